Context: an optimization exercise on an open-source flow, tuned for small area, a short achievable clock period and few clock cycles per item. The choices shown serve that exercise and are no tape-out recipe.
Function was checked by simulation only, so behaviour that the tests miss may differ from the original.
Order is by start time. A run may have started before the one above it ended, and the first run may already hold edits.
The series may have gaps, and a smaller design here may also do less where the tests do not look.

## flow/config.mk

```make
export PLATFORM = sky130hd
export DESIGN_NAME = hash_search
export DESIGN_NICKNAME = hash_search
export VERILOG_FILES = /design/flow/design.v
export SDC_FILE = /design/flow/constraint.sdc
export NUM_CORES = 4
export LEC_CHECK = 0
export CAP_MARGIN = 20
export CELL_PAD_IN_SITES_DETAIL_PLACEMENT = 1
export CELL_PAD_IN_SITES_GLOBAL_PLACEMENT = 2
export CORE_MARGIN = 2
export CORE_UTILIZATION = 30
export PLACE_DENSITY = 0.4
export SLEW_MARGIN = 20
```

## flow/constraint.sdc

```tcl
create_clock -name core_clock -period 10.0 [get_ports {clk}]
set_input_delay 2.0000 -clock core_clock [delete_from_list [all_inputs] [get_ports {clk}]]
set_output_delay 2.0000 -clock core_clock [all_outputs]
set_load 0.01 [all_outputs]
```

## flow/design.v

```verilog
`default_nettype none
package hash_search_pkg;
    localparam int pattern_w    = 8;
    localparam int nibble_w     = 4;
    localparam int store_depth  = 256;
    localparam int index_w      = 8;
    localparam int bucket_count = 16;
    localparam int bucket_slots = 16;
    localparam int slot_w       = 4;
    localparam int fill_w       = 5;     
    localparam int dist_w       = 4;     
    localparam int rank_depth   = 3;
    localparam int count_w      = 2;     
    localparam int state_w = 3;
    localparam logic [state_w-1:0] st_idle    = 3'd0;
    localparam logic [state_w-1:0] st_scan_lo = 3'd1;
    localparam logic [state_w-1:0] st_scan_hi = 3'd2;
    localparam logic [state_w-1:0] st_drain   = 3'd3;
    localparam logic [state_w-1:0] st_finish  = 3'd4;
    typedef union packed {
        logic [pattern_w-1:0] word;
        struct packed {
            logic [nibble_w-1:0] hi;
            logic [nibble_w-1:0] lo;
        } nib;
    } pattern_word_t;
endpackage
`default_nettype wire
`timescale 1ns/10ps
`default_nettype none
module pattern_store (
    input  logic                                  clk,
    input  logic                                  store_write,
    input  logic [hash_search_pkg::index_w-1:0]   write_index,
    input  logic [hash_search_pkg::pattern_w-1:0] write_data,
    input  logic [hash_search_pkg::index_w-1:0]   read_index,
    output logic [hash_search_pkg::pattern_w-1:0] read_data
);
    logic [hash_search_pkg::pattern_w-1:0] mem [hash_search_pkg::store_depth];
    always_ff @(posedge clk)
    begin
        if (store_write)
        begin
            mem[write_index] <= write_data;
        end
        read_data <= mem[read_index];     
    end
endmodule
`default_nettype wire
`timescale 1ns/10ps
`default_nettype none
module bucket_index (
    input  logic                                  clk,
    input  logic                                  reset,
    input  logic                                  store_write,
    input  logic [hash_search_pkg::pattern_w-1:0] write_data,
    input  logic [hash_search_pkg::index_w-1:0]   write_index,
    input  logic [hash_search_pkg::nibble_w-1:0]  read_key_lo,
    input  logic [hash_search_pkg::nibble_w-1:0]  read_key_hi,
    input  logic                                  scan_high,
    input  logic [hash_search_pkg::slot_w-1:0]    slot,
    output logic [hash_search_pkg::fill_w-1:0]    fill_lo,
    output logic [hash_search_pkg::fill_w-1:0]    fill_hi,
    output logic [hash_search_pkg::index_w-1:0]   read_index
);
    logic [hash_search_pkg::index_w-1:0] bucket_mem [2][hash_search_pkg::bucket_count]
                                                      [hash_search_pkg::bucket_slots];
    logic [hash_search_pkg::fill_w-1:0]   fill [2][hash_search_pkg::bucket_count];
    hash_search_pkg::pattern_word_t       word;
    logic [hash_search_pkg::nibble_w-1:0] write_key [2];
    logic [hash_search_pkg::slot_w-1:0]   write_slot [2];
    logic [1:0]                           has_room;
    assign word         = write_data;
    assign write_key[0] = word.nib.lo;
    assign write_key[1] = word.nib.hi;
    always_comb
    begin
        for (int t = 0; t < 2; t++)
        begin
            has_room[t]   = fill[t][write_key[t]] < hash_search_pkg::bucket_slots;
            write_slot[t] = fill[t][write_key[t]][hash_search_pkg::slot_w-1:0];
        end
    end
    always_ff @(posedge clk)
    begin
        if (reset)
        begin
            for (int t = 0; t < 2; t++)
            begin
                for (int b = 0; b < hash_search_pkg::bucket_count; b++)
                begin
                    fill[t][b] <= '0;
                end
            end
        end
        else if (store_write)
        begin
            for (int t = 0; t < 2; t++)
            begin
                if (has_room[t])
                begin
                    fill[t][write_key[t]] <= fill[t][write_key[t]] + 1'b1;     
                end
            end
        end
    end
    always_ff @(posedge clk)
    begin
        for (int t = 0; t < 2; t++)
        begin
            if (store_write && has_room[t])
            begin
                bucket_mem[t][write_key[t]][write_slot[t]] <= write_index;
            end
        end
    end
    assign fill_lo    = fill[0][read_key_lo];
    assign fill_hi    = fill[1][read_key_hi];
    assign read_index = scan_high ? bucket_mem[1][read_key_hi][slot]
                                  : bucket_mem[0][read_key_lo][slot];
endmodule
`default_nettype wire
`timescale 1ns/10ps
`default_nettype none
module slot_counter (
    input  logic                               clk,
    input  logic                               reset,
    input  logic                               count_start,
    input  logic [hash_search_pkg::fill_w-1:0] count_fill,
    output logic [hash_search_pkg::slot_w-1:0] slot,
    output logic                               active,
    output logic                               last
);
    logic [hash_search_pkg::fill_w-1:0] fill_q;
    always_ff @(posedge clk)
    begin
        if (reset)
        begin
            slot   <= '0;
            fill_q <= '0;
            active <= 1'b0;
        end
        else if (count_start)
        begin
            slot   <= '0;
            fill_q <= count_fill;
            active <= (count_fill != '0);     
        end
        else if (active)
        begin
            slot   <= slot + 1'b1;
            active <= !last;
        end
    end
    assign last = active && ({1'b0, slot} == fill_q - 1'b1);
endmodule
`default_nettype wire
`timescale 1ns/10ps
`default_nettype none
module search_fsm (
    input  logic                                  clk,
    input  logic                                  reset,
    input  logic                                  load_valid,
    input  logic                                  query_start,
    input  logic [hash_search_pkg::pattern_w-1:0] query_data,
    input  logic [hash_search_pkg::fill_w-1:0]    fill_lo,
    input  logic [hash_search_pkg::fill_w-1:0]    fill_hi,
    input  logic                                  active,
    input  logic                                  last,
    output logic                                  store_write,
    output logic [hash_search_pkg::index_w-1:0]   write_index,
    output logic                                  entry_full,
    output logic [hash_search_pkg::pattern_w-1:0] query_key,
    output logic                                  count_start,
    output logic [hash_search_pkg::fill_w-1:0]    count_fill,
    output logic                                  scan_high,
    output logic                                  candidate_valid,
    output logic                                  rank_clear,
    output logic                                  rank_finish,
    output logic                                  busy,
    output logic                                  done
);
    logic [hash_search_pkg::state_w-1:0] state;
    logic setup;        
    logic query_ok;
    logic lo_done;
    logic hi_empty;
    assign busy        = (state != hash_search_pkg::st_idle) || done;
    assign query_ok    = !busy && query_start;
    assign store_write = !busy && load_valid && !entry_full;
    assign rank_clear  = query_ok;
    assign rank_finish = (state == hash_search_pkg::st_finish);
    assign hi_empty = (fill_hi == '0);
    assign lo_done  = setup ? (fill_lo == '0) : last;
    assign count_start = (state == hash_search_pkg::st_scan_lo) && (setup || lo_done);
    assign count_fill  = lo_done ? fill_hi : fill_lo;
    always_ff @(posedge clk)
    begin
        if (reset)
        begin
            write_index <= '0;
            entry_full  <= 1'b0;
        end
        else if (store_write)
        begin
            {entry_full, write_index} <= {1'b0, write_index} + 1'b1;
        end
    end
    always_ff @(posedge clk)
    begin
        if (query_ok)
        begin
            query_key <= query_data;
        end
    end
    always_ff @(posedge clk)
    begin
        if (reset)
        begin
            state           <= hash_search_pkg::st_idle;
            setup           <= 1'b0;
            scan_high       <= 1'b0;
            candidate_valid <= 1'b0;
            done            <= 1'b0;
        end
        else
        begin
            setup           <= query_ok;
            candidate_valid <= active;     
            done            <= (state == hash_search_pkg::st_finish);
            case (state)
                hash_search_pkg::st_idle:
                begin
                    if (query_ok)
                    begin
                        state     <= hash_search_pkg::st_scan_lo;
                        scan_high <= 1'b0;
                    end
                end
                hash_search_pkg::st_scan_lo:
                begin
                    if (lo_done && hi_empty)
                    begin
                        state <= hash_search_pkg::st_drain;
                    end
                    else if (lo_done)
                    begin
                        state     <= hash_search_pkg::st_scan_hi;
                        scan_high <= 1'b1;
                    end
                end
                hash_search_pkg::st_scan_hi:
                begin
                    if (last)
                    begin
                        state <= hash_search_pkg::st_drain;
                    end
                end
                hash_search_pkg::st_drain:
                begin
                    state <= hash_search_pkg::st_finish;     
                end
                default:
                begin
                    state <= hash_search_pkg::st_idle;
                end
            endcase
        end
    end
endmodule
`default_nettype wire
`timescale 1ns/10ps
`default_nettype none
module distance_rank (
    input  logic                                  clk,
    input  logic                                  reset,
    input  logic [hash_search_pkg::pattern_w-1:0] query_data,
    input  logic                                  candidate_valid,
    input  logic                                  candidate_high,
    input  logic [hash_search_pkg::pattern_w-1:0] candidate,
    input  logic                                  rank_clear,
    input  logic                                  rank_finish,
    output logic [hash_search_pkg::count_w-1:0]   match_count,
    output logic [hash_search_pkg::pattern_w-1:0] match0,
    output logic [hash_search_pkg::pattern_w-1:0] match1,
    output logic [hash_search_pkg::pattern_w-1:0] match2,
    output logic [hash_search_pkg::dist_w-1:0]    dist0,
    output logic [hash_search_pkg::dist_w-1:0]    dist1,
    output logic [hash_search_pkg::dist_w-1:0]    dist2
);
    hash_search_pkg::pattern_word_t         query_word;
    hash_search_pkg::pattern_word_t         cand_word;
    logic [hash_search_pkg::pattern_w-1:0]  diff;
    logic [hash_search_pkg::dist_w-1:0]     cand_dist;
    logic                                   high_q;
    logic                                   take;
    logic [hash_search_pkg::count_w-1:0]    keep_count;
    logic [hash_search_pkg::pattern_w-1:0]  keep_pat [hash_search_pkg::rank_depth];
    logic [hash_search_pkg::dist_w-1:0]     keep_dist [hash_search_pkg::rank_depth];
    logic [hash_search_pkg::rank_depth-1:0] beats;     
    logic [hash_search_pkg::rank_depth-1:0] lands;     
    assign query_word = query_data;
    assign cand_word  = candidate;
    assign diff       = query_word.word ^ cand_word.word;
    always_comb
    begin
        cand_dist = '0;
        for (int i = 0; i < hash_search_pkg::pattern_w; i++)
        begin
            cand_dist = cand_dist + {{(hash_search_pkg::dist_w-1){1'b0}}, diff[i]};
        end
    end
    always_ff @(posedge clk)
    begin
        if (reset)
        begin
            high_q <= 1'b0;
        end
        else
        begin
            high_q <= candidate_high;
        end
    end
    assign take = candidate_valid && !(high_q && (cand_word.nib.lo == query_word.nib.lo));
    always_comb
    begin
        for (int i = 0; i < hash_search_pkg::rank_depth; i++)
        begin
            beats[i] = (i >= keep_count) || (cand_dist < keep_dist[i]);     
        end
        lands[0] = beats[0];
        for (int i = 1; i < hash_search_pkg::rank_depth; i++)
        begin
            lands[i] = beats[i] && !beats[i-1];
        end
    end
    always_ff @(posedge clk)
    begin
        if (reset || rank_clear)
        begin
            keep_count <= '0;
        end
        else if (take && (keep_count < hash_search_pkg::rank_depth))
        begin
            keep_count <= keep_count + 1'b1;
        end
    end
    always_ff @(posedge clk)
    begin
        if (take)
        begin
            if (lands[0])
            begin
                keep_pat[0]  <= candidate;
                keep_dist[0] <= cand_dist;
            end
            for (int i = 1; i < hash_search_pkg::rank_depth; i++)
            begin
                if (lands[i])
                begin
                    keep_pat[i]  <= candidate;
                    keep_dist[i] <= cand_dist;
                end
                else if (beats[i])
                begin
                    keep_pat[i]  <= keep_pat[i-1];     
                    keep_dist[i] <= keep_dist[i-1];
                end
            end
        end
    end
    always_ff @(posedge clk)
    begin
        if (reset)
        begin
            match_count <= '0;
        end
        else if (rank_finish)
        begin
            match_count <= keep_count;
        end
    end
    always_ff @(posedge clk)
    begin
        if (rank_finish)
        begin
            match0 <= keep_pat[0];
            match1 <= keep_pat[1];
            match2 <= keep_pat[2];
            dist0  <= keep_dist[0];
            dist1  <= keep_dist[1];
            dist2  <= keep_dist[2];
        end
    end
endmodule
`default_nettype wire
`timescale 1ns/10ps
`default_nettype none
module hash_search (
    input  logic                                  clk,
    input  logic                                  reset,
    input  logic                                  load_valid,
    input  logic [hash_search_pkg::pattern_w-1:0] load_data,
    input  logic                                  query_start,
    input  logic [hash_search_pkg::pattern_w-1:0] query_data,
    output logic                                  busy,
    output logic                                  done,
    output logic [hash_search_pkg::count_w-1:0]   match_count,
    output logic [hash_search_pkg::pattern_w-1:0] match0,
    output logic [hash_search_pkg::pattern_w-1:0] match1,
    output logic [hash_search_pkg::pattern_w-1:0] match2,
    output logic [hash_search_pkg::dist_w-1:0]    dist0,
    output logic [hash_search_pkg::dist_w-1:0]    dist1,
    output logic [hash_search_pkg::dist_w-1:0]    dist2
);
    logic                                  store_write;
    logic [hash_search_pkg::index_w-1:0]   write_index;
    logic [hash_search_pkg::pattern_w-1:0] query_key;
    logic                                  count_start;
    logic [hash_search_pkg::fill_w-1:0]    count_fill;
    logic                                  scan_high;
    logic                                  candidate_valid;
    logic                                  rank_clear;
    logic                                  rank_finish;
    logic [hash_search_pkg::fill_w-1:0]    fill_lo;
    logic [hash_search_pkg::fill_w-1:0]    fill_hi;
    logic [hash_search_pkg::slot_w-1:0]    slot;
    logic                                  active;
    logic                                  last;
    logic [hash_search_pkg::index_w-1:0]   read_index;
    logic [hash_search_pkg::pattern_w-1:0] read_data;
    search_fsm u_fsm (
        .clk             (clk),
        .reset           (reset),
        .load_valid      (load_valid),
        .query_start     (query_start),
        .query_data      (query_data),
        .fill_lo         (fill_lo),
        .fill_hi         (fill_hi),
        .active          (active),
        .last            (last),
        .store_write     (store_write),
        .write_index     (write_index),
        .entry_full      (),
        .query_key       (query_key),
        .count_start     (count_start),
        .count_fill      (count_fill),
        .scan_high       (scan_high),
        .candidate_valid (candidate_valid),
        .rank_clear      (rank_clear),
        .rank_finish     (rank_finish),
        .busy            (busy),
        .done            (done)
    );
    slot_counter u_counter (
        .clk         (clk),
        .reset       (reset),
        .count_start (count_start),
        .count_fill  (count_fill),
        .slot        (slot),
        .active      (active),
        .last        (last)
    );
    pattern_store u_store (
        .clk         (clk),
        .store_write (store_write),
        .write_index (write_index),
        .write_data  (load_data),
        .read_index  (read_index),
        .read_data   (read_data)
    );
    bucket_index u_index (
        .clk         (clk),
        .reset       (reset),
        .store_write (store_write),
        .write_data  (load_data),
        .write_index (write_index),
        .read_key_lo (query_key[3:0]),
        .read_key_hi (query_key[7:4]),
        .scan_high   (scan_high),
        .slot        (slot),
        .fill_lo     (fill_lo),
        .fill_hi     (fill_hi),
        .read_index  (read_index)
    );
    distance_rank u_rank (
        .clk             (clk),
        .reset           (reset),
        .query_data      (query_key),
        .candidate_valid (candidate_valid),
        .candidate_high  (scan_high),
        .candidate       (read_data),
        .rank_clear      (rank_clear),
        .rank_finish     (rank_finish),
        .match_count     (match_count),
        .match0          (match0),
        .match1          (match1),
        .match2          (match2),
        .dist0           (dist0),
        .dist1           (dist1),
        .dist2           (dist2)
    );
endmodule
`default_nettype wire
```

## flow/run.sh

```bash
#!/bin/bash
# synth_recipe.tcl (not shown) runs the flow's synth.tcl, then flattens the netlist and writes it again
# the make line also repeats each setting of config.mk as NAME=value (left out here)
make -C /OpenROAD-flow-scripts/flow DESIGN_CONFIG=/design/flow/config.mk WORK_HOME=/design/flow/orfs CLKGATE_MAP_FILE= SYNTH_SCRIPT=/design/flow/synth_recipe.tcl finish
```

==> run_summary.xml, run 1 <==
<?xml version="1.0" encoding="UTF-8"?>
<metrics>
  <group name="setup_path">
    <metric name="setup.worst_path.start_class" unit="">register</metric>
    <metric name="timing.critical_path.fanout_max" unit="">78</metric>
    <metric name="crit-reg2reg-launch" unit="">u_counter.slot[0]$_SDFFE_PP0P_</metric>
    <metric name="r2r_end" unit="">u_store.read_data[2]$_DFF_P_</metric>
    <metric name="r2r_cells" unit="">20</metric>
    <metric name="crit_required" unit="ns">10.98</metric>
    <metric name="timing.setup.critical_path_class" unit="">register to register</metric>
    <metric name="cp-end-kind" unit="">register</metric>
    <metric name="critical_path_arrival" unit="ns">9.96</metric>
    <metric name="ff2ff_setup_slack" unit="ns">1.02</metric>
  </group>
  <group name="synth">
    <metric name="postSynth.asyncResetShare" unit="%">0</metric>
    <metric name="synth_warnings" unit="">9</metric>
    <metric name="synthesis.instances" unit="">13910</metric>
    <metric name="syn-cell-area" unit="um^2">255000</metric>
    <metric name="synth.avg_cell_area" unit="um^2">18.33</metric>
    <metric name="synth_top_cell_by_area" unit="">edfxtp_1</metric>
    <metric name="yosys_register_bits" unit="">6427</metric>
    <metric name="synth-edff-count" unit="">6384</metric>
    <metric name="postSynth.topFlopCell" unit="">edfxtp_1</metric>
    <metric name="synth_top_cell_area_share" unit="%">75.17</metric>
    <metric name="synth.area.top_cells" unit="">edfxtp_1, mux4_2, mux2i_1</metric>
    <metric name="synth.lib_cells_used.distinct" unit="">102</metric>
    <metric name="sequential_to_total_area_share_from_yosys_stat" unit="%">75.51</metric>
  </group>
  <group name="floorplanning">
    <metric name="core_area" unit="um^2">847100</metric>
    <metric name="start_util" unit="%">30.11</metric>
    <metric name="die-area" unit="um^2">857500</metric>
    <metric name="dieHeight" unit="um">926.0</metric>
    <metric name="rows" unit="">338</metric>
    <metric name="floorplan.die.width" unit="um">926.0</metric>
    <metric name="io_pins" unit="">60</metric>
  </group>
  <group name="cts">
    <metric name="setup_bufs_post_cts" unit="">0</metric>
    <metric name="clock_insertion_delay_worst_skew" unit="ns">1.17</metric>
    <metric name="numCtsBuffers" unit="">748</metric>
    <metric name="post_cts_resize_count" unit="">0</metric>
    <metric name="ctsLongestPathBuffers" unit="">4</metric>
    <metric name="clock_root_buffer" unit="">clkbuf_16</metric>
    <metric name="cts_tree" unit="">done</metric>
    <metric name="postCtsHoldBufs" unit="">0</metric>
    <metric name="h-tree-depth" unit="">6</metric>
    <metric name="cts.clk_slew.worst_paths" unit="ns">0.06</metric>
    <metric name="cts.sinks" unit="">6427</metric>
  </group>
  <group name="sta">
    <metric name="final_max_slew_viol_count" unit="">0</metric>
    <metric name="period_minus_slack" unit="ns">8.978</metric>
    <metric name="timing.max_slew.rel_slack" unit="%">17.83</metric>
    <metric name="rsz0062_at_grt" unit="">false</metric>
    <metric name="finClkSkew" unit="ns">0.04376</metric>
    <metric name="setup_viol" unit="">0</metric>
    <metric name="layout_worst_path_cycle_share" unit="%">89.78</metric>
    <metric name="worst_pin_slew" unit="ns">1.233</metric>
    <metric name="tns" unit="ns">0</metric>
    <metric name="final.hold.worst_slack" unit="ns">0.4150</metric>
    <metric name="maximum_operating_frequency" unit="MHz">111.4</metric>
    <metric name="timing.final.hold_violations" unit="">0</metric>
  </group>
  <group name="grt">
    <metric name="globalRouteTotalUtil" unit="%">22.43</metric>
    <metric name="global_route.overflow_total" unit="">0</metric>
    <metric name="largest_net_degree_at_the_start_of_global_routing" unit="">200</metric>
    <metric name="grt_pass1_wl" unit="um">1326000</metric>
    <metric name="grt_pass1_vias" unit="">144100</metric>
    <metric name="antenna_found_initial" unit="">123</metric>
  </group>
  <group name="hold_path">
    <metric name="hold-path-cell-count" unit="">0</metric>
    <metric name="hold_start" unit="">u_rank.keep_pat[2][0]$_DFFE_PP_</metric>
    <metric name="hold_path_end" unit="">u_rank.match2[0]$_DFFE_PP_</metric>
    <metric name="timing.hold.worst.class" unit="">register to register</metric>
  </group>
  <group name="detailed_routing">
    <metric name="firstDrtPassIters" unit="">6</metric>
    <metric name="drt-total-wl" unit="um">986800</metric>
    <metric name="drt.antenna.violating_nets" unit="">0</metric>
    <metric name="post-route-drc-count" unit="">0</metric>
    <metric name="drt-initial-drc-count" unit="">12480</metric>
    <metric name="drt-wirelength-per-cell" unit="um">37.56</metric>
    <metric name="routed-via-count" unit="">137200</metric>
    <metric name="viasPerCell" unit="">5.221</metric>
  </group>
  <group name="finish">
    <metric name="layout-drive-gt1-share" unit="%">20.37</metric>
    <metric name="final_area" unit="um^2">295200</metric>
    <metric name="area_delta_synth_final" unit="%">15.75</metric>
    <metric name="finish.net_count" unit="">14480</metric>
    <metric name="stdcell_count" unit="">26270</metric>
  </group>
  <group name="placed_design">
    <metric name="placed_area" unit="um^2">270900</metric>
    <metric name="io_buffers" unit="">59</metric>
    <metric name="hpwlAfterDp" unit="um">640300</metric>
    <metric name="place.gp.congestion" unit="">0.7735</metric>
    <metric name="placed_cells" unit="">24880</metric>
  </group>
  <group name="job">
    <metric name="max_cap_check_violation_count" unit="">0</metric>
  </group>
  <group name="run_status">
    <metric name="outcome" unit="">timing/DRC/antenna clean</metric>
  </group>
</metrics>
synthesized netlist by cell type (all sizes together) (13+ instances only):
cell type and n:
o21ai 233, nor2b 153, a211oi 107, xnor2 18, a221oi 46, mux4 1140
clkbuf 347, nor4 39, nand2b 67, a32oi 99, a2111oi 15, edfxtp 6384
nand2 1197, a221o 15, buf 560, dfxtp 43, a21o 13, o22ai 24
nand3 433, and3 38, or2 17, a22oi 296, a22o 22, a31oi 118
nand4 65, a32o 14, o31ai 13, ha 31, mux2i 620, inv 38
a21oi 314, nor2 1080, and2 28, o2111ai 22, nor3 42, mux2 81
flip-flops by register name, summed over array words and instances, names as in the netlist, 2 cells and up, named ones only:
signal	flops
u_rank.match2	8
u_fsm.state	3
u_rank.match1	8
u_index.fill	160
u_fsm.query_key	8
u_rank.match_count	2
u_store.mem	2048
u_counter.fill_q	5
u_rank.keep_pat	24
u_store.read_data	8
u_rank.match0	8
u_rank.dist1	4
u_counter.slot	4
u_rank.keep_dist	12
u_rank.dist2	4
u_fsm.write_index	8
u_rank.dist0	4
u_rank.keep_count	2
u_index.bucket_mem	4096
per-stage QoR:
| step | setup slack, ns | util, % |
|---|---|---|
| detailed placement | 0.9664 | 31.98 |
| finish | 1.022 | 34.85 |
| global placement | 0.4799 | 31.95 |
| global route | 1.011 | 34.84 |
| floorplan | 0.6686 | - |
| CTS | 0.8721 | 34.81 |
cells by family (layout without fill, tap and decap cells):
| group | Yosys count | after routing | synth area share [%] |
|---|---|---|---|
| xor gates and xnor gates | 29 | 29 | 0.09959 |
| muxes | 1841 | 1841 | 12.86 |
| buffers and inverters | 946 | 2058 | 2.093 |
| and+or+nand+nor | 3208 | 3208 | 5.465 |
| DFF | 6427 | 6427 | 75.51 |
| AOI/OAI and AO/OA | 1426 | 1426 | 3.790 |
| adders and majority gates | 35 | 35 | 0.1835 |
| other | 0 | 30 | 0 |
cells in the final DEF (no fill, tap or decap), types with 117 or more instances in the layout:
cell type     n
edfxtp_1   6384
nand2_1    1177
mux4_2     1140
nor2_1     1023
clkbuf_16   754
mux2i_1     614
buf_4       508
nand3_1     420
a22oi_1     296
a21oi_1     296
o21ai_0     229
clkinv_1    175
clkbuf_1    158
nor2b_1     143
a31oi_1     117
routing by layer:
layer  global-route usage, %  vias to the layer above  wire, um
met2                   37.38                     3448    475900
met3                   2.710                      963     42080
met4                   3.951                       10     19170
li1                        -                    56880         -
met1                   32.00                    75870    449500
met5                       0                        -        66
critical path: stages, from the launching register on:
cell and delay, ns:
dfxtp_4 0.64, buf_16 0.29, buf_12 0.25, buf_12 0.21, buf_4 0.45, mux4_2 0.59, mux2_2 0.28, a2111oi_0 0.74
a311oi_1 0.12, o2111ai_1 0.28, o22a_1 0.79, nand2_4 0.36, buf_12 0.33, buf_4 0.34, a2111oi_0 0.83, a221oi_1 0.26
nand3_1 0.37, nand3_1 0.17, o31ai_1 0.84, buf_4 0.29, nand4_1 0.09
worst max-delay path by stage:
| stage | from | slack [ns] | to | cells after the start |
|---|---|---|---|---|
| floorplan | u_fsm.write_index[1]$_SDFFE_PP0P_ | 0.67 | u_store.mem[191][0]$_DFFE_PP_ | 3 |
| global placement | u_counter.slot[0]$_SDFFE_PP0P_ | 0.48 | u_store.read_data[4]$_DFF_P_ | 20 |
| detailed placement | u_counter.slot[0]$_SDFFE_PP0P_ | 0.97 | u_store.read_data[2]$_DFF_P_ | 20 |
| CTS | u_counter.slot[0]$_SDFFE_PP0P_ | 0.87 | u_store.read_data[2]$_DFF_P_ | 20 |
| global route | u_counter.slot[0]$_SDFFE_PP0P_ | 1.01 | u_store.read_data[2]$_DFF_P_ | 20 |
| finish | u_counter.slot[0]$_SDFFE_PP0P_ | 1.02 | u_store.read_data[2]$_DFF_P_ | 20 |
cell type report:
class                      instances  area, um^2
fill                           83060      551900
sequential                      6427      192600
multi-input combinational       6539       57950
clock buffer                     914       19490
tap                            11220       14040
timing repair buffer             668        6460
clock inverter                   437        4434
inverter                          39       151.4
antenna                           30       75.07
Testbench counts, summed over its fixed seeds: cycles 68,845, queries 2,400.
Power of run 1 is not shown: the default activity estimate is doubtful for this run.
==> inputs of run 2 (changes only) <==
==> flow/design.v (replaced) <==
`default_nettype none
package hash_search_pkg;
    localparam int pattern_w    = 8;
    localparam int nibble_w     = 4;
    localparam int bucket_count = 16;
    localparam int bucket_slots = 16;
    localparam int fill_w       = 5;     
    localparam int row_w        = nibble_w * bucket_slots;
    localparam int key_w        = 5;     
    localparam int elem_w       = key_w + nibble_w;
    localparam int list_w       = 3 * elem_w;
endpackage
`default_nettype wire
`timescale 1ns/10ps
`default_nettype none
module bucket_index (
    input  logic                                    clk,
    input  logic                                    reset,
    input  logic                                    store_write,
    input  logic [hash_search_pkg::pattern_w-1:0]   write_data,
    input  logic [hash_search_pkg::pattern_w-1:0]   read_key,
    output logic [hash_search_pkg::row_w-1:0]       row_lo,
    output logic [hash_search_pkg::row_w-1:0]       row_hi,
    output logic [hash_search_pkg::fill_w-1:0]      fill_lo,
    output logic [hash_search_pkg::fill_w-1:0]      fill_hi
);
    localparam int nb = hash_search_pkg::bucket_count;
    localparam int rw = hash_search_pkg::row_w;
    localparam int fw = hash_search_pkg::fill_w;
    logic [nb-1:0][rw-1:0] tab_lo;
    logic [nb-1:0][rw-1:0] tab_hi;
    logic [nb-1:0][fw-1:0] cnt_lo;
    logic [nb-1:0][fw-1:0] cnt_hi;
    logic [nb-1:0]         we_lo;
    logic [nb-1:0]         we_hi;
    always_comb
    begin
        for (int b = 0; b < nb; b++)
        begin
            we_lo[b] = store_write && (write_data[3:0] == b) && !cnt_lo[b][fw-1];
            we_hi[b] = store_write && (write_data[7:4] == b) && !cnt_hi[b][fw-1];
        end
    end
    always_ff @(posedge clk)
    begin
        for (int b = 0; b < nb; b++)
        begin
            if (we_lo[b])
            begin
                tab_lo[b] <= {tab_lo[b][rw-5:0], write_data[7:4]};
            end
            if (we_hi[b])
            begin
                tab_hi[b] <= {tab_hi[b][rw-5:0], write_data[3:0]};
            end
        end
    end
    always_ff @(posedge clk)
    begin
        for (int b = 0; b < nb; b++)
        begin
            if (reset || we_lo[b])
            begin
                cnt_lo[b] <= reset ? '0 : cnt_lo[b] + 1'b1;
            end
            if (reset || we_hi[b])
            begin
                cnt_hi[b] <= reset ? '0 : cnt_hi[b] + 1'b1;
            end
        end
    end
    assign row_lo  = tab_lo[read_key[3:0]];
    assign row_hi  = tab_hi[read_key[7:4]];
    assign fill_lo = cnt_lo[read_key[3:0]];
    assign fill_hi = cnt_hi[read_key[7:4]];
endmodule
`default_nettype wire
`timescale 1ns/10ps
`default_nettype none
module distance_rank #(
    parameter bit skip_same = 1'b0     
) (
    input  logic [hash_search_pkg::row_w-1:0]     row,
    input  logic [hash_search_pkg::fill_w-1:0]    fill,
    input  logic [hash_search_pkg::nibble_w-1:0]  ref_nib,
    input  logic                                  extra_valid,
    input  logic [hash_search_pkg::nibble_w-1:0]  extra_nib,
    output logic [hash_search_pkg::list_w-1:0]    best
);
    localparam int kw = hash_search_pkg::key_w;
    localparam int ew = hash_search_pkg::elem_w;
    localparam int lw = hash_search_pkg::list_w;
    function automatic logic [ew-1:0] elem(input logic valid, input logic [3:0] nib, input logic [3:0] r);
        logic [3:0] x;
        logic [4:0] t;
        x = nib ^ r;
        t[0] = |x;
        t[1] = (x[0] & x[1]) | (x[0] & x[2]) | (x[0] & x[3]) | (x[1] & x[2]) | (x[1] & x[3]) | (x[2] & x[3]);
        t[2] = (x[0] & x[1] & x[2]) | (x[0] & x[1] & x[3]) | (x[0] & x[2] & x[3]) | (x[1] & x[2] & x[3]);
        t[3] = &x;
        t[4] = 1'b0;
        if (!valid || (skip_same && !t[0]))
        begin
            t = '1;
        end
        elem = {t, nib};
    endfunction
    function automatic logic beats(input logic [ew-1:0] b, input logic [ew-1:0] a);
        beats = |(a[ew-1:ew-kw] & ~b[ew-1:ew-kw]);
    endfunction
    logic [ew-1:0] item [17];     
    logic [ew-1:0] grp  [4][3];   
    always_comb
    begin
        for (int k = 0; k < 16; k++)
        begin
            item[k] = elem((15 - k) < fill, row[4*(15-k) +: 4], ref_nib);
        end
        item[16] = elem(extra_valid, extra_nib, ref_nib);
    end
    function automatic logic exactly(input logic [3:0] v, input int n, input int k);
        logic r;
        r = 1'b0;
        if (k == 0)
        begin
            r = 1'b1;
            for (int a = 0; a < n; a++) r = r & !v[a];
        end
        else if (k == 1)
        begin
            for (int a = 0; a < n; a++)
            begin
                logic t;
                t = v[a];
                for (int b = 0; b < n; b++) if (b != a) t = t & !v[b];
                r = r | t;
            end
        end
        else
        begin
            for (int a = 0; a < n; a++)
            begin
                for (int b = a + 1; b < n; b++)
                begin
                    logic t;
                    t = v[a] & v[b];
                    for (int c = 0; c < n; c++) if (c != a && c != b) t = t & !v[c];
                    r = r | t;
                end
            end
        end
        exactly = r;
    endfunction
    for (genvar g = 0; g < 4; g++)
    begin : g_grp
        localparam int n = (g == 3) ? 5 : 4;
        logic [3:0] ahead [n];     
        logic       at [n][3];     
        always_comb
        begin
            for (int i = 0; i < n; i++)
            begin
                int m;
                m = 0;
                ahead[i] = '0;
                for (int j = 0; j < n; j++)
                begin
                    if (j < i)
                    begin
                        ahead[i][m] = !beats(item[4*g+i], item[4*g+j]);
                        m++;
                    end
                    else if (j > i)
                    begin
                        ahead[i][m] = beats(item[4*g+j], item[4*g+i]);
                        m++;
                    end
                end
                for (int k = 0; k < 3; k++)
                begin
                    at[i][k] = exactly(ahead[i], n - 1, k);
                end
            end
            for (int k = 0; k < 3; k++)
            begin
                grp[g][k] = '0;
                for (int i = 0; i < n; i++)
                begin
                    grp[g][k] = grp[g][k] | ({ew{at[i][k]}} & item[4*g+i]);
                end
            end
        end
    end
    logic [ew-1:0] o [3];
    logic          zero [4][3][4];     
    logic          one  [4][3][4];     
    logic          two  [4][3][4];     
    logic          place [4][3][3];    
    always_comb
    begin
        for (int x = 0; x < 4; x++)
        begin
            for (int i = 0; i < 3; i++)
            begin
                for (int y = 0; y < 4; y++)
                begin
                    logic [2:0] f;
                    for (int j = 0; j < 3; j++)
                    begin
                        f[j] = (y < x) ? !beats(grp[x][i], grp[y][j]) : beats(grp[y][j], grp[x][i]);
                    end
                    zero[x][i][y] = !f[0];
                    one[x][i][y]  = f[0] & !f[1];
                    two[x][i][y]  = f[1] & !f[2];
                end
                for (int k = 0; k < 3; k++)
                begin
                    logic r;
                    r = 1'b0;
                    if (k == i)
                    begin
                        r = 1'b1;
                        for (int y = 0; y < 4; y++) if (y != x) r = r & zero[x][i][y];
                    end
                    else if (k == i + 1)
                    begin
                        for (int y = 0; y < 4; y++)
                        begin
                            if (y != x)
                            begin
                                logic t;
                                t = one[x][i][y];
                                for (int z = 0; z < 4; z++) if (z != x && z != y) t = t & zero[x][i][z];
                                r = r | t;
                            end
                        end
                    end
                    else if (k == i + 2)
                    begin
                        for (int y = 0; y < 4; y++)
                        begin
                            if (y != x)
                            begin
                                logic t;
                                t = two[x][i][y];
                                for (int z = 0; z < 4; z++) if (z != x && z != y) t = t & zero[x][i][z];
                                r = r | t;
                                for (int w = y + 1; w < 4; w++)
                                begin
                                    if (w != x)
                                    begin
                                        t = one[x][i][y] & one[x][i][w];
                                        for (int z = 0; z < 4; z++) if (z != x && z != y && z != w) t = t & zero[x][i][z];
                                        r = r | t;
                                    end
                                end
                            end
                        end
                    end
                    place[x][i][k] = r;
                end
            end
        end
        for (int k = 0; k < 3; k++)
        begin
            o[k] = '0;
            for (int x = 0; x < 4; x++)
            begin
                for (int i = 0; i <= k; i++)
                begin
                    o[k] = o[k] | ({ew{place[x][i][k]}} & grp[x][i]);
                end
            end
        end
    end
    assign best = {o[2], o[1], o[0]};
endmodule
`default_nettype wire
`timescale 1ns/10ps
`default_nettype none
module hash_search (
    input  logic                                  clk,
    input  logic                                  reset,
    input  logic                                  load_valid,
    input  logic [hash_search_pkg::pattern_w-1:0] load_data,
    input  logic                                  query_start,
    input  logic [hash_search_pkg::pattern_w-1:0] query_data,
    output logic                                  busy,
    output logic                                  done,
    output logic [1:0]                            match_count,
    output logic [hash_search_pkg::pattern_w-1:0] match0,
    output logic [hash_search_pkg::pattern_w-1:0] match1,
    output logic [hash_search_pkg::pattern_w-1:0] match2,
    output logic [3:0]                            dist0,
    output logic [3:0]                            dist1,
    output logic [3:0]                            dist2
);
    localparam int rw = hash_search_pkg::row_w;
    localparam int fw = hash_search_pkg::fill_w;
    localparam int ew = hash_search_pkg::elem_w;
    localparam int lw = hash_search_pkg::list_w;
    localparam int kw = hash_search_pkg::key_w;
    localparam int ow = kw + 8;     
    localparam int xw = ow + 4;     
    logic          busy_q;
    logic          rank_q;      
    logic          done_q;
    logic          store_full;
    logic [7:0]    store_count;
    logic          load_ok;
    logic          query_ok;
    logic          store_write;
    logic [rw-1:0] row_lo, row_hi;
    logic [fw-1:0] fill_lo, fill_hi;
    logic [rw-1:0] row_lo_q, row_hi_q;
    logic [fw-1:0] fill_lo_q, fill_hi_q;
    logic [7:0]    key_q;
    logic          extra_q;
    logic [7:0]    extra_data_q;
    logic [lw-1:0] best_lo, best_hi;
    logic [lw-1:0] res_lo, res_hi;
    logic [7:0]    res_key;
    assign busy        = busy_q;
    assign done        = done_q;
    assign load_ok     = load_valid && !busy_q;
    assign query_ok    = query_start && !busy_q;
    assign store_write = load_ok && !store_full;
    always_ff @(posedge clk)
    begin
        if (reset)
        begin
            busy_q <= 1'b0;
            rank_q <= 1'b0;
            done_q <= 1'b0;
        end
        else
        begin
            busy_q <= query_ok || rank_q;
            rank_q <= query_ok;
            done_q <= rank_q;
        end
    end
    always_ff @(posedge clk)
    begin
        if (reset)
        begin
            store_count <= '0;
            store_full  <= 1'b0;
        end
        else if (store_write)
        begin
            {store_full, store_count} <= {1'b0, store_count} + 1'b1;
        end
    end
    bucket_index u_index (
        .clk         (clk),
        .reset       (reset),
        .store_write (store_write),
        .write_data  (load_data),
        .read_key    (query_data),
        .row_lo      (row_lo),
        .row_hi      (row_hi),
        .fill_lo     (fill_lo),
        .fill_hi     (fill_hi)
    );
    always_ff @(posedge clk)
    begin
        row_lo_q     <= row_lo;
        row_hi_q     <= row_hi;
        fill_lo_q    <= fill_lo;
        fill_hi_q    <= fill_hi;
        key_q        <= query_data;
        extra_q      <= store_write;
        extra_data_q <= load_data;
    end
    distance_rank #(.skip_same(1'b0)) u_rank_lo (
        .row         (row_lo_q),
        .fill        (fill_lo_q),
        .ref_nib     (key_q[7:4]),
        .extra_valid (extra_q && (extra_data_q[3:0] == key_q[3:0]) && !fill_lo_q[fw-1]),
        .extra_nib   (extra_data_q[7:4]),
        .best        (best_lo)
    );
    distance_rank #(.skip_same(1'b1)) u_rank_hi (
        .row         (row_hi_q),
        .fill        (fill_hi_q),
        .ref_nib     (key_q[3:0]),
        .extra_valid (extra_q && (extra_data_q[7:4] == key_q[7:4]) && !fill_hi_q[fw-1]),
        .extra_nib   (extra_data_q[3:0]),
        .best        (best_hi)
    );
    always_ff @(posedge clk)
    begin
        if (rank_q)
        begin
            res_lo  <= best_lo;
            res_hi  <= best_hi;
            res_key <= key_q;
        end
    end
    function automatic logic beats(input logic [ow-1:0] b, input logic [ow-1:0] a);
        beats = |(a[ow-1:ow-kw] & ~b[ow-1:ow-kw]);
    endfunction
    logic [ow-1:0] a0, a1, a2, b0, b1, b2;
    logic [xw-1:0] xa0, xa1, xa2, xb0, xb1, xb2, o0, o1, o2;
    logic          c00, c10, c01, c20, c11, c02;
    always_comb
    begin
        a0 = {res_lo[0+4 +: kw], res_lo[0 +: 4], res_key[3:0]};
        a1 = {res_lo[9+4 +: kw], res_lo[9 +: 4], res_key[3:0]};
        a2 = {res_lo[18+4 +: kw], res_lo[18 +: 4], res_key[3:0]};
        b0 = {res_hi[0+4 +: kw], res_key[7:4], res_hi[0 +: 4]};
        b1 = {res_hi[9+4 +: kw], res_key[7:4], res_hi[9 +: 4]};
        b2 = {res_hi[18+4 +: kw], res_key[7:4], res_hi[18 +: 4]};
        c00 = beats(b0, a0);
        c10 = beats(b0, a1);
        c01 = beats(b1, a0);
        c20 = beats(b0, a2);
        c11 = beats(b1, a1);
        c02 = beats(b2, a0);
        xa0 = {key_dist(a0), a0};
        xa1 = {key_dist(a1), a1};
        xa2 = {key_dist(a2), a2};
        xb0 = {key_dist(b0), b0};
        xb1 = {key_dist(b1), b1};
        xb2 = {key_dist(b2), b2};
        o0 = c00 ? xb0 : xa0;
        o1 = c00 ? (c01 ? xb1 : xa0) : (c10 ? xb0 : xa1);
        o2 = c00 ? (c01 ? (c02 ? xb2 : xa0) : (c11 ? xb1 : xa1))
                 : (c10 ? (c11 ? xb1 : xa1) : (c20 ? xb0 : xa2));
    end
    function automatic logic [3:0] key_dist(input logic [ow-1:0] e);
        key_dist = {1'b0, e[11], e[9] & !e[11], (e[8] & !e[9]) | (e[10] & !e[11])};
    endfunction
    assign match0 = o0[7:0];
    assign match1 = o1[7:0];
    assign match2 = o2[7:0];
    assign dist0  = o0[xw-1:ow];
    assign dist1  = o1[xw-1:ow];
    assign dist2  = o2[xw-1:ow];
    assign match_count = !o2[ow-1] ? 2'd3
                       : !o1[ow-1] ? 2'd2
                       : !o0[ow-1] ? 2'd1 : 2'd0;
endmodule
`default_nettype wire
--- a/flow/config.mk
+++ b/flow/config.mk
@@ -11,4 +11,5 @@
 export CORE_MARGIN = 2
 export CORE_UTILIZATION = 30
 export PLACE_DENSITY = 0.4
+export SETUP_SLACK_MARGIN = 5
 export SLEW_MARGIN = 20
==> run 2 against run 1 <==
Critical path type unchanged. First-iteration DRC count decreased by 49%. Maximum frequency rose by 68%. Count of clock-buffer cells in the layout decreased by 525. Sequential share of layout area is 17 points lower. Still clean on timing, DRC and antenna. Synthesized cell count fell by 48%. Hold slack better by 0.0030 ns. Highest routed layer unchanged. Critical endpoint is now res_hi[19]$_DFFE_PP_. Critical path depth is the same. Non-clock buffer count increased by 526. Register-to-register slack better by 3.6 ns. Final cell count is 48% lower. Wire length decreased by 55%.
==> run_summary.xml, run 2 <==
<?xml version="1.0" encoding="UTF-8"?>
<metrics>
  <group name="cts">
    <metric name="h-tree-depth" unit="">5</metric>
    <metric name="cts_tree" unit="">done</metric>
    <metric name="cts.clk_slew.worst_paths" unit="ns">0.06</metric>
    <metric name="clock_root_buffer" unit="">clkbuf_16</metric>
    <metric name="numCtsBuffers" unit="">290</metric>
    <metric name="postCtsHoldBufs" unit="">0</metric>
    <metric name="cts.sinks" unit="">2437</metric>
    <metric name="clock_insertion_delay_worst_skew" unit="ns">0.91</metric>
    <metric name="ctsLongestPathBuffers" unit="">4</metric>
  </group>
  <group name="sta">
    <metric name="layout_worst_path_cycle_share" unit="%">53.33</metric>
    <metric name="timing.max_slew.rel_slack" unit="%">19.82</metric>
    <metric name="timing.final.hold_violations" unit="">0</metric>
    <metric name="rsz0062_at_grt" unit="">true</metric>
    <metric name="finClkSkew" unit="ns">0.08488</metric>
    <metric name="worst_pin_slew" unit="ns">1.203</metric>
    <metric name="setup_viol" unit="">0</metric>
    <metric name="tns" unit="ns">0</metric>
    <metric name="final.hold.worst_slack" unit="ns">0.4180</metric>
    <metric name="final_max_slew_viol_count" unit="">0</metric>
    <metric name="period_minus_slack" unit="ns">5.333</metric>
    <metric name="maximum_operating_frequency" unit="MHz">187.5</metric>
  </group>
  <group name="placed_design">
    <metric name="placed_area" unit="um^2">121400</metric>
    <metric name="io_buffers" unit="">56</metric>
    <metric name="place.gp.congestion" unit="">0.8832</metric>
    <metric name="hpwlAfterDp" unit="um">305200</metric>
  </group>
  <group name="synth">
    <metric name="synth.avg_cell_area" unit="um^2">15.69</metric>
    <metric name="synth.top_cells.by_count" unit="">edfxtp_1, mux4_2, nand2_1, nor2_1, nand3_1</metric>
    <metric name="synth_warnings" unit="">34</metric>
    <metric name="synth-edff-count" unit="">2270</metric>
    <metric name="yosys.cell_count.top_type" unit="">edfxtp_1</metric>
    <metric name="postSynth.topFlopCell" unit="">edfxtp_1</metric>
    <metric name="synth_top_cell_area_share" unit="%">59.79</metric>
    <metric name="yosys_register_bits" unit="">2437</metric>
    <metric name="sequential_to_total_area_share_from_yosys_stat" unit="%">62.72</metric>
    <metric name="syn-cell-area" unit="um^2">114000</metric>
    <metric name="synth_top_cell_by_area" unit="">edfxtp_1</metric>
    <metric name="postSynth.asyncResetShare" unit="%">0</metric>
    <metric name="synth.area.top_cells" unit="">edfxtp_1, mux4_2, dfxtp_1</metric>
    <metric name="synth.lib_cells_used.distinct" unit="">130</metric>
    <metric name="synthesis.instances" unit="">7268</metric>
  </group>
  <group name="floorplanning">
    <metric name="floorplan.die.width" unit="um">620.5</metric>
    <metric name="rows" unit="">226</metric>
    <metric name="die-area" unit="um^2">385000</metric>
    <metric name="dieHeight" unit="um">620.5</metric>
    <metric name="core_area" unit="um^2">378600</metric>
    <metric name="start_util" unit="%">30.11</metric>
    <metric name="io_pins" unit="">60</metric>
  </group>
  <group name="detailed_routing">
    <metric name="met2_routed_wirelength" unit="um">192200</metric>
    <metric name="post-route-drc-count" unit="">0</metric>
    <metric name="firstDrtPassIters" unit="">9</metric>
    <metric name="drt-initial-drc-count" unit="">6350</metric>
    <metric name="routed-via-count" unit="">75750</metric>
    <metric name="drt-wirelength-per-cell" unit="um">32.30</metric>
    <metric name="detailroute.wirelength.met3" unit="um">20120</metric>
    <metric name="drt-total-wl" unit="um">440800</metric>
    <metric name="met1_length" unit="um">216200</metric>
    <metric name="drt.antenna.violating_nets" unit="">0</metric>
    <metric name="highest-signal-layer" unit="">met5</metric>
    <metric name="viasPerCell" unit="">5.550</metric>
  </group>
  <group name="setup_path">
    <metric name="critical_path_arrival" unit="ns">5.92</metric>
    <metric name="crit_required" unit="ns">10.59</metric>
    <metric name="timing.setup.critical_path_class" unit="">register to register</metric>
    <metric name="setup.worst_path.start_class" unit="">register</metric>
    <metric name="timing.critical_path.fanout_max" unit="">8</metric>
    <metric name="cp-end-kind" unit="">register</metric>
  </group>
  <group name="finish">
    <metric name="final_cell_mix" unit="">edfxtp_1, buf_4, mux4_2, nand2_1, nor2_1</metric>
    <metric name="finish.net_count" unit="">8455</metric>
    <metric name="area_delta_synth_final" unit="%">30.35</metric>
    <metric name="final_area" unit="um^2">148600</metric>
    <metric name="layout-drive-gt1-share" unit="%">42.08</metric>
    <metric name="final_common_cell" unit="">edfxtp_1</metric>
    <metric name="postLayoutCoreUtil" unit="%">39.25</metric>
  </group>
  <group name="grt">
    <metric name="largest_net_degree_at_the_start_of_global_routing" unit="">96</metric>
    <metric name="antenna_found_initial" unit="">53</metric>
    <metric name="grt_pass1_wl" unit="um">625300</metric>
    <metric name="globalRouteTotalUtil" unit="%">22.48</metric>
    <metric name="grt_pass1_vias" unit="">79880</metric>
    <metric name="global_route.overflow_total" unit="">0</metric>
  </group>
  <group name="run_status">
    <metric name="outcome" unit="">timing/DRC/antenna clean</metric>
  </group>
  <group name="hold_path">
    <metric name="timing.hold.worst.class" unit="">register to register</metric>
  </group>
  <group name="job">
    <metric name="max_cap_check_violation_count" unit="">0</metric>
  </group>
</metrics>
-- run 2: cell types whose count changed in the layout (fill, tap and decap cells not counted), moves of 231 or more --
cell,change
edfxtp_1,-4114
nand2_1,-838
nor2_1,-716
mux2i_1,-608
clkbuf_16,-455
mux4_2,-450
buf_4,+405
nand3_1,-231
-- run 2: worst paths after layout --
path,from,to,slack (ns),cells after the start
setup / recovery,key_q[3]$_DFF_P_,res_hi[19]$_DFFE_PP_,4.67,20
hold / removal,u_index.tab_hi[497]$_DFFE_PP_,u_index.tab_hi[501]$_DFFE_PP_,0.42,0
setup reg to reg,key_q[3]$_DFF_P_,res_hi[19]$_DFFE_PP_,4.67,20
hold reg to reg,u_index.tab_hi[497]$_DFFE_PP_,u_index.tab_hi[501]$_DFFE_PP_,0.42,0
-- run 2: area by class of cell --
type / count / area [um^2]
Fill cell: 37340 / 230000
Sequential cell: 2437 / 71640
Multi-Input combinational cell: 4422 / 50190
Timing Repair Buffer: 1194 / 10990
Clock buffer: 389 / 7983
Tap cell: 5016 / 6276
Clock inverter: 128 / 1300
Inverter: 57 / 231.5
Antenna cell: 6 / 15.01
-- run 2: worst max-delay path, stage by stage (launching register included) --
cell and delay [ns]:
dfxtp_4 0.40, buf_12 0.16, buf_16 0.17, xor2_4 0.22
buf_6 0.18, a221oi_4 0.36, nand2_4 0.14, a221oi_4 0.36
buf_6 0.18, xnor2_4 0.13, o22ai_2 0.11, or4_4 0.59
a222oi_1 0.37, buf_4 0.19, buf_6 0.09, a211oi_2 0.05
a31o_2 0.24, nand4b_1 0.26, nand4_1 0.32, nor4b_2 0.37
nand3_1 0.12
-- run 2: logic make-up (layout without fill, tap and decap cells) --
logic type | after synthesis | in the layout | share of synthesized area (%)
multiplexers | 716 | 716 | 13.88
XOR/XNOR | 402 | 402 | 3.282
AND/OR/NAND/NOR | 1776 | 1781 | 7.952
other | 2 | 11 | 0.006587
buffers and inverters | 420 | 1768 | 1.668
flip-flops | 2437 | 2437 | 62.72
AO/OA/AOI/OAI | 1477 | 1480 | 10.09
adder cells (fa/ha/maj) | 38 | 38 | 0.4093
-- run 2: per-layer routing --
| metal | track usage, % | up-vias |
|---|---|---|
| met5 | 0 | - |
| met4 | 5.522 | 10 |
| met3 | 2.902 | 665 |
| met2 | 33.81 | 2042 |
| met1 | 34.12 | 40280 |
| li1 | - | 32750 |
-- run 2: stage by stage --
step | setup slack [ns] | std cells
6_report | 4.667 | 13650
4_1_cts | 4.695 | 13430
3_5_place_dp | 2.043 | 12190
2_1_floorplan | 4.245 | 7271
5_1_grt | 4.537 | 13650
3_3_place_gp | 1.912 | 12190
-- run 2: repair_timing --
| item | in CTS | in global routing |
|---|---|---|
| cloned | 25 | 4 |
| resized for setup | 1590 | 389 |
| setup buffers | 694 | 203 |
| setup endpoints to repair | 495 | 70 |
| pin swaps | 431 | 239 |
Testbench counts for the RTL of run 2, summed over its fixed seeds: cycles 8,795, queries 2,400.
Power of run 2 is not shown: the default activity estimate is doubtful for this run.
==> inputs of run 3 (changes only) <==
==> flow/design.v (replaced) <==
`default_nettype none
package hash_search_pkg;
    localparam int pattern_w    = 8;
    localparam int nibble_w     = 4;
    localparam int bucket_count = 16;
    localparam int bucket_slots = 16;
    localparam int fill_w       = 5;     
    localparam int row_w        = nibble_w * bucket_slots;
    localparam int key_w        = 5;     
    localparam int elem_w       = key_w + nibble_w;
    localparam int list_w       = 3 * elem_w;
endpackage
`default_nettype wire
`timescale 1ns/10ps
`default_nettype none
module bucket_index (
    input  logic                                    clk,
    input  logic                                    reset,
    input  logic                                    store_write,
    input  logic [hash_search_pkg::pattern_w-1:0]   write_data,
    input  logic [hash_search_pkg::pattern_w-1:0]   read_key,
    output logic [hash_search_pkg::row_w-1:0]       row_lo,
    output logic [hash_search_pkg::row_w-1:0]       row_hi,
    output logic [hash_search_pkg::fill_w-1:0]      fill_lo,
    output logic [hash_search_pkg::fill_w-1:0]      fill_hi
);
    localparam int nb = hash_search_pkg::bucket_count;
    localparam int rw = hash_search_pkg::row_w;
    localparam int fw = hash_search_pkg::fill_w;
    logic [nb-1:0][rw-1:0] tab_lo;
    logic [nb-1:0][rw-1:0] tab_hi;
    logic [nb-1:0][fw-1:0] cnt_lo;
    logic [nb-1:0][fw-1:0] cnt_hi;
    logic [nb-1:0]         we_lo;
    logic [nb-1:0]         we_hi;
    always_comb
    begin
        for (int b = 0; b < nb; b++)
        begin
            we_lo[b] = store_write && (write_data[3:0] == b) && !cnt_lo[b][fw-1];
            we_hi[b] = store_write && (write_data[7:4] == b) && !cnt_hi[b][fw-1];
        end
    end
    always_ff @(posedge clk)
    begin
        for (int b = 0; b < nb; b++)
        begin
            if (we_lo[b])
            begin
                tab_lo[b] <= {tab_lo[b][rw-5:0], write_data[7:4]};
            end
            if (we_hi[b])
            begin
                tab_hi[b] <= {tab_hi[b][rw-5:0], write_data[3:0]};
            end
        end
    end
    always_ff @(posedge clk)
    begin
        for (int b = 0; b < nb; b++)
        begin
            if (reset || we_lo[b])
            begin
                cnt_lo[b] <= reset ? '0 : cnt_lo[b] + 1'b1;
            end
            if (reset || we_hi[b])
            begin
                cnt_hi[b] <= reset ? '0 : cnt_hi[b] + 1'b1;
            end
        end
    end
    logic [nb-1:0] sel_lo;
    logic [nb-1:0] sel_hi;
    always_comb
    begin
        row_lo  = '0;
        row_hi  = '0;
        fill_lo = '0;
        fill_hi = '0;
        for (int b = 0; b < nb; b++)
        begin
            sel_lo[b] = (read_key[3:0] == b);
            sel_hi[b] = (read_key[7:4] == b);
            row_lo    = row_lo  | ({rw{sel_lo[b]}} & tab_lo[b]);
            row_hi    = row_hi  | ({rw{sel_hi[b]}} & tab_hi[b]);
            fill_lo   = fill_lo | ({fw{sel_lo[b]}} & cnt_lo[b]);
            fill_hi   = fill_hi | ({fw{sel_hi[b]}} & cnt_hi[b]);
        end
    end
endmodule
`default_nettype wire
`timescale 1ns/10ps
`default_nettype none
module distance_rank #(
    parameter bit skip_same = 1'b0     
) (
    input  logic [hash_search_pkg::row_w-1:0]     row,
    input  logic [hash_search_pkg::fill_w-1:0]    fill,
    input  logic                                  extra_valid,
    input  logic [hash_search_pkg::nibble_w-1:0]  extra_diff,
    output logic [hash_search_pkg::list_w-1:0]    best
);
    localparam int kw = hash_search_pkg::key_w;
    localparam int ew = hash_search_pkg::elem_w;
    function automatic logic [ew-1:0] elem(input logic valid, input logic [3:0] x);
        logic [4:0] t;
        t[0] = |x;
        t[1] = (x[0] & x[1]) | (x[0] & x[2]) | (x[0] & x[3]) | (x[1] & x[2]) | (x[1] & x[3]) | (x[2] & x[3]);
        t[2] = (x[0] & x[1] & x[2]) | (x[0] & x[1] & x[3]) | (x[0] & x[2] & x[3]) | (x[1] & x[2] & x[3]);
        t[3] = &x;
        t[4] = 1'b0;
        if (!valid || (skip_same && !t[0]))
        begin
            t = '1;
        end
        elem = {t, x};
    endfunction
    function automatic logic beats(input logic [ew-1:0] b, input logic [ew-1:0] a);
        beats = |(a[ew-1:ew-kw] & ~b[ew-1:ew-kw]);
    endfunction
    logic [ew-1:0] item [17];     
    always_comb
    begin
        for (int k = 0; k < 16; k++)
        begin
            item[k] = elem((15 - k) < fill, row[4*(15-k) +: 4]);
        end
        item[16] = elem(extra_valid, extra_diff);
    end
    logic [3:0] ga0_0;
    logic [3:0] ga0_1;
    logic [3:0] ga0_2;
    logic [3:0] ga0_3;
    logic [3:0] ga0_4;
    logic [ew-1:0] grp0_0;
    logic [ew-1:0] grp0_1;
    logic [ew-1:0] grp0_2;
    logic [4:0] ga1_0;
    logic [4:0] ga1_1;
    logic [4:0] ga1_2;
    logic [4:0] ga1_3;
    logic [4:0] ga1_4;
    logic [4:0] ga1_5;
    logic [ew-1:0] grp1_0;
    logic [ew-1:0] grp1_1;
    logic [ew-1:0] grp1_2;
    logic [4:0] ga2_0;
    logic [4:0] ga2_1;
    logic [4:0] ga2_2;
    logic [4:0] ga2_3;
    logic [4:0] ga2_4;
    logic [4:0] ga2_5;
    logic [ew-1:0] grp2_0;
    logic [ew-1:0] grp2_1;
    logic [ew-1:0] grp2_2;
    always_comb
    begin
        ga0_0[0] = beats(item[1], item[0]);
        ga0_0[1] = beats(item[2], item[0]);
        ga0_0[2] = beats(item[3], item[0]);
        ga0_0[3] = beats(item[4], item[0]);
        ga0_1[0] = !beats(item[1], item[0]);
        ga0_1[1] = beats(item[2], item[1]);
        ga0_1[2] = beats(item[3], item[1]);
        ga0_1[3] = beats(item[4], item[1]);
        ga0_2[0] = !beats(item[2], item[0]);
        ga0_2[1] = !beats(item[2], item[1]);
        ga0_2[2] = beats(item[3], item[2]);
        ga0_2[3] = beats(item[4], item[2]);
        ga0_3[0] = !beats(item[3], item[0]);
        ga0_3[1] = !beats(item[3], item[1]);
        ga0_3[2] = !beats(item[3], item[2]);
        ga0_3[3] = beats(item[4], item[3]);
        ga0_4[0] = !beats(item[4], item[0]);
        ga0_4[1] = !beats(item[4], item[1]);
        ga0_4[2] = !beats(item[4], item[2]);
        ga0_4[3] = !beats(item[4], item[3]);
        grp0_0 = ({ew{(!ga0_0[0] & !ga0_0[1] & !ga0_0[2] & !ga0_0[3])}} & item[0])
            | ({ew{(!ga0_1[0] & !ga0_1[1] & !ga0_1[2] & !ga0_1[3])}} & item[1])
            | ({ew{(!ga0_2[0] & !ga0_2[1] & !ga0_2[2] & !ga0_2[3])}} & item[2])
            | ({ew{(!ga0_3[0] & !ga0_3[1] & !ga0_3[2] & !ga0_3[3])}} & item[3])
            | ({ew{(!ga0_4[0] & !ga0_4[1] & !ga0_4[2] & !ga0_4[3])}} & item[4]);
        grp0_1 = ({ew{(ga0_0[0] & !ga0_0[1] & !ga0_0[2] & !ga0_0[3]) | (!ga0_0[0] & ga0_0[1] & !ga0_0[2] & !ga0_0[3]) | (!ga0_0[0] & !ga0_0[1] & ga0_0[2] & !ga0_0[3]) | (!ga0_0[0] & !ga0_0[1] & !ga0_0[2] & ga0_0[3])}} & item[0])
            | ({ew{(ga0_1[0] & !ga0_1[1] & !ga0_1[2] & !ga0_1[3]) | (!ga0_1[0] & ga0_1[1] & !ga0_1[2] & !ga0_1[3]) | (!ga0_1[0] & !ga0_1[1] & ga0_1[2] & !ga0_1[3]) | (!ga0_1[0] & !ga0_1[1] & !ga0_1[2] & ga0_1[3])}} & item[1])
            | ({ew{(ga0_2[0] & !ga0_2[1] & !ga0_2[2] & !ga0_2[3]) | (!ga0_2[0] & ga0_2[1] & !ga0_2[2] & !ga0_2[3]) | (!ga0_2[0] & !ga0_2[1] & ga0_2[2] & !ga0_2[3]) | (!ga0_2[0] & !ga0_2[1] & !ga0_2[2] & ga0_2[3])}} & item[2])
            | ({ew{(ga0_3[0] & !ga0_3[1] & !ga0_3[2] & !ga0_3[3]) | (!ga0_3[0] & ga0_3[1] & !ga0_3[2] & !ga0_3[3]) | (!ga0_3[0] & !ga0_3[1] & ga0_3[2] & !ga0_3[3]) | (!ga0_3[0] & !ga0_3[1] & !ga0_3[2] & ga0_3[3])}} & item[3])
            | ({ew{(ga0_4[0] & !ga0_4[1] & !ga0_4[2] & !ga0_4[3]) | (!ga0_4[0] & ga0_4[1] & !ga0_4[2] & !ga0_4[3]) | (!ga0_4[0] & !ga0_4[1] & ga0_4[2] & !ga0_4[3]) | (!ga0_4[0] & !ga0_4[1] & !ga0_4[2] & ga0_4[3])}} & item[4]);
        grp0_2 = ({ew{(ga0_0[0] & ga0_0[1] & !ga0_0[2] & !ga0_0[3]) | (ga0_0[0] & !ga0_0[1] & ga0_0[2] & !ga0_0[3]) | (ga0_0[0] & !ga0_0[1] & !ga0_0[2] & ga0_0[3]) | (!ga0_0[0] & ga0_0[1] & ga0_0[2] & !ga0_0[3]) | (!ga0_0[0] & ga0_0[1] & !ga0_0[2] & ga0_0[3]) | (!ga0_0[0] & !ga0_0[1] & ga0_0[2] & ga0_0[3])}} & item[0])
            | ({ew{(ga0_1[0] & ga0_1[1] & !ga0_1[2] & !ga0_1[3]) | (ga0_1[0] & !ga0_1[1] & ga0_1[2] & !ga0_1[3]) | (ga0_1[0] & !ga0_1[1] & !ga0_1[2] & ga0_1[3]) | (!ga0_1[0] & ga0_1[1] & ga0_1[2] & !ga0_1[3]) | (!ga0_1[0] & ga0_1[1] & !ga0_1[2] & ga0_1[3]) | (!ga0_1[0] & !ga0_1[1] & ga0_1[2] & ga0_1[3])}} & item[1])
            | ({ew{(ga0_2[0] & ga0_2[1] & !ga0_2[2] & !ga0_2[3]) | (ga0_2[0] & !ga0_2[1] & ga0_2[2] & !ga0_2[3]) | (ga0_2[0] & !ga0_2[1] & !ga0_2[2] & ga0_2[3]) | (!ga0_2[0] & ga0_2[1] & ga0_2[2] & !ga0_2[3]) | (!ga0_2[0] & ga0_2[1] & !ga0_2[2] & ga0_2[3]) | (!ga0_2[0] & !ga0_2[1] & ga0_2[2] & ga0_2[3])}} & item[2])
            | ({ew{(ga0_3[0] & ga0_3[1] & !ga0_3[2] & !ga0_3[3]) | (ga0_3[0] & !ga0_3[1] & ga0_3[2] & !ga0_3[3]) | (ga0_3[0] & !ga0_3[1] & !ga0_3[2] & ga0_3[3]) | (!ga0_3[0] & ga0_3[1] & ga0_3[2] & !ga0_3[3]) | (!ga0_3[0] & ga0_3[1] & !ga0_3[2] & ga0_3[3]) | (!ga0_3[0] & !ga0_3[1] & ga0_3[2] & ga0_3[3])}} & item[3])
            | ({ew{(ga0_4[0] & ga0_4[1] & !ga0_4[2] & !ga0_4[3]) | (ga0_4[0] & !ga0_4[1] & ga0_4[2] & !ga0_4[3]) | (ga0_4[0] & !ga0_4[1] & !ga0_4[2] & ga0_4[3]) | (!ga0_4[0] & ga0_4[1] & ga0_4[2] & !ga0_4[3]) | (!ga0_4[0] & ga0_4[1] & !ga0_4[2] & ga0_4[3]) | (!ga0_4[0] & !ga0_4[1] & ga0_4[2] & ga0_4[3])}} & item[4]);
        ga1_0[0] = beats(item[6], item[5]);
        ga1_0[1] = beats(item[7], item[5]);
        ga1_0[2] = beats(item[8], item[5]);
        ga1_0[3] = beats(item[9], item[5]);
        ga1_0[4] = beats(item[10], item[5]);
        ga1_1[0] = !beats(item[6], item[5]);
        ga1_1[1] = beats(item[7], item[6]);
        ga1_1[2] = beats(item[8], item[6]);
        ga1_1[3] = beats(item[9], item[6]);
        ga1_1[4] = beats(item[10], item[6]);
        ga1_2[0] = !beats(item[7], item[5]);
        ga1_2[1] = !beats(item[7], item[6]);
        ga1_2[2] = beats(item[8], item[7]);
        ga1_2[3] = beats(item[9], item[7]);
        ga1_2[4] = beats(item[10], item[7]);
        ga1_3[0] = !beats(item[8], item[5]);
        ga1_3[1] = !beats(item[8], item[6]);
        ga1_3[2] = !beats(item[8], item[7]);
        ga1_3[3] = beats(item[9], item[8]);
        ga1_3[4] = beats(item[10], item[8]);
        ga1_4[0] = !beats(item[9], item[5]);
        ga1_4[1] = !beats(item[9], item[6]);
        ga1_4[2] = !beats(item[9], item[7]);
        ga1_4[3] = !beats(item[9], item[8]);
        ga1_4[4] = beats(item[10], item[9]);
        ga1_5[0] = !beats(item[10], item[5]);
        ga1_5[1] = !beats(item[10], item[6]);
        ga1_5[2] = !beats(item[10], item[7]);
        ga1_5[3] = !beats(item[10], item[8]);
        ga1_5[4] = !beats(item[10], item[9]);
        grp1_0 = ({ew{(!ga1_0[0] & !ga1_0[1] & !ga1_0[2] & !ga1_0[3] & !ga1_0[4])}} & item[5])
            | ({ew{(!ga1_1[0] & !ga1_1[1] & !ga1_1[2] & !ga1_1[3] & !ga1_1[4])}} & item[6])
            | ({ew{(!ga1_2[0] & !ga1_2[1] & !ga1_2[2] & !ga1_2[3] & !ga1_2[4])}} & item[7])
            | ({ew{(!ga1_3[0] & !ga1_3[1] & !ga1_3[2] & !ga1_3[3] & !ga1_3[4])}} & item[8])
            | ({ew{(!ga1_4[0] & !ga1_4[1] & !ga1_4[2] & !ga1_4[3] & !ga1_4[4])}} & item[9])
            | ({ew{(!ga1_5[0] & !ga1_5[1] & !ga1_5[2] & !ga1_5[3] & !ga1_5[4])}} & item[10]);
        grp1_1 = ({ew{(ga1_0[0] & !ga1_0[1] & !ga1_0[2] & !ga1_0[3] & !ga1_0[4]) | (!ga1_0[0] & ga1_0[1] & !ga1_0[2] & !ga1_0[3] & !ga1_0[4]) | (!ga1_0[0] & !ga1_0[1] & ga1_0[2] & !ga1_0[3] & !ga1_0[4]) | (!ga1_0[0] & !ga1_0[1] & !ga1_0[2] & ga1_0[3] & !ga1_0[4]) | (!ga1_0[0] & !ga1_0[1] & !ga1_0[2] & !ga1_0[3] & ga1_0[4])}} & item[5])
            | ({ew{(ga1_1[0] & !ga1_1[1] & !ga1_1[2] & !ga1_1[3] & !ga1_1[4]) | (!ga1_1[0] & ga1_1[1] & !ga1_1[2] & !ga1_1[3] & !ga1_1[4]) | (!ga1_1[0] & !ga1_1[1] & ga1_1[2] & !ga1_1[3] & !ga1_1[4]) | (!ga1_1[0] & !ga1_1[1] & !ga1_1[2] & ga1_1[3] & !ga1_1[4]) | (!ga1_1[0] & !ga1_1[1] & !ga1_1[2] & !ga1_1[3] & ga1_1[4])}} & item[6])
            | ({ew{(ga1_2[0] & !ga1_2[1] & !ga1_2[2] & !ga1_2[3] & !ga1_2[4]) | (!ga1_2[0] & ga1_2[1] & !ga1_2[2] & !ga1_2[3] & !ga1_2[4]) | (!ga1_2[0] & !ga1_2[1] & ga1_2[2] & !ga1_2[3] & !ga1_2[4]) | (!ga1_2[0] & !ga1_2[1] & !ga1_2[2] & ga1_2[3] & !ga1_2[4]) | (!ga1_2[0] & !ga1_2[1] & !ga1_2[2] & !ga1_2[3] & ga1_2[4])}} & item[7])
            | ({ew{(ga1_3[0] & !ga1_3[1] & !ga1_3[2] & !ga1_3[3] & !ga1_3[4]) | (!ga1_3[0] & ga1_3[1] & !ga1_3[2] & !ga1_3[3] & !ga1_3[4]) | (!ga1_3[0] & !ga1_3[1] & ga1_3[2] & !ga1_3[3] & !ga1_3[4]) | (!ga1_3[0] & !ga1_3[1] & !ga1_3[2] & ga1_3[3] & !ga1_3[4]) | (!ga1_3[0] & !ga1_3[1] & !ga1_3[2] & !ga1_3[3] & ga1_3[4])}} & item[8])
            | ({ew{(ga1_4[0] & !ga1_4[1] & !ga1_4[2] & !ga1_4[3] & !ga1_4[4]) | (!ga1_4[0] & ga1_4[1] & !ga1_4[2] & !ga1_4[3] & !ga1_4[4]) | (!ga1_4[0] & !ga1_4[1] & ga1_4[2] & !ga1_4[3] & !ga1_4[4]) | (!ga1_4[0] & !ga1_4[1] & !ga1_4[2] & ga1_4[3] & !ga1_4[4]) | (!ga1_4[0] & !ga1_4[1] & !ga1_4[2] & !ga1_4[3] & ga1_4[4])}} & item[9])
            | ({ew{(ga1_5[0] & !ga1_5[1] & !ga1_5[2] & !ga1_5[3] & !ga1_5[4]) | (!ga1_5[0] & ga1_5[1] & !ga1_5[2] & !ga1_5[3] & !ga1_5[4]) | (!ga1_5[0] & !ga1_5[1] & ga1_5[2] & !ga1_5[3] & !ga1_5[4]) | (!ga1_5[0] & !ga1_5[1] & !ga1_5[2] & ga1_5[3] & !ga1_5[4]) | (!ga1_5[0] & !ga1_5[1] & !ga1_5[2] & !ga1_5[3] & ga1_5[4])}} & item[10]);
        grp1_2 = ({ew{(ga1_0[0] & ga1_0[1] & !ga1_0[2] & !ga1_0[3] & !ga1_0[4]) | (ga1_0[0] & !ga1_0[1] & ga1_0[2] & !ga1_0[3] & !ga1_0[4]) | (ga1_0[0] & !ga1_0[1] & !ga1_0[2] & ga1_0[3] & !ga1_0[4]) | (ga1_0[0] & !ga1_0[1] & !ga1_0[2] & !ga1_0[3] & ga1_0[4]) | (!ga1_0[0] & ga1_0[1] & ga1_0[2] & !ga1_0[3] & !ga1_0[4]) | (!ga1_0[0] & ga1_0[1] & !ga1_0[2] & ga1_0[3] & !ga1_0[4]) | (!ga1_0[0] & ga1_0[1] & !ga1_0[2] & !ga1_0[3] & ga1_0[4]) | (!ga1_0[0] & !ga1_0[1] & ga1_0[2] & ga1_0[3] & !ga1_0[4]) | (!ga1_0[0] & !ga1_0[1] & ga1_0[2] & !ga1_0[3] & ga1_0[4]) | (!ga1_0[0] & !ga1_0[1] & !ga1_0[2] & ga1_0[3] & ga1_0[4])}} & item[5])
            | ({ew{(ga1_1[0] & ga1_1[1] & !ga1_1[2] & !ga1_1[3] & !ga1_1[4]) | (ga1_1[0] & !ga1_1[1] & ga1_1[2] & !ga1_1[3] & !ga1_1[4]) | (ga1_1[0] & !ga1_1[1] & !ga1_1[2] & ga1_1[3] & !ga1_1[4]) | (ga1_1[0] & !ga1_1[1] & !ga1_1[2] & !ga1_1[3] & ga1_1[4]) | (!ga1_1[0] & ga1_1[1] & ga1_1[2] & !ga1_1[3] & !ga1_1[4]) | (!ga1_1[0] & ga1_1[1] & !ga1_1[2] & ga1_1[3] & !ga1_1[4]) | (!ga1_1[0] & ga1_1[1] & !ga1_1[2] & !ga1_1[3] & ga1_1[4]) | (!ga1_1[0] & !ga1_1[1] & ga1_1[2] & ga1_1[3] & !ga1_1[4]) | (!ga1_1[0] & !ga1_1[1] & ga1_1[2] & !ga1_1[3] & ga1_1[4]) | (!ga1_1[0] & !ga1_1[1] & !ga1_1[2] & ga1_1[3] & ga1_1[4])}} & item[6])
            | ({ew{(ga1_2[0] & ga1_2[1] & !ga1_2[2] & !ga1_2[3] & !ga1_2[4]) | (ga1_2[0] & !ga1_2[1] & ga1_2[2] & !ga1_2[3] & !ga1_2[4]) | (ga1_2[0] & !ga1_2[1] & !ga1_2[2] & ga1_2[3] & !ga1_2[4]) | (ga1_2[0] & !ga1_2[1] & !ga1_2[2] & !ga1_2[3] & ga1_2[4]) | (!ga1_2[0] & ga1_2[1] & ga1_2[2] & !ga1_2[3] & !ga1_2[4]) | (!ga1_2[0] & ga1_2[1] & !ga1_2[2] & ga1_2[3] & !ga1_2[4]) | (!ga1_2[0] & ga1_2[1] & !ga1_2[2] & !ga1_2[3] & ga1_2[4]) | (!ga1_2[0] & !ga1_2[1] & ga1_2[2] & ga1_2[3] & !ga1_2[4]) | (!ga1_2[0] & !ga1_2[1] & ga1_2[2] & !ga1_2[3] & ga1_2[4]) | (!ga1_2[0] & !ga1_2[1] & !ga1_2[2] & ga1_2[3] & ga1_2[4])}} & item[7])
            | ({ew{(ga1_3[0] & ga1_3[1] & !ga1_3[2] & !ga1_3[3] & !ga1_3[4]) | (ga1_3[0] & !ga1_3[1] & ga1_3[2] & !ga1_3[3] & !ga1_3[4]) | (ga1_3[0] & !ga1_3[1] & !ga1_3[2] & ga1_3[3] & !ga1_3[4]) | (ga1_3[0] & !ga1_3[1] & !ga1_3[2] & !ga1_3[3] & ga1_3[4]) | (!ga1_3[0] & ga1_3[1] & ga1_3[2] & !ga1_3[3] & !ga1_3[4]) | (!ga1_3[0] & ga1_3[1] & !ga1_3[2] & ga1_3[3] & !ga1_3[4]) | (!ga1_3[0] & ga1_3[1] & !ga1_3[2] & !ga1_3[3] & ga1_3[4]) | (!ga1_3[0] & !ga1_3[1] & ga1_3[2] & ga1_3[3] & !ga1_3[4]) | (!ga1_3[0] & !ga1_3[1] & ga1_3[2] & !ga1_3[3] & ga1_3[4]) | (!ga1_3[0] & !ga1_3[1] & !ga1_3[2] & ga1_3[3] & ga1_3[4])}} & item[8])
            | ({ew{(ga1_4[0] & ga1_4[1] & !ga1_4[2] & !ga1_4[3] & !ga1_4[4]) | (ga1_4[0] & !ga1_4[1] & ga1_4[2] & !ga1_4[3] & !ga1_4[4]) | (ga1_4[0] & !ga1_4[1] & !ga1_4[2] & ga1_4[3] & !ga1_4[4]) | (ga1_4[0] & !ga1_4[1] & !ga1_4[2] & !ga1_4[3] & ga1_4[4]) | (!ga1_4[0] & ga1_4[1] & ga1_4[2] & !ga1_4[3] & !ga1_4[4]) | (!ga1_4[0] & ga1_4[1] & !ga1_4[2] & ga1_4[3] & !ga1_4[4]) | (!ga1_4[0] & ga1_4[1] & !ga1_4[2] & !ga1_4[3] & ga1_4[4]) | (!ga1_4[0] & !ga1_4[1] & ga1_4[2] & ga1_4[3] & !ga1_4[4]) | (!ga1_4[0] & !ga1_4[1] & ga1_4[2] & !ga1_4[3] & ga1_4[4]) | (!ga1_4[0] & !ga1_4[1] & !ga1_4[2] & ga1_4[3] & ga1_4[4])}} & item[9])
            | ({ew{(ga1_5[0] & ga1_5[1] & !ga1_5[2] & !ga1_5[3] & !ga1_5[4]) | (ga1_5[0] & !ga1_5[1] & ga1_5[2] & !ga1_5[3] & !ga1_5[4]) | (ga1_5[0] & !ga1_5[1] & !ga1_5[2] & ga1_5[3] & !ga1_5[4]) | (ga1_5[0] & !ga1_5[1] & !ga1_5[2] & !ga1_5[3] & ga1_5[4]) | (!ga1_5[0] & ga1_5[1] & ga1_5[2] & !ga1_5[3] & !ga1_5[4]) | (!ga1_5[0] & ga1_5[1] & !ga1_5[2] & ga1_5[3] & !ga1_5[4]) | (!ga1_5[0] & ga1_5[1] & !ga1_5[2] & !ga1_5[3] & ga1_5[4]) | (!ga1_5[0] & !ga1_5[1] & ga1_5[2] & ga1_5[3] & !ga1_5[4]) | (!ga1_5[0] & !ga1_5[1] & ga1_5[2] & !ga1_5[3] & ga1_5[4]) | (!ga1_5[0] & !ga1_5[1] & !ga1_5[2] & ga1_5[3] & ga1_5[4])}} & item[10]);
        ga2_0[0] = beats(item[12], item[11]);
        ga2_0[1] = beats(item[13], item[11]);
        ga2_0[2] = beats(item[14], item[11]);
        ga2_0[3] = beats(item[15], item[11]);
        ga2_0[4] = beats(item[16], item[11]);
        ga2_1[0] = !beats(item[12], item[11]);
        ga2_1[1] = beats(item[13], item[12]);
        ga2_1[2] = beats(item[14], item[12]);
        ga2_1[3] = beats(item[15], item[12]);
        ga2_1[4] = beats(item[16], item[12]);
        ga2_2[0] = !beats(item[13], item[11]);
        ga2_2[1] = !beats(item[13], item[12]);
        ga2_2[2] = beats(item[14], item[13]);
        ga2_2[3] = beats(item[15], item[13]);
        ga2_2[4] = beats(item[16], item[13]);
        ga2_3[0] = !beats(item[14], item[11]);
        ga2_3[1] = !beats(item[14], item[12]);
        ga2_3[2] = !beats(item[14], item[13]);
        ga2_3[3] = beats(item[15], item[14]);
        ga2_3[4] = beats(item[16], item[14]);
        ga2_4[0] = !beats(item[15], item[11]);
        ga2_4[1] = !beats(item[15], item[12]);
        ga2_4[2] = !beats(item[15], item[13]);
        ga2_4[3] = !beats(item[15], item[14]);
        ga2_4[4] = beats(item[16], item[15]);
        ga2_5[0] = !beats(item[16], item[11]);
        ga2_5[1] = !beats(item[16], item[12]);
        ga2_5[2] = !beats(item[16], item[13]);
        ga2_5[3] = !beats(item[16], item[14]);
        ga2_5[4] = !beats(item[16], item[15]);
        grp2_0 = ({ew{(!ga2_0[0] & !ga2_0[1] & !ga2_0[2] & !ga2_0[3] & !ga2_0[4])}} & item[11])
            | ({ew{(!ga2_1[0] & !ga2_1[1] & !ga2_1[2] & !ga2_1[3] & !ga2_1[4])}} & item[12])
            | ({ew{(!ga2_2[0] & !ga2_2[1] & !ga2_2[2] & !ga2_2[3] & !ga2_2[4])}} & item[13])
            | ({ew{(!ga2_3[0] & !ga2_3[1] & !ga2_3[2] & !ga2_3[3] & !ga2_3[4])}} & item[14])
            | ({ew{(!ga2_4[0] & !ga2_4[1] & !ga2_4[2] & !ga2_4[3] & !ga2_4[4])}} & item[15])
            | ({ew{(!ga2_5[0] & !ga2_5[1] & !ga2_5[2] & !ga2_5[3] & !ga2_5[4])}} & item[16]);
        grp2_1 = ({ew{(ga2_0[0] & !ga2_0[1] & !ga2_0[2] & !ga2_0[3] & !ga2_0[4]) | (!ga2_0[0] & ga2_0[1] & !ga2_0[2] & !ga2_0[3] & !ga2_0[4]) | (!ga2_0[0] & !ga2_0[1] & ga2_0[2] & !ga2_0[3] & !ga2_0[4]) | (!ga2_0[0] & !ga2_0[1] & !ga2_0[2] & ga2_0[3] & !ga2_0[4]) | (!ga2_0[0] & !ga2_0[1] & !ga2_0[2] & !ga2_0[3] & ga2_0[4])}} & item[11])
            | ({ew{(ga2_1[0] & !ga2_1[1] & !ga2_1[2] & !ga2_1[3] & !ga2_1[4]) | (!ga2_1[0] & ga2_1[1] & !ga2_1[2] & !ga2_1[3] & !ga2_1[4]) | (!ga2_1[0] & !ga2_1[1] & ga2_1[2] & !ga2_1[3] & !ga2_1[4]) | (!ga2_1[0] & !ga2_1[1] & !ga2_1[2] & ga2_1[3] & !ga2_1[4]) | (!ga2_1[0] & !ga2_1[1] & !ga2_1[2] & !ga2_1[3] & ga2_1[4])}} & item[12])
            | ({ew{(ga2_2[0] & !ga2_2[1] & !ga2_2[2] & !ga2_2[3] & !ga2_2[4]) | (!ga2_2[0] & ga2_2[1] & !ga2_2[2] & !ga2_2[3] & !ga2_2[4]) | (!ga2_2[0] & !ga2_2[1] & ga2_2[2] & !ga2_2[3] & !ga2_2[4]) | (!ga2_2[0] & !ga2_2[1] & !ga2_2[2] & ga2_2[3] & !ga2_2[4]) | (!ga2_2[0] & !ga2_2[1] & !ga2_2[2] & !ga2_2[3] & ga2_2[4])}} & item[13])
            | ({ew{(ga2_3[0] & !ga2_3[1] & !ga2_3[2] & !ga2_3[3] & !ga2_3[4]) | (!ga2_3[0] & ga2_3[1] & !ga2_3[2] & !ga2_3[3] & !ga2_3[4]) | (!ga2_3[0] & !ga2_3[1] & ga2_3[2] & !ga2_3[3] & !ga2_3[4]) | (!ga2_3[0] & !ga2_3[1] & !ga2_3[2] & ga2_3[3] & !ga2_3[4]) | (!ga2_3[0] & !ga2_3[1] & !ga2_3[2] & !ga2_3[3] & ga2_3[4])}} & item[14])
            | ({ew{(ga2_4[0] & !ga2_4[1] & !ga2_4[2] & !ga2_4[3] & !ga2_4[4]) | (!ga2_4[0] & ga2_4[1] & !ga2_4[2] & !ga2_4[3] & !ga2_4[4]) | (!ga2_4[0] & !ga2_4[1] & ga2_4[2] & !ga2_4[3] & !ga2_4[4]) | (!ga2_4[0] & !ga2_4[1] & !ga2_4[2] & ga2_4[3] & !ga2_4[4]) | (!ga2_4[0] & !ga2_4[1] & !ga2_4[2] & !ga2_4[3] & ga2_4[4])}} & item[15])
            | ({ew{(ga2_5[0] & !ga2_5[1] & !ga2_5[2] & !ga2_5[3] & !ga2_5[4]) | (!ga2_5[0] & ga2_5[1] & !ga2_5[2] & !ga2_5[3] & !ga2_5[4]) | (!ga2_5[0] & !ga2_5[1] & ga2_5[2] & !ga2_5[3] & !ga2_5[4]) | (!ga2_5[0] & !ga2_5[1] & !ga2_5[2] & ga2_5[3] & !ga2_5[4]) | (!ga2_5[0] & !ga2_5[1] & !ga2_5[2] & !ga2_5[3] & ga2_5[4])}} & item[16]);
        grp2_2 = ({ew{(ga2_0[0] & ga2_0[1] & !ga2_0[2] & !ga2_0[3] & !ga2_0[4]) | (ga2_0[0] & !ga2_0[1] & ga2_0[2] & !ga2_0[3] & !ga2_0[4]) | (ga2_0[0] & !ga2_0[1] & !ga2_0[2] & ga2_0[3] & !ga2_0[4]) | (ga2_0[0] & !ga2_0[1] & !ga2_0[2] & !ga2_0[3] & ga2_0[4]) | (!ga2_0[0] & ga2_0[1] & ga2_0[2] & !ga2_0[3] & !ga2_0[4]) | (!ga2_0[0] & ga2_0[1] & !ga2_0[2] & ga2_0[3] & !ga2_0[4]) | (!ga2_0[0] & ga2_0[1] & !ga2_0[2] & !ga2_0[3] & ga2_0[4]) | (!ga2_0[0] & !ga2_0[1] & ga2_0[2] & ga2_0[3] & !ga2_0[4]) | (!ga2_0[0] & !ga2_0[1] & ga2_0[2] & !ga2_0[3] & ga2_0[4]) | (!ga2_0[0] & !ga2_0[1] & !ga2_0[2] & ga2_0[3] & ga2_0[4])}} & item[11])
            | ({ew{(ga2_1[0] & ga2_1[1] & !ga2_1[2] & !ga2_1[3] & !ga2_1[4]) | (ga2_1[0] & !ga2_1[1] & ga2_1[2] & !ga2_1[3] & !ga2_1[4]) | (ga2_1[0] & !ga2_1[1] & !ga2_1[2] & ga2_1[3] & !ga2_1[4]) | (ga2_1[0] & !ga2_1[1] & !ga2_1[2] & !ga2_1[3] & ga2_1[4]) | (!ga2_1[0] & ga2_1[1] & ga2_1[2] & !ga2_1[3] & !ga2_1[4]) | (!ga2_1[0] & ga2_1[1] & !ga2_1[2] & ga2_1[3] & !ga2_1[4]) | (!ga2_1[0] & ga2_1[1] & !ga2_1[2] & !ga2_1[3] & ga2_1[4]) | (!ga2_1[0] & !ga2_1[1] & ga2_1[2] & ga2_1[3] & !ga2_1[4]) | (!ga2_1[0] & !ga2_1[1] & ga2_1[2] & !ga2_1[3] & ga2_1[4]) | (!ga2_1[0] & !ga2_1[1] & !ga2_1[2] & ga2_1[3] & ga2_1[4])}} & item[12])
            | ({ew{(ga2_2[0] & ga2_2[1] & !ga2_2[2] & !ga2_2[3] & !ga2_2[4]) | (ga2_2[0] & !ga2_2[1] & ga2_2[2] & !ga2_2[3] & !ga2_2[4]) | (ga2_2[0] & !ga2_2[1] & !ga2_2[2] & ga2_2[3] & !ga2_2[4]) | (ga2_2[0] & !ga2_2[1] & !ga2_2[2] & !ga2_2[3] & ga2_2[4]) | (!ga2_2[0] & ga2_2[1] & ga2_2[2] & !ga2_2[3] & !ga2_2[4]) | (!ga2_2[0] & ga2_2[1] & !ga2_2[2] & ga2_2[3] & !ga2_2[4]) | (!ga2_2[0] & ga2_2[1] & !ga2_2[2] & !ga2_2[3] & ga2_2[4]) | (!ga2_2[0] & !ga2_2[1] & ga2_2[2] & ga2_2[3] & !ga2_2[4]) | (!ga2_2[0] & !ga2_2[1] & ga2_2[2] & !ga2_2[3] & ga2_2[4]) | (!ga2_2[0] & !ga2_2[1] & !ga2_2[2] & ga2_2[3] & ga2_2[4])}} & item[13])
            | ({ew{(ga2_3[0] & ga2_3[1] & !ga2_3[2] & !ga2_3[3] & !ga2_3[4]) | (ga2_3[0] & !ga2_3[1] & ga2_3[2] & !ga2_3[3] & !ga2_3[4]) | (ga2_3[0] & !ga2_3[1] & !ga2_3[2] & ga2_3[3] & !ga2_3[4]) | (ga2_3[0] & !ga2_3[1] & !ga2_3[2] & !ga2_3[3] & ga2_3[4]) | (!ga2_3[0] & ga2_3[1] & ga2_3[2] & !ga2_3[3] & !ga2_3[4]) | (!ga2_3[0] & ga2_3[1] & !ga2_3[2] & ga2_3[3] & !ga2_3[4]) | (!ga2_3[0] & ga2_3[1] & !ga2_3[2] & !ga2_3[3] & ga2_3[4]) | (!ga2_3[0] & !ga2_3[1] & ga2_3[2] & ga2_3[3] & !ga2_3[4]) | (!ga2_3[0] & !ga2_3[1] & ga2_3[2] & !ga2_3[3] & ga2_3[4]) | (!ga2_3[0] & !ga2_3[1] & !ga2_3[2] & ga2_3[3] & ga2_3[4])}} & item[14])
            | ({ew{(ga2_4[0] & ga2_4[1] & !ga2_4[2] & !ga2_4[3] & !ga2_4[4]) | (ga2_4[0] & !ga2_4[1] & ga2_4[2] & !ga2_4[3] & !ga2_4[4]) | (ga2_4[0] & !ga2_4[1] & !ga2_4[2] & ga2_4[3] & !ga2_4[4]) | (ga2_4[0] & !ga2_4[1] & !ga2_4[2] & !ga2_4[3] & ga2_4[4]) | (!ga2_4[0] & ga2_4[1] & ga2_4[2] & !ga2_4[3] & !ga2_4[4]) | (!ga2_4[0] & ga2_4[1] & !ga2_4[2] & ga2_4[3] & !ga2_4[4]) | (!ga2_4[0] & ga2_4[1] & !ga2_4[2] & !ga2_4[3] & ga2_4[4]) | (!ga2_4[0] & !ga2_4[1] & ga2_4[2] & ga2_4[3] & !ga2_4[4]) | (!ga2_4[0] & !ga2_4[1] & ga2_4[2] & !ga2_4[3] & ga2_4[4]) | (!ga2_4[0] & !ga2_4[1] & !ga2_4[2] & ga2_4[3] & ga2_4[4])}} & item[15])
            | ({ew{(ga2_5[0] & ga2_5[1] & !ga2_5[2] & !ga2_5[3] & !ga2_5[4]) | (ga2_5[0] & !ga2_5[1] & ga2_5[2] & !ga2_5[3] & !ga2_5[4]) | (ga2_5[0] & !ga2_5[1] & !ga2_5[2] & ga2_5[3] & !ga2_5[4]) | (ga2_5[0] & !ga2_5[1] & !ga2_5[2] & !ga2_5[3] & ga2_5[4]) | (!ga2_5[0] & ga2_5[1] & ga2_5[2] & !ga2_5[3] & !ga2_5[4]) | (!ga2_5[0] & ga2_5[1] & !ga2_5[2] & ga2_5[3] & !ga2_5[4]) | (!ga2_5[0] & ga2_5[1] & !ga2_5[2] & !ga2_5[3] & ga2_5[4]) | (!ga2_5[0] & !ga2_5[1] & ga2_5[2] & ga2_5[3] & !ga2_5[4]) | (!ga2_5[0] & !ga2_5[1] & ga2_5[2] & !ga2_5[3] & ga2_5[4]) | (!ga2_5[0] & !ga2_5[1] & !ga2_5[2] & ga2_5[3] & ga2_5[4])}} & item[16]);
    end
    logic [2:0] f0_0_1;
    logic [2:0] f0_0_2;
    logic [2:0] f0_1_1;
    logic [2:0] f0_1_2;
    logic [2:0] f0_2_1;
    logic [2:0] f0_2_2;
    logic [2:0] f1_0_0;
    logic [2:0] f1_0_2;
    logic [2:0] f1_1_0;
    logic [2:0] f1_1_2;
    logic [2:0] f1_2_0;
    logic [2:0] f1_2_2;
    logic [2:0] f2_0_0;
    logic [2:0] f2_0_1;
    logic [2:0] f2_1_0;
    logic [2:0] f2_1_1;
    logic [2:0] f2_2_0;
    logic [2:0] f2_2_1;
    logic [ew-1:0] o [3];
    always_comb
    begin
        f0_0_1[0] = beats(grp1_0, grp0_0);
        f0_0_1[1] = beats(grp1_1, grp0_0);
        f0_0_1[2] = beats(grp1_2, grp0_0);
        f0_0_2[0] = beats(grp2_0, grp0_0);
        f0_0_2[1] = beats(grp2_1, grp0_0);
        f0_0_2[2] = beats(grp2_2, grp0_0);
        f0_1_1[0] = beats(grp1_0, grp0_1);
        f0_1_1[1] = beats(grp1_1, grp0_1);
        f0_1_1[2] = beats(grp1_2, grp0_1);
        f0_1_2[0] = beats(grp2_0, grp0_1);
        f0_1_2[1] = beats(grp2_1, grp0_1);
        f0_1_2[2] = beats(grp2_2, grp0_1);
        f0_2_1[0] = beats(grp1_0, grp0_2);
        f0_2_1[1] = beats(grp1_1, grp0_2);
        f0_2_1[2] = beats(grp1_2, grp0_2);
        f0_2_2[0] = beats(grp2_0, grp0_2);
        f0_2_2[1] = beats(grp2_1, grp0_2);
        f0_2_2[2] = beats(grp2_2, grp0_2);
        f1_0_0[0] = !beats(grp1_0, grp0_0);
        f1_0_0[1] = !beats(grp1_0, grp0_1);
        f1_0_0[2] = !beats(grp1_0, grp0_2);
        f1_0_2[0] = beats(grp2_0, grp1_0);
        f1_0_2[1] = beats(grp2_1, grp1_0);
        f1_0_2[2] = beats(grp2_2, grp1_0);
        f1_1_0[0] = !beats(grp1_1, grp0_0);
        f1_1_0[1] = !beats(grp1_1, grp0_1);
        f1_1_0[2] = !beats(grp1_1, grp0_2);
        f1_1_2[0] = beats(grp2_0, grp1_1);
        f1_1_2[1] = beats(grp2_1, grp1_1);
        f1_1_2[2] = beats(grp2_2, grp1_1);
        f1_2_0[0] = !beats(grp1_2, grp0_0);
        f1_2_0[1] = !beats(grp1_2, grp0_1);
        f1_2_0[2] = !beats(grp1_2, grp0_2);
        f1_2_2[0] = beats(grp2_0, grp1_2);
        f1_2_2[1] = beats(grp2_1, grp1_2);
        f1_2_2[2] = beats(grp2_2, grp1_2);
        f2_0_0[0] = !beats(grp2_0, grp0_0);
        f2_0_0[1] = !beats(grp2_0, grp0_1);
        f2_0_0[2] = !beats(grp2_0, grp0_2);
        f2_0_1[0] = !beats(grp2_0, grp1_0);
        f2_0_1[1] = !beats(grp2_0, grp1_1);
        f2_0_1[2] = !beats(grp2_0, grp1_2);
        f2_1_0[0] = !beats(grp2_1, grp0_0);
        f2_1_0[1] = !beats(grp2_1, grp0_1);
        f2_1_0[2] = !beats(grp2_1, grp0_2);
        f2_1_1[0] = !beats(grp2_1, grp1_0);
        f2_1_1[1] = !beats(grp2_1, grp1_1);
        f2_1_1[2] = !beats(grp2_1, grp1_2);
        f2_2_0[0] = !beats(grp2_2, grp0_0);
        f2_2_0[1] = !beats(grp2_2, grp0_1);
        f2_2_0[2] = !beats(grp2_2, grp0_2);
        f2_2_1[0] = !beats(grp2_2, grp1_0);
        f2_2_1[1] = !beats(grp2_2, grp1_1);
        f2_2_1[2] = !beats(grp2_2, grp1_2);
        o[0] = ({ew{(!f0_0_1[0] & !f0_0_2[0])}} & grp0_0)
            | ({ew{(!f1_0_0[0] & !f1_0_2[0])}} & grp1_0)
            | ({ew{(!f2_0_0[0] & !f2_0_1[0])}} & grp2_0);
        o[1] = ({ew{(!f0_0_1[0] & (f0_0_2[0] & !f0_0_2[1])) | ((f0_0_1[0] & !f0_0_1[1]) & !f0_0_2[0])}} & grp0_0)
            | ({ew{(!f0_1_1[0] & !f0_1_2[0])}} & grp0_1)
            | ({ew{(!f1_0_0[0] & (f1_0_2[0] & !f1_0_2[1])) | ((f1_0_0[0] & !f1_0_0[1]) & !f1_0_2[0])}} & grp1_0)
            | ({ew{(!f1_1_0[0] & !f1_1_2[0])}} & grp1_1)
            | ({ew{(!f2_0_0[0] & (f2_0_1[0] & !f2_0_1[1])) | ((f2_0_0[0] & !f2_0_0[1]) & !f2_0_1[0])}} & grp2_0)
            | ({ew{(!f2_1_0[0] & !f2_1_1[0])}} & grp2_1);
        o[2] = ({ew{(!f0_0_1[0] & (f0_0_2[1] & !f0_0_2[2])) | ((f0_0_1[0] & !f0_0_1[1]) & (f0_0_2[0] & !f0_0_2[1])) | ((f0_0_1[1] & !f0_0_1[2]) & !f0_0_2[0])}} & grp0_0)
            | ({ew{(!f0_1_1[0] & (f0_1_2[0] & !f0_1_2[1])) | ((f0_1_1[0] & !f0_1_1[1]) & !f0_1_2[0])}} & grp0_1)
            | ({ew{(!f0_2_1[0] & !f0_2_2[0])}} & grp0_2)
            | ({ew{(!f1_0_0[0] & (f1_0_2[1] & !f1_0_2[2])) | ((f1_0_0[0] & !f1_0_0[1]) & (f1_0_2[0] & !f1_0_2[1])) | ((f1_0_0[1] & !f1_0_0[2]) & !f1_0_2[0])}} & grp1_0)
            | ({ew{(!f1_1_0[0] & (f1_1_2[0] & !f1_1_2[1])) | ((f1_1_0[0] & !f1_1_0[1]) & !f1_1_2[0])}} & grp1_1)
            | ({ew{(!f1_2_0[0] & !f1_2_2[0])}} & grp1_2)
            | ({ew{(!f2_0_0[0] & (f2_0_1[1] & !f2_0_1[2])) | ((f2_0_0[0] & !f2_0_0[1]) & (f2_0_1[0] & !f2_0_1[1])) | ((f2_0_0[1] & !f2_0_0[2]) & !f2_0_1[0])}} & grp2_0)
            | ({ew{(!f2_1_0[0] & (f2_1_1[0] & !f2_1_1[1])) | ((f2_1_0[0] & !f2_1_0[1]) & !f2_1_1[0])}} & grp2_1)
            | ({ew{(!f2_2_0[0] & !f2_2_1[0])}} & grp2_2);
    end
    assign best = {o[2], o[1], o[0]};
endmodule
`default_nettype wire
`timescale 1ns/10ps
`default_nettype none
module hash_search (
    input  logic                                  clk,
    input  logic                                  reset,
    input  logic                                  load_valid,
    input  logic [hash_search_pkg::pattern_w-1:0] load_data,
    input  logic                                  query_start,
    input  logic [hash_search_pkg::pattern_w-1:0] query_data,
    output logic                                  busy,
    output logic                                  done,
    output logic [1:0]                            match_count,
    output logic [hash_search_pkg::pattern_w-1:0] match0,
    output logic [hash_search_pkg::pattern_w-1:0] match1,
    output logic [hash_search_pkg::pattern_w-1:0] match2,
    output logic [3:0]                            dist0,
    output logic [3:0]                            dist1,
    output logic [3:0]                            dist2
);
    localparam int rw = hash_search_pkg::row_w;
    localparam int fw = hash_search_pkg::fill_w;
    localparam int ew = hash_search_pkg::elem_w;
    localparam int lw = hash_search_pkg::list_w;
    localparam int kw = hash_search_pkg::key_w;
    localparam int ow = kw + 8;     
    localparam int xw = ow + 4;     
    logic          busy_q;
    logic          rank_q;      
    logic          done_q;
    logic          store_full;
    logic [7:0]    store_count;
    logic          load_ok;
    logic          query_ok;
    logic          store_write;
    logic [rw-1:0] row_lo, row_hi;
    logic [fw-1:0] fill_lo, fill_hi;
    logic [rw-1:0] row_lo_q, row_hi_q;
    logic [fw-1:0] fill_lo_q, fill_hi_q;
    logic [7:0]    key_q;
    logic          extra_lo_q;     
    logic          extra_hi_q;
    logic [7:0]    extra_diff_q;   
    logic [lw-1:0] best_lo, best_hi;
    logic [lw-1:0] res_lo, res_hi;
    logic [7:0]    res_key;
    assign busy        = busy_q;
    assign done        = done_q;
    assign load_ok     = load_valid && !busy_q;
    assign query_ok    = query_start && !busy_q;
    assign store_write = load_ok && !store_full;
    always_ff @(posedge clk)
    begin
        if (reset)
        begin
            busy_q <= 1'b0;
            rank_q <= 1'b0;
            done_q <= 1'b0;
        end
        else
        begin
            busy_q <= query_ok || rank_q;
            rank_q <= query_ok;
            done_q <= rank_q;
        end
    end
    always_ff @(posedge clk)
    begin
        if (reset)
        begin
            store_count <= '0;
            store_full  <= 1'b0;
        end
        else if (store_write)
        begin
            {store_full, store_count} <= {1'b0, store_count} + 1'b1;
        end
    end
    bucket_index u_index (
        .clk         (clk),
        .reset       (reset),
        .store_write (store_write),
        .write_data  (load_data),
        .read_key    (query_data),
        .row_lo      (row_lo),
        .row_hi      (row_hi),
        .fill_lo     (fill_lo),
        .fill_hi     (fill_hi)
    );
    always_ff @(posedge clk)
    begin
        row_lo_q     <= row_lo ^ {16{query_data[7:4]}};
        row_hi_q     <= row_hi ^ {16{query_data[3:0]}};
        fill_lo_q    <= fill_lo;
        fill_hi_q    <= fill_hi;
        key_q        <= query_data;
        extra_lo_q   <= store_write && (load_data[3:0] == query_data[3:0]);
        extra_hi_q   <= store_write && (load_data[7:4] == query_data[7:4]);
        extra_diff_q <= load_data ^ query_data;
    end
    distance_rank #(.skip_same(1'b0)) u_rank_lo (
        .row         (row_lo_q),
        .fill        (fill_lo_q),
        .extra_valid (extra_lo_q && !fill_lo_q[fw-1]),
        .extra_diff  (extra_diff_q[7:4]),
        .best        (best_lo)
    );
    distance_rank #(.skip_same(1'b1)) u_rank_hi (
        .row         (row_hi_q),
        .fill        (fill_hi_q),
        .extra_valid (extra_hi_q && !fill_hi_q[fw-1]),
        .extra_diff  (extra_diff_q[3:0]),
        .best        (best_hi)
    );
    always_ff @(posedge clk)
    begin
        if (rank_q)
        begin
            res_lo  <= best_lo;
            res_hi  <= best_hi;
            res_key <= key_q;
        end
    end
    function automatic logic beats(input logic [ow-1:0] b, input logic [ow-1:0] a);
        beats = |(a[ow-1:ow-kw] & ~b[ow-1:ow-kw]);
    endfunction
    logic [ow-1:0] a0, a1, a2, b0, b1, b2;
    logic [xw-1:0] xa0, xa1, xa2, xb0, xb1, xb2, o0, o1, o2;
    logic          c00, c10, c01, c20, c11, c02;
    always_comb
    begin
        a0 = {res_lo[0+4 +: kw], res_lo[0 +: 4] ^ res_key[7:4], res_key[3:0]};
        a1 = {res_lo[9+4 +: kw], res_lo[9 +: 4] ^ res_key[7:4], res_key[3:0]};
        a2 = {res_lo[18+4 +: kw], res_lo[18 +: 4] ^ res_key[7:4], res_key[3:0]};
        b0 = {res_hi[0+4 +: kw], res_key[7:4], res_hi[0 +: 4] ^ res_key[3:0]};
        b1 = {res_hi[9+4 +: kw], res_key[7:4], res_hi[9 +: 4] ^ res_key[3:0]};
        b2 = {res_hi[18+4 +: kw], res_key[7:4], res_hi[18 +: 4] ^ res_key[3:0]};
        c00 = beats(b0, a0);
        c10 = beats(b0, a1);
        c01 = beats(b1, a0);
        c20 = beats(b0, a2);
        c11 = beats(b1, a1);
        c02 = beats(b2, a0);
        xa0 = {key_dist(a0), a0};
        xa1 = {key_dist(a1), a1};
        xa2 = {key_dist(a2), a2};
        xb0 = {key_dist(b0), b0};
        xb1 = {key_dist(b1), b1};
        xb2 = {key_dist(b2), b2};
        o0 = c00 ? xb0 : xa0;
        o1 = c00 ? (c01 ? xb1 : xa0) : (c10 ? xb0 : xa1);
        o2 = c00 ? (c01 ? (c02 ? xb2 : xa0) : (c11 ? xb1 : xa1))
                 : (c10 ? (c11 ? xb1 : xa1) : (c20 ? xb0 : xa2));
    end
    function automatic logic [3:0] key_dist(input logic [ow-1:0] e);
        key_dist = {1'b0, e[11], e[9] & !e[11], (e[8] & !e[9]) | (e[10] & !e[11])};
    endfunction
    assign match0 = o0[7:0];
    assign match1 = o1[7:0];
    assign match2 = o2[7:0];
    assign dist0  = o0[xw-1:ow];
    assign dist1  = o1[xw-1:ow];
    assign dist2  = o2[xw-1:ow];
    assign match_count = !o2[ow-1] ? 2'd3
                       : !o1[ow-1] ? 2'd2
                       : !o0[ow-1] ? 2'd1 : 2'd0;
endmodule
`default_nettype wire
--- a/flow/config.mk
+++ b/flow/config.mk
@@ -9,7 +9,7 @@
 export CELL_PAD_IN_SITES_DETAIL_PLACEMENT = 1
 export CELL_PAD_IN_SITES_GLOBAL_PLACEMENT = 2
 export CORE_MARGIN = 2
-export CORE_UTILIZATION = 30
-export PLACE_DENSITY = 0.4
+export CORE_UTILIZATION = 50
+export PLACE_DENSITY = 0.62
 export SETUP_SLACK_MARGIN = 5
 export SLEW_MARGIN = 20
==> run 3 against run 2 <==
Wire length shrank 4.3%. Critical path depth grew 1. Sequential share of layout area grew 6.7 points. Via count grew 10%. Global-route usage grew 14 points. Critical path type unchanged. Critical endpoint is now res_hi[20]$_DFFE_PP_. Highest routed layer unchanged.
==> run_summary.xml, run 3 <==
<?xml version="1.0" encoding="UTF-8"?>
<metrics>
  <group name="run_status">
    <metric name="outcome" unit="">timing/DRC/antenna clean</metric>
  </group>
  <group name="floorplanning">
    <metric name="dieHeight" unit="um">472.4</metric>
    <metric name="core_area" unit="um^2">217600</metric>
    <metric name="start_util" unit="%">50.41</metric>
    <metric name="floorplan.die.width" unit="um">472.4</metric>
    <metric name="io_pins" unit="">60</metric>
    <metric name="die-area" unit="um^2">223100</metric>
    <metric name="rows" unit="">171</metric>
  </group>
  <group name="synth">
    <metric name="sequential_to_total_area_share_from_yosys_stat" unit="%">65.21</metric>
    <metric name="synth_top_cell_by_area" unit="">edfxtp_1</metric>
    <metric name="synth.area.top_cells" unit="">edfxtp_1, a221oi_1, a22o_1</metric>
    <metric name="synth.top_cells.by_count" unit="">edfxtp_1, a221oi_1, a22o_1, clkbuf_1, nand2_1</metric>
    <metric name="yosys_register_bits" unit="">2438</metric>
    <metric name="syn-cell-area" unit="um^2">109700</metric>
    <metric name="synth_warnings" unit="">8</metric>
    <metric name="synth-edff-count" unit="">2270</metric>
    <metric name="yosys.cell_count.top_type" unit="">edfxtp_1</metric>
    <metric name="synth_top_cell_area_share" unit="%">62.14</metric>
    <metric name="synth.avg_cell_area" unit="um^2">13.69</metric>
    <metric name="synth.lib_cells_used.distinct" unit="">137</metric>
    <metric name="postSynth.asyncResetShare" unit="%">0</metric>
    <metric name="postSynth.topFlopCell" unit="">edfxtp_1</metric>
    <metric name="synthesis.instances" unit="">8014</metric>
  </group>
  <group name="hold_path">
    <metric name="timing.hold.worst.class" unit="">register to register</metric>
  </group>
  <group name="sta">
    <metric name="timing.max_slew.rel_slack" unit="%">13.00</metric>
    <metric name="rsz0062_at_grt" unit="">true</metric>
    <metric name="tns" unit="ns">0</metric>
    <metric name="setup_viol" unit="">0</metric>
    <metric name="maximum_operating_frequency" unit="MHz">188.8</metric>
    <metric name="final_max_slew_viol_count" unit="">0</metric>
    <metric name="period_minus_slack" unit="ns">5.297</metric>
    <metric name="layout_worst_path_cycle_share" unit="%">52.97</metric>
    <metric name="worst_pin_slew" unit="ns">1.305</metric>
    <metric name="timing.final.hold_violations" unit="">0</metric>
    <metric name="final.hold.worst_slack" unit="ns">0.3545</metric>
    <metric name="finClkSkew" unit="ns">0.1296</metric>
  </group>
  <group name="placed_design">
    <metric name="io_buffers" unit="">56</metric>
    <metric name="hpwlAfterDp" unit="um">268900</metric>
    <metric name="place.gp.congestion" unit="">0.9712</metric>
  </group>
  <group name="setup_path">
    <metric name="cp-end-kind" unit="">register</metric>
    <metric name="crit_required" unit="ns">10.57</metric>
    <metric name="critical_path_arrival" unit="ns">5.87</metric>
    <metric name="r2r_cells" unit="">21</metric>
    <metric name="timing.critical_path.fanout_max" unit="">6</metric>
    <metric name="timing.setup.critical_path_class" unit="">register to register</metric>
    <metric name="r2r_end" unit="">res_hi[20]$_DFFE_PP_</metric>
    <metric name="ff2ff_setup_slack" unit="ns">4.70</metric>
    <metric name="crit-reg2reg-launch" unit="">fill_hi_q[4]$_DFF_P_</metric>
    <metric name="setup.worst_path.start" unit="">fill_hi_q[4]$_DFF_P_</metric>
    <metric name="setup.worst_path.start_class" unit="">register</metric>
    <metric name="capture_point_of_the_critical_path" unit="">res_hi[20]$_DFFE_PP_</metric>
  </group>
  <group name="detailed_routing">
    <metric name="drt.antenna.violating_nets" unit="">0</metric>
    <metric name="post-route-drc-count" unit="">0</metric>
    <metric name="viasPerCell" unit="">7.271</metric>
    <metric name="drt-initial-drc-count" unit="">11390</metric>
    <metric name="firstDrtPassIters" unit="">10</metric>
    <metric name="met2_routed_wirelength" unit="um">191800</metric>
    <metric name="highest-signal-layer" unit="">met5</metric>
    <metric name="routed-via-count" unit="">83700</metric>
    <metric name="drt-wirelength-per-cell" unit="um">36.66</metric>
    <metric name="detailroute.wirelength.met3" unit="um">43120</metric>
    <metric name="met1_length" unit="um">171400</metric>
    <metric name="drt-total-wl" unit="um">421900</metric>
  </group>
  <group name="cts">
    <metric name="postCtsHoldBufs" unit="">0</metric>
    <metric name="clock_root_buffer" unit="">clkbuf_16</metric>
    <metric name="h-tree-depth" unit="">4</metric>
    <metric name="cts_tree" unit="">done</metric>
    <metric name="numCtsBuffers" unit="">235</metric>
    <metric name="ctsLongestPathBuffers" unit="">3</metric>
    <metric name="cts.clk_slew.worst_paths" unit="ns">0.06</metric>
    <metric name="cts.sinks" unit="">2438</metric>
    <metric name="clock_insertion_delay_worst_skew" unit="ns">0.94</metric>
  </group>
  <group name="finish">
    <metric name="final_cell_mix" unit="">edfxtp_1, buf_4, a221oi_1, a22o_1, nand2_1</metric>
    <metric name="area_delta_synth_final" unit="%">19.04</metric>
    <metric name="final_common_cell" unit="">edfxtp_1</metric>
    <metric name="seq_area" unit="um^2">71700</metric>
    <metric name="layout-drive-gt1-share" unit="%">23.96</metric>
    <metric name="multiInputGateArea" unit="um^2">40470</metric>
    <metric name="layout.filler_cells" unit="">20250</metric>
    <metric name="finish.net_count" unit="">8498</metric>
  </group>
  <group name="grt">
    <metric name="grt_pass1_wl" unit="um">599200</metric>
    <metric name="grt_pass1_vias" unit="">84530</metric>
    <metric name="antenna_found_initial" unit="">18</metric>
    <metric name="global_route.overflow_total" unit="">0</metric>
    <metric name="largest_net_degree_at_the_start_of_global_routing" unit="">121</metric>
    <metric name="globalRouteTotalUtil" unit="%">36.46</metric>
  </group>
  <group name="job">
    <metric name="max_cap_check_violation_count" unit="">0</metric>
  </group>
</metrics>
[run 3: cell type report]
class	instances	area share [%]
diodes	8	0.01533
well taps	2854	2.735
clock inverters	155	1.305
flip-flops and latches	2438	54.91
multi-input cells	4938	30.99
inverters	64	0.1936
clock buffers	286	4.690
repair buffers	768	5.159
[run 3: per-stage QoR]
stage / area, um^2 / setup WS [ns] / util, % / instances
final: 130600 / 4.703 / 60.01 / 11510
after global routing: 130600 / 4.625 / 60.00 / 11510
after CTS: 127700 / 4.863 / 58.68 / 11340
after detailed placement: 113500 / 2.770 / 52.17 / 10530
after global placement: 113500 / 2.697 / 52.15 / 10530
after floorplan: 110100 / 3.995 / - / 8017
[run 3: worst min path at each step]
stage | start | endpoint | slack, ns | cells past startpoint
6_report | u_index.tab_lo[736]$_DFFE_PP_ | u_index.tab_lo[740]$_DFFE_PP_ | 0.35 | 0
5_1_grt | u_index.tab_lo[736]$_DFFE_PP_ | u_index.tab_lo[740]$_DFFE_PP_ | 0.36 | 0
4_1_cts | u_index.tab_lo[736]$_DFFE_PP_ | u_index.tab_lo[740]$_DFFE_PP_ | 0.35 | 0
3_5_place_dp | key_q[6]$_DFF_P_ | res_key[6]$_DFFE_PP_ | 0.39 | 0
3_3_place_gp | key_q[6]$_DFF_P_ | res_key[6]$_DFFE_PP_ | 0.39 | 0
2_1_floorplan | key_q[0]$_DFF_P_ | res_key[0]$_DFFE_PP_ | 0.39 | 0
[run 3: cell families (layout without fill, tap and decap cells)]
family / Yosys count / after routing / synth area share (%)
adder cells (fa/ha/maj): 63 / 63 / 0.6536
AND/OR/NAND/NOR: 1960 / 1964 / 9.451
AO/OA/AOI/OAI: 2494 / 2499 / 18.88
XOR/XNOR: 382 / 382 / 3.050
flip-flops: 2438 / 2438 / 65.21
multiplexers: 25 / 25 / 0.2373
buffers and inverters: 650 / 1273 / 2.509
other: 2 / 13 / 0.006846
[run 3: routing by layer]
metal / GRT usage, % / vias to the layer above
met5: 0 / -
met4: 12.23 / 16
met3: 7.451 / 994
met2: 56.83 / 5421
met1: 51.12 / 43140
li1: - / 34120
[run 3: critical path, cell delays in order (launching register included)]
cell	delay, ns
dfxtp_4	0.43
buf_8	0.17
nor3b_4	0.06
buf_4	0.17
a31o_4	0.25
buf_4	0.15
o31ai_2	0.29
nand4_1	0.17
buf_4	0.19
buf_4	0.16
xnor2_2	0.25
nor3_1	0.10
o311ai_2	0.38
o2111ai_4	0.22
a211oi_4	0.31
buf_12	0.16
nand2_1	0.05
o211ai_1	0.23
nor2_2	0.12
a211o_4	0.38
a221o_1	0.33
a2111o_1	0.45
[run 3: what timing repair did]
| item | CTS | global route |
|---|---|---|
| cloned | 14 | 11 |
| pin swaps | 183 | 156 |
| resized for setup | 874 | 366 |
| endpoints found under the setup margin | 84 | 86 |
| setup buffers | 350 | 149 |
Testbench counts for the RTL of run 3, summed over its fixed seeds: cycles 8,795, queries 2,400.
Power of run 3 is not shown: the default activity estimate is doubtful for this run.
==> inputs of run 4 (changes only) <==
--- a/flow/config.mk
+++ b/flow/config.mk
@@ -9,7 +9,7 @@
 export CELL_PAD_IN_SITES_DETAIL_PLACEMENT = 1
 export CELL_PAD_IN_SITES_GLOBAL_PLACEMENT = 2
 export CORE_MARGIN = 2
-export CORE_UTILIZATION = 50
-export PLACE_DENSITY = 0.62
+export CORE_UTILIZATION = 65
+export PLACE_DENSITY = 0.75
 export SETUP_SLACK_MARGIN = 5
 export SLEW_MARGIN = 20
==> run 4 against run 3 <==
The flow now stops in global routing (5_1_grt). Area after synthesis stayed put. Synthesized cell count is the same.
==> run_summary.xml, run 4 <==
<?xml version="1.0" encoding="UTF-8"?>
<metrics>
  <group name="run_status">
    <metric name="outcome" unit="">did not finish</metric>
    <metric name="outcome.stop_stage" unit="">global routing (5_1_grt)</metric>
    <metric name="first_logged_error_message" unit="">[ERROR GRT-0232] Routing congestion too high. Check the congestion heatmap in the GUI.</metric>
  </group>
  <group name="placed_design">
    <metric name="hpwlAfterDp" unit="um">272400</metric>
    <metric name="io_buffers" unit="">56</metric>
    <metric name="place.gp.congestion" unit="">1.101</metric>
  </group>
  <group name="synth">
    <metric name="synth.area.top_cells" unit="">edfxtp_1, a221oi_1, a22o_1</metric>
    <metric name="synth-edff-count" unit="">2270</metric>
    <metric name="synthesis.instances" unit="">8014</metric>
    <metric name="postSynth.asyncResetShare" unit="%">0</metric>
    <metric name="syn-cell-area" unit="um^2">109700</metric>
    <metric name="postSynth.topFlopCell" unit="">edfxtp_1</metric>
    <metric name="sequential_to_total_area_share_from_yosys_stat" unit="%">65.21</metric>
    <metric name="synth_top_cell_by_area" unit="">edfxtp_1</metric>
    <metric name="synth.avg_cell_area" unit="um^2">13.69</metric>
    <metric name="yosys.cell_count.top_type" unit="">edfxtp_1</metric>
    <metric name="synth_warnings" unit="">8</metric>
    <metric name="synth.lib_cells_used.distinct" unit="">137</metric>
    <metric name="synth.top_cells.by_count" unit="">edfxtp_1, a221oi_1, a22o_1, clkbuf_1, nand2_1</metric>
    <metric name="synth_top_cell_area_share" unit="%">62.14</metric>
    <metric name="yosys_register_bits" unit="">2438</metric>
  </group>
  <group name="grt">
    <metric name="global_route.overflow_total" unit="">976</metric>
    <metric name="globalRouteTotalUtil" unit="%">90.95</metric>
    <metric name="largest_net_degree_at_the_start_of_global_routing" unit="">124</metric>
  </group>
  <group name="floorplanning">
    <metric name="start_util" unit="%">65.52</metric>
    <metric name="dieHeight" unit="um">414.8</metric>
    <metric name="io_pins" unit="">60</metric>
    <metric name="rows" unit="">150</metric>
    <metric name="floorplan.die.width" unit="um">414.8</metric>
  </group>
  <group name="cts">
    <metric name="ctsLongestPathBuffers" unit="">3</metric>
    <metric name="clock_root_buffer" unit="">clkbuf_16</metric>
    <metric name="numCtsBuffers" unit="">221</metric>
    <metric name="h-tree-depth" unit="">4</metric>
    <metric name="cts.sinks" unit="">2438</metric>
  </group>
</metrics>
[run 4: cell counts after synthesis]
Identical to the previous run, type by type.
[run 4: worst min-delay path by stage]
| stage | start | to | slack (ns) |
|---|---|---|---|
| CTS | key_q[7]$_DFF_P_ | res_key[7]$_DFFE_PP_ | 0.42 |
| global placement | key_q[3]$_DFF_P_ | res_key[3]$_DFFE_PP_ | 0.39 |
| floorplan | key_q[0]$_DFF_P_ | res_key[0]$_DFFE_PP_ | 0.39 |
| detailed placement | key_q[3]$_DFF_P_ | res_key[3]$_DFFE_PP_ | 0.39 |
[run 4: what timing repair did]
item / CTS
pin swaps: 145
hold buffers: 0
hold endpoints to repair: 0
setup buffers: 316
resized for setup: 811
gates cloned: 16
setup endpoints to repair: 181
[run 4: metal layers]
metal  overflow  GRT usage, %
met1        101         91.29
met2        338         97.39
met3         92         85.42
met4        413         91.12
met5         32         64.57
[run 4: through the flow]
stage | std cells | setup WS [ns] | utilization (%) | instance area [um^2] | hold slack, ns
after floorplan | 8017 | 3.995 | - | 110100 | 0.3855
after global placement | 9847 | 3.109 | 67.17 | 112400 | 0.3880
after detailed placement | 9848 | 2.804 | 67.18 | 112500 | 0.3902
after CTS | 10590 | 4.781 | 74.98 | 125500 | 0.4187
[run 4: logic make-up after synthesis]
family / after synthesis / share of synthesized area [%]
muxes: 25 / 0.2373
AOI/OAI and AO/OA: 2494 / 18.88
xor gates and xnor gates: 382 / 3.050
other: 2 / 0.006846
buffers and inverters: 650 / 2.509
and+or+nand+nor: 1960 / 9.451
DFF: 2438 / 65.21
adders and majority gates: 63 / 0.6536
==> inputs of run 5 (changes only) <==
--- a/flow/design.v
+++ b/flow/design.v
@@ -95,7 +95,7 @@
     parameter bit skip_same = 1'b0     
 ) (
     input  logic [hash_search_pkg::row_w-1:0]     row,
-    input  logic [hash_search_pkg::fill_w-1:0]    fill,
+    input  logic [15:0]                           valid,     
     input  logic                                  extra_valid,
     input  logic [hash_search_pkg::nibble_w-1:0]  extra_diff,
     output logic [hash_search_pkg::list_w-1:0]    best
@@ -123,7 +123,7 @@
     begin
         for (int k = 0; k < 16; k++)
         begin
-            item[k] = elem((15 - k) < fill, row[4*(15-k) +: 4]);
+            item[k] = elem(valid[15 - k], row[4*(15-k) +: 4]);
         end
         item[16] = elem(extra_valid, extra_diff);
     end
@@ -421,7 +421,7 @@
     logic [rw-1:0] row_lo, row_hi;
     logic [fw-1:0] fill_lo, fill_hi;
     logic [rw-1:0] row_lo_q, row_hi_q;
-    logic [fw-1:0] fill_lo_q, fill_hi_q;
+    logic [15:0]   valid_lo_q, valid_hi_q;     
     logic [7:0]    key_q;
     logic          extra_lo_q;     
     logic          extra_hi_q;
@@ -476,8 +476,11 @@
     begin
         row_lo_q     <= row_lo ^ {16{query_data[7:4]}};
         row_hi_q     <= row_hi ^ {16{query_data[3:0]}};
-        fill_lo_q    <= fill_lo;
-        fill_hi_q    <= fill_hi;
+        for (int k = 0; k < 16; k++)
+        begin
+            valid_lo_q[k] <= (k < fill_lo);
+            valid_hi_q[k] <= (k < fill_hi);
+        end
         key_q        <= query_data;
         extra_lo_q   <= store_write && (load_data[3:0] == query_data[3:0]);
         extra_hi_q   <= store_write && (load_data[7:4] == query_data[7:4]);
@@ -485,15 +488,15 @@
     end
     distance_rank #(.skip_same(1'b0)) u_rank_lo (
         .row         (row_lo_q),
-        .fill        (fill_lo_q),
-        .extra_valid (extra_lo_q && !fill_lo_q[fw-1]),
+        .valid       (valid_lo_q),
+        .extra_valid (extra_lo_q && !valid_lo_q[15]),
         .extra_diff  (extra_diff_q[7:4]),
         .best        (best_lo)
     );
     distance_rank #(.skip_same(1'b1)) u_rank_hi (
         .row         (row_hi_q),
-        .fill        (fill_hi_q),
-        .extra_valid (extra_hi_q && !fill_hi_q[fw-1]),
+        .valid       (valid_hi_q),
+        .extra_valid (extra_hi_q && !valid_hi_q[15]),
         .extra_diff  (extra_diff_q[3:0]),
         .best        (best_hi)
     );
@@ -532,10 +535,13 @@
         xb0 = {key_dist(b0), b0};
         xb1 = {key_dist(b1), b1};
         xb2 = {key_dist(b2), b2};
-        o0 = c00 ? xb0 : xa0;
-        o1 = c00 ? (c01 ? xb1 : xa0) : (c10 ? xb0 : xa1);
-        o2 = c00 ? (c01 ? (c02 ? xb2 : xa0) : (c11 ? xb1 : xa1))
-                 : (c10 ? (c11 ? xb1 : xa1) : (c20 ? xb0 : xa2));
+        o0 = ({xw{c00}} & xb0) | ({xw{!c00}} & xa0);
+        o1 = ({xw{c00 & c01}} & xb1) | ({xw{c00 & !c01}} & xa0)
+           | ({xw{!c00 & c10}} & xb0) | ({xw{!c00 & !c10}} & xa1);
+        o2 = ({xw{c00 & c01 & c02}} & xb2) | ({xw{c00 & c01 & !c02}} & xa0)
+           | ({xw{((c00 & !c01) | (!c00 & c10)) & c11}} & xb1)
+           | ({xw{((c00 & !c01) | (!c00 & c10)) & !c11}} & xa1)
+           | ({xw{!c00 & !c10 & c20}} & xb0) | ({xw{!c00 & !c10 & !c20}} & xa2);
     end
     function automatic logic [3:0] key_dist(input logic [ow-1:0] e);
         key_dist = {1'b0, e[11], e[9] & !e[11], (e[8] & !e[9]) | (e[10] & !e[11])};
@@ -546,8 +552,10 @@
     assign dist0  = o0[xw-1:ow];
     assign dist1  = o1[xw-1:ow];
     assign dist2  = o2[xw-1:ow];
-    assign match_count = !o2[ow-1] ? 2'd3
-                       : !o1[ow-1] ? 2'd2
-                       : !o0[ow-1] ? 2'd1 : 2'd0;
+    logic ge1, ge2, ge3;
+    assign ge1 = !a0[ow-1] | !b0[ow-1];
+    assign ge2 = !a1[ow-1] | !b1[ow-1] | (!a0[ow-1] & !b0[ow-1]);
+    assign ge3 = !a2[ow-1] | !b2[ow-1] | (!a1[ow-1] & !b0[ow-1]) | (!a0[ow-1] & !b1[ow-1]);
+    assign match_count = {ge2, ge3 | (ge1 & !ge2)};
 endmodule
 `default_nettype wire
--- a/flow/config.mk
+++ b/flow/config.mk
@@ -9,7 +9,7 @@
 export CELL_PAD_IN_SITES_DETAIL_PLACEMENT = 1
 export CELL_PAD_IN_SITES_GLOBAL_PLACEMENT = 2
 export CORE_MARGIN = 2
-export CORE_UTILIZATION = 65
-export PLACE_DENSITY = 0.75
+export CORE_UTILIZATION = 55
+export PLACE_DENSITY = 0.66
 export SETUP_SLACK_MARGIN = 5
 export SLEW_MARGIN = 20
==> run 5 against run 4 <==
The run now finishes clean. Area after synthesis increased by 0.75%. Synthesized cell count increased by 2.4%.
==> run_summary.xml, run 5 <==
<?xml version="1.0" encoding="UTF-8"?>
<metrics>
  <group name="detailed_routing">
    <metric name="drt-initial-drc-count" unit="">14140</metric>
    <metric name="drt-wirelength-per-cell" unit="um">38.29</metric>
    <metric name="drt-total-wl" unit="um">438200</metric>
    <metric name="drt.antenna.violating_nets" unit="">0</metric>
    <metric name="post-route-drc-count" unit="">0</metric>
    <metric name="viasPerCell" unit="">7.646</metric>
    <metric name="firstDrtPassIters" unit="">13</metric>
    <metric name="routed-via-count" unit="">87500</metric>
  </group>
  <group name="setup_path">
    <metric name="timing.setup.critical_path_class" unit="">register to primary output</metric>
    <metric name="timing.critical_path.fanout_max" unit="">6</metric>
    <metric name="longest_individual_stage_delay_on_the_worst_path" unit="ns">0.45</metric>
    <metric name="setup.worst_path.start_class" unit="">register</metric>
    <metric name="cp-end-kind" unit="">primary output</metric>
    <metric name="critical_path_buf_inv_count" unit="">1</metric>
    <metric name="critical_path_arrival" unit="ns">3.36</metric>
    <metric name="crit_required" unit="ns">8.00</metric>
    <metric name="crit_slowest_cell" unit="">edfxtp_1</metric>
    <metric name="worst_path_top_cell_family_by_delay" unit="">compound AO/OA/AOI/OAI gates</metric>
    <metric name="critical_path.cell_chain" unit="">a222oi_1 -&gt; o221ai_2 -&gt; o21ai_4 -&gt; nor2_4 -&gt; or3_4 -&gt; nor2_4 -&gt; mux2_4 -&gt; o22ai_2 -&gt; buf_2</metric>
    <metric name="crit_top_cell" unit="">nor2_4</metric>
  </group>
  <group name="cts">
    <metric name="postCtsHoldBufs" unit="">0</metric>
    <metric name="clock_insertion_delay_worst_skew" unit="ns">0.92</metric>
    <metric name="numCtsBuffers" unit="">231</metric>
    <metric name="h-tree-depth" unit="">4</metric>
    <metric name="ctsLongestPathBuffers" unit="">3</metric>
    <metric name="cts.clk_slew.worst_paths" unit="ns">0.06</metric>
    <metric name="clock_root_buffer" unit="">clkbuf_16</metric>
    <metric name="cts_tree" unit="">done</metric>
    <metric name="cts.sinks" unit="">2460</metric>
  </group>
  <group name="synth">
    <metric name="synth_fa_ha_area_share" unit="%">0.6532</metric>
    <metric name="postSynth.topFlopCell" unit="">edfxtp_1</metric>
    <metric name="synth-edff-count" unit="">2270</metric>
    <metric name="synth_top_cell_area_share" unit="%">61.68</metric>
    <metric name="synth_compound_gate_area_share" unit="%">19.06</metric>
    <metric name="synth.area.top_cells" unit="">edfxtp_1, a221oi_1, a22o_1</metric>
    <metric name="synth.avg_cell_area" unit="um^2">13.47</metric>
    <metric name="syn-cell-area" unit="um^2">110500</metric>
    <metric name="synth_warnings" unit="">8</metric>
    <metric name="muxShareOfSynthArea" unit="%">0.1834</metric>
    <metric name="yosys.area_share.simple" unit="%">9.378</metric>
    <metric name="sequential_to_total_area_share_from_yosys_stat" unit="%">65.12</metric>
    <metric name="synth_comb_area_leader" unit="">compound AO/OA/AOI/OAI gates</metric>
    <metric name="synth_xor_area_share" unit="%">3.075</metric>
    <metric name="postSynth.asyncResetShare" unit="%">0</metric>
    <metric name="synth.top_cells.by_count" unit="">edfxtp_1, a221oi_1, a22o_1, nand2_1, nor2_1</metric>
    <metric name="yosys_register_bits" unit="">2460</metric>
    <metric name="synth.lib_cells_used.distinct" unit="">125</metric>
    <metric name="yosys.cell_count.top_type" unit="">edfxtp_1</metric>
    <metric name="synthesis.instances" unit="">8204</metric>
    <metric name="synth_top_cell_by_area" unit="">edfxtp_1</metric>
  </group>
  <group name="floorplanning">
    <metric name="rows" unit="">164</metric>
    <metric name="floorplan.die.width" unit="um">452.3</metric>
    <metric name="core_area" unit="um^2">199700</metric>
    <metric name="io_pins" unit="">60</metric>
    <metric name="dieHeight" unit="um">452.3</metric>
    <metric name="die-area" unit="um^2">204500</metric>
    <metric name="start_util" unit="%">55.35</metric>
  </group>
  <group name="grt">
    <metric name="largest_net_degree_at_the_start_of_global_routing" unit="">104</metric>
    <metric name="globalRouteMet1Util" unit="%">55.67</metric>
    <metric name="antenna_found_initial" unit="">26</metric>
    <metric name="global_route.overflow_total" unit="">0</metric>
    <metric name="grt_pass1_vias" unit="">87800</metric>
    <metric name="globalRouteTotalUtil" unit="%">41.16</metric>
    <metric name="met2_usage" unit="%">63.37</metric>
    <metric name="use_met3" unit="%">9.290</metric>
    <metric name="grt_pass1_wl" unit="um">618400</metric>
    <metric name="global_route.peak_usage_layer" unit="">met2</metric>
  </group>
  <group name="placed_design">
    <metric name="io_buffers" unit="">56</metric>
    <metric name="placed_area" unit="um^2">113900</metric>
    <metric name="hpwlAfterDp" unit="um">269900</metric>
    <metric name="worst_setup_slack_post_dpl" unit="ns">3.263</metric>
    <metric name="place.gp.congestion" unit="">1.001</metric>
  </group>
  <group name="sta">
    <metric name="worst_pin_slew" unit="ns">1.180</metric>
    <metric name="final_max_slew_viol_count" unit="">0</metric>
    <metric name="rsz0062_at_grt" unit="">true</metric>
    <metric name="tns" unit="ns">0</metric>
    <metric name="finClkSkew" unit="ns">0.07911</metric>
    <metric name="timing.max_slew.rel_slack" unit="%">21.30</metric>
    <metric name="postLayoutSetupSlackWorst" unit="ns">4.645</metric>
    <metric name="period_minus_slack" unit="ns">5.355</metric>
    <metric name="timing.final.hold_violations" unit="">0</metric>
    <metric name="layout_worst_path_cycle_share" unit="%">53.55</metric>
    <metric name="maximum_operating_frequency" unit="MHz">186.7</metric>
    <metric name="setup_viol" unit="">0</metric>
  </group>
  <group name="finish">
    <metric name="layout.filler_cells" unit="">18370</metric>
    <metric name="area_delta_synth_final" unit="%">17.51</metric>
    <metric name="final_cell_mix" unit="">edfxtp_1, buf_4, a22o_1, a221oi_1, nand2_1</metric>
    <metric name="finish.net_count" unit="">8635</metric>
    <metric name="final_common_cell" unit="">edfxtp_1</metric>
    <metric name="layout-drive-gt1-share" unit="%">22.30</metric>
    <metric name="final_area" unit="um^2">129900</metric>
    <metric name="postLayoutCoreUtil" unit="%">65.04</metric>
  </group>
  <group name="run_status">
    <metric name="outcome" unit="">timing/DRC/antenna clean</metric>
  </group>
  <group name="job">
    <metric name="max_cap_check_violation_count" unit="">0</metric>
  </group>
  <group name="hold_path">
    <metric name="timing.hold.worst.class" unit="">register to register</metric>
  </group>
</metrics>
## run 5: cell count changes after synthesis, moves of 21 or more
cell      before  now
dfxtp_1      168  190
a222oi_1      73  141
a221oi_1     612  578
nor3_1       129  154
o21ai_0      144  183
nand4_1      225  246
o221ai_1      67   42
nor2_1       364  428
buf_1         32   54
a22oi_1      168  210
## run 5: cell type report
cell class / count / area (um^2) / area share [%]
Timing Repair Buffer: 741 / 5954 / 4.585
Inverter: 79 / 299.0 / 0.2303
Multi-Input combinational cell: 5069 / 40180 / 30.94
Clock buffer: 296 / 6242 / 4.807
Antenna cell: 6 / 15.01 / 0.01156
Clock inverter: 138 / 1652 / 1.272
Tap cell: 2656 / 3323 / 2.559
Sequential cell: 2460 / 72200 / 55.59
## run 5: metal layers
metal	wire length [um]	vias to the layer above
met5	118	-
met4	22550	20
met3	55010	1455
met2	197700	7380
met1	162900	44000
li1	-	34650
## run 5: final timing paths
path / start / cells after the start / slack [ns] / endpoint
setup / recovery: res_lo[16]$_DFFE_PP_ / 9 / 4.64 / match2[6]
setup reg to reg: row_hi_q[0]$_DFF_P_ / 15 / 4.80 / res_hi[24]$_DFFE_PP_
hold reg to reg: key_q[4]$_DFF_P_ / 0 / 0.40 / res_key[4]$_DFFE_PP_
hold / removal: key_q[4]$_DFF_P_ / 0 / 0.40 / res_key[4]$_DFFE_PP_
## run 5: timing repair
action | CTS | global route
pin swaps | 183 | 169
setup endpoints to repair | 592 | 111
gates cloned | 4 | 6
setup buffers | 304 | 202
resized for setup | 678 | 376
endpoints found under the hold margin | 0 | 0
## run 5: kinds of logic (layout without fill, tap and decap cells)
kind of cell               after synthesis  in the layout
AOI/OAI and AO/OA                     2562           2563
DFF                                   2460           2460
and+or+nand+nor                       2025           2031
buffers and inverters                  685           1254
xor gates and xnor gates               388            388
adders and majority gates               63             63
muxes                                   19             19
other                                    2             11
## run 5: through the flow
step,instances,hold WS (ns)
after floorplan,8207,0.3855
after detailed placement,10490,0.3911
after global routing,11440,0.4135
after global placement,10490,0.3862
final,11450,0.4019
after CTS,11230,0.4052
Testbench counts for the RTL of run 5, summed over its fixed seeds: cycles 8,795, queries 2,400.
Power of run 5 is not shown: the default activity estimate is doubtful for this run.
==> inputs of run 6 (changes only) <==
--- a/flow/design.v
+++ b/flow/design.v
@@ -98,8 +98,9 @@
     input  logic [15:0]                           valid,     
     input  logic                                  extra_valid,
     input  logic [hash_search_pkg::nibble_w-1:0]  extra_diff,
-    output logic [hash_search_pkg::list_w-1:0]    best
-);
+    output logic [hash_search_pkg::list_w-1:0]    best,
+    output logic [14:0]                           counts     
+);                                                           
     localparam int kw = hash_search_pkg::key_w;
     localparam int ew = hash_search_pkg::elem_w;
     function automatic logic [ew-1:0] elem(input logic valid, input logic [3:0] x);
@@ -382,6 +383,20 @@
             | ({ew{(!f2_2_0[0] & !f2_2_1[0])}} & grp2_2);
     end
     assign best = {o[2], o[1], o[0]};
+    function automatic logic [2:0] add3(input logic [2:0] a, input logic [2:0] b);
+        add3[0] = a[0] | b[0];
+        add3[1] = a[1] | b[1] | (a[0] & b[0]);
+        add3[2] = a[2] | b[2] | (a[1] & b[0]) | (a[0] & b[1]);
+    endfunction
+    always_comb
+    begin
+        for (int t = 0; t < 5; t++)
+        begin
+            counts[3*t +: 3] = {!grp0_2[ew-kw+t], !grp0_1[ew-kw+t], !grp0_0[ew-kw+t]};
+            counts[3*t +: 3] = add3(counts[3*t +: 3], {!grp1_2[ew-kw+t], !grp1_1[ew-kw+t], !grp1_0[ew-kw+t]});
+            counts[3*t +: 3] = add3(counts[3*t +: 3], {!grp2_2[ew-kw+t], !grp2_1[ew-kw+t], !grp2_0[ew-kw+t]});
+        end
+    end
 endmodule
 `default_nettype wire
 `timescale 1ns/10ps
@@ -408,8 +423,6 @@
     localparam int ew = hash_search_pkg::elem_w;
     localparam int lw = hash_search_pkg::list_w;
     localparam int kw = hash_search_pkg::key_w;
-    localparam int ow = kw + 8;     
-    localparam int xw = ow + 4;     
     logic          busy_q;
     logic          rank_q;      
     logic          done_q;
@@ -427,8 +440,6 @@
     logic          extra_hi_q;
     logic [7:0]    extra_diff_q;   
     logic [lw-1:0] best_lo, best_hi;
-    logic [lw-1:0] res_lo, res_hi;
-    logic [7:0]    res_key;
     assign busy        = busy_q;
     assign done        = done_q;
     assign load_ok     = load_valid && !busy_q;
@@ -486,76 +497,110 @@
         extra_hi_q   <= store_write && (load_data[7:4] == query_data[7:4]);
         extra_diff_q <= load_data ^ query_data;
     end
+    logic [14:0] counts_lo, counts_hi;
     distance_rank #(.skip_same(1'b0)) u_rank_lo (
         .row         (row_lo_q),
         .valid       (valid_lo_q),
         .extra_valid (extra_lo_q && !valid_lo_q[15]),
         .extra_diff  (extra_diff_q[7:4]),
-        .best        (best_lo)
+        .best        (best_lo),
+        .counts      (counts_lo)
     );
     distance_rank #(.skip_same(1'b1)) u_rank_hi (
         .row         (row_hi_q),
         .valid       (valid_hi_q),
         .extra_valid (extra_hi_q && !valid_hi_q[15]),
         .extra_diff  (extra_diff_q[3:0]),
-        .best        (best_hi)
+        .best        (best_hi),
+        .counts      (counts_hi)
     );
+    function automatic logic [2:0] add3(input logic [2:0] a, input logic [2:0] b);
+        add3[0] = a[0] | b[0];
+        add3[1] = a[1] | b[1] | (a[0] & b[0]);
+        add3[2] = a[2] | b[2] | (a[1] & b[0]) | (a[0] & b[1]);
+    endfunction
+    function automatic logic ahead(input logic [14:0] ca, input logic [14:0] cb, input int i, input int j);
+        ahead = 1'b0;
+        for (int t = 0; t < 5; t++)
+        begin
+            ahead = ahead | (cb[3*t + j] & !ca[3*t + i]);
+        end
+    endfunction
+    logic        c00, c10, c01, c20, c11, c02;
+    logic [10:0] pick;          
+    logic [2:0]  both [5];      
+    logic [2:0]  place_dist [3];
+    logic [1:0]  count;
+    always_comb
+    begin
+        c00 = ahead(counts_lo, counts_hi, 0, 0);
+        c10 = ahead(counts_lo, counts_hi, 1, 0);
+        c01 = ahead(counts_lo, counts_hi, 0, 1);
+        c20 = ahead(counts_lo, counts_hi, 2, 0);
+        c11 = ahead(counts_lo, counts_hi, 1, 1);
+        c02 = ahead(counts_lo, counts_hi, 0, 2);
+        pick[0]  = c00;
+        pick[1]  = !c00 & !c10;
+        pick[2]  = !c00 & c10;
+        pick[3]  = c00 & !c01;
+        pick[4]  = c00 & c01;
+        pick[5]  = !c00 & !c10 & !c20;
+        pick[6]  = !c00 & !c10 & c20;
+        pick[7]  = ((c00 & !c01) | (!c00 & c10)) & !c11;
+        pick[8]  = ((c00 & !c01) | (!c00 & c10)) & c11;
+        pick[9]  = c00 & c01 & !c02;
+        pick[10] = c00 & c01 & c02;
+        for (int t = 0; t < 5; t++)
+        begin
+            both[t] = add3(counts_lo[3*t +: 3], counts_hi[3*t +: 3]);
+        end
+        for (int k = 0; k < 3; k++)
+        begin
+            place_dist[k] = {!both[3][k], !both[1][k] & both[3][k],
+                             (!both[0][k] & both[1][k]) | (!both[2][k] & both[3][k])};
+        end
+        count = {both[4][1], both[4][2] | (both[4][0] & !both[4][1])};
+    end
+    logic [3:0]  res_lo [3];     
+    logic [3:0]  res_hi [3];
+    logic [7:0]  res_key;
+    logic [10:0] res_pick;
+    logic [2:0]  res_dist [3];
+    logic [1:0]  res_count;
     always_ff @(posedge clk)
     begin
         if (rank_q)
         begin
-            res_lo  <= best_lo;
-            res_hi  <= best_hi;
-            res_key <= key_q;
+            for (int k = 0; k < 3; k++)
+            begin
+                res_lo[k]   <= best_lo[9*k +: 4];
+                res_hi[k]   <= best_hi[9*k +: 4];
+                res_dist[k] <= place_dist[k];
+            end
+            res_key   <= key_q;
+            res_pick  <= pick;
+            res_count <= count;
         end
     end
-    function automatic logic beats(input logic [ow-1:0] b, input logic [ow-1:0] a);
-        beats = |(a[ow-1:ow-kw] & ~b[ow-1:ow-kw]);
-    endfunction
-    logic [ow-1:0] a0, a1, a2, b0, b1, b2;
-    logic [xw-1:0] xa0, xa1, xa2, xb0, xb1, xb2, o0, o1, o2;
-    logic          c00, c10, c01, c20, c11, c02;
+    logic [7:0] a0, a1, a2, b0, b1, b2;
     always_comb
     begin
-        a0 = {res_lo[0+4 +: kw], res_lo[0 +: 4] ^ res_key[7:4], res_key[3:0]};
-        a1 = {res_lo[9+4 +: kw], res_lo[9 +: 4] ^ res_key[7:4], res_key[3:0]};
-        a2 = {res_lo[18+4 +: kw], res_lo[18 +: 4] ^ res_key[7:4], res_key[3:0]};
-        b0 = {res_hi[0+4 +: kw], res_key[7:4], res_hi[0 +: 4] ^ res_key[3:0]};
-        b1 = {res_hi[9+4 +: kw], res_key[7:4], res_hi[9 +: 4] ^ res_key[3:0]};
-        b2 = {res_hi[18+4 +: kw], res_key[7:4], res_hi[18 +: 4] ^ res_key[3:0]};
-        c00 = beats(b0, a0);
-        c10 = beats(b0, a1);
-        c01 = beats(b1, a0);
-        c20 = beats(b0, a2);
-        c11 = beats(b1, a1);
-        c02 = beats(b2, a0);
-        xa0 = {key_dist(a0), a0};
-        xa1 = {key_dist(a1), a1};
-        xa2 = {key_dist(a2), a2};
-        xb0 = {key_dist(b0), b0};
-        xb1 = {key_dist(b1), b1};
-        xb2 = {key_dist(b2), b2};
-        o0 = ({xw{c00}} & xb0) | ({xw{!c00}} & xa0);
-        o1 = ({xw{c00 & c01}} & xb1) | ({xw{c00 & !c01}} & xa0)
-           | ({xw{!c00 & c10}} & xb0) | ({xw{!c00 & !c10}} & xa1);
-        o2 = ({xw{c00 & c01 & c02}} & xb2) | ({xw{c00 & c01 & !c02}} & xa0)
-           | ({xw{((c00 & !c01) | (!c00 & c10)) & c11}} & xb1)
-           | ({xw{((c00 & !c01) | (!c00 & c10)) & !c11}} & xa1)
-           | ({xw{!c00 & !c10 & c20}} & xb0) | ({xw{!c00 & !c10 & !c20}} & xa2);
+        a0 = {res_lo[0] ^ res_key[7:4], res_key[3:0]};
+        a1 = {res_lo[1] ^ res_key[7:4], res_key[3:0]};
+        a2 = {res_lo[2] ^ res_key[7:4], res_key[3:0]};
+        b0 = {res_key[7:4], res_hi[0] ^ res_key[3:0]};
+        b1 = {res_key[7:4], res_hi[1] ^ res_key[3:0]};
+        b2 = {res_key[7:4], res_hi[2] ^ res_key[3:0]};
     end
-    function automatic logic [3:0] key_dist(input logic [ow-1:0] e);
-        key_dist = {1'b0, e[11], e[9] & !e[11], (e[8] & !e[9]) | (e[10] & !e[11])};
-    endfunction
-    assign match0 = o0[7:0];
-    assign match1 = o1[7:0];
-    assign match2 = o2[7:0];
-    assign dist0  = o0[xw-1:ow];
-    assign dist1  = o1[xw-1:ow];
-    assign dist2  = o2[xw-1:ow];
-    logic ge1, ge2, ge3;
-    assign ge1 = !a0[ow-1] | !b0[ow-1];
-    assign ge2 = !a1[ow-1] | !b1[ow-1] | (!a0[ow-1] & !b0[ow-1]);
-    assign ge3 = !a2[ow-1] | !b2[ow-1] | (!a1[ow-1] & !b0[ow-1]) | (!a0[ow-1] & !b1[ow-1]);
-    assign match_count = {ge2, ge3 | (ge1 & !ge2)};
+    assign match0 = ({8{res_pick[0]}} & b0) | ({8{!res_pick[0]}} & a0);
+    assign match1 = ({8{res_pick[1]}} & a1) | ({8{res_pick[2]}} & b0)
+                  | ({8{res_pick[3]}} & a0) | ({8{res_pick[4]}} & b1);
+    assign match2 = ({8{res_pick[5]}} & a2) | ({8{res_pick[6]}} & b0)
+                  | ({8{res_pick[7]}} & a1) | ({8{res_pick[8]}} & b1)
+                  | ({8{res_pick[9]}} & a0) | ({8{res_pick[10]}} & b2);
+    assign dist0  = {1'b0, res_dist[0]};
+    assign dist1  = {1'b0, res_dist[1]};
+    assign dist2  = {1'b0, res_dist[2]};
+    assign match_count = res_count;
 endmodule
 `default_nettype wire
--- a/flow/config.mk
+++ b/flow/config.mk
@@ -9,7 +9,7 @@
 export CELL_PAD_IN_SITES_DETAIL_PLACEMENT = 1
 export CELL_PAD_IN_SITES_GLOBAL_PLACEMENT = 2
 export CORE_MARGIN = 2
-export CORE_UTILIZATION = 55
-export PLACE_DENSITY = 0.66
+export CORE_UTILIZATION = 50
+export PLACE_DENSITY = 0.62
 export SETUP_SLACK_MARGIN = 5
 export SLEW_MARGIN = 20
==> run 6 against run 5 <==
Still clean on timing, DRC and antenna. Sequential cell count fell by 8. Largest cell class unchanged. Design area fell by 0.91%. Worst setup slack improved by 0.26 ns. Non-clock buffer count fell by 103. Clock skew rose by 0.015 ns. Critical path type is now register to register. Critical endpoint is now res_hi[2][2]$_DFFE_PP_. Final cell count rose by 0.65%. Wire length fell by 2.7%.
==> run_summary.xml, run 6 <==
<?xml version="1.0" encoding="UTF-8"?>
<metrics>
  <group name="synth">
    <metric name="muxShareOfSynthArea" unit="%">0.04874</metric>
    <metric name="synth.area.top_cells" unit="">edfxtp_1, a221oi_1, a22o_1</metric>
    <metric name="synth.lib_cells_used.distinct" unit="">125</metric>
    <metric name="sequential_to_total_area_share_from_yosys_stat" unit="%">64.98</metric>
    <metric name="syn-cell-area" unit="um^2">110400</metric>
    <metric name="synth_top_cell_area_share" unit="%">61.54</metric>
    <metric name="yosys.cell_count.top_type" unit="">edfxtp_1</metric>
    <metric name="synth.avg_cell_area" unit="um^2">13.54</metric>
    <metric name="synthesis.instances" unit="">8155</metric>
    <metric name="synth.top_cells.by_count" unit="">edfxtp_1, a221oi_1, a22o_1, nand2_1, nor2_1</metric>
    <metric name="postSynth.topFlopCell" unit="">edfxtp_1</metric>
    <metric name="synth_top_cell_by_area" unit="">edfxtp_1</metric>
    <metric name="postSynth.asyncResetShare" unit="%">0</metric>
    <metric name="yosys.area_share.simple" unit="%">9.930</metric>
    <metric name="synth_fa_ha_area_share" unit="%">0.5906</metric>
    <metric name="synth_comb_area_leader" unit="">compound AO/OA/AOI/OAI gates</metric>
    <metric name="synth-edff-count" unit="">2262</metric>
    <metric name="synth_xor_area_share" unit="%">3.197</metric>
    <metric name="yosys_register_bits" unit="">2452</metric>
    <metric name="synth_warnings" unit="">13</metric>
    <metric name="synth_compound_gate_area_share" unit="%">18.70</metric>
  </group>
  <group name="cts">
    <metric name="cts.sinks" unit="">2452</metric>
    <metric name="ctsLongestPathBuffers" unit="">3</metric>
    <metric name="h-tree-depth" unit="">4</metric>
    <metric name="cts.clk_slew.worst_paths" unit="ns">0.06</metric>
    <metric name="numCtsBuffers" unit="">237</metric>
    <metric name="cts_tree" unit="">done</metric>
    <metric name="clock_root_buffer" unit="">clkbuf_16</metric>
    <metric name="clock_insertion_delay_worst_skew" unit="ns">0.93</metric>
  </group>
  <group name="sta">
    <metric name="final_max_slew_viol_count" unit="">0</metric>
    <metric name="finClkSkew" unit="ns">0.09363</metric>
    <metric name="postLayoutSetupSlackWorst" unit="ns">4.907</metric>
    <metric name="tns" unit="ns">0</metric>
    <metric name="timing.final.hold_violations" unit="">0</metric>
    <metric name="timing.max_slew.rel_slack" unit="%">19.92</metric>
    <metric name="maximum_operating_frequency" unit="MHz">196.4</metric>
    <metric name="layout_worst_path_cycle_share" unit="%">50.93</metric>
    <metric name="worst_pin_slew" unit="ns">1.200</metric>
    <metric name="period_minus_slack" unit="ns">5.093</metric>
    <metric name="rsz0062_at_grt" unit="">true</metric>
    <metric name="setup_viol" unit="">0</metric>
  </group>
  <group name="placed_design">
    <metric name="hpwlAfterDp" unit="um">274200</metric>
    <metric name="io_buffers" unit="">56</metric>
    <metric name="place.gp.congestion" unit="">0.9697</metric>
    <metric name="placed_area" unit="um^2">114100</metric>
    <metric name="worst_setup_slack_post_dpl" unit="ns">3.378</metric>
  </group>
  <group name="detailed_routing">
    <metric name="viasPerCell" unit="">7.339</metric>
    <metric name="post-route-drc-count" unit="">0</metric>
    <metric name="routed-via-count" unit="">84540</metric>
    <metric name="drt-initial-drc-count" unit="">12090</metric>
    <metric name="drt-total-wl" unit="um">426200</metric>
    <metric name="firstDrtPassIters" unit="">10</metric>
    <metric name="drt.antenna.violating_nets" unit="">0</metric>
    <metric name="drt-wirelength-per-cell" unit="um">37.00</metric>
  </group>
  <group name="setup_path">
    <metric name="critical_path_buf_inv_count" unit="">2</metric>
    <metric name="longest_individual_stage_delay_on_the_worst_path" unit="ns">0.62</metric>
    <metric name="timing.setup.critical_path_class" unit="">register to register</metric>
    <metric name="crit_slowest_cell" unit="">a221oi_4</metric>
    <metric name="critical_path.cell_chain" unit="">buf_6 -&gt; o21a_1 -&gt; o32a_4 -&gt; a221oi_4 -&gt; xnor2_2 -&gt; a21oi_4 -&gt; buf_4 -&gt; o31ai_4 -&gt; a32o_2 -&gt; o32a_1 -&gt; o221a_4 -&gt; nor3_1 -&gt; or3_4 -&gt; o2bb2ai_1 -&gt; or4_1</metric>
    <metric name="timing.critical_path.fanout_max" unit="">7</metric>
    <metric name="crit_required" unit="ns">10.59</metric>
    <metric name="critical_path_arrival" unit="ns">5.68</metric>
    <metric name="setup.worst_path.start_class" unit="">register</metric>
    <metric name="worst_path_top_cell_family_by_delay" unit="">compound AO/OA/AOI/OAI gates</metric>
    <metric name="cp-end-kind" unit="">register</metric>
  </group>
  <group name="grt">
    <metric name="grt_pass1_wl" unit="um">606900</metric>
    <metric name="antenna_found_initial" unit="">27</metric>
    <metric name="global_route.overflow_total" unit="">0</metric>
    <metric name="grt_pass1_vias" unit="">84660</metric>
    <metric name="largest_net_degree_at_the_start_of_global_routing" unit="">113</metric>
    <metric name="globalRouteTotalUtil" unit="%">36.80</metric>
  </group>
  <group name="floorplanning">
    <metric name="rows" unit="">172</metric>
    <metric name="die-area" unit="um^2">224500</metric>
    <metric name="io_pins" unit="">60</metric>
    <metric name="core_area" unit="um^2">219500</metric>
    <metric name="start_util" unit="%">50.28</metric>
    <metric name="dieHeight" unit="um">473.9</metric>
    <metric name="floorplan.die.width" unit="um">473.9</metric>
  </group>
  <group name="finish">
    <metric name="final_area" unit="um^2">128700</metric>
    <metric name="layout-drive-gt1-share" unit="%">20.12</metric>
    <metric name="postLayoutCoreUtil" unit="%">58.62</metric>
    <metric name="finish.net_count" unit="">8490</metric>
    <metric name="area_delta_synth_final" unit="%">16.58</metric>
    <metric name="final_cell_mix" unit="">edfxtp_1, a22o_1, a221oi_1, buf_4, nand2_1</metric>
    <metric name="final_common_cell" unit="">edfxtp_1</metric>
  </group>
  <group name="run_status">
    <metric name="outcome" unit="">timing/DRC/antenna clean</metric>
  </group>
  <group name="hold_path">
    <metric name="timing.hold.worst.class" unit="">register to register</metric>
  </group>
  <group name="job">
    <metric name="max_cap_check_violation_count" unit="">0</metric>
  </group>
</metrics>
[run 6: changes by cell type after synthesis, sizes merged, moves of 24 or more]
cell    previous run  this run
a222oi           141       117
o211ai            65       106
buf              180       225
clkbuf           426       387
inv               79        54
o22ai             88        60
[run 6: worst paths after layout]
kind / start / end / slack, ns / cells past startpoint
worst max-delay path: row_hi_q[43]$_DFF_P_ / res_hi[2][2]$_DFFE_PP_ / 4.91 / 15
worst min register to register: key_q[6]$_DFF_P_ / res_key[6]$_DFFE_PP_ / 0.41 / 0
worst max register to register: row_hi_q[43]$_DFF_P_ / res_hi[2][2]$_DFFE_PP_ / 4.91 / 15
worst min-delay path: key_q[6]$_DFF_P_ / res_key[6]$_DFFE_PP_ / 0.41 / 0
[run 6: cell families (layout without fill, tap and decap cells)]
| family | after synthesis | after routing |
|---|---|---|
| muxes | 5 | 5 |
| and+or+nand+nor | 2091 | 2097 |
| other | 1 | 12 |
| DFF | 2452 | 2452 |
| xor gates and xnor gates | 402 | 402 |
| buffers and inverters | 666 | 1133 |
| AOI/OAI and AO/OA | 2482 | 2491 |
| adders and majority gates | 56 | 56 |
[run 6: cell type report]
cell class / instances / area [um^2]
tap: 2871 / 3592
clock buffer: 304 / 6304
clock inverter: 137 / 1476
sequential: 2452 / 71980
multi-input combinational: 5054 / 39900
inverter: 54 / 202.7
timing repair buffer: 638 / 5199
antenna: 9 / 22.52
fill: 20680 / 90830
[run 6: per-stage QoR]
| stage | hold slack, ns | std cells |
|---|---|---|
| floorplan | 0.3855 | 8157 |
| global placement | 0.3936 | 10660 |
| detailed placement | 0.3952 | 10660 |
| CTS | 0.4132 | 11360 |
| global route | 0.4261 | 11510 |
| finish | 0.4091 | 11520 |
[run 6: layer usage]
metal / GRT usage, % / vias up / share of wire, %
li1: - / 34320 / -
met1: 53.22 / 43650 / 42
met2: 55.54 / 5576 / 44
met3: 7.049 / 977 / 10
met4: 13.13 / 20 / 3.6
met5: 0 / - / 0.033
[run 6: worst reg2reg max path, stage by stage, from the launching register on]
cell	delay, ns
dfxtp_4	0.42
buf_6	0.18
o21a_1	0.24
o32a_4	0.41
a221oi_4	0.62
xnor2_2	0.24
a21oi_4	0.12
buf_4	0.16
o31ai_4	0.46
a32o_2	0.33
o32a_1	0.29
o221a_4	0.23
nor3_1	0.05
or3_4	0.44
o2bb2ai_1	0.14
or4_1	0.51
[run 6: timing repair]
item / CTS / global route
setup endpoints to repair: 386 / 69
pin swaps: 110 / 121
resized for setup: 480 / 328
gates cloned: 8 / 9
hold buffers: 0 / 0
setup buffers: 244 / 143
Testbench counts for the RTL of run 6, summed over its fixed seeds: cycles 8,795, queries 2,400.
Power of run 6 is not shown: the default activity estimate is doubtful for this run.
==> inputs of run 7 (changes only) <==
--- a/flow/config.mk
+++ b/flow/config.mk
@@ -10,6 +10,7 @@
 export CELL_PAD_IN_SITES_GLOBAL_PLACEMENT = 2
 export CORE_MARGIN = 2
 export CORE_UTILIZATION = 50
+export CTS_BUF_LIST = sky130_fd_sc_hd__clkbuf_4 sky130_fd_sc_hd__clkbuf_8
 export PLACE_DENSITY = 0.62
 export SETUP_SLACK_MARGIN = 5
 export SLEW_MARGIN = 20
==> run 7 against run 6 <==
Final cell count up 2.1%. Clock skew is 0.042 ns higher. Largest cell class unchanged. Still clean on timing, DRC and antenna. Critical path depth stayed put.
==> run_summary.xml, run 7 <==
<?xml version="1.0" encoding="UTF-8"?>
<metrics>
  <group name="synth">
    <metric name="synth_top_cell_by_area" unit="">edfxtp_1</metric>
    <metric name="synth.area.top_cells" unit="">edfxtp_1, a221oi_1, a22o_1</metric>
    <metric name="yosys.area_share.simple" unit="%">9.930</metric>
    <metric name="yosys.cell_count.top_type" unit="">edfxtp_1</metric>
    <metric name="postSynth.asyncResetShare" unit="%">0</metric>
    <metric name="synth_comb_area_leader" unit="">compound AO/OA/AOI/OAI gates</metric>
    <metric name="synth.lib_cells_used.distinct" unit="">125</metric>
    <metric name="synth_xor_area_share" unit="%">3.197</metric>
    <metric name="muxShareOfSynthArea" unit="%">0.04874</metric>
    <metric name="postSynth.topFlopCell" unit="">edfxtp_1</metric>
    <metric name="synthesis.instances" unit="">8155</metric>
    <metric name="synth-edff-count" unit="">2262</metric>
    <metric name="synth_fa_ha_area_share" unit="%">0.5906</metric>
    <metric name="synth.avg_cell_area" unit="um^2">13.54</metric>
    <metric name="yosys_register_bits" unit="">2452</metric>
    <metric name="synth_compound_gate_area_share" unit="%">18.70</metric>
    <metric name="synth_top_cell_area_share" unit="%">61.54</metric>
    <metric name="synth_warnings" unit="">13</metric>
    <metric name="sequential_to_total_area_share_from_yosys_stat" unit="%">64.98</metric>
    <metric name="synth.top_cells.by_count" unit="">edfxtp_1, a221oi_1, a22o_1, nand2_1, nor2_1</metric>
    <metric name="syn-cell-area" unit="um^2">110400</metric>
  </group>
  <group name="cts">
    <metric name="numCtsBuffers" unit="">399</metric>
    <metric name="cts.clk_slew.worst_paths" unit="ns">0.07</metric>
    <metric name="clock_root_buffer" unit="">clkbuf_8</metric>
    <metric name="clock_insertion_delay_worst_skew" unit="ns">1.17</metric>
    <metric name="h-tree-depth" unit="">5</metric>
    <metric name="cts.sinks" unit="">2452</metric>
    <metric name="cts_tree" unit="">done</metric>
    <metric name="ctsLongestPathBuffers" unit="">4</metric>
  </group>
  <group name="sta">
    <metric name="setup_viol" unit="">0</metric>
    <metric name="timing.max_slew.rel_slack" unit="%">15.60</metric>
    <metric name="tns" unit="ns">0</metric>
    <metric name="final_max_slew_viol_count" unit="">0</metric>
    <metric name="timing.final.hold_violations" unit="">0</metric>
    <metric name="worst_pin_slew" unit="ns">1.261</metric>
    <metric name="finClkSkew" unit="ns">0.1358</metric>
    <metric name="maximum_operating_frequency" unit="MHz">194.6</metric>
    <metric name="layout_worst_path_cycle_share" unit="%">51.39</metric>
    <metric name="period_minus_slack" unit="ns">5.139</metric>
    <metric name="rsz0062_at_grt" unit="">true</metric>
  </group>
  <group name="setup_path">
    <metric name="critical_path_arrival" unit="ns">5.92</metric>
    <metric name="timing.critical_path.fanout_max" unit="">9</metric>
    <metric name="crit-reg2reg-launch" unit="">row_hi_q[8]$_DFF_P_</metric>
    <metric name="setup.worst_path.start_class" unit="">register</metric>
    <metric name="setup.worst_path.start" unit="">row_hi_q[8]$_DFF_P_</metric>
    <metric name="timing.setup.critical_path_class" unit="">register to register</metric>
    <metric name="cp-end-kind" unit="">register</metric>
    <metric name="crit_required" unit="ns">10.78</metric>
  </group>
  <group name="finish">
    <metric name="final_common_cell" unit="">edfxtp_1</metric>
    <metric name="final_area" unit="um^2">128200</metric>
    <metric name="area_delta_synth_final" unit="%">16.13</metric>
    <metric name="finish.net_count" unit="">8622</metric>
    <metric name="layout.filler_cells" unit="">20980</metric>
    <metric name="layout-drive-gt1-share" unit="%">22.19</metric>
    <metric name="final_cell_mix" unit="">edfxtp_1, a22o_1, a221oi_1, buf_4, clkbuf_8</metric>
  </group>
  <group name="detailed_routing">
    <metric name="viasPerCell" unit="">7.196</metric>
    <metric name="drt-initial-drc-count" unit="">12070</metric>
    <metric name="drt.antenna.violating_nets" unit="">0</metric>
    <metric name="firstDrtPassIters" unit="">10</metric>
    <metric name="drt-total-wl" unit="um">419700</metric>
    <metric name="post-route-drc-count" unit="">0</metric>
    <metric name="routed-via-count" unit="">84600</metric>
    <metric name="drt-wirelength-per-cell" unit="um">35.70</metric>
  </group>
  <group name="floorplanning">
    <metric name="floorplan.die.width" unit="um">473.9</metric>
    <metric name="dieHeight" unit="um">473.9</metric>
    <metric name="start_util" unit="%">50.28</metric>
    <metric name="io_pins" unit="">60</metric>
    <metric name="rows" unit="">172</metric>
    <metric name="core_area" unit="um^2">219500</metric>
    <metric name="die-area" unit="um^2">224500</metric>
  </group>
  <group name="hold_path">
    <metric name="timing.hold.worst.class" unit="">register to register</metric>
    <metric name="hold_start" unit="">u_index.tab_hi[75]$_DFFE_PP_</metric>
  </group>
  <group name="placed_design">
    <metric name="placed_area" unit="um^2">114100</metric>
    <metric name="hpwlAfterDp" unit="um">274200</metric>
    <metric name="io_buffers" unit="">56</metric>
    <metric name="place.gp.congestion" unit="">0.9697</metric>
  </group>
  <group name="job">
    <metric name="max_cap_check_violation_count" unit="">0</metric>
  </group>
  <group name="grt">
    <metric name="antenna_found_initial" unit="">27</metric>
    <metric name="largest_net_degree_at_the_start_of_global_routing" unit="">113</metric>
    <metric name="global_route.overflow_total" unit="">0</metric>
    <metric name="globalRouteTotalUtil" unit="%">36.27</metric>
    <metric name="grt_pass1_vias" unit="">85180</metric>
    <metric name="grt_pass1_wl" unit="um">599600</metric>
  </group>
  <group name="run_status">
    <metric name="outcome" unit="">timing/DRC/antenna clean</metric>
  </group>
</metrics>
[run 7: changes by cell type in the layout (fill, tap and decap cells not counted), sizes merged, moves of 3 or more]
cell | previous run | this run
bufinv | 19 | 7
clkbuf | 305 | 564
inv | 58 | 55
diode | 9 | 16
clkinv | 108 | 126
buf | 591 | 565
[run 7: worst max-delay path, cell delays in order, from the launching register on]
cell and delay (ns):
dfxtp_2 0.56, and4_1 0.40, or2_2 0.22, o22ai_1 0.16, a221o_4 0.41, buf_12 0.16, or2_1 0.26, o22ai_1 0.29
a31oi_1 0.12, and4_2 0.27, and4b_1 0.22, a2111o_1 0.39, a21boi_4 0.18, o2bb2ai_1 0.15, or4_1 0.51, or4_1 0.53
[run 7: area by class of cell]
class / count / area [um^2] / share of cell area [%]
multi-input combinational: 5048 / 39640 / 30.93
tap: 2871 / 3592 / 2.802
sequential: 2452 / 71930 / 56.12
inverter: 54 / 206.4 / 0.1611
clock buffer: 562 / 6828 / 5.327
clock inverter: 140 / 819.5 / 0.6394
antenna: 16 / 40.04 / 0.03124
timing repair buffer: 614 / 5119 / 3.993
[run 7: logic make-up after synthesis]
logic type	count (synthesis)
other	1
muxes	5
buffers and inverters	666
and+or+nand+nor	2091
xor gates and xnor gates	402
DFF	2452
AOI/OAI and AO/OA	2482
adders and majority gates	56
[run 7: through the flow]
step	instances	setup WS (ns)	hold WS, ns	util [%]
after detailed placement	10660	3.378	0.3952	51.99
after floorplan	8157	4.191	0.3855	-
after global placement	10660	3.419	0.3936	51.97
after CTS	11630	4.987	0.3906	57.48
after global routing	11740	4.806	0.3983	58.38
final	11760	4.861	0.3834	58.39
[run 7: routing by layer]
metal / vias up / share of wire [%] / track usage, %
li1: 34600 / - / -
met1: 43470 / 42 / 52.57
met2: 5578 / 44 / 54.16
met3: 943 / 11 / 7.588
met4: 10 / 3.5 / 12.86
met5: - / 0.017 / 0
[run 7: worst paths after layout]
path	cells past startpoint	end	slack, ns
setup / recovery	15	res_hi[2][2]$_DFFE_PP_	4.86
hold / removal	0	u_index.tab_hi[79]$_DFFE_PP_	0.38
setup reg to reg	15	res_hi[2][2]$_DFFE_PP_	4.86
hold reg to reg	0	u_index.tab_hi[79]$_DFFE_PP_	0.38
[run 7: what timing repair did]
| item | 4_1_cts | 5_1_grt |
|---|---|---|
| endpoints found under the setup margin | 167 | 68 |
| gates resized for setup | 464 | 261 |
| gates cloned | 6 | 6 |
| hold buffers | 0 | 0 |
| setup buffers | 258 | 102 |
| pin swaps | 112 | 89 |
Power of run 7 is not shown: the default activity estimate is doubtful for this run.
==> inputs of run 8 (changes only) <==
--- a/flow/design.v
+++ b/flow/design.v
@@ -9,6 +9,7 @@
     localparam int key_w        = 5;     
     localparam int elem_w       = key_w + nibble_w;
     localparam int list_w       = 3 * elem_w;
+    localparam int group_count  = 3;     
 endpackage
 `default_nettype wire
 `timescale 1ns/10ps
@@ -91,42 +92,23 @@
 `default_nettype wire
 `timescale 1ns/10ps
 `default_nettype none
-module distance_rank #(
-    parameter bit skip_same = 1'b0     
-) (
-    input  logic [hash_search_pkg::row_w-1:0]     row,
-    input  logic [15:0]                           valid,     
-    input  logic                                  extra_valid,
-    input  logic [hash_search_pkg::nibble_w-1:0]  extra_diff,
+module distance_rank (
+    input  logic [17*hash_search_pkg::elem_w-1:0] items,      
     output logic [hash_search_pkg::list_w-1:0]    best,
-    output logic [14:0]                           counts     
+    output logic [14:0]                           counts      
 );                                                           
     localparam int kw = hash_search_pkg::key_w;
     localparam int ew = hash_search_pkg::elem_w;
-    function automatic logic [ew-1:0] elem(input logic valid, input logic [3:0] x);
-        logic [4:0] t;
-        t[0] = |x;
-        t[1] = (x[0] & x[1]) | (x[0] & x[2]) | (x[0] & x[3]) | (x[1] & x[2]) | (x[1] & x[3]) | (x[2] & x[3]);
-        t[2] = (x[0] & x[1] & x[2]) | (x[0] & x[1] & x[3]) | (x[0] & x[2] & x[3]) | (x[1] & x[2] & x[3]);
-        t[3] = &x;
-        t[4] = 1'b0;
-        if (!valid || (skip_same && !t[0]))
-        begin
-            t = '1;
-        end
-        elem = {t, x};
-    endfunction
     function automatic logic beats(input logic [ew-1:0] b, input logic [ew-1:0] a);
         beats = |(a[ew-1:ew-kw] & ~b[ew-1:ew-kw]);
     endfunction
-    logic [ew-1:0] item [17];     
+    logic [ew-1:0] item [17];
     always_comb
     begin
-        for (int k = 0; k < 16; k++)
+        for (int k = 0; k < 17; k++)
         begin
-            item[k] = elem(valid[15 - k], row[4*(15-k) +: 4]);
+            item[k] = items[k*ew +: ew];
         end
-        item[16] = elem(extra_valid, extra_diff);
     end
     logic [3:0] ga0_0;
     logic [3:0] ga0_1;
@@ -423,6 +405,8 @@
     localparam int ew = hash_search_pkg::elem_w;
     localparam int lw = hash_search_pkg::list_w;
     localparam int kw = hash_search_pkg::key_w;
+    localparam int ng = hash_search_pkg::group_count;
+    localparam int iw = 17 * ew;     
     logic          busy_q;
     logic          rank_q;      
     logic          done_q;
@@ -433,13 +417,9 @@
     logic          store_write;
     logic [rw-1:0] row_lo, row_hi;
     logic [fw-1:0] fill_lo, fill_hi;
-    logic [rw-1:0] row_lo_q, row_hi_q;
-    logic [15:0]   valid_lo_q, valid_hi_q;     
+    logic [iw-1:0] items_lo, items_hi;
+    logic [iw-1:0] items_lo_q, items_hi_q;
     logic [7:0]    key_q;
-    logic          extra_lo_q;     
-    logic          extra_hi_q;
-    logic [7:0]    extra_diff_q;   
-    logic [lw-1:0] best_lo, best_hi;
     assign busy        = busy_q;
     assign done        = done_q;
     assign load_ok     = load_valid && !busy_q;
@@ -483,36 +463,48 @@
         .fill_lo     (fill_lo),
         .fill_hi     (fill_hi)
     );
-    always_ff @(posedge clk)
+    function automatic logic [ew-1:0] elem(input logic valid, input logic [3:0] x, input logic skip_same);
+        logic [4:0] t;
+        t[0] = |x;
+        t[1] = (x[0] & x[1]) | (x[0] & x[2]) | (x[0] & x[3]) | (x[1] & x[2]) | (x[1] & x[3]) | (x[2] & x[3]);
+        t[2] = (x[0] & x[1] & x[2]) | (x[0] & x[1] & x[3]) | (x[0] & x[2] & x[3]) | (x[1] & x[2] & x[3]);
+        t[3] = &x;
+        t[4] = 1'b0;
+        if (!valid || (skip_same && !t[0]))
+        begin
+            t = '1;
+        end
+        elem = {t, x};
+    endfunction
+    always_comb
     begin
-        row_lo_q     <= row_lo ^ {16{query_data[7:4]}};
-        row_hi_q     <= row_hi ^ {16{query_data[3:0]}};
         for (int k = 0; k < 16; k++)
         begin
-            valid_lo_q[k] <= (k < fill_lo);
-            valid_hi_q[k] <= (k < fill_hi);
+            items_lo[k*ew +: ew] = elem(k >= 16 - fill_lo, row_lo[4*(15-k) +: 4] ^ query_data[7:4], 1'b0);
+            items_hi[k*ew +: ew] = elem(k >= 16 - fill_hi, row_hi[4*(15-k) +: 4] ^ query_data[3:0], 1'b1);
         end
-        key_q        <= query_data;
-        extra_lo_q   <= store_write && (load_data[3:0] == query_data[3:0]);
-        extra_hi_q   <= store_write && (load_data[7:4] == query_data[7:4]);
-        extra_diff_q <= load_data ^ query_data;
-    end
-    logic [14:0] counts_lo, counts_hi;
-    distance_rank #(.skip_same(1'b0)) u_rank_lo (
-        .row         (row_lo_q),
-        .valid       (valid_lo_q),
-        .extra_valid (extra_lo_q && !valid_lo_q[15]),
-        .extra_diff  (extra_diff_q[7:4]),
-        .best        (best_lo),
-        .counts      (counts_lo)
+        items_lo[16*ew +: ew] = elem(store_write && (load_data[3:0] == query_data[3:0]) && !fill_lo[fw-1],
+                                     load_data[7:4] ^ query_data[7:4], 1'b0);
+        items_hi[16*ew +: ew] = elem(store_write && (load_data[7:4] == query_data[7:4]) && !fill_hi[fw-1],
+                                     load_data[3:0] ^ query_data[3:0], 1'b1);
+    end
+    always_ff @(posedge clk)
+    begin
+        items_lo_q <= items_lo;
+        items_hi_q <= items_hi;
+        key_q      <= query_data;
+    end
+    logic [lw-1:0] best_lo, best_hi;
+    logic [14:0]   counts_lo, counts_hi;
+    distance_rank u_rank_lo (
+        .items  (items_lo_q),
+        .best   (best_lo),
+        .counts (counts_lo)
     );
-    distance_rank #(.skip_same(1'b1)) u_rank_hi (
-        .row         (row_hi_q),
-        .valid       (valid_hi_q),
-        .extra_valid (extra_hi_q && !valid_hi_q[15]),
-        .extra_diff  (extra_diff_q[3:0]),
-        .best        (best_hi),
-        .counts      (counts_hi)
+    distance_rank u_rank_hi (
+        .items  (items_hi_q),
+        .best   (best_hi),
+        .counts (counts_hi)
     );
     function automatic logic [2:0] add3(input logic [2:0] a, input logic [2:0] b);
         add3[0] = a[0] | b[0];
==> run 8 against run 7 <==
Hold slack got worse by 0.022 ns. First-iteration DRC count grew 3.9%. Global-route usage grew 0.31 points. Largest cell class unchanged. Clock skew increased by 0.016 ns. Count of clock-buffer cells in the layout rose by 52. Final cell count grew 5.6%. Wire length grew 5.3%. Core utilization shrank 1.8 points. Maximum frequency increased by 1.0%. Synthesized cell count rose by 8.2%. Critical endpoint is now items_lo_q[51]$_SDFF_PP1_.
==> run_summary.xml, run 8 <==
<?xml version="1.0" encoding="UTF-8"?>
<metrics>
  <group name="sta">
    <metric name="final_max_slew_viol_count" unit="">0</metric>
    <metric name="maximum_operating_frequency" unit="MHz">196.6</metric>
    <metric name="timing.max_slew.rel_slack" unit="%">19.68</metric>
    <metric name="timing.final.hold_violations" unit="">0</metric>
    <metric name="finClkSkew" unit="ns">0.1515</metric>
    <metric name="setup_viol" unit="">0</metric>
    <metric name="worst_pin_slew" unit="ns">1.196</metric>
    <metric name="tns" unit="ns">0</metric>
    <metric name="layout_worst_path_cycle_share" unit="%">50.87</metric>
    <metric name="period_minus_slack" unit="ns">5.087</metric>
    <metric name="rsz0062_at_grt" unit="">true</metric>
  </group>
  <group name="placed_design">
    <metric name="placed_area" unit="um^2">119000</metric>
    <metric name="hpwlAfterDp" unit="um">294100</metric>
    <metric name="io_buffers" unit="">56</metric>
    <metric name="place.gp.congestion" unit="">0.9972</metric>
    <metric name="placed_cells" unit="">11540</metric>
  </group>
  <group name="floorplanning">
    <metric name="start_util" unit="%">50.14</metric>
    <metric name="core_area" unit="um^2">229200</metric>
    <metric name="dieHeight" unit="um">483.4</metric>
    <metric name="die-area" unit="um^2">233700</metric>
    <metric name="io_pins" unit="">60</metric>
    <metric name="floorplan.die.width" unit="um">483.4</metric>
    <metric name="rows" unit="">176</metric>
  </group>
  <group name="job">
    <metric name="max_cap_check_violation_count" unit="">0</metric>
  </group>
  <group name="finish">
    <metric name="final_cell_mix" unit="">edfxtp_1, a221oi_1, a22o_1, nor2_1, clkbuf_8</metric>
    <metric name="final_common_cell" unit="">edfxtp_1</metric>
    <metric name="finish.net_count" unit="">9130</metric>
    <metric name="final_area" unit="um^2">129800</metric>
    <metric name="area_delta_synth_final" unit="%">12.91</metric>
    <metric name="stdcell_count" unit="">12410</metric>
    <metric name="layout-drive-gt1-share" unit="%">16.34</metric>
  </group>
  <group name="setup_path">
    <metric name="cp-end-kind" unit="">register</metric>
    <metric name="crit_required" unit="ns">10.96</metric>
    <metric name="setup.worst_path.start_class" unit="">input port</metric>
    <metric name="critical_path_arrival" unit="ns">6.05</metric>
    <metric name="timing.setup.critical_path_class" unit="">input port to register</metric>
    <metric name="timing.critical_path.fanout_max" unit="">34</metric>
  </group>
  <group name="grt">
    <metric name="grt_pass1_wl" unit="um">629800</metric>
    <metric name="largest_net_degree_at_the_start_of_global_routing" unit="">88</metric>
    <metric name="global_route.overflow_total" unit="">0</metric>
    <metric name="globalRouteTotalUtil" unit="%">36.59</metric>
    <metric name="antenna_found_initial" unit="">12</metric>
    <metric name="grt_pass1_vias" unit="">88030</metric>
  </group>
  <group name="detailed_routing">
    <metric name="drt-total-wl" unit="um">441900</metric>
    <metric name="firstDrtPassIters" unit="">9</metric>
    <metric name="post-route-drc-count" unit="">0</metric>
    <metric name="routed-via-count" unit="">88080</metric>
    <metric name="drt-initial-drc-count" unit="">12540</metric>
    <metric name="drt-wirelength-per-cell" unit="um">35.60</metric>
    <metric name="viasPerCell" unit="">7.096</metric>
    <metric name="drt.antenna.violating_nets" unit="">0</metric>
  </group>
  <group name="synth">
    <metric name="synth.top_cells.by_count" unit="">edfxtp_1, nor2_1, a221oi_1, a22o_1, nand2_1</metric>
    <metric name="synth-edff-count" unit="">2262</metric>
    <metric name="syn-cell-area" unit="um^2">114900</metric>
    <metric name="postSynth.asyncResetShare" unit="%">0</metric>
    <metric name="synth.lib_cells_used.distinct" unit="">117</metric>
    <metric name="postSynth.topFlopCell" unit="">edfxtp_1</metric>
    <metric name="synthesis.instances" unit="">8824</metric>
    <metric name="yosys.cell_count.top_type" unit="">edfxtp_1</metric>
    <metric name="synth_top_cell_by_area" unit="">edfxtp_1</metric>
    <metric name="yosys_register_bits" unit="">2588</metric>
    <metric name="sequential_to_total_area_share_from_yosys_stat" unit="%">64.78</metric>
    <metric name="synth.area.top_cells" unit="">edfxtp_1, dfxtp_1, a221oi_1</metric>
    <metric name="synth.avg_cell_area" unit="um^2">13.03</metric>
    <metric name="synth_top_cell_area_share" unit="%">59.10</metric>
    <metric name="synth_warnings" unit="">10</metric>
  </group>
  <group name="cts">
    <metric name="numCtsBuffers" unit="">421</metric>
    <metric name="clock_root_buffer" unit="">clkbuf_8</metric>
    <metric name="cts.sinks" unit="">2588</metric>
    <metric name="cts.clk_slew.worst_paths" unit="ns">0.06</metric>
    <metric name="h-tree-depth" unit="">5</metric>
    <metric name="cts_tree" unit="">done</metric>
    <metric name="clock_insertion_delay_worst_skew" unit="ns">1.15</metric>
    <metric name="ctsLongestPathBuffers" unit="">4</metric>
  </group>
  <group name="hold_path">
    <metric name="timing.hold.worst.class" unit="">register to register</metric>
  </group>
  <group name="run_status">
    <metric name="outcome" unit="">timing/DRC/antenna clean</metric>
  </group>
</metrics>
## run 8: cell count changes after synthesis, sizes merged, moves of 44 or more
cell,delta
a211oi,-44
a221oi,-73
a22o,-67
a22oi,+199
dfxtp,+136
inv,+178
nand3,+136
nor2,+86
o211ai,-44
o22ai,+66
xnor2,+72
## run 8: final timing paths
| check | depth (start not counted) | slack [ns] | to | start |
|---|---|---|---|---|
| max | 12 | 4.91 | items_lo_q[51]$_SDFF_PP1_ | query_data[0] |
| min | 0 | 0.36 | u_index.tab_hi[317]$_DFFE_PP_ | u_index.tab_hi[313]$_DFFE_PP_ |
| max reg2reg | 15 | 4.97 | res_lo[2][2]$_DFFE_PP_ | items_lo_q[103]$_SDFF_PP1_ |
| min reg2reg | 0 | 0.36 | u_index.tab_hi[317]$_DFFE_PP_ | u_index.tab_hi[313]$_DFFE_PP_ |
## run 8: area by class of cell
class / instances / area, um^2
tap: 3026 / 3786
antenna: 6 / 15.01
timing repair buffer: 379 / 3237
clock buffer: 614 / 7368
multi-input combinational: 5443 / 39080
fill: 22390 / 99470
sequential: 2588 / 74590
clock inverter: 122 / 813.3
inverter: 234 / 890.9
## run 8: timing repair
action | CTS | global route
pin swaps | 33 | 48
hold buffers | 0 | 0
resized for setup | 236 | 171
hold endpoints to repair | 0 | 0
setup buffers | 44 | 73
cloned | 4 | 4
endpoints found under the setup margin | 233 | 114
## run 8: routing by layer
| metal | global-route usage (%) | part of all wire, % | up-vias |
|---|---|---|---|
| met1 | 53.25 | 42 | 44940 |
| met2 | 53.85 | 43 | 5943 |
| li1 | - | - | 36200 |
| met4 | 12.65 | 3.5 | 2 |
| met5 | 0 | 0.0034 | - |
| met3 | 8.555 | 11 | 994 |
## run 8: stage by stage
step | hold slack (ns) | setup WS (ns) | util, %
floorplan | 0.3855 | 4.398 | -
global placement | 0.3887 | 2.816 | 51.92
detailed placement | 0.3906 | 2.768 | 51.92
CTS | 0.3515 | 4.965 | 56.03
global route | 0.3644 | 4.849 | 56.61
finish | 0.3617 | 4.913 | 56.61
## run 8: logic make-up after synthesis
| kind of cell | after synthesis | synth area share [%] |
|---|---|---|
| DFF | 2588 | 64.78 |
| AOI/OAI and AO/OA | 2481 | 17.21 |
| and+or+nand+nor | 2432 | 11.03 |
| buffers and inverters | 819 | 2.950 |
| xor gates and xnor gates | 431 | 3.307 |
| adders and majority gates | 63 | 0.6423 |
| muxes | 8 | 0.07076 |
| other | 2 | 0.006534 |
## run 8: critical path, cell delays in order
cell and delay [ns]:
buf_2 0.11, buf_12 0.24, nand2b_2 0.21, nor2_4 0.33
buf_4 0.57, buf_4 0.67, a221oi_1 0.19, nand4_1 0.16
xor2_1 0.92, maj3_1 0.32, nand2_1 0.06, nand3_1 0.12
Testbench counts for the RTL of run 8, summed over its fixed seeds: cycles 8,795, queries 2,400.
Power of run 8 is not shown: the default activity estimate is doubtful for this run.
==> inputs of run 9 (changes only) <==
==> flow/design.v: back to that of run 6 <==
==> flow/config.mk (replaced) <==
export PLATFORM = sky130hd
export DESIGN_NAME = hash_search
export DESIGN_NICKNAME = hash_search
export VERILOG_FILES = /design/flow/design.v
export SDC_FILE = /design/flow/constraint.sdc
export NUM_CORES = 4
export LEC_CHECK = 0
export CAP_MARGIN = 20
export CELL_PAD_IN_SITES_DETAIL_PLACEMENT = 0
export CELL_PAD_IN_SITES_GLOBAL_PLACEMENT = 1
export CORE_MARGIN = 2
export CORE_UTILIZATION = 50
export CTS_BUF_LIST = sky130_fd_sc_hd__clkbuf_4 sky130_fd_sc_hd__clkbuf_8
export PLACE_DENSITY = 0.7
export SETUP_SLACK_MARGIN = 5
export SLEW_MARGIN = 20
==> run 9 against run 8 <==
Count of clock-buffer cells in the layout decreased by 59. Final cell count is 6.2% lower. Worst setup slack got worse by 0.072 ns. Largest cell class unchanged.
==> run_summary.xml, run 9 <==
<?xml version="1.0" encoding="UTF-8"?>
<metrics>
  <group name="run_status">
    <metric name="outcome" unit="">timing/DRC/antenna clean</metric>
  </group>
  <group name="hold_path">
    <metric name="timing.hold.worst.class" unit="">register to register</metric>
    <metric name="hold_path_end" unit="">u_index.tab_hi[971]$_DFFE_PP_</metric>
    <metric name="hold-path-cell-count" unit="">0</metric>
    <metric name="hold_start" unit="">u_index.tab_hi[967]$_DFFE_PP_</metric>
  </group>
  <group name="job">
    <metric name="max_cap_check_violation_count" unit="">0</metric>
  </group>
  <group name="cts">
    <metric name="clock_insertion_delay_worst_skew" unit="ns">1.11</metric>
    <metric name="clock_root_buffer" unit="">clkbuf_8</metric>
    <metric name="cts.sinks" unit="">2452</metric>
    <metric name="cts_tree" unit="">done</metric>
    <metric name="ctsLongestPathBuffers" unit="">4</metric>
    <metric name="numCtsBuffers" unit="">400</metric>
    <metric name="h-tree-depth" unit="">5</metric>
    <metric name="postCtsHoldBufs" unit="">0</metric>
    <metric name="cts.clk_slew.worst_paths" unit="ns">0.06</metric>
  </group>
  <group name="finish">
    <metric name="final_cell_mix" unit="">edfxtp_1, a22o_1, a221oi_1, buf_4, clkbuf_8</metric>
    <metric name="finish.net_count" unit="">8520</metric>
    <metric name="final_common_cell" unit="">edfxtp_1</metric>
    <metric name="area_delta_synth_final" unit="%">14.72</metric>
    <metric name="layout.filler_cells" unit="">17450</metric>
    <metric name="postLayoutCoreUtil" unit="%">57.69</metric>
    <metric name="layout-drive-gt1-share" unit="%">20.32</metric>
  </group>
  <group name="synth">
    <metric name="yosys.cell_count.top_type" unit="">edfxtp_1</metric>
    <metric name="synth.avg_cell_area" unit="um^2">13.54</metric>
    <metric name="synth.lib_cells_used.distinct" unit="">125</metric>
    <metric name="synth_top_cell_by_area" unit="">edfxtp_1</metric>
    <metric name="postSynth.topFlopCell" unit="">edfxtp_1</metric>
    <metric name="synth_top_cell_area_share" unit="%">61.54</metric>
    <metric name="syn-cell-area" unit="um^2">110400</metric>
    <metric name="synthesis.instances" unit="">8155</metric>
    <metric name="synth_warnings" unit="">13</metric>
    <metric name="synth-edff-count" unit="">2262</metric>
    <metric name="postSynth.asyncResetShare" unit="%">0</metric>
    <metric name="synth.area.top_cells" unit="">edfxtp_1, a221oi_1, a22o_1</metric>
    <metric name="yosys_register_bits" unit="">2452</metric>
    <metric name="synth.top_cells.by_count" unit="">edfxtp_1, a221oi_1, a22o_1, nand2_1, nor2_1</metric>
    <metric name="sequential_to_total_area_share_from_yosys_stat" unit="%">64.98</metric>
  </group>
  <group name="grt">
    <metric name="globalRouteTotalUtil" unit="%">33.24</metric>
    <metric name="met2_usage" unit="%">47.24</metric>
    <metric name="largest_net_degree_at_the_start_of_global_routing" unit="">139</metric>
    <metric name="global_route.peak_usage_layer" unit="">met1</metric>
    <metric name="globalRouteMet1Util" unit="%">50.36</metric>
    <metric name="grt_pass1_vias" unit="">78880</metric>
    <metric name="grt_pass1_wl" unit="um">549500</metric>
    <metric name="global_route.overflow_total" unit="">0</metric>
    <metric name="antenna_found_initial" unit="">13</metric>
    <metric name="use_met3" unit="%">7.482</metric>
  </group>
  <group name="floorplanning">
    <metric name="floorplan.die.width" unit="um">473.9</metric>
    <metric name="start_util" unit="%">50.28</metric>
    <metric name="io_pins" unit="">60</metric>
    <metric name="rows" unit="">172</metric>
    <metric name="core_area" unit="um^2">219500</metric>
    <metric name="dieHeight" unit="um">473.9</metric>
    <metric name="die-area" unit="um^2">224500</metric>
  </group>
  <group name="setup_path">
    <metric name="r2r_end" unit="">res_hi[2][2]$_DFFE_PP_</metric>
    <metric name="timing.critical_path.fanout_max" unit="">13</metric>
    <metric name="ff2ff_setup_slack" unit="ns">4.84</metric>
    <metric name="worst_path_top_cell_family_by_delay" unit="">compound AO/OA/AOI/OAI gates</metric>
    <metric name="crit_slowest_cell" unit="">or4_1</metric>
    <metric name="critical_path_buf_inv_count" unit="">2</metric>
    <metric name="critical_path.cell_chain" unit="">o41ai_4 -&gt; nand2b_1 -&gt; a22o_1 -&gt; a31oi_1 -&gt; buf_4 -&gt; nand4_1 -&gt; nor2_4 -&gt; a221o_1 -&gt; a211oi_1 -&gt; buf_4 -&gt; and4b_1 -&gt; a2111o_1 -&gt; a21boi_4 -&gt; o2bb2ai_1 -&gt; or4_1 -&gt; or4_1</metric>
    <metric name="cp-end-kind" unit="">register</metric>
    <metric name="timing.setup.critical_path_class" unit="">register to register</metric>
    <metric name="crit_required" unit="ns">10.76</metric>
    <metric name="setup.worst_path.start_class" unit="">register</metric>
    <metric name="crit-reg2reg-launch" unit="">row_hi_q[27]$_DFF_P_</metric>
    <metric name="critical_path_arrival" unit="ns">5.92</metric>
    <metric name="r2r_cells" unit="">16</metric>
    <metric name="longest_individual_stage_delay_on_the_worst_path" unit="ns">0.53</metric>
  </group>
  <group name="sta">
    <metric name="period_minus_slack" unit="ns">5.159</metric>
    <metric name="timing.final.hold_violations" unit="">0</metric>
    <metric name="tns" unit="ns">0</metric>
    <metric name="worst_pin_slew" unit="ns">1.132</metric>
    <metric name="maximum_operating_frequency" unit="MHz">193.8</metric>
    <metric name="setup_viol" unit="">0</metric>
    <metric name="layout_worst_path_cycle_share" unit="%">51.59</metric>
    <metric name="rsz0062_at_grt" unit="">true</metric>
    <metric name="timing.max_slew.rel_slack" unit="%">24.31</metric>
    <metric name="finClkSkew" unit="ns">0.1192</metric>
    <metric name="final_max_slew_viol_count" unit="">0</metric>
  </group>
  <group name="placed_design">
    <metric name="place.gp.congestion" unit="">1.001</metric>
    <metric name="hpwlAfterDp" unit="um">252300</metric>
    <metric name="io_buffers" unit="">56</metric>
  </group>
  <group name="detailed_routing">
    <metric name="routed-via-count" unit="">81790</metric>
    <metric name="post-route-drc-count" unit="">0</metric>
    <metric name="viasPerCell" unit="">7.027</metric>
    <metric name="drt.antenna.violating_nets" unit="">0</metric>
    <metric name="drt-wirelength-per-cell" unit="um">32.87</metric>
    <metric name="drt-initial-drc-count" unit="">12930</metric>
    <metric name="firstDrtPassIters" unit="">17</metric>
    <metric name="drt-total-wl" unit="um">382600</metric>
  </group>
</metrics>
## run 9: changes by cell type after synthesis, moves of 66 or more
cell,before,now
a221oi_1,491,557
a22o_1,483,550
a22oi_1,391,191
dfxtp_1,326,190
inv_1,216,54
nand3_1,362,228
nor2_1,492,418
o22ai_1,125,59
xnor2_1,233,162
## run 9: through the flow
| stage | hold WS, ns | std cells | setup WS [ns] | area (um^2) |
|---|---|---|---|---|
| global route | 0.4033 | 11640 | 4.713 | 126600 |
| finish | 0.4013 | 11640 | 4.841 | 126600 |
| detailed placement | 0.4325 | 10660 | 3.630 | 114100 |
| global placement | 0.4281 | 10660 | 3.649 | 114100 |
| CTS | 0.3809 | 11520 | 4.817 | 124400 |
| floorplan | 0.3855 | 8157 | 4.191 | 110900 |
## run 9: worst max path at each step
stage	from	endpoint	slack (ns)	cells past startpoint
after global routing	valid_hi_q[15]$_DFF_P_	res_hi[2][2]$_DFFE_PP_	4.71	15
after floorplan	load_data[0]	u_index.cnt_lo[70]$_SDFFCE_PP0P_	4.19	4
after CTS	row_hi_q[13]$_DFF_P_	res_hi[2][2]$_DFFE_PP_	4.82	16
after global placement	extra_diff_q[2]$_DFF_P_	res_hi[2][2]$_DFFE_PP_	3.65	15
final	row_hi_q[27]$_DFF_P_	res_hi[2][2]$_DFFE_PP_	4.84	16
after detailed placement	row_hi_q[37]$_DFF_P_	res_hi[2][2]$_DFFE_PP_	3.63	14
## run 9: logic make-up (layout without fill, tap and decap cells)
family	Yosys count	in the layout	share of synthesized area, %
mux	5	5	0.04874
other cells	1	9	0.003397
compound gates	2482	2483	18.70
fa+ha+maj	56	56	0.5906
buf+inv	666	1267	2.545
xor+xnor	402	402	3.197
simple gates	2091	2095	9.930
flops	2452	2452	64.98
## run 9: timing repair
item / in CTS / in global routing
setup endpoints to repair: 55 / 53
gates resized for setup: 313 / 303
gates cloned: 2 / 3
setup buffers: 156 / 107
pin swaps: 81 / 74
## run 9: per-layer routing
layer	up-vias	wire length (um)
li1	34400	-
met1	41050	165100
met2	5483	161300
met3	845	43640
met4	8	12560
met5	-	55
## run 9: cell type report
class                      instances  area [um^2]  area share, %
antenna                            6        15.01        0.01186
inverter                          54        202.7         0.1601
clock buffer                     555         6788          5.361
sequential                      2452        71890          56.78
multi-input combinational       5044        39120          30.89
tap                             2871         3592          2.837
timing repair buffer             515         4213          3.327
clock inverter                   143        805.8         0.6363
Testbench counts for the RTL of run 9, summed over its fixed seeds: cycles 8,795, queries 2,400.
Power of run 9 is not shown: the default activity estimate is doubtful for this run.
==> inputs of run 10 (changes only) <==
==> flow/config.mk (replaced) <==
export PLATFORM = sky130hd
export DESIGN_NAME = hash_search
export DESIGN_NICKNAME = hash_search
export VERILOG_FILES = /design/flow/design.v
export SDC_FILE = /design/flow/constraint.sdc
export NUM_CORES = 4
export LEC_CHECK = 0
export CAP_MARGIN = 20
export CELL_PAD_IN_SITES_DETAIL_PLACEMENT = 1
export CELL_PAD_IN_SITES_GLOBAL_PLACEMENT = 2
export CORE_MARGIN = 2
export CORE_UTILIZATION = 55
export CTS_BUF_LIST = sky130_fd_sc_hd__clkbuf_4 sky130_fd_sc_hd__clkbuf_8
export PLACE_DENSITY = 0.66
export SETUP_SLACK_MARGIN = 5
export SLEW_MARGIN = 20
==> run 10 against run 9 <==
Non-clock buffer count grew 61. Worst setup slack lost 0.057 ns. Critical endpoint unchanged. Largest cell class unchanged. Global-route usage grew 7.5 points. Area after synthesis is the same.
==> run_summary.xml, run 10 <==
<?xml version="1.0" encoding="UTF-8"?>
<metrics>
  <group name="finish">
    <metric name="final_cell_mix" unit="">edfxtp_1, a22o_1, a221oi_1, buf_4, clkbuf_8</metric>
    <metric name="postLayoutCoreUtil" unit="%">63.80</metric>
    <metric name="final_area" unit="um^2">127400</metric>
    <metric name="finish.net_count" unit="">8570</metric>
    <metric name="final_common_cell" unit="">edfxtp_1</metric>
    <metric name="layout-drive-gt1-share" unit="%">21.28</metric>
    <metric name="stdcell_count" unit="">11470</metric>
    <metric name="layout.filler_cells" unit="">18650</metric>
    <metric name="area_delta_synth_final" unit="%">15.40</metric>
  </group>
  <group name="synth">
    <metric name="synthesis.instances" unit="">8155</metric>
    <metric name="muxShareOfSynthArea" unit="%">0.04874</metric>
    <metric name="yosys_register_bits" unit="">2452</metric>
    <metric name="synth_warnings" unit="">13</metric>
    <metric name="synth_xor_area_share" unit="%">3.197</metric>
    <metric name="postSynth.asyncResetShare" unit="%">0</metric>
    <metric name="synth_compound_gate_area_share" unit="%">18.70</metric>
    <metric name="synth_fa_ha_area_share" unit="%">0.5906</metric>
    <metric name="sequential_to_total_area_share_from_yosys_stat" unit="%">64.98</metric>
    <metric name="yosys.area_share.simple" unit="%">9.930</metric>
    <metric name="yosys.cell_count.top_type" unit="">edfxtp_1</metric>
    <metric name="synth.area.top_cells" unit="">edfxtp_1, a221oi_1, a22o_1</metric>
    <metric name="synth.avg_cell_area" unit="um^2">13.54</metric>
    <metric name="synth.top_cells.by_count" unit="">edfxtp_1, a221oi_1, a22o_1, nand2_1, nor2_1</metric>
    <metric name="syn-cell-area" unit="um^2">110400</metric>
    <metric name="synth.lib_cells_used.distinct" unit="">125</metric>
    <metric name="synth_top_cell_by_area" unit="">edfxtp_1</metric>
    <metric name="synth_comb_area_leader" unit="">compound AO/OA/AOI/OAI gates</metric>
    <metric name="postSynth.topFlopCell" unit="">edfxtp_1</metric>
    <metric name="synth_top_cell_area_share" unit="%">61.54</metric>
    <metric name="synth-edff-count" unit="">2262</metric>
  </group>
  <group name="cts">
    <metric name="numCtsBuffers" unit="">391</metric>
    <metric name="clock_root_buffer" unit="">clkbuf_8</metric>
    <metric name="ctsLongestPathBuffers" unit="">4</metric>
    <metric name="cts.clk_slew.worst_paths" unit="ns">0.07</metric>
    <metric name="cts.sinks" unit="">2452</metric>
    <metric name="clock_insertion_delay_worst_skew" unit="ns">1.11</metric>
    <metric name="h-tree-depth" unit="">5</metric>
    <metric name="cts_tree" unit="">done</metric>
  </group>
  <group name="sta">
    <metric name="timing.max_slew.rel_slack" unit="%">19.00</metric>
    <metric name="maximum_operating_frequency" unit="MHz">191.7</metric>
    <metric name="rsz0062_at_grt" unit="">true</metric>
    <metric name="layout_worst_path_cycle_share" unit="%">52.16</metric>
    <metric name="worst_pin_slew" unit="ns">1.215</metric>
    <metric name="tns" unit="ns">0</metric>
    <metric name="finClkSkew" unit="ns">0.1121</metric>
    <metric name="period_minus_slack" unit="ns">5.216</metric>
    <metric name="final_max_slew_viol_count" unit="">0</metric>
    <metric name="timing.final.hold_violations" unit="">0</metric>
    <metric name="setup_viol" unit="">0</metric>
  </group>
  <group name="grt">
    <metric name="use_met3" unit="%">10.24</metric>
    <metric name="largest_net_degree_at_the_start_of_global_routing" unit="">109</metric>
    <metric name="grt_pass1_wl" unit="um">612300</metric>
    <metric name="global_route.overflow_total" unit="">0</metric>
    <metric name="globalRouteTotalUtil" unit="%">40.71</metric>
    <metric name="global_route.peak_usage_layer" unit="">met2</metric>
    <metric name="antenna_found_initial" unit="">20</metric>
    <metric name="met2_usage" unit="%">61.93</metric>
    <metric name="grt_pass1_vias" unit="">87140</metric>
    <metric name="globalRouteMet1Util" unit="%">55.42</metric>
  </group>
  <group name="placed_design">
    <metric name="io_buffers" unit="">56</metric>
    <metric name="hpwlAfterDp" unit="um">269400</metric>
    <metric name="placed_cells" unit="">10440</metric>
    <metric name="placed_area" unit="um^2">113800</metric>
    <metric name="place.gp.congestion" unit="">1.008</metric>
  </group>
  <group name="detailed_routing">
    <metric name="viasPerCell" unit="">7.558</metric>
    <metric name="firstDrtPassIters" unit="">12</metric>
    <metric name="routed-via-count" unit="">86700</metric>
    <metric name="post-route-drc-count" unit="">0</metric>
    <metric name="drt-wirelength-per-cell" unit="um">37.67</metric>
    <metric name="drt.antenna.violating_nets" unit="">0</metric>
    <metric name="drt-total-wl" unit="um">432100</metric>
    <metric name="drt-initial-drc-count" unit="">13990</metric>
  </group>
  <group name="floorplanning">
    <metric name="floorplan.die.width" unit="um">452.0</metric>
    <metric name="io_pins" unit="">60</metric>
    <metric name="rows" unit="">164</metric>
    <metric name="start_util" unit="%">55.28</metric>
    <metric name="core_area" unit="um^2">199700</metric>
    <metric name="dieHeight" unit="um">452.0</metric>
    <metric name="die-area" unit="um^2">204300</metric>
  </group>
  <group name="setup_path">
    <metric name="timing.setup.critical_path_class" unit="">register to register</metric>
    <metric name="crit_required" unit="ns">10.77</metric>
    <metric name="timing.critical_path.fanout_max" unit="">13</metric>
    <metric name="setup.worst_path.start_class" unit="">register</metric>
    <metric name="critical_path_arrival" unit="ns">5.98</metric>
    <metric name="cp-end-kind" unit="">register</metric>
  </group>
  <group name="job">
    <metric name="max_cap_check_violation_count" unit="">0</metric>
  </group>
  <group name="run_status">
    <metric name="outcome" unit="">timing/DRC/antenna clean</metric>
  </group>
  <group name="hold_path">
    <metric name="timing.hold.worst.class" unit="">register to register</metric>
  </group>
</metrics>
==> run 10: cell counts after synthesis <==
Identical to the previous run, type by type.
==> run 10: repair_timing <==
action,4_1_cts,5_1_grt
pin swaps,81,100
hold buffers,0,0
resized for setup,384,301
endpoints found under the setup margin,63,54
cloned,0,4
setup buffers,186,144
==> run 10: cells by family after synthesis <==
| logic type | after synthesis |
|---|---|
| simple gates | 2091 |
| xor+xnor | 402 |
| fa+ha+maj | 56 |
| other cells | 1 |
| buf+inv | 666 |
| compound gates | 2482 |
| mux | 5 |
| flops | 2452 |
==> run 10: area by class of cell <==
type                    count  area (um^2)  share of cell area, %
diodes                      5        12.51               0.009822
clock buffers             560         6800                  5.338
well taps                2656         3323                  2.609
inverters                  54        206.4                 0.1621
clock inverters           126        909.6                 0.7141
multi-input cells        5042        39360                  30.90
flip-flops and latches   2452        71940                  56.48
repair buffers            576         4835                  3.795
==> run 10: metrics by stage <==
| step | hold slack [ns] | setup WS [ns] |
|---|---|---|
| 5_1_grt | 0.4137 | 4.709 |
| 6_report | 0.4062 | 4.784 |
| 3_3_place_gp | 0.3872 | 3.385 |
| 2_1_floorplan | 0.3855 | 4.191 |
| 3_5_place_dp | 0.3969 | 3.367 |
| 4_1_cts | 0.4044 | 4.809 |
==> run 10: worst max-delay path, stage by stage (launching register included) <==
cell,delay [ns]
dfxtp_4,0.43
or3_1,0.47
o21a_1,0.31
nand2_1,0.33
o221a_2,0.45
nor3_1,0.08
a222oi_1,0.36
buf_4,0.19
nand2_2,0.16
a2111oi_4,0.54
buf_4,0.19
a21oi_2,0.07
nor4_4,0.37
o31a_1,0.29
o2bb2ai_1,0.10
or4_1,0.53
==> run 10: worst paths after layout <==
kind                            slack (ns)  cells past startpoint            startpoint                      to
worst max register to register        4.78                     15  row_hi_q[21]$_DFF_P_  res_hi[2][2]$_DFFE_PP_
worst min-delay path                  0.41                      0      key_q[4]$_DFF_P_    res_key[4]$_DFFE_PP_
worst max-delay path                  4.78                     15  row_hi_q[21]$_DFF_P_  res_hi[2][2]$_DFFE_PP_
worst min register to register        0.41                      0      key_q[4]$_DFF_P_    res_key[4]$_DFFE_PP_
==> run 10: per-layer routing <==
| layer | share of wire (%) | up-vias |
|---|---|---|
| met5 | 0.026 | - |
| met4 | 4.8 | 18 |
| met3 | 13 | 1415 |
| met2 | 45 | 7077 |
| met1 | 38 | 43700 |
| li1 | - | 34490 |
Power of run 10 is not shown: the default activity estimate is doubtful for this run.
==> inputs of run 11 (changes only) <==
--- a/flow/config.mk
+++ b/flow/config.mk
@@ -5,12 +5,13 @@
 export SDC_FILE = /design/flow/constraint.sdc
 export NUM_CORES = 4
 export LEC_CHECK = 0
+export ABC_AREA = 1
 export CAP_MARGIN = 20
 export CELL_PAD_IN_SITES_DETAIL_PLACEMENT = 1
 export CELL_PAD_IN_SITES_GLOBAL_PLACEMENT = 2
 export CORE_MARGIN = 2
-export CORE_UTILIZATION = 55
+export CORE_UTILIZATION = 50
 export CTS_BUF_LIST = sky130_fd_sc_hd__clkbuf_4 sky130_fd_sc_hd__clkbuf_8
-export PLACE_DENSITY = 0.66
+export PLACE_DENSITY = 0.62
 export SETUP_SLACK_MARGIN = 5
 export SLEW_MARGIN = 20
==> run 11 against run 10 <==
Synthesized cell count grew 27%. Critical path depth grew 1. Final cell count grew 21%. Still clean. Global-route usage shrank 5.3 points. Die area grew 9.7%. Critical path type is now input port to register.
==> run_summary.xml, run 11 <==
<?xml version="1.0" encoding="UTF-8"?>
<metrics>
  <group name="cts">
    <metric name="clock_insertion_delay_worst_skew" unit="ns">1.13</metric>
    <metric name="cts_tree" unit="">done</metric>
    <metric name="ctsLongestPathBuffers" unit="">4</metric>
    <metric name="clock_root_buffer" unit="">clkbuf_8</metric>
    <metric name="postCtsHoldBufs" unit="">0</metric>
    <metric name="cts.clk_slew.worst_paths" unit="ns">0.06</metric>
    <metric name="numCtsBuffers" unit="">393</metric>
    <metric name="cts.sinks" unit="">2452</metric>
    <metric name="h-tree-depth" unit="">5</metric>
  </group>
  <group name="synth">
    <metric name="yosys.area_share.simple" unit="%">21.32</metric>
    <metric name="synth.avg_cell_area" unit="um^2">10.67</metric>
    <metric name="synth_compound_gate_area_share" unit="%">7.879</metric>
    <metric name="synth_fa_ha_area_share" unit="%">0.3748</metric>
    <metric name="yosys.cell_count.top_type" unit="">nand2_1</metric>
    <metric name="postSynth.asyncResetShare" unit="%">0</metric>
    <metric name="synthesis.instances" unit="">10320</metric>
    <metric name="synth_warnings" unit="">13</metric>
    <metric name="synth_xor_area_share" unit="%">1.529</metric>
    <metric name="synth.area.top_cells" unit="">edfxtp_1, nand2_1, dfxtp_1</metric>
    <metric name="synth.top_cells.by_count" unit="">nand2_1, edfxtp_1, nor2_1, nand3_1, inv_1</metric>
    <metric name="sequential_to_total_area_share_from_yosys_stat" unit="%">65.12</metric>
    <metric name="synth_comb_area_leader" unit="">simple AND/OR/NAND/NOR gates</metric>
    <metric name="yosys_register_bits" unit="">2452</metric>
    <metric name="synth-edff-count" unit="">2262</metric>
    <metric name="synth_top_cell_area_share" unit="%">61.66</metric>
    <metric name="muxShareOfSynthArea" unit="%">0</metric>
    <metric name="postSynth.topFlopCell" unit="">edfxtp_1</metric>
    <metric name="syn-cell-area" unit="um^2">110200</metric>
    <metric name="synth.lib_cells_used.distinct" unit="">71</metric>
    <metric name="synth_top_cell_by_area" unit="">edfxtp_1</metric>
  </group>
  <group name="sta">
    <metric name="timing.max_slew.rel_slack" unit="%">20.19</metric>
    <metric name="final_max_slew_viol_count" unit="">0</metric>
    <metric name="period_minus_slack" unit="ns">5.003</metric>
    <metric name="finClkSkew" unit="ns">0.1194</metric>
    <metric name="timing.final.hold_violations" unit="">0</metric>
    <metric name="postLayoutSetupSlackWorst" unit="ns">4.997</metric>
    <metric name="maximum_operating_frequency" unit="MHz">199.9</metric>
    <metric name="worst_pin_slew" unit="ns">1.193</metric>
    <metric name="rsz0062_at_grt" unit="">true</metric>
    <metric name="tns" unit="ns">0</metric>
    <metric name="layout_worst_path_cycle_share" unit="%">50.03</metric>
    <metric name="setup_viol" unit="">0</metric>
  </group>
  <group name="detailed_routing">
    <metric name="firstDrtPassIters" unit="">6</metric>
    <metric name="routed-via-count" unit="">85470</metric>
    <metric name="drt-wirelength-per-cell" unit="um">29.16</metric>
    <metric name="drt.antenna.violating_nets" unit="">0</metric>
    <metric name="post-route-drc-count" unit="">0</metric>
    <metric name="viasPerCell" unit="">6.177</metric>
    <metric name="drt-initial-drc-count" unit="">9731</metric>
    <metric name="drt-total-wl" unit="um">403400</metric>
  </group>
  <group name="finish">
    <metric name="postLayoutCoreUtil" unit="%">56.26</metric>
    <metric name="final_common_cell" unit="">nand2_1</metric>
    <metric name="stdcell_count" unit="">13840</metric>
    <metric name="final_cell_mix" unit="">nand2_1, edfxtp_1, nand3_1, nor2_1, inv_1</metric>
    <metric name="layout-drive-gt1-share" unit="%">13.58</metric>
    <metric name="finish.net_count" unit="">10710</metric>
    <metric name="area_delta_synth_final" unit="%">12.01</metric>
  </group>
  <group name="run_status">
    <metric name="outcome" unit="">timing/DRC/antenna clean</metric>
  </group>
  <group name="grt">
    <metric name="largest_net_degree_at_the_start_of_global_routing" unit="">130</metric>
    <metric name="grt_pass1_wl" unit="um">584700</metric>
    <metric name="globalRouteTotalUtil" unit="%">35.38</metric>
    <metric name="grt_pass1_vias" unit="">88000</metric>
    <metric name="global_route.overflow_total" unit="">0</metric>
    <metric name="antenna_found_initial" unit="">8</metric>
  </group>
  <group name="floorplanning">
    <metric name="core_area" unit="um^2">219300</metric>
    <metric name="io_pins" unit="">60</metric>
    <metric name="dieHeight" unit="um">473.4</metric>
    <metric name="rows" unit="">172</metric>
    <metric name="floorplan.die.width" unit="um">473.4</metric>
    <metric name="start_util" unit="%">50.23</metric>
    <metric name="die-area" unit="um^2">224100</metric>
  </group>
  <group name="placed_design">
    <metric name="hpwlAfterDp" unit="um">280800</metric>
    <metric name="placed_cells" unit="">13090</metric>
    <metric name="worst_setup_slack_post_dpl" unit="ns">2.692</metric>
    <metric name="io_buffers" unit="">56</metric>
    <metric name="place.gp.congestion" unit="">0.9573</metric>
  </group>
  <group name="setup_path">
    <metric name="timing.critical_path.fanout_max" unit="">13</metric>
    <metric name="setup.worst_path.start_class" unit="">input port</metric>
    <metric name="timing.setup.critical_path_class" unit="">input port to register</metric>
    <metric name="cp-end-kind" unit="">register</metric>
    <metric name="critical_path_arrival" unit="ns">5.91</metric>
    <metric name="crit_required" unit="ns">10.91</metric>
  </group>
  <group name="hold_path">
    <metric name="timing.hold.worst.class" unit="">register to register</metric>
  </group>
  <group name="job">
    <metric name="max_cap_check_violation_count" unit="">0</metric>
  </group>
</metrics>
==> run 11: changes by cell type in the layout (fill, tap and decap cells not counted), sizes merged, moves of 91 or more <==
cell / before / now
nand2: 437 / 3249
inv: 56 / 773
nand3: 229 / 792
nor2: 421 / 930
a22o: 550 / 136
buf: 530 / 157
a221oi: 568 / 327
a22oi: 192 / 0
xnor2: 163 / 36
a21oi: 148 / 273
a222oi: 117 / 0
nor4: 115 / 24
==> run 11: worst paths after layout <==
| check | end | slack, ns | startpoint | cells after the start |
|---|---|---|---|---|
| setup / recovery | valid_hi_q[0]$_DFF_P_ | 5.00 | query_data[7] | 16 |
| hold / removal | u_index.tab_hi[778]$_DFFE_PP_ | 0.39 | u_index.tab_hi[774]$_DFFE_PP_ | 0 |
| setup reg to reg | res_dist[2][0]$_DFFE_PP_ | 5.06 | row_hi_q[20]$_DFF_P_ | 21 |
| hold reg to reg | u_index.tab_hi[778]$_DFFE_PP_ | 0.39 | u_index.tab_hi[774]$_DFFE_PP_ | 0 |
==> run 11: area by class of cell <==
class	count	area [um^2]
clock buffers	592	7153
clock inverters	105	646.9
fillers	23270	95910
inverters	796	3080
well taps	2871	3592
diodes	6	15.01
multi-input cells	6803	35210
flip-flops and latches	2452	71740
repair buffers	212	1944
==> run 11: cells by family (layout without fill, tap and decap cells) <==
family,after synthesis,in the layout
AO/OA/AOI/OAI,1196,1196
XOR/XNOR,188,188
other,1,9
flip-flops,2452,2452
AND/OR/NAND/NOR,5371,5383
adder cells (fa/ha/maj),33,33
buffers and inverters,1083,1705
==> run 11: metal layers <==
metal	vias to the layer above	share of wire [%]	track usage, %
met1	43130	42	49.65
li1	37100	-	-
met2	4479	45	54.98
met5	-	0.011	0
met3	758	9.8	7.478
met4	2	3.2	11.70
==> run 11: per-stage QoR <==
step	area [um^2]	hold slack, ns
final	123400	0.3902
after global routing	123400	0.3911
after CTS	123000	0.3876
after detailed placement	114800	0.3896
after global placement	114800	0.3856
after floorplan	110600	0.3855
==> run 11: worst max-delay path: stages <==
cell and delay (ns):
clkdlybuf4s50_1 0.40, buf_4 0.23, nand2_1 0.61, nor2_4 0.26, inv_1 0.53, o22ai_1 0.15
a221oi_1 0.25, o2111ai_1 0.21, nor2_4 0.31, inv_1 0.12, nor2_2 0.29, inv_1 0.10
nor2_1 0.13, inv_1 0.07, nor2_1 0.14, nand2_1 0.07
==> run 11: timing repair <==
item	4_1_cts	5_1_grt
pin swaps	15	6
setup buffers	14	16
resized for setup	57	47
endpoints found under the setup margin	161	106
gates cloned	9	3
Power of run 11 is not shown: the default activity estimate is doubtful for this run.
==> inputs of run 12 (changes only) <==
--- a/flow/config.mk
+++ b/flow/config.mk
@@ -7,11 +7,11 @@
 export LEC_CHECK = 0
 export ABC_AREA = 1
 export CAP_MARGIN = 20
-export CELL_PAD_IN_SITES_DETAIL_PLACEMENT = 1
-export CELL_PAD_IN_SITES_GLOBAL_PLACEMENT = 2
+export CELL_PAD_IN_SITES_DETAIL_PLACEMENT = 0
+export CELL_PAD_IN_SITES_GLOBAL_PLACEMENT = 1
 export CORE_MARGIN = 2
 export CORE_UTILIZATION = 50
 export CTS_BUF_LIST = sky130_fd_sc_hd__clkbuf_4 sky130_fd_sc_hd__clkbuf_8
-export PLACE_DENSITY = 0.62
+export PLACE_DENSITY = 0.7
 export SETUP_SLACK_MARGIN = 5
 export SLEW_MARGIN = 20
==> run 12 against run 11 <==
Still clean on timing, DRC and antenna. Synthesized cell count stayed put. Critical path depth is 1 higher. Count of clock-buffer cells in the layout is 3 higher. Sequential cell count stayed put. Critical endpoint is now row_lo_q[10]$_DFF_P_. Highest routed layer unchanged.
==> run_summary.xml, run 12 <==
<?xml version="1.0" encoding="UTF-8"?>
<metrics>
  <group name="synth">
    <metric name="postSynth.asyncResetShare" unit="%">0</metric>
    <metric name="synth.top_cells.by_count" unit="">nand2_1, edfxtp_1, nor2_1, nand3_1, inv_1</metric>
    <metric name="synth.lib_cells_used.distinct" unit="">71</metric>
    <metric name="postSynth.topFlopCell" unit="">edfxtp_1</metric>
    <metric name="synth.area.top_cells" unit="">edfxtp_1, nand2_1, dfxtp_1</metric>
    <metric name="sequential_to_total_area_share_from_yosys_stat" unit="%">65.12</metric>
    <metric name="synth_warnings" unit="">13</metric>
    <metric name="syn-cell-area" unit="um^2">110200</metric>
    <metric name="synth_top_cell_area_share" unit="%">61.66</metric>
    <metric name="synth-edff-count" unit="">2262</metric>
    <metric name="yosys.cell_count.top_type" unit="">nand2_1</metric>
    <metric name="synth.avg_cell_area" unit="um^2">10.67</metric>
    <metric name="synth_top_cell_by_area" unit="">edfxtp_1</metric>
    <metric name="yosys_register_bits" unit="">2452</metric>
    <metric name="synthesis.instances" unit="">10320</metric>
  </group>
  <group name="sta">
    <metric name="setup_viol" unit="">0</metric>
    <metric name="period_minus_slack" unit="ns">4.931</metric>
    <metric name="finClkSkew" unit="ns">0.1294</metric>
    <metric name="timing.max_slew.rel_slack" unit="%">24.92</metric>
    <metric name="tns" unit="ns">0</metric>
    <metric name="maximum_operating_frequency" unit="MHz">202.8</metric>
    <metric name="final_max_slew_viol_count" unit="">0</metric>
    <metric name="layout_worst_path_cycle_share" unit="%">49.31</metric>
    <metric name="rsz0062_at_grt" unit="">true</metric>
    <metric name="timing.final.hold_violations" unit="">0</metric>
    <metric name="worst_pin_slew" unit="ns">1.116</metric>
  </group>
  <group name="job">
    <metric name="max_cap_check_violation_count" unit="">0</metric>
  </group>
  <group name="grt">
    <metric name="grt_pass1_wl" unit="um">521700</metric>
    <metric name="global_route.overflow_total" unit="">0</metric>
    <metric name="largest_net_degree_at_the_start_of_global_routing" unit="">106</metric>
    <metric name="antenna_found_initial" unit="">8</metric>
    <metric name="globalRouteTotalUtil" unit="%">31.59</metric>
    <metric name="grt_pass1_vias" unit="">78960</metric>
  </group>
  <group name="floorplanning">
    <metric name="rows" unit="">172</metric>
    <metric name="die-area" unit="um^2">224100</metric>
    <metric name="start_util" unit="%">50.23</metric>
    <metric name="dieHeight" unit="um">473.4</metric>
    <metric name="io_pins" unit="">60</metric>
    <metric name="core_area" unit="um^2">219300</metric>
    <metric name="floorplan.die.width" unit="um">473.4</metric>
  </group>
  <group name="placed_design">
    <metric name="hpwlAfterDp" unit="um">248600</metric>
    <metric name="io_buffers" unit="">56</metric>
    <metric name="placed_area" unit="um^2">114900</metric>
    <metric name="place.gp.congestion" unit="">0.9525</metric>
  </group>
  <group name="setup_path">
    <metric name="timing.critical_path.fanout_max" unit="">44</metric>
    <metric name="timing.setup.critical_path_class" unit="">input port to register</metric>
    <metric name="cp-end-kind" unit="">register</metric>
    <metric name="crit_required" unit="ns">10.91</metric>
    <metric name="critical_path_arrival" unit="ns">5.84</metric>
    <metric name="setup.worst_path.start_class" unit="">input port</metric>
  </group>
  <group name="finish">
    <metric name="final_cell_mix" unit="">nand2_1, edfxtp_1, nand3_1, nor2_1, inv_1</metric>
    <metric name="final_common_cell" unit="">nand2_1</metric>
    <metric name="final_area" unit="um^2">123500</metric>
    <metric name="area_delta_synth_final" unit="%">12.12</metric>
    <metric name="finish.net_count" unit="">10730</metric>
    <metric name="layout-drive-gt1-share" unit="%">13.73</metric>
  </group>
  <group name="detailed_routing">
    <metric name="post-route-drc-count" unit="">0</metric>
    <metric name="drt.antenna.violating_nets" unit="">0</metric>
    <metric name="drt-wirelength-per-cell" unit="um">25.90</metric>
    <metric name="firstDrtPassIters" unit="">8</metric>
    <metric name="drt-initial-drc-count" unit="">9889</metric>
    <metric name="drt-total-wl" unit="um">358900</metric>
    <metric name="routed-via-count" unit="">82120</metric>
    <metric name="viasPerCell" unit="">5.926</metric>
  </group>
  <group name="cts">
    <metric name="cts.sinks" unit="">2452</metric>
    <metric name="cts_tree" unit="">done</metric>
    <metric name="cts.clk_slew.worst_paths" unit="ns">0.06</metric>
    <metric name="clock_insertion_delay_worst_skew" unit="ns">1.12</metric>
    <metric name="h-tree-depth" unit="">5</metric>
    <metric name="ctsLongestPathBuffers" unit="">4</metric>
    <metric name="numCtsBuffers" unit="">396</metric>
    <metric name="clock_root_buffer" unit="">clkbuf_8</metric>
  </group>
  <group name="run_status">
    <metric name="outcome" unit="">timing/DRC/antenna clean</metric>
  </group>
  <group name="hold_path">
    <metric name="timing.hold.worst.class" unit="">register to register</metric>
  </group>
</metrics>
## run 12: cell counts after synthesis
No cell type changed its count.
## run 12: per-layer routing
layer	vias up	global-route usage, %	share of wire, %
met3	605	6.835	10
met2	4394	44.88	41
li1	37170	-	-
met1	39940	48.47	45
met4	4	9.279	2.7
met5	-	0	0.073
## run 12: area by class of cell
| class | instances | area [um^2] |
|---|---|---|
| antenna | 5 | 12.51 |
| clock buffer | 595 | 7188 |
| clock inverter | 110 | 581.8 |
| fill | 18660 | 95790 |
| inverter | 796 | 3108 |
| multi-input combinational | 6799 | 35210 |
| sequential | 2452 | 71730 |
| tap | 2871 | 3592 |
| timing repair buffer | 229 | 2073 |
## run 12: kinds of logic (layout without fill, tap and decap cells)
family / after synthesis / count (layout) / synth area share [%]
adders and majority gates: 33 / 33 / 0.3748
DFF: 2452 / 2452 / 65.12
buffers and inverters: 1083 / 1730 / 3.777
AOI/OAI and AO/OA: 1196 / 1196 / 7.879
other: 1 / 8 / 0.003404
and+or+nand+nor: 5371 / 5379 / 21.32
xor gates and xnor gates: 188 / 188 / 1.529
## run 12: path summary, 6_finish.rpt
path,from,to,slack [ns],cells past startpoint
max,query_data[3],row_lo_q[10]$_DFF_P_,5.07,17
min,u_index.tab_hi[687]$_DFFE_PP_,u_index.tab_hi[691]$_DFFE_PP_,0.39,0
max reg2reg,valid_lo_q[15]$_DFF_P_,res_lo[2][3]$_DFFE_PP_,5.37,19
min reg2reg,u_index.tab_hi[687]$_DFFE_PP_,u_index.tab_hi[691]$_DFFE_PP_,0.39,0
## run 12: metrics by stage
step	hold slack, ns	worst slack, ns	utilization [%]	instances
2_1_floorplan	0.3855	4.082	-	10330
3_3_place_gp	0.3857	2.451	52.39	13090
3_5_place_dp	0.3887	2.423	52.39	13090
4_1_cts	0.3834	5.021	56.16	13830
5_1_grt	0.4031	4.978	56.32	13860
6_report	0.3858	5.069	56.32	13860
## run 12: repair_timing
action,CTS,global route
endpoints found under the setup margin,153,84
pin swaps,14,7
cloned,7,2
gates resized for setup,51,41
hold endpoints to repair,0,0
setup buffers,28,17
hold buffers,0,0
## run 12: critical path, cell delays in order
cell and delay [ns]:
clkdlybuf4s50_1 0.47, buf_4 0.28, nor2_1 0.09, buf_4 0.24, clkinvlp_4 0.25, nor2_4 0.05
buf_4 0.27, buf_8 0.27, nand2_1 0.11, nand3_1 0.07, a221oi_1 0.23, nand3_1 0.12
a221oi_1 0.25, nand3_1 0.11, a221oi_1 0.22, nand4_1 0.42, xor2_1 0.27
Power of run 12 is not shown: the default activity estimate is doubtful for this run.
==> inputs of run 13 (changes only) <==
==> flow/design.v: back to that of run 8 <==
==> run 13 against run 12 <==
Sequential share of layout area down 0.29 points. Die area up 3.8%. Via count up 5.5%.
==> run_summary.xml, run 13 <==
<?xml version="1.0" encoding="UTF-8"?>
<metrics>
  <group name="run_status">
    <metric name="outcome" unit="">timing/DRC/antenna clean</metric>
  </group>
  <group name="synth">
    <metric name="synth_top_cell_area_share" unit="%">59.40</metric>
    <metric name="synth_warnings" unit="">10</metric>
    <metric name="yosys_register_bits" unit="">2588</metric>
    <metric name="synthesis.instances" unit="">11000</metric>
    <metric name="sequential_to_total_area_share_from_yosys_stat" unit="%">65.11</metric>
    <metric name="synth.area.top_cells" unit="">edfxtp_1, nand2_1, dfxtp_1</metric>
    <metric name="synth-edff-count" unit="">2262</metric>
    <metric name="syn-cell-area" unit="um^2">114400</metric>
    <metric name="synth.lib_cells_used.distinct" unit="">71</metric>
    <metric name="synth_top_cell_by_area" unit="">edfxtp_1</metric>
    <metric name="postSynth.asyncResetShare" unit="%">0</metric>
    <metric name="synth.top_cells.by_count" unit="">nand2_1, edfxtp_1, inv_1, nand3_1, nor2_1</metric>
    <metric name="yosys.cell_count.top_type" unit="">nand2_1</metric>
    <metric name="synth.avg_cell_area" unit="um^2">10.40</metric>
    <metric name="postSynth.topFlopCell" unit="">edfxtp_1</metric>
  </group>
  <group name="detailed_routing">
    <metric name="met2_routed_wirelength" unit="um">164300</metric>
    <metric name="drt-wirelength-per-cell" unit="um">26.37</metric>
    <metric name="drt-total-wl" unit="um">387800</metric>
    <metric name="met1_length" unit="um">173300</metric>
    <metric name="firstDrtPassIters" unit="">6</metric>
    <metric name="detailroute.wirelength.met3" unit="um">40590</metric>
    <metric name="highest-signal-layer" unit="">met5</metric>
    <metric name="drt.antenna.violating_nets" unit="">0</metric>
    <metric name="viasPerCell" unit="">5.892</metric>
    <metric name="drt-initial-drc-count" unit="">11080</metric>
    <metric name="post-route-drc-count" unit="">0</metric>
    <metric name="routed-via-count" unit="">86640</metric>
  </group>
  <group name="grt">
    <metric name="antenna_found_initial" unit="">9</metric>
    <metric name="largest_net_degree_at_the_start_of_global_routing" unit="">77</metric>
    <metric name="grt_pass1_vias" unit="">81800</metric>
    <metric name="grt_pass1_wl" unit="um">557100</metric>
    <metric name="global_route.overflow_total" unit="">0</metric>
    <metric name="globalRouteTotalUtil" unit="%">32.70</metric>
  </group>
  <group name="sta">
    <metric name="postLayoutSetupSlackWorst" unit="ns">4.982</metric>
    <metric name="tns" unit="ns">0</metric>
    <metric name="final_max_slew_viol_count" unit="">0</metric>
    <metric name="finClkSkew" unit="ns">0.1508</metric>
    <metric name="timing.final.hold_violations" unit="">0</metric>
    <metric name="period_minus_slack" unit="ns">5.018</metric>
    <metric name="timing.max_slew.rel_slack" unit="%">22.15</metric>
    <metric name="maximum_operating_frequency" unit="MHz">199.3</metric>
    <metric name="final.hold.worst_slack" unit="ns">0.4040</metric>
    <metric name="rsz0062_at_grt" unit="">true</metric>
    <metric name="setup_viol" unit="">0</metric>
    <metric name="layout_worst_path_cycle_share" unit="%">50.18</metric>
    <metric name="worst_pin_slew" unit="ns">1.168</metric>
  </group>
  <group name="finish">
    <metric name="final_common_cell" unit="">nand2_1</metric>
    <metric name="finish.net_count" unit="">11420</metric>
    <metric name="layout.filler_cells" unit="">19380</metric>
    <metric name="area_delta_synth_final" unit="%">12.65</metric>
    <metric name="layout-drive-gt1-share" unit="%">10.64</metric>
    <metric name="final_cell_mix" unit="">nand2_1, edfxtp_1, inv_1, nand3_1, nor2_1</metric>
  </group>
  <group name="setup_path">
    <metric name="longest_individual_stage_delay_on_the_worst_path" unit="ns">0.71</metric>
    <metric name="timing.critical_path.fanout_max" unit="">29</metric>
    <metric name="crit_required" unit="ns">10.94</metric>
    <metric name="crit_top_cell" unit="">nand2_1</metric>
    <metric name="critical_path_arrival" unit="ns">5.96</metric>
    <metric name="cp-end-kind" unit="">register</metric>
    <metric name="critical_path.cell_chain" unit="">clkdlybuf4s50_1 -&gt; buf_8 -&gt; nor2_1 -&gt; buf_4 -&gt; nand2_1 -&gt; inv_4 -&gt; buf_6 -&gt; a22o_1 -&gt; a221oi_1 -&gt; nand4_1 -&gt; xor2_2 -&gt; nand2_1 -&gt; o21ai_1 -&gt; inv_1 -&gt; o21ai_0</metric>
    <metric name="setup.worst_path.start_class" unit="">input port</metric>
    <metric name="crit_slowest_cell" unit="">nand4_1</metric>
    <metric name="timing.setup.critical_path_class" unit="">input port to register</metric>
  </group>
  <group name="floorplanning">
    <metric name="floorplan.die.width" unit="um">482.2</metric>
    <metric name="core_area" unit="um^2">227300</metric>
    <metric name="start_util" unit="%">50.31</metric>
    <metric name="die-area" unit="um^2">232600</metric>
    <metric name="rows" unit="">175</metric>
    <metric name="io_pins" unit="">60</metric>
    <metric name="dieHeight" unit="um">482.2</metric>
  </group>
  <group name="cts">
    <metric name="cts.clk_slew.worst_paths" unit="ns">0.06</metric>
    <metric name="h-tree-depth" unit="">5</metric>
    <metric name="ctsLongestPathBuffers" unit="">4</metric>
    <metric name="cts.sinks" unit="">2588</metric>
    <metric name="clock_root_buffer" unit="">clkbuf_8</metric>
    <metric name="clock_insertion_delay_worst_skew" unit="ns">1.17</metric>
    <metric name="numCtsBuffers" unit="">419</metric>
    <metric name="postCtsHoldBufs" unit="">0</metric>
    <metric name="cts_tree" unit="">done</metric>
  </group>
  <group name="placed_design">
    <metric name="hpwlAfterDp" unit="um">270900</metric>
    <metric name="place.gp.congestion" unit="">0.9882</metric>
    <metric name="io_buffers" unit="">56</metric>
    <metric name="worst_setup_slack_post_dpl" unit="ns">2.971</metric>
  </group>
  <group name="job">
    <metric name="max_cap_check_violation_count" unit="">0</metric>
  </group>
  <group name="hold_path">
    <metric name="timing.hold.worst.class" unit="">register to register</metric>
  </group>
</metrics>
==> run 13: cell types whose count changed after synthesis, sizes merged, moves of 84 or more <==
cell / change
inv: +221
o21ai: +152
clkbuf: -123
dfxtp: +136
nand2: +145
a221oi: -84
buf: +139
==> run 13: kinds of logic (layout without fill, tap and decap cells) <==
group / count (synthesis) / in the layout / share of synthesized area (%)
xor+xnor: 185 / 185 / 1.443
buf+inv: 1310 / 1984 / 4.606
fa+ha+maj: 43 / 43 / 0.4705
simple gates: 5636 / 5636 / 20.88
other cells: 2 / 25 / 0.006567
compound gates: 1235 / 1235 / 7.490
flops: 2588 / 2588 / 65.11
==> run 13: path summary, 6_finish.rpt <==
| kind | to | start | cells past startpoint | slack, ns |
|---|---|---|---|---|
| max | items_hi_q[141]$_SDFF_PP1_ | query_data[7] | 15 | 4.98 |
| max reg2reg | res_pick[8]$_DFFE_PP_ | items_hi_q[114]$_SDFF_PP1_ | 18 | 5.64 |
| min reg2reg | res_key[4]$_DFFE_PP_ | key_q[4]$_DFF_P_ | 0 | 0.40 |
| min | res_key[4]$_DFFE_PP_ | key_q[4]$_DFF_P_ | 0 | 0.40 |
==> run 13: critical path: cells and delay by family <==
family / cells / cell delay [ns]
buffers and inverters: 6 / 1.48
AND/OR/NAND/NOR: 4 / 1.11
AO/OA/AOI/OAI: 4 / 0.77
XOR/XNOR: 1 / 0.49
==> run 13: metal layers <==
layer  vias up  GRT usage [%]
li1      39030              -
met5         -              0
met3       601          6.743
met1     42120          50.12
met2      4885          47.14
met4         2          8.833
==> run 13: repair_timing <==
item / 4_1_cts / 5_1_grt
setup buffers: 11 / 12
setup endpoints to repair: 204 / 134
cloned: 2 / 5
resized for setup: 115 / 112
pin swaps: 9 / 19
==> run 13: final cells by class <==
class | count | area [um^2] | area share [%]
Tap cell | 3009 | 3765 | 2.923
Inverter | 1007 | 3934 | 3.054
Timing Repair Buffer | 225 | 2412 | 1.873
Antenna cell | 5 | 12.51 | 0.009713
Sequential cell | 2588 | 74450 | 57.80
Clock inverter | 175 | 1384 | 1.074
Clock buffer | 577 | 7084 | 5.499
Multi-Input combinational cell | 7119 | 35780 | 27.77
==> run 13: through the flow <==
stage,instances,instance area (um^2),util (%)
floorplan,11020,114700,-
global placement,13910,118900,52.29
detailed placement,13910,118900,52.32
CTS,14680,128000,56.33
global route,14700,128800,56.68
finish,14710,128800,56.68
Testbench counts for the RTL of run 13, summed over its fixed seeds: cycles 8,795, queries 2,400.
Power of run 13 is not shown: the default activity estimate is doubtful for this run.
==> inputs of run 14 (changes only) <==
==> flow/design.v: back to that of run 6 <==
--- a/flow/config.mk
+++ b/flow/config.mk
@@ -10,7 +10,7 @@
 export CELL_PAD_IN_SITES_DETAIL_PLACEMENT = 0
 export CELL_PAD_IN_SITES_GLOBAL_PLACEMENT = 1
 export CORE_MARGIN = 2
-export CORE_UTILIZATION = 50
+export CORE_UTILIZATION = 45
 export CTS_BUF_LIST = sky130_fd_sc_hd__clkbuf_4 sky130_fd_sc_hd__clkbuf_8
 export PLACE_DENSITY = 0.7
 export SETUP_SLACK_MARGIN = 5
==> run 14 against run 13 <==
Clock skew increased by 0.0080 ns. Maximum frequency shrank 0.16%. Register-to-register slack worse by 0.53 ns. Count of clock-buffer cells in the layout is 32 higher. Design area fell by 3.7%. Critical path depth increased by 2. Wire length decreased by 4.4%. Synthesized cell count decreased by 6.1%. Final cell count shrank 3.4%. Core utilization is 5.7 points lower. Global-route usage decreased by 3.5 points.
==> run_summary.xml, run 14 <==
<?xml version="1.0" encoding="UTF-8"?>
<metrics>
  <group name="cts">
    <metric name="cts.sinks" unit="">2452</metric>
    <metric name="cts.clk_slew.worst_paths" unit="ns">0.06</metric>
    <metric name="numCtsBuffers" unit="">402</metric>
    <metric name="clock_root_buffer" unit="">clkbuf_8</metric>
    <metric name="clock_insertion_delay_worst_skew" unit="ns">1.12</metric>
    <metric name="ctsLongestPathBuffers" unit="">4</metric>
    <metric name="h-tree-depth" unit="">5</metric>
    <metric name="cts_tree" unit="">done</metric>
    <metric name="postCtsHoldBufs" unit="">0</metric>
  </group>
  <group name="sta">
    <metric name="setup_viol" unit="">0</metric>
    <metric name="timing.final.hold_violations" unit="">0</metric>
    <metric name="layout_worst_path_cycle_share" unit="%">50.26</metric>
    <metric name="tns" unit="ns">0</metric>
    <metric name="finClkSkew" unit="ns">0.1588</metric>
    <metric name="timing.max_slew.rel_slack" unit="%">24.30</metric>
    <metric name="rsz0062_at_grt" unit="">true</metric>
    <metric name="maximum_operating_frequency" unit="MHz">199.0</metric>
    <metric name="period_minus_slack" unit="ns">5.026</metric>
    <metric name="worst_pin_slew" unit="ns">1.134</metric>
    <metric name="final_max_slew_viol_count" unit="">0</metric>
  </group>
  <group name="floorplanning">
    <metric name="core_area" unit="um^2">243200</metric>
    <metric name="io_pins" unit="">60</metric>
    <metric name="die-area" unit="um^2">248800</metric>
    <metric name="start_util" unit="%">45.29</metric>
    <metric name="dieHeight" unit="um">498.8</metric>
    <metric name="floorplan.die.width" unit="um">498.8</metric>
    <metric name="rows" unit="">181</metric>
  </group>
  <group name="detailed_routing">
    <metric name="post-route-drc-count" unit="">0</metric>
    <metric name="viasPerCell" unit="">5.833</metric>
    <metric name="firstDrtPassIters" unit="">8</metric>
    <metric name="drt-initial-drc-count" unit="">10610</metric>
    <metric name="drt.antenna.violating_nets" unit="">0</metric>
    <metric name="routed-via-count" unit="">82850</metric>
    <metric name="drt-total-wl" unit="um">370600</metric>
    <metric name="drt-wirelength-per-cell" unit="um">26.09</metric>
  </group>
  <group name="finish">
    <metric name="layout-drive-gt1-share" unit="%">13.93</metric>
    <metric name="multiInputGateArea" unit="um^2">35160</metric>
    <metric name="final_common_cell" unit="">nand2_1</metric>
    <metric name="finish.net_count" unit="">10730</metric>
    <metric name="stdcell_count" unit="">14200</metric>
    <metric name="final_cell_mix" unit="">nand2_1, edfxtp_1, nand3_1, nor2_1, inv_1</metric>
    <metric name="layout.filler_cells" unit="">21630</metric>
    <metric name="area_delta_synth_final" unit="%">12.60</metric>
    <metric name="seq_area" unit="um^2">71750</metric>
    <metric name="postLayoutCoreUtil" unit="%">50.99</metric>
  </group>
  <group name="grt">
    <metric name="antenna_found_initial" unit="">12</metric>
    <metric name="grt_pass1_vias" unit="">79290</metric>
    <metric name="globalRouteTotalUtil" unit="%">29.18</metric>
    <metric name="global_route.overflow_total" unit="">0</metric>
    <metric name="grt_pass1_wl" unit="um">536800</metric>
    <metric name="largest_net_degree_at_the_start_of_global_routing" unit="">121</metric>
  </group>
  <group name="synth">
    <metric name="synth.area.top_cells" unit="">edfxtp_1, nand2_1, dfxtp_1</metric>
    <metric name="yosys.cell_count.top_type" unit="">nand2_1</metric>
    <metric name="postSynth.asyncResetShare" unit="%">0</metric>
    <metric name="syn-cell-area" unit="um^2">110200</metric>
    <metric name="synth.top_cells.by_count" unit="">nand2_1, edfxtp_1, nor2_1, nand3_1, inv_1</metric>
    <metric name="sequential_to_total_area_share_from_yosys_stat" unit="%">65.12</metric>
    <metric name="synth.lib_cells_used.distinct" unit="">71</metric>
    <metric name="synthesis.instances" unit="">10320</metric>
    <metric name="synth_warnings" unit="">13</metric>
    <metric name="yosys_register_bits" unit="">2452</metric>
    <metric name="synth-edff-count" unit="">2262</metric>
    <metric name="synth_top_cell_area_share" unit="%">61.66</metric>
    <metric name="postSynth.topFlopCell" unit="">edfxtp_1</metric>
    <metric name="synth.avg_cell_area" unit="um^2">10.67</metric>
    <metric name="synth_top_cell_by_area" unit="">edfxtp_1</metric>
  </group>
  <group name="setup_path">
    <metric name="worst_path_top_cell_family_by_delay" unit="">buffers and inverters</metric>
    <metric name="crit_slowest_cell" unit="">nor2_4</metric>
    <metric name="longest_individual_stage_delay_on_the_worst_path" unit="ns">0.57</metric>
    <metric name="crit-reg2reg-launch" unit="">row_hi_q[26]$_DFF_P_</metric>
    <metric name="timing.critical_path.fanout_max" unit="">42</metric>
    <metric name="capture_point_of_the_critical_path" unit="">row_lo_q[13]$_DFF_P_</metric>
    <metric name="ff2ff_setup_slack" unit="ns">5.11</metric>
    <metric name="critical_path.cell_chain" unit="">clkdlybuf4s50_1 -&gt; buf_4 -&gt; inv_8 -&gt; nor2_2 -&gt; buf_4 -&gt; clkinvlp_4 -&gt; nor2_4 -&gt; buf_6 -&gt; nand2_1 -&gt; nand3_1 -&gt; a221oi_1 -&gt; nand4_1 -&gt; a221oi_1 -&gt; nand2_1 -&gt; a221oi_1 -&gt; nand4_1 -&gt; xor2_1</metric>
    <metric name="crit_top_cell" unit="">a221oi_1</metric>
    <metric name="timing.setup.critical_path_class" unit="">input port to register</metric>
    <metric name="critical_path_arrival" unit="ns">5.99</metric>
    <metric name="cp-end-kind" unit="">register</metric>
    <metric name="r2r_end" unit="">res_dist[2][0]$_DFFE_PP_</metric>
    <metric name="setup.worst_path.start" unit="">query_data[0]</metric>
    <metric name="setup.worst_path.start_class" unit="">input port</metric>
    <metric name="r2r_cells" unit="">19</metric>
    <metric name="critical_path_buf_inv_count" unit="">6</metric>
    <metric name="number_of_gates_on_the_worst_path_with_buffers_counted" unit="">17</metric>
    <metric name="crit_required" unit="ns">10.96</metric>
  </group>
  <group name="run_status">
    <metric name="outcome" unit="">timing/DRC/antenna clean</metric>
  </group>
  <group name="placed_design">
    <metric name="placed_cells" unit="">13420</metric>
    <metric name="io_buffers" unit="">56</metric>
    <metric name="place.gp.congestion" unit="">0.9494</metric>
    <metric name="hpwlAfterDp" unit="um">255900</metric>
  </group>
  <group name="hold_path">
    <metric name="timing.hold.worst.class" unit="">register to register</metric>
  </group>
  <group name="job">
    <metric name="max_cap_check_violation_count" unit="">0</metric>
  </group>
</metrics>
-- run 14: final cells by class --
type,instances,area share [%]
Sequential cell,2452,57.85
Multi-Input combinational cell,6801,28.35
Clock buffer,609,5.946
Tap cell,3202,3.230
Inverter,796,2.471
Timing Repair Buffer,224,1.642
Clock inverter,116,0.5105
Antenna cell,3,0.006053
-- run 14: logic make-up after synthesis --
group	synth area share, %
AOI/OAI and AO/OA	7.879
xor gates and xnor gates	1.529
adders and majority gates	0.3748
buffers and inverters	3.777
DFF	65.12
other	0.003404
and+or+nand+nor	21.32
-- run 14: worst reg2reg max path, delay by kind of cell (launching register included) --
kind | cells | cell delay [ns]
AOI/OAI and AO/OA | 2 | 0.30
and+or+nand+nor | 16 | 3.43
buffers and inverters | 1 | 0.04
DFF | 1 | 0.80
-- run 14: repair_timing --
action / 4_1_cts / 5_1_grt
gates cloned: 9 / 1
endpoints found under the setup margin: 155 / 110
resized for setup: 43 / 43
setup buffers: 27 / 13
pin swaps: 13 / 6
-- run 14: how the worst min path moves through the flow --
stage	to	slack, ns	from	cells after the start
after CTS	u_index.tab_lo[534]$_DFFE_PP_	0.36	u_index.tab_lo[530]$_DFFE_PP_	0
after floorplan	res_key[0]$_DFFE_PP_	0.39	key_q[0]$_DFF_P_	0
after global routing	u_index.tab_lo[534]$_DFFE_PP_	0.39	u_index.tab_lo[530]$_DFFE_PP_	0
after global placement	res_key[2]$_DFFE_PP_	0.39	key_q[2]$_DFF_P_	0
final	u_index.tab_lo[466]$_DFFE_PP_	0.39	u_index.tab_lo[462]$_DFFE_PP_	0
after detailed placement	res_key[0]$_DFFE_PP_	0.39	key_q[0]$_DFF_P_	0
-- run 14: stage by stage --
step                setup slack, ns  instance area [um^2]  hold slack, ns
floorplan                     4.082                110600          0.3855
CTS                           5.007                123800          0.3625
global route                  4.816                124000          0.3893
finish                        4.974                124000          0.3873
global placement              2.782                115300          0.3864
detailed placement            2.867                115300          0.3887
-- run 14: metal layers --
| metal | up-vias | GRT usage, % | share of wire, % |
|---|---|---|---|
| met5 | - | 0 | 0.0035 |
| met1 | 40820 | 45.02 | 46 |
| li1 | 37190 | - | - |
| met4 | 2 | 8.044 | 2.6 |
| met2 | 4230 | 41.57 | 42 |
| met3 | 602 | 5.812 | 10 |
Testbench counts for the RTL of run 14, summed over its fixed seeds: cycles 8,795, queries 2,400.
Power of run 14 is not shown: the default activity estimate is doubtful for this run.

## port drivers added, routing unchanged
The flow's constraints put no driver on any port. The routed layouts listed below were extracted and timed again, unchanged, in two steps.
Step 1 (the two cells are an assumption about what drives the block):
set clk [get_ports {clk}]
set_driving_cell -lib_cell sky130_fd_sc_hd__clkbuf_16 $clk
set_driving_cell -lib_cell sky130_fd_sc_hd__buf_2 [delete_from_list [all_inputs] $clk]
Step 2 times the ports against the registers' clock, not the clock port: input delays grow and output delays shrink by t, the midpoint of the rising clock arrivals with the driver on.
a / b / c = ideal / step 1 / step 2; a / b = the first two.
run | t, ns | slack for setup (ns) | worst setup path after step 2 | slew at the worst register clock pin (ns)
run 1 | 1.278 | 1.022 / 1.022 / 1.022 | register to register | 0.07 / 0.07
run 2 | 0.971 | 4.667 / 4.667 / 4.580 | input to register | 0.07 / 0.07
run 3 | 0.960 | 4.703 / 4.703 / 4.004 | input to register | 0.08 / 0.08
run 5 | 0.988 | 4.645 / 4.537 / 4.012 | input to register | 0.08 / 0.08
run 6 | 0.980 | 4.907 / 4.890 / 3.911 | input to register | 0.08 / 0.08
run 7 | 1.200 | 4.861 / 4.861 / 3.790 | input to register | 0.08 / 0.08
run 8 | 1.163 | 4.913 / 4.957 / 3.795 | input to register | 0.08 / 0.08
run 9 | 1.129 | 4.841 / 4.841 / 3.904 | input to register | 0.09 / 0.09
run 10 | 1.157 | 4.784 / 4.784 / 3.705 | input to register | 0.13 / 0.13
run 11 | 1.169 | 4.997 / 5.052 / 3.883 | input to register | 0.07 / 0.07
run 12 | 1.143 | 5.069 / 5.072 / 3.968 | input to register | 0.07 / 0.07
run 13 | 1.176 | 4.982 / 5.041 / 3.865 | input to register | 0.08 / 0.08
run 14 | 1.118 | 4.974 / 5.028 / 3.910 | input to register | 0.07 / 0.07
After both steps every run listed still meets setup and hold. For run 8, which loses most, drivers alone change the setup slack by +0.044 ns; drivers and shift together by -1.118 ns.
